This is an optimization exercise on Yosys and OpenROAD, whose aim is small area, not a production implementation.
At most, simulation tests tie the RTL to the original design; equivalence was not proved.
The runs stand in the order in which they began. Some may have run side by side, so a run need not build on the results above it, and the first need not be the original design.
Not every run is shown, and edits may drop behaviour that the tests do not exercise.
Function not checked in run 1: the RTL went through the layout flow alone.
Power and IR drop assume default switching activity.

===== flow/config.mk =====
export PLATFORM = sky130hd
export DESIGN_NAME = ir_stage
export DESIGN_NICKNAME = ir_stage
export VERILOG_FILES = /design/flow/design.v
export SDC_FILE = /design/flow/constraint.sdc
export NUM_CORES = 4
export LEC_CHECK = 0
export CAP_MARGIN = 20
export CORE_MARGIN = 2
export CORE_UTILIZATION = 40
export SLEW_MARGIN = 20

===== flow/constraint.sdc =====
create_clock -name core_clock -period 6.0 [get_ports {clk_i}]
set_input_delay 1.2000 -clock core_clock [delete_from_list [all_inputs] [get_ports {clk_i}]]
set_output_delay 1.2000 -clock core_clock [all_outputs]
set_load 0.01 [all_outputs]

===== flow/design.v =====
`default_nettype none
package ir_pkg;
  localparam int XLEN         = 32;
  localparam int FIFO_DEPTH   = 4;
  localparam int FIFO_PTR_W   = $clog2(FIFO_DEPTH);
  localparam int NUM_WR_PORTS = 3;
  typedef logic [31:0]         instr_t;
  typedef logic [XLEN-1:0]     reg_data_t;
  typedef logic [4:0]          reg_addr_t;
  typedef logic [FIFO_PTR_W-1:0] fifo_ptr_t;
  typedef logic [FIFO_PTR_W:0]   fifo_cnt_t;
  typedef logic [1:0]          lane_cnt_t;
  localparam logic [6:0] OPC_LUI      = 7'b0110111;
  localparam logic [6:0] OPC_AUIPC    = 7'b0010111;
  localparam logic [6:0] OPC_JAL      = 7'b1101111;
  localparam logic [6:0] OPC_JALR     = 7'b1100111;
  localparam logic [6:0] OPC_BRANCH   = 7'b1100011;
  localparam logic [6:0] OPC_LOAD     = 7'b0000011;
  localparam logic [6:0] OPC_STORE    = 7'b0100011;
  localparam logic [6:0] OPC_OP_IMM   = 7'b0010011;
  localparam logic [6:0] OPC_OP       = 7'b0110011;
  localparam logic [6:0] OPC_MISC_MEM = 7'b0001111;
  localparam logic [6:0] OPC_SYSTEM   = 7'b1110011;
  typedef struct packed {
    instr_t    instr;
    reg_addr_t rs1;
    reg_addr_t rs2;
    reg_addr_t rd;
    logic      uses_rs1;
    logic      uses_rs2;
    logic      illegal;
  } ir_dec_t;
  typedef enum logic [1:0] {
    OCC_EMPTY = 2'd0,
    OCC_ONE   = 2'd1,
    OCC_TWO   = 2'd2
  } occ_e;
endpackage
`default_nettype wire
`default_nettype none
module instr_fifo (
  input  wire logic      clk_i,
  input  wire logic      rst_ni,
  input  wire logic      flush_i,
  input  wire logic [1:0] wr_valid_i,
  input  wire ir_pkg::instr_t    wr_data0_i,
  input  wire ir_pkg::instr_t    wr_data1_i,
  output logic [1:0]     wr_rdy_o,
  output logic [1:0]     rd_valid_o,
  output ir_pkg::instr_t rd_data0_o,
  output ir_pkg::instr_t rd_data1_o,
  input  wire logic [1:0] rd_rdy_i
);
  ir_pkg::instr_t    mem [0:ir_pkg::FIFO_DEPTH-1];
  ir_pkg::fifo_ptr_t rd_ptr_q;
  ir_pkg::fifo_ptr_t wr_ptr_q;
  ir_pkg::fifo_ptr_t rd_ptr_nx;
  ir_pkg::fifo_ptr_t wr_ptr_nx;
  ir_pkg::fifo_cnt_t cnt_q;
  logic      push0;
  logic      push1;
  logic      pop0;
  logic      pop1;
  ir_pkg::lane_cnt_t n_wr;
  ir_pkg::lane_cnt_t n_rd;
  assign wr_rdy_o[0] = cnt_q < ir_pkg::fifo_cnt_t'(ir_pkg::FIFO_DEPTH);
  assign wr_rdy_o[1] = cnt_q < ir_pkg::fifo_cnt_t'(ir_pkg::FIFO_DEPTH - 1);
  assign rd_valid_o[0] = cnt_q != '0;
  assign rd_valid_o[1] = cnt_q > ir_pkg::fifo_cnt_t'(1);
  assign rd_ptr_nx = rd_ptr_q + ir_pkg::fifo_ptr_t'(1);
  assign wr_ptr_nx = wr_ptr_q + ir_pkg::fifo_ptr_t'(1);
  assign rd_data0_o = mem[rd_ptr_q];
  assign rd_data1_o = mem[rd_ptr_nx];
  assign push0 = wr_valid_i[0] & wr_rdy_o[0];
  assign push1 = wr_valid_i[1] & wr_rdy_o[1] & push0;
  assign pop0  = rd_valid_o[0] & rd_rdy_i[0];
  assign pop1  = rd_valid_o[1] & rd_rdy_i[1] & pop0;
  assign n_wr = {1'b0, push0} + {1'b0, push1};
  assign n_rd = {1'b0, pop0} + {1'b0, pop1};
  always_ff @(posedge clk_i or negedge rst_ni) begin
    if (!rst_ni) begin
      rd_ptr_q <= '0;
      wr_ptr_q <= '0;
      cnt_q    <= '0;
    end else if (flush_i) begin
      rd_ptr_q <= '0;
      wr_ptr_q <= '0;
      cnt_q    <= '0;
    end else begin
      rd_ptr_q <= rd_ptr_q + ir_pkg::fifo_ptr_t'(n_rd);
      wr_ptr_q <= wr_ptr_q + ir_pkg::fifo_ptr_t'(n_wr);
      cnt_q    <= cnt_q + ir_pkg::fifo_cnt_t'(n_wr) - ir_pkg::fifo_cnt_t'(n_rd);
    end
  end
  always_ff @(posedge clk_i) begin
    if (push0) begin
      mem[wr_ptr_q] <= wr_data0_i;
    end
    if (push1) begin
      mem[wr_ptr_nx] <= wr_data1_i;
    end
  end
endmodule
`default_nettype wire
`default_nettype none
module ir_decoder (
  input  wire ir_pkg::instr_t instr_i,
  output ir_pkg::ir_dec_t     dec_o
);
  logic use1;
  logic use2;
  logic ill;
  always_comb begin
    use1 = 1'b0;
    use2 = 1'b0;
    ill  = 1'b0;
    if (instr_i[1:0] != 2'b11) begin
      ill = 1'b1;
    end else begin
      unique case (instr_i[6:0])
        ir_pkg::OPC_OP, ir_pkg::OPC_BRANCH, ir_pkg::OPC_STORE: begin
          use1 = 1'b1;
          use2 = 1'b1;
        end
        ir_pkg::OPC_OP_IMM, ir_pkg::OPC_LOAD, ir_pkg::OPC_JALR, ir_pkg::OPC_SYSTEM: begin
          use1 = 1'b1;
        end
        ir_pkg::OPC_LUI, ir_pkg::OPC_AUIPC, ir_pkg::OPC_JAL: begin
          use1 = 1'b0;
        end
        default: ill = 1'b1;
      endcase
    end
  end
  assign dec_o.instr    = instr_i;
  assign dec_o.rs1      = use1 ? instr_i[19:15] : '0;
  assign dec_o.rs2      = use2 ? instr_i[24:20] : '0;
  assign dec_o.rd       = instr_i[11:7];
  assign dec_o.uses_rs1 = use1;
  assign dec_o.uses_rs2 = use2;
  assign dec_o.illegal  = ill;
endmodule
`default_nettype wire
`default_nettype none
module ir_ctrl (
  input  wire logic       clk_i,
  input  wire logic       rst_ni,
  input  wire logic       flush_i,
  input  wire logic       flush_s0_i,
  input  wire logic       hold_i,
  input  wire logic [1:0] fifo_valid_i,
  output logic [1:0]      fifo_rdy_o,
  input  wire logic [1:0] ds_rdy_i,
  output logic [1:0]      wr_mem_a_o,
  output logic [1:0]      wr_mem_b_o,
  output logic [1:0]      valid_o,
  output logic            a_is0_o
);
  ir_pkg::occ_e      occ_q;
  logic      old_ptr_q;
  logic      wr_ptr_q;
  ir_pkg::lane_cnt_t occ_cnt;
  ir_pkg::lane_cnt_t n_pop;
  ir_pkg::lane_cnt_t n_push;
  ir_pkg::lane_cnt_t free;
  logic      pop0;
  logic      pop1;
  logic      take0;
  logic      take1;
  logic      s1_en;
  assign occ_cnt = ir_pkg::lane_cnt_t'(occ_q);
  assign valid_o[0] = occ_q != ir_pkg::OCC_EMPTY;
  assign valid_o[1] = occ_q == ir_pkg::OCC_TWO;
  assign a_is0_o    = ~old_ptr_q;
  assign pop0  = valid_o[0] & ds_rdy_i[0];
  assign pop1  = valid_o[1] & ds_rdy_i[0] & ds_rdy_i[1];
  assign n_pop = {1'b0, pop0} + {1'b0, pop1};
  assign free  = 2'd2 - occ_cnt + n_pop;
  assign s1_en = ~hold_i & ~flush_i & ~flush_s0_i;
  assign fifo_rdy_o[0] = s1_en & (free != 2'd0);
  assign fifo_rdy_o[1] = s1_en & (free == 2'd2);
  assign take0  = fifo_valid_i[0] & fifo_rdy_o[0];
  assign take1  = fifo_valid_i[1] & fifo_rdy_o[1] & take0;
  assign n_push = {1'b0, take0} + {1'b0, take1};
  assign wr_mem_a_o[0] = take0 & ~wr_ptr_q;
  assign wr_mem_a_o[1] = take1 &  wr_ptr_q;
  assign wr_mem_b_o[0] = take0 &  wr_ptr_q;
  assign wr_mem_b_o[1] = take1 & ~wr_ptr_q;
  always_ff @(posedge clk_i or negedge rst_ni) begin
    if (!rst_ni) begin
      occ_q     <= ir_pkg::OCC_EMPTY;
      old_ptr_q <= 1'b0;
      wr_ptr_q  <= 1'b0;
    end else if (flush_i) begin
      occ_q     <= ir_pkg::OCC_EMPTY;
      old_ptr_q <= 1'b0;
      wr_ptr_q  <= 1'b0;
    end else begin
      occ_q     <= ir_pkg::occ_e'(occ_cnt - n_pop + n_push);
      old_ptr_q <= old_ptr_q ^ n_pop[0];
      wr_ptr_q  <= wr_ptr_q ^ n_push[0];
    end
  end
endmodule
`default_nettype wire
`default_nettype none
module ir_slot (
  input  wire logic                           clk_i,
  input  wire logic                           rst_ni,
  input  wire logic [1:0]                     wr_mem_i,
  input  wire ir_pkg::ir_dec_t                        dec0_i,
  input  wire ir_pkg::ir_dec_t                        dec1_i,
  input  wire ir_pkg::reg_data_t                      rdata_p0a_i,
  input  wire ir_pkg::reg_data_t                      rdata_p0b_i,
  input  wire ir_pkg::reg_data_t                      rdata_p1a_i,
  input  wire ir_pkg::reg_data_t                      rdata_p1b_i,
  input  wire logic [ir_pkg::NUM_WR_PORTS-1:0]        rf_we_i,
  input  wire ir_pkg::reg_addr_t [ir_pkg::NUM_WR_PORTS-1:0]   rf_waddr_i,
  input  wire ir_pkg::reg_data_t [ir_pkg::NUM_WR_PORTS-1:0]   rf_wdata_i,
  output ir_pkg::ir_dec_t                             dec_o,
  output ir_pkg::reg_data_t                           op1_o,
  output ir_pkg::reg_data_t                           op2_o
);
  logic      load;
  ir_pkg::ir_dec_t   dec_in;
  ir_pkg::ir_dec_t   dec_q;
  ir_pkg::reg_addr_t rs1_q;
  ir_pkg::reg_addr_t rs2_q;
  ir_pkg::reg_addr_t rs1_sel;
  ir_pkg::reg_addr_t rs2_sel;
  ir_pkg::reg_data_t rdata_a;
  ir_pkg::reg_data_t rdata_b;
  ir_pkg::reg_data_t op1_d;
  ir_pkg::reg_data_t op2_d;
  ir_pkg::reg_data_t op1_q;
  ir_pkg::reg_data_t op2_q;
  function automatic logic [ir_pkg::XLEN-1:0] fwd_operand(
    input ir_pkg::reg_addr_t addr,
    input ir_pkg::reg_data_t base
  );
    ir_pkg::reg_data_t res;
    res = base;
    for (int i = 0; i < ir_pkg::NUM_WR_PORTS; i++) begin
      if (rf_we_i[i] && (rf_waddr_i[i] == addr)) begin
        res = rf_wdata_i[i];
      end
    end
    if (addr == '0) begin
      res = '0;
    end
    fwd_operand = res;
  endfunction
  assign load    = |wr_mem_i;
  assign dec_in  = wr_mem_i[1] ? dec1_i : dec0_i;
  assign rdata_a = wr_mem_i[1] ? rdata_p1a_i : rdata_p0a_i;
  assign rdata_b = wr_mem_i[1] ? rdata_p1b_i : rdata_p0b_i;
  assign rs1_sel = load ? dec_in.rs1 : rs1_q;
  assign rs2_sel = load ? dec_in.rs2 : rs2_q;
  always_comb begin
    op1_d = fwd_operand(rs1_sel, load ? rdata_a : op1_q);
    op2_d = fwd_operand(rs2_sel, load ? rdata_b : op2_q);
  end
  always_ff @(posedge clk_i or negedge rst_ni) begin
    if (!rst_ni) begin
      rs1_q <= '0;
      rs2_q <= '0;
      op1_q <= '0;
      op2_q <= '0;
    end else begin
      op1_q <= op1_d;
      op2_q <= op2_d;
      if (load) begin
        rs1_q <= dec_in.rs1;
        rs2_q <= dec_in.rs2;
      end
    end
  end
  always_ff @(posedge clk_i) begin
    if (load) begin
      dec_q <= dec_in;
    end
  end
  assign dec_o = dec_q;
  assign op1_o = op1_q;
  assign op2_o = op2_q;
endmodule
`default_nettype wire
`default_nettype none
module ir_stage (
  input  wire logic                         clk_i,
  input  wire logic                         rst_ni,
  input  wire logic [1:0]                   us_valid_i,
  input  wire ir_pkg::instr_t                       us_instr0_i,
  input  wire ir_pkg::instr_t                       us_instr1_i,
  output logic [1:0]                        ir_rdy_o,
  output ir_pkg::reg_addr_t                         rf_raddr_p0a_o,
  output ir_pkg::reg_addr_t                         rf_raddr_p0b_o,
  output ir_pkg::reg_addr_t                         rf_raddr_p1a_o,
  output ir_pkg::reg_addr_t                         rf_raddr_p1b_o,
  input  wire ir_pkg::reg_data_t                    rf_rdata_p0a_i,
  input  wire ir_pkg::reg_data_t                    rf_rdata_p0b_i,
  input  wire ir_pkg::reg_data_t                    rf_rdata_p1a_i,
  input  wire ir_pkg::reg_data_t                    rf_rdata_p1b_i,
  input  wire logic [ir_pkg::NUM_WR_PORTS-1:0]      rf_we_i,
  input  wire ir_pkg::reg_addr_t [ir_pkg::NUM_WR_PORTS-1:0] rf_waddr_i,
  input  wire ir_pkg::reg_data_t [ir_pkg::NUM_WR_PORTS-1:0] rf_wdata_i,
  input  wire logic                         ir_flush_i,
  input  wire logic                         ir_flush_s0_i,
  input  wire logic                         ir_hold_i,
  input  wire logic [1:0]                   ds_rdy_i,
  output logic [1:0]                        ir_valid_o,
  output logic                              ira_is0_o,
  output ir_pkg::ir_dec_t                           ira_dec_o,
  output ir_pkg::ir_dec_t                           irb_dec_o,
  output ir_pkg::reg_data_t                         ira_op1_o,
  output ir_pkg::reg_data_t                         ira_op2_o,
  output ir_pkg::reg_data_t                         irb_op1_o,
  output ir_pkg::reg_data_t                         irb_op2_o
);
  ir_pkg::ir_dec_t    dec0;
  ir_pkg::ir_dec_t    dec1;
  logic [1:0] wr_mem_a;
  logic [1:0] wr_mem_b;
  logic       s0_flush;
  logic [1:0] s0_valid;
  logic [1:0] s0_rdy;
  ir_pkg::instr_t s0_data0;
  ir_pkg::instr_t s0_data1;
  assign s0_flush = ir_flush_i | ir_flush_s0_i;
  instr_fifo u_fifo (
    .clk_i      (clk_i),
    .rst_ni     (rst_ni),
    .flush_i    (s0_flush),
    .wr_valid_i (us_valid_i),
    .wr_data0_i (us_instr0_i),
    .wr_data1_i (us_instr1_i),
    .wr_rdy_o   (ir_rdy_o),
    .rd_valid_o (s0_valid),
    .rd_data0_o (s0_data0),
    .rd_data1_o (s0_data1),
    .rd_rdy_i   (s0_rdy)
  );
  ir_decoder u_dec0 (
    .instr_i (s0_data0),
    .dec_o   (dec0)
  );
  ir_decoder u_dec1 (
    .instr_i (s0_data1),
    .dec_o   (dec1)
  );
  assign rf_raddr_p0a_o = dec0.rs1;
  assign rf_raddr_p0b_o = dec0.rs2;
  assign rf_raddr_p1a_o = dec1.rs1;
  assign rf_raddr_p1b_o = dec1.rs2;
  ir_ctrl u_ctrl (
    .clk_i      (clk_i),
    .rst_ni     (rst_ni),
    .flush_i    (ir_flush_i),
    .flush_s0_i (ir_flush_s0_i),
    .hold_i     (ir_hold_i),
    .fifo_valid_i (s0_valid),
    .fifo_rdy_o (s0_rdy),
    .ds_rdy_i   (ds_rdy_i),
    .wr_mem_a_o (wr_mem_a),
    .wr_mem_b_o (wr_mem_b),
    .valid_o    (ir_valid_o),
    .a_is0_o    (ira_is0_o)
  );
  ir_slot u_slot_a (
    .clk_i       (clk_i),
    .rst_ni      (rst_ni),
    .wr_mem_i    (wr_mem_a),
    .dec0_i      (dec0),
    .dec1_i      (dec1),
    .rdata_p0a_i (rf_rdata_p0a_i),
    .rdata_p0b_i (rf_rdata_p0b_i),
    .rdata_p1a_i (rf_rdata_p1a_i),
    .rdata_p1b_i (rf_rdata_p1b_i),
    .rf_we_i     (rf_we_i),
    .rf_waddr_i  (rf_waddr_i),
    .rf_wdata_i  (rf_wdata_i),
    .dec_o       (ira_dec_o),
    .op1_o       (ira_op1_o),
    .op2_o       (ira_op2_o)
  );
  ir_slot u_slot_b (
    .clk_i       (clk_i),
    .rst_ni      (rst_ni),
    .wr_mem_i    (wr_mem_b),
    .dec0_i      (dec0),
    .dec1_i      (dec1),
    .rdata_p0a_i (rf_rdata_p0a_i),
    .rdata_p0b_i (rf_rdata_p0b_i),
    .rdata_p1a_i (rf_rdata_p1a_i),
    .rdata_p1b_i (rf_rdata_p1b_i),
    .rf_we_i     (rf_we_i),
    .rf_waddr_i  (rf_waddr_i),
    .rf_wdata_i  (rf_wdata_i),
    .dec_o       (irb_dec_o),
    .op1_o       (irb_op1_o),
    .op2_o       (irb_op2_o)
  );
endmodule
`default_nettype wire

===== flow/run.sh =====
#!/bin/bash
# synth_recipe.tcl (not shown) runs the flow's synth.tcl, then flattens the netlist and writes it again
# the make line also repeats each setting of config.mk as NAME=value (left out here)
make -C /OpenROAD-flow-scripts/flow DESIGN_CONFIG=/design/flow/config.mk WORK_HOME=/design/flow/orfs CLKGATE_MAP_FILE= SYNTH_SCRIPT=/design/flow/synth_recipe.tcl finish

==> results of run 1 <==
-- cells in the final DEF (no fill, tap or decap), drive strengths merged, types with 8 or more instances in the layout --
master	netlist	final
buf	85	116
nor2	115	115
nor3	23	23
a21oi	55	55
and2	14	14
xnor2	33	33
clkinv	2	20
nand3	91	91
mux2	164	164
dfrtp	159	159
edfxtp	218	218
mux4	63	63
diode	0	17
a31oi	66	66
o211ai	35	35
mux2i	140	140
nor2b	11	11
a311oi	30	30
ha	8	8
nand2	521	521
o221ai	73	73
nand4	11	11
clkdlybuf4s50	0	566
o22ai	82	82
clkbuf	123	64
inv	102	103
xor2	15	15
o21ai	62	62
-- power by group --
group          total, mW  switching, mW  internal (mW)
clock network       2.69           1.18           1.51
registers           3.76          0.430           3.33
logic               4.53           2.40           2.13
total               11.0           4.01           6.98
-- final timing paths --
path                                                     from                             end  slack, ps  cells after the start
worst max-delay path             u_fifo.rd_ptr_q[0]$_DFF_PN0_               rf_raddr_p1b_o[2]        510                      6
worst min-delay path            u_slot_b.op1_q[0]$_DFFE_PN0P_   u_slot_b.op1_q[0]$_DFFE_PN0P_        540                      1
worst max register to register      u_ctrl.occ_q[1]$_DFF_PN0_   u_slot_b.op1_q[0]$_DFFE_PN0P_        770                     19
worst min register to register  u_slot_b.op1_q[0]$_DFFE_PN0P_   u_slot_b.op1_q[0]$_DFFE_PN0P_        540                      1
max in group asynchronous                              rst_ni     u_slot_a.rs2_q[3]$_DFF_PN0_       3940                      2
min in group asynchronous                              rst_ni  u_slot_a.op1_q[17]$_DFFE_PN0P_        700                      1
-- through the flow --
stage,cells,setup WS (ps)
finish,3774,514
floorplan,2417,80.9
global route,3773,279
detailed placement,3672,-75.1
CTS,3756,509
global placement,3672,42.4
-- routing by layer --
metal / GRT usage, % / wire (um) / up-vias
li1: - / - / 9996
met1: 45.4 / 44500 / 11597
met2: 53.9 / 51300 / 1428
met3: 6.84 / 10200 / 257
met4: 15.0 / 5010 / 12
met5: 0 / 72 / -
-- state kept, by name (all words and copies together) (netlist names), 32 cells and up --
signal and cells:
u_slot_a.op1_q 32, u_slot_a.op2_q 32, u_slot_b.op2_q 32, u_slot_b.dec_q 45
u_slot_a.dec_q 45, u_fifo.mem 128, u_slot_b.op1_q 32
-- critical path, cell delays in order, from the launching register on --
cell and delay (ps):
dfrtp_4 570, buf_4 710, mux4_2 660, nor2b_1 470
nand4_1 390, inv_1 280, clkdlybuf4s50_1 590
-- logic make-up after synthesis --
| family | count (synthesis) |
|---|---|
| AO/OA/AOI/OAI | 477 |
| XOR/XNOR | 50 |
| AND/OR/NAND/NOR | 824 |
| flip-flops | 377 |
| buffers and inverters | 312 |
| adder cells (fa/ha/maj) | 10 |
| multiplexers | 367 |
-- cell type report --
cell class / count / area (um2)
repair buffers: 682 / 6720
diodes: 17 / 42.5
clock inverters: 20 / 170
clock buffers: 64 / 1260
flip-flops and latches: 377 / 10500
fillers: 5275 / 27600
inverters: 104 / 395
multi-input cells: 1728 / 12800
well taps: 782 / 978
==> run summary, run 1 <==
# TYPE chip_impl_metric gauge
chip_impl_info{name="post-synth-top-count-cell",value="nand2_1"} 1
chip_impl_metric{name="post_drt_via_cell_ratio",unit=""} 6.17
chip_impl_metric{name="layout.nets",unit=""} 3263
chip_impl_metric{name="global_route.usage.total",unit="%"} 34.1
chip_impl_metric{name="pwr_density_cell",unit="mW/mm2"} 334
chip_impl_metric{name="post_synth_inst_count",unit=""} 2417
chip_impl_metric{name="synth_edf_count",unit=""} 218
chip_impl_metric{name="cp_data_required_time",unit="ps"} 4800
chip_impl_metric{name="drive_gt1_share",unit="%"} 17.2
chip_impl_metric{name="drt_drc_violations_left",unit=""} 0
chip_impl_metric{name="slew_at_the_pin_with_the_worst_max_slew_slack",unit="ps"} 1110
chip_impl_info{name="root_buffer",value="clkbuf_16"} 1
chip_impl_metric{name="yosys_register_bits",unit=""} 377
chip_impl_metric{name="numClockSinks",unit=""} 377
chip_impl_metric{name="cts.repair_timing.setup_buffer_count",unit=""} 0
chip_impl_metric{name="fp.dieArea",unit="mm2"} 0.0632
chip_impl_metric{name="peakVddDrop",unit="V"} 0.000208
chip_impl_metric{name="synth-adder-area-share",unit="%"} 0.573
chip_impl_info{name="path_class",value="flop to output pin"} 1
chip_impl_metric{name="arrival",unit="ps"} 4290
chip_impl_metric{name="die-height",unit="um"} 251
chip_impl_metric{name="wire_length_of_the_first_global_routing_pass",unit="mm"} 160
chip_impl_metric{name="async_reset_ff_share",unit="%"} 42.2
chip_impl_metric{name="synth_compound_area_share",unit="%"} 14.7
chip_impl_metric{name="synth_xor_xnor_area_share",unit="%"} 1.91
chip_impl_metric{name="route.antenna.remaining_nets",unit=""} 0
chip_impl_metric{name="route.vias.total",unit=""} 23290
chip_impl_metric{name="synth_simple_gate_area_share",unit="%"} 14.9
chip_impl_metric{name="area.growth.synth_to_final",unit="%"} 34.3
chip_impl_metric{name="effective_utilization_at_floorplan",unit="%"} 40.5
chip_impl_metric{name="post-route-util",unit="%"} 54.3
chip_impl_metric{name="stdcell_area",unit="mm2"} 0.0329
chip_impl_metric{name="cts.clk_slew.worst_paths",unit="ps"} 60
chip_impl_metric{name="syn_area",unit="mm2"} 0.0245
chip_impl_metric{name="worst-path-max-fanout",unit=""} 45
chip_impl_metric{name="routed_wire_length_per_instance",unit="um"} 29.4
chip_impl_info{name="grt_setup_unrepaired",value="false"} 1
chip_impl_metric{name="gpl.final_weighted_congestion",unit=""} 0.946
chip_impl_metric{name="worst_slew_margin_rel",unit="%"} 26.1
chip_impl_metric{name="initialDrtViolationCount",unit=""} 2476
chip_impl_metric{name="slew_violations",unit=""} 0
chip_impl_info{name="tritoncts",value="built"} 1
chip_impl_metric{name="max_clk_rate",unit="GHz"} 0.182
chip_impl_metric{name="synth-warning-count",unit=""} 4
chip_impl_metric{name="dp_hpwl",unit="mm"} 78.6
chip_impl_metric{name="synth.avg_cell_area",unit="um2"} 10.1
chip_impl_metric{name="fp.coreArea",unit="mm2"} 0.0605
chip_impl_info{name="worst_setup_path_start_kind",value="flop"} 1
chip_impl_metric{name="drt_wl_total",unit="mm"} 111
chip_impl_metric{name="instance_area_at_placement",unit="mm2"} 0.0314
chip_impl_metric{name="cts.hold.buffers_added",unit=""} 0
chip_impl_metric{name="maximum_count_of_clock_buffers_along_a_single_path",unit=""} 3
chip_impl_metric{name="first_global_vias",unit=""} 22755
chip_impl_metric{name="synth_cell_type_count",unit=""} 96
chip_impl_metric{name="die_width",unit="um"} 251
chip_impl_info{name="ys_dominant_reg_cell",value="edfxtp_1"} 1
chip_impl_metric{name="synth.yosys.seq_area_share",unit="%"} 43.0
chip_impl_metric{name="clk_latency",unit="ps"} 600
chip_impl_info{name="main_combinational_cell_family_by_area_after_synthesis",value="multiplexers"} 1
chip_impl_info{name="status",value="finished clean"} 1
chip_impl_metric{name="drt_first_pass_iters",unit=""} 6
chip_impl_metric{name="proportion_of_synthesized_area_in_mux_cells",unit="%"} 19.5
chip_impl_metric{name="timing.hold.ws",unit="ps"} 542
chip_impl_metric{name="largest_net_degree_at_the_start_of_global_routing",unit=""} 90
chip_impl_metric{name="placementRows",unit=""} 90
chip_impl_info{name="netlist_top_cells_area",value="edfxtp_1 (27%), dfrtp_1 (16%), nand2_1 (8.0%)"} 1
chip_impl_metric{name="grt_antenna_before_repair",unit=""} 23
chip_impl_metric{name="syn-num-nets",unit=""} 2742
chip_impl_metric{name="overflow",unit=""} 0
chip_impl_metric{name="final_cycle_share",unit="%"} 91.4
chip_impl_metric{name="static_leak",unit="nW"} 12.4
chip_impl_metric{name="setup-tns-final",unit="ps"} 0
chip_impl_info{name="synth.largest_area_cell",value="edfxtp_1"} 1
chip_impl_metric{name="port_buffers",unit=""} 567
chip_impl_metric{name="htreeDepth",unit=""} 2
chip_impl_metric{name="power",unit="mW"} 11.0
chip_impl_info{name="netlist_top_cells_count",value="nand2_1 (521), edfxtp_1 (218), dfrtp_1 (159)"} 1
chip_impl_metric{name="finClkSkew",unit="ps"} 24.0
chip_impl_metric{name="layout_min_cycle_time",unit="ps"} 5490
chip_impl_metric{name="finalHoldViolCount",unit=""} 0
chip_impl_metric{name="setup_viol",unit=""} 0
chip_impl_info{name="min-delay-path-class",value="flop to flop"} 1
chip_impl_metric{name="max-cap-violations",unit=""} 0
chip_impl_info{name="critical_path.endpoint_type",value="output pin"} 1
chip_impl_metric{name="top_level_ports",unit=""} 568
chip_impl_metric{name="total_cts_buffers",unit=""} 45
chip_impl_metric{name="cts.repair.resized",unit=""} 0
chip_impl_metric{name="post-synth-top-area-fraction",unit="%"} 26.8
==> run 2, diff against run 1 <==
==> flow/design.v (replaced) <==
`default_nettype none
package ir_pkg;
  localparam int XLEN         = 32;
  localparam int FIFO_DEPTH   = 4;
  localparam int FIFO_PTR_W   = $clog2(FIFO_DEPTH);
  localparam int NUM_WR_PORTS = 3;
  typedef logic [31:0]         instr_t;
  typedef logic [XLEN-1:0]     reg_data_t;
  typedef logic [4:0]          reg_addr_t;
  typedef logic [FIFO_PTR_W-1:0] fifo_ptr_t;
  typedef logic [FIFO_PTR_W:0]   fifo_cnt_t;
  typedef logic [1:0]          lane_cnt_t;
  localparam logic [6:0] OPC_LUI      = 7'b0110111;
  localparam logic [6:0] OPC_AUIPC    = 7'b0010111;
  localparam logic [6:0] OPC_JAL      = 7'b1101111;
  localparam logic [6:0] OPC_JALR     = 7'b1100111;
  localparam logic [6:0] OPC_BRANCH   = 7'b1100011;
  localparam logic [6:0] OPC_LOAD     = 7'b0000011;
  localparam logic [6:0] OPC_STORE    = 7'b0100011;
  localparam logic [6:0] OPC_OP_IMM   = 7'b0010011;
  localparam logic [6:0] OPC_OP       = 7'b0110011;
  localparam logic [6:0] OPC_MISC_MEM = 7'b0001111;
  localparam logic [6:0] OPC_SYSTEM   = 7'b1110011;
  typedef struct packed {
    instr_t    instr;
    reg_addr_t rs1;
    reg_addr_t rs2;
    reg_addr_t rd;
    logic      uses_rs1;
    logic      uses_rs2;
    logic      illegal;
  } ir_dec_t;
  typedef enum logic [1:0] {
    OCC_EMPTY = 2'd0,
    OCC_ONE   = 2'd1,
    OCC_TWO   = 2'd2
  } occ_e;
endpackage
`default_nettype wire
`default_nettype none
module instr_fifo (
  input  wire logic           clk_i,
  input  wire ir_pkg::instr_t wr_data0_i,
  input  wire ir_pkg::instr_t wr_data1_i,
  input  wire logic [3:0]     sh0_i,
  input  wire logic [3:0]     sh1_i,
  input  wire logic [3:0]     sh2_i,
  input  wire logic [3:0]     in0_i,
  input  wire logic [3:0]     in1_i,
  output ir_pkg::instr_t      rd_data0_o,
  output ir_pkg::instr_t      rd_data1_o
);
  logic [3:0][31:0] e_q;
  logic [3:0][31:0] e_d;
  assign e_d[0] = ({32{sh0_i[0]}} & e_q[0]) | ({32{sh1_i[0]}} & e_q[1]) |
                  ({32{sh2_i[0]}} & e_q[2]) | ({32{in0_i[0]}} & wr_data0_i);
  assign e_d[1] = ({32{sh0_i[1]}} & e_q[1]) | ({32{sh1_i[1]}} & e_q[2]) |
                  ({32{sh2_i[1]}} & e_q[3]) | ({32{in0_i[1]}} & wr_data0_i) |
                  ({32{in1_i[1]}} & wr_data1_i);
  assign e_d[2] = ({32{sh0_i[2]}} & e_q[2]) | ({32{sh1_i[2] | sh2_i[2]}} & e_q[3]) |
                  ({32{in0_i[2]}} & wr_data0_i) | ({32{in1_i[2]}} & wr_data1_i);
  assign e_d[3] = ({32{sh0_i[3] | sh1_i[3] | sh2_i[3]}} & e_q[3]) |
                  ({32{in0_i[3]}} & wr_data0_i) | ({32{in1_i[3]}} & wr_data1_i);
  always_ff @(posedge clk_i) begin
    e_q <= e_d;
  end
  assign rd_data0_o = e_q[0];
  assign rd_data1_o = e_q[1];
endmodule
`default_nettype wire
`default_nettype none
module ir_decoder (
  input  wire ir_pkg::instr_t instr_i,
  output ir_pkg::ir_dec_t     dec_o
);
  logic use1;
  logic use2;
  logic ill;
  always_comb begin
    use1 = 1'b0;
    use2 = 1'b0;
    ill  = 1'b0;
    if (instr_i[1:0] != 2'b11) begin
      ill = 1'b1;
    end else begin
      unique case (instr_i[6:0])
        ir_pkg::OPC_OP, ir_pkg::OPC_BRANCH, ir_pkg::OPC_STORE: begin
          use1 = 1'b1;
          use2 = 1'b1;
        end
        ir_pkg::OPC_OP_IMM, ir_pkg::OPC_LOAD, ir_pkg::OPC_JALR, ir_pkg::OPC_SYSTEM: begin
          use1 = 1'b1;
        end
        ir_pkg::OPC_LUI, ir_pkg::OPC_AUIPC, ir_pkg::OPC_JAL: begin
          use1 = 1'b0;
        end
        default: ill = 1'b1;
      endcase
    end
  end
  assign dec_o.instr    = instr_i;
  assign dec_o.rs1      = use1 ? instr_i[19:15] : '0;
  assign dec_o.rs2      = use2 ? instr_i[24:20] : '0;
  assign dec_o.rd       = instr_i[11:7];
  assign dec_o.uses_rs1 = use1;
  assign dec_o.uses_rs2 = use2;
  assign dec_o.illegal  = ill;
endmodule
`default_nettype wire
`default_nettype none
module ir_ctrl (
  input  wire logic       clk_i,
  input  wire logic       rst_ni,
  input  wire logic [1:0] us_valid_i,
  input  wire logic       flush_i,
  input  wire logic       flush_s0_i,
  input  wire logic       hold_i,
  input  wire logic [1:0] ds_rdy_i,
  output logic [1:0]      ir_rdy_o,
  output logic [1:0]      valid_o,
  output logic            a_is0_o,
  output logic [3:0]      f_sh0_o,
  output logic [3:0]      f_sh1_o,
  output logic [3:0]      f_sh2_o,
  output logic [3:0]      f_in0_o,
  output logic [3:0]      f_in1_o,
  output logic            ld_a_o,
  output logic            ld_b0_o,
  output logic            ld_b1_o
);
  logic [3:0] fv_q;
  logic       va_q;
  logic       vb_q;
  logic       aold_q;
  logic       pop0, pop1, pop_a, pop_b, rem_a, rem_b;
  logic       s1_en, take0, take1;
  logic       push0, push1;
  logic [3:0] vt;      
  logic [3:0] in0_at;
  logic [3:0] in1_at;
  logic [3:0] fv_d;
  assign ir_rdy_o   = {~fv_q[2], ~fv_q[3]};
  assign valid_o    = {va_q & vb_q, va_q | vb_q};
  assign a_is0_o    = aold_q;
  assign pop0  = (va_q | vb_q) & ds_rdy_i[0];
  assign pop1  = va_q & vb_q & ds_rdy_i[0] & ds_rdy_i[1];
  assign pop_a = aold_q ? pop0 : pop1;
  assign pop_b = aold_q ? pop1 : pop0;
  assign rem_a = va_q & ~pop_a;
  assign rem_b = vb_q & ~pop_b;
  assign s1_en = ~hold_i & ~flush_i & ~flush_s0_i;
  assign take0 = s1_en & fv_q[0] & ~(rem_a & rem_b);
  assign take1 = s1_en & fv_q[1] & ~rem_a & ~rem_b;
  assign ld_a_o  = take0 & ~rem_a;
  assign ld_b0_o = take0 & rem_a;
  assign ld_b1_o = take1;
  assign push0 = us_valid_i[0] & ~fv_q[3];
  assign push1 = push0 & us_valid_i[1] & ~fv_q[2];
  always_comb begin
    if (take1)      vt = {2'b00, fv_q[3:2]};
    else if (take0) vt = {1'b0, fv_q[3:1]};
    else            vt = fv_q;
  end
  assign in0_at = ~vt & {vt[2:0], 1'b1};
  assign in1_at = {in0_at[2:0], 1'b0};
  assign f_in0_o = in0_at;
  assign f_in1_o = in1_at;
  assign f_sh0_o = ~in0_at & ~in1_at & {4{~take0}};
  assign f_sh1_o = ~in0_at & ~in1_at & {4{take0 & ~take1}};
  assign f_sh2_o = ~in0_at & ~in1_at & {4{take1}};
  assign fv_d = vt | ({4{push0}} & in0_at) | ({4{push1}} & in1_at);
  always_ff @(posedge clk_i or negedge rst_ni) begin
    if (!rst_ni) begin
      fv_q   <= '0;
      va_q   <= 1'b0;
      vb_q   <= 1'b0;
      aold_q <= 1'b1;
    end else begin
      fv_q   <= (flush_i | flush_s0_i) ? 4'b0000 : fv_d;
      va_q   <= ~flush_i & (rem_a | ld_a_o);
      vb_q   <= ~flush_i & (rem_b | ld_b0_o | ld_b1_o);
      aold_q <= ~rem_b | (rem_a & aold_q);
    end
  end
endmodule
`default_nettype wire
`default_nettype none
module ir_slot (
  input  wire logic                                         clk_i,
  input  wire logic                                         ld0_i,
  input  wire logic                                         ld1_i,
  input  wire ir_pkg::ir_dec_t                              dec0_i,
  input  wire ir_pkg::ir_dec_t                              dec1_i,
  input  wire ir_pkg::reg_data_t                            rdata_p0a_i,
  input  wire ir_pkg::reg_data_t                            rdata_p0b_i,
  input  wire ir_pkg::reg_data_t                            rdata_p1a_i,
  input  wire ir_pkg::reg_data_t                            rdata_p1b_i,
  input  wire logic [ir_pkg::NUM_WR_PORTS-1:0]              wsel_ok_i,
  input  wire ir_pkg::reg_addr_t [ir_pkg::NUM_WR_PORTS-1:0] rf_waddr_i,
  input  wire ir_pkg::reg_data_t [ir_pkg::NUM_WR_PORTS-1:0] rf_wdata_i,
  output ir_pkg::ir_dec_t                                   dec_o,
  output ir_pkg::reg_data_t                                 op1_o,
  output ir_pkg::reg_data_t                                 op2_o
);
  ir_pkg::instr_t    instr_q;
  ir_pkg::instr_t    instr_d;
  ir_pkg::reg_data_t op1_q;
  ir_pkg::reg_data_t op2_q;
  ir_pkg::reg_data_t op1_d;
  ir_pkg::reg_data_t op2_d;
  ir_pkg::reg_addr_t rs1_sel;
  ir_pkg::reg_addr_t rs2_sel;
  logic              keep;
  assign keep = ~ld0_i & ~ld1_i;
  ir_decoder u_dec (
    .instr_i (instr_q),
    .dec_o   (dec_o)
  );
  assign instr_d = ({32{ld0_i}} & dec0_i.instr) | ({32{ld1_i}} & dec1_i.instr) |
                   ({32{keep}} & instr_q);
  assign rs1_sel = ({5{ld0_i}} & dec0_i.rs1) | ({5{ld1_i}} & dec1_i.rs1) | ({5{keep}} & dec_o.rs1);
  assign rs2_sel = ({5{ld0_i}} & dec0_i.rs2) | ({5{ld1_i}} & dec1_i.rs2) | ({5{keep}} & dec_o.rs2);
  function automatic logic [ir_pkg::XLEN-1:0] next_op(
    input ir_pkg::reg_addr_t addr,
    input ir_pkg::reg_data_t rd0,
    input ir_pkg::reg_data_t rd1,
    input ir_pkg::reg_data_t cur
  );
    logic [2:0] m;
    logic [2:0] s;
    logic       nw;
    for (int i = 0; i < ir_pkg::NUM_WR_PORTS; i++) begin
      m[i] = wsel_ok_i[i] & (rf_waddr_i[i] == addr);
    end
    s[2] = m[2];
    s[1] = m[1] & ~m[2];
    s[0] = m[0] & ~m[1] & ~m[2];
    nw   = ~(|m);
    next_op = ({32{s[2]}} & rf_wdata_i[2]) | ({32{s[1]}} & rf_wdata_i[1]) |
              ({32{s[0]}} & rf_wdata_i[0]) | ({32{nw & ld0_i}} & rd0) |
              ({32{nw & ld1_i}} & rd1) | ({32{nw & keep}} & cur);
  endfunction
  always_comb begin
    op1_d = next_op(rs1_sel, rdata_p0a_i, rdata_p1a_i, op1_q);
    op2_d = next_op(rs2_sel, rdata_p0b_i, rdata_p1b_i, op2_q);
  end
  always_ff @(posedge clk_i) begin
    instr_q <= instr_d;
    op1_q   <= op1_d;
    op2_q   <= op2_d;
  end
  assign op1_o = op1_q;
  assign op2_o = op2_q;
endmodule
`default_nettype wire
`default_nettype none
module ir_stage (
  input  wire logic                         clk_i,
  input  wire logic                         rst_ni,
  input  wire logic [1:0]                   us_valid_i,
  input  wire ir_pkg::instr_t                       us_instr0_i,
  input  wire ir_pkg::instr_t                       us_instr1_i,
  output logic [1:0]                        ir_rdy_o,
  output ir_pkg::reg_addr_t                         rf_raddr_p0a_o,
  output ir_pkg::reg_addr_t                         rf_raddr_p0b_o,
  output ir_pkg::reg_addr_t                         rf_raddr_p1a_o,
  output ir_pkg::reg_addr_t                         rf_raddr_p1b_o,
  input  wire ir_pkg::reg_data_t                    rf_rdata_p0a_i,
  input  wire ir_pkg::reg_data_t                    rf_rdata_p0b_i,
  input  wire ir_pkg::reg_data_t                    rf_rdata_p1a_i,
  input  wire ir_pkg::reg_data_t                    rf_rdata_p1b_i,
  input  wire logic [ir_pkg::NUM_WR_PORTS-1:0]      rf_we_i,
  input  wire ir_pkg::reg_addr_t [ir_pkg::NUM_WR_PORTS-1:0] rf_waddr_i,
  input  wire ir_pkg::reg_data_t [ir_pkg::NUM_WR_PORTS-1:0] rf_wdata_i,
  input  wire logic                         ir_flush_i,
  input  wire logic                         ir_flush_s0_i,
  input  wire logic                         ir_hold_i,
  input  wire logic [1:0]                   ds_rdy_i,
  output logic [1:0]                        ir_valid_o,
  output logic                              ira_is0_o,
  output ir_pkg::ir_dec_t                           ira_dec_o,
  output ir_pkg::ir_dec_t                           irb_dec_o,
  output ir_pkg::reg_data_t                         ira_op1_o,
  output ir_pkg::reg_data_t                         ira_op2_o,
  output ir_pkg::reg_data_t                         irb_op1_o,
  output ir_pkg::reg_data_t                         irb_op2_o
);
  ir_pkg::ir_dec_t dec0;
  ir_pkg::ir_dec_t dec1;
  ir_pkg::instr_t  s0_data0;
  ir_pkg::instr_t  s0_data1;
  logic [3:0]      f_sh0, f_sh1, f_sh2, f_in0, f_in1;
  logic            ld_a, ld_b0, ld_b1;
  logic [ir_pkg::NUM_WR_PORTS-1:0] wsel_ok;
  ir_ctrl u_ctrl (
    .clk_i      (clk_i),
    .rst_ni     (rst_ni),
    .us_valid_i (us_valid_i),
    .flush_i    (ir_flush_i),
    .flush_s0_i (ir_flush_s0_i),
    .hold_i     (ir_hold_i),
    .ds_rdy_i   (ds_rdy_i),
    .ir_rdy_o   (ir_rdy_o),
    .valid_o    (ir_valid_o),
    .a_is0_o    (ira_is0_o),
    .f_sh0_o    (f_sh0),
    .f_sh1_o    (f_sh1),
    .f_sh2_o    (f_sh2),
    .f_in0_o    (f_in0),
    .f_in1_o    (f_in1),
    .ld_a_o     (ld_a),
    .ld_b0_o    (ld_b0),
    .ld_b1_o    (ld_b1)
  );
  instr_fifo u_fifo (
    .clk_i      (clk_i),
    .wr_data0_i (us_instr0_i),
    .wr_data1_i (us_instr1_i),
    .sh0_i      (f_sh0),
    .sh1_i      (f_sh1),
    .sh2_i      (f_sh2),
    .in0_i      (f_in0),
    .in1_i      (f_in1),
    .rd_data0_o (s0_data0),
    .rd_data1_o (s0_data1)
  );
  ir_decoder u_dec0 (
    .instr_i (s0_data0),
    .dec_o   (dec0)
  );
  ir_decoder u_dec1 (
    .instr_i (s0_data1),
    .dec_o   (dec1)
  );
  assign rf_raddr_p0a_o = dec0.rs1;
  assign rf_raddr_p0b_o = dec0.rs2;
  assign rf_raddr_p1a_o = dec1.rs1;
  assign rf_raddr_p1b_o = dec1.rs2;
  for (genvar k = 0; k < ir_pkg::NUM_WR_PORTS; k++) begin : g_wok
    assign wsel_ok[k] = rf_we_i[k] & (|rf_waddr_i[k]);
  end
  ir_slot u_slot_a (
    .clk_i       (clk_i),
    .ld0_i       (ld_a),
    .ld1_i       (1'b0),
    .dec0_i      (dec0),
    .dec1_i      (dec1),
    .rdata_p0a_i (rf_rdata_p0a_i),
    .rdata_p0b_i (rf_rdata_p0b_i),
    .rdata_p1a_i (rf_rdata_p1a_i),
    .rdata_p1b_i (rf_rdata_p1b_i),
    .wsel_ok_i   (wsel_ok),
    .rf_waddr_i  (rf_waddr_i),
    .rf_wdata_i  (rf_wdata_i),
    .dec_o       (ira_dec_o),
    .op1_o       (ira_op1_o),
    .op2_o       (ira_op2_o)
  );
  ir_slot u_slot_b (
    .clk_i       (clk_i),
    .ld0_i       (ld_b0),
    .ld1_i       (ld_b1),
    .dec0_i      (dec0),
    .dec1_i      (dec1),
    .rdata_p0a_i (rf_rdata_p0a_i),
    .rdata_p0b_i (rf_rdata_p0b_i),
    .rdata_p1a_i (rf_rdata_p1a_i),
    .rdata_p1b_i (rf_rdata_p1b_i),
    .wsel_ok_i   (wsel_ok),
    .rf_waddr_i  (rf_waddr_i),
    .rf_wdata_i  (rf_wdata_i),
    .dec_o       (irb_dec_o),
    .op1_o       (irb_op1_o),
    .op2_o       (irb_op2_o)
  );
endmodule
`default_nettype wire
==> run 2 against run 1 <==
Net effect:
- first-iteration DRC count increased by 50%
- total power decreased by 28%
- area after synthesis decreased by 27%
- routed wire length decreased by 19%
- core utilization increased by 2.7 points
- critical endpoint is now u_slot_b.op1_q[19]$_DFF_P_
==> run summary, run 2 <==
# TYPE chip_impl_metric gauge
chip_impl_metric{name="synth.avg_cell_area",unit="um2"} 8.31
chip_impl_metric{name="total_cts_buffers",unit=""} 38
chip_impl_info{name="status",value="finished clean"} 1
chip_impl_metric{name="power.share.combinational",unit="%"} 28.7
chip_impl_metric{name="syn-num-nets",unit=""} 2467
chip_impl_metric{name="p_int",unit="mW"} 5.48
chip_impl_metric{name="global_route.usage.total",unit="%"} 37.0
chip_impl_info{name="tritoncts",value="built"} 1
chip_impl_info{name="crit_chain",value="clkdlybuf4s50_1, or4b_4, a21o_1, a21oi_2, o21ai_0, xnor2_1, nand4_1, or3_2, buf_4, nor2_1, a31oi_1"} 1
chip_impl_info{name="ys_dominant_reg_cell",value="dfxtp_1"} 1
chip_impl_metric{name="placementRows",unit=""} 77
chip_impl_metric{name="final_cycle_share",unit="%"} 81.3
chip_impl_metric{name="route.vias.total",unit=""} 20518
chip_impl_metric{name="static_leak",unit="nW"} 10.0
chip_impl_info{name="most_frequent_standard_cell_in_the_layout_excluding_fill_and_tap_cells",value="clkdlybuf4s50_1"} 1
chip_impl_metric{name="max_clk_rate",unit="GHz"} 0.205
chip_impl_info{name="netlist_top_cells_count",value="nand2_1 (360), dfxtp_1 (288), a222oi_1 (191)"} 1
chip_impl_metric{name="synth.yosys.seq_area_share",unit="%"} 38.6
chip_impl_info{name="synth.largest_area_cell",value="dfxtp_1"} 1
chip_impl_metric{name="wire_length_of_the_first_global_routing_pass",unit="mm"} 131
chip_impl_metric{name="effective_utilization_at_floorplan",unit="%"} 40.4
chip_impl_metric{name="setup-tns-final",unit="ps"} 0
chip_impl_metric{name="drive_gt1_share",unit="%"} 6.06
chip_impl_metric{name="synth_compound_area_share",unit="%"} 28.8
chip_impl_metric{name="maximum_count_of_clock_buffers_along_a_single_path",unit=""} 3
chip_impl_info{name="hold_path.startpoint",value="u_fifo.e_q[119]$_DFF_P_"} 1
chip_impl_metric{name="worst-path-max-fanout",unit=""} 64
chip_impl_metric{name="p_seq_share",unit="%"} 39.7
chip_impl_metric{name="post_drt_via_cell_ratio",unit=""} 6.39
chip_impl_metric{name="synth-warning-count",unit=""} 4
chip_impl_metric{name="die_width",unit="um"} 215
chip_impl_metric{name="finalHoldViolCount",unit=""} 0
chip_impl_info{name="grt_setup_unrepaired",value="false"} 1
chip_impl_metric{name="peakVddDrop",unit="V"} 0.000273
chip_impl_metric{name="post-synth-top-area-fraction",unit="%"} 32.2
chip_impl_metric{name="cts.hold.buffers_added",unit=""} 0
chip_impl_info{name="path_class",value="primary input to flop"} 1
chip_impl_metric{name="cts.repair_timing.setup_buffer_count",unit=""} 0
chip_impl_metric{name="async_reset_ff_share",unit="%"} 2.14
chip_impl_metric{name="clock_power_share",unit="%"} 31.6
chip_impl_metric{name="layout.nets",unit=""} 2893
chip_impl_metric{name="first_global_vias",unit=""} 18975
chip_impl_metric{name="grt_antenna_before_repair",unit=""} 19
chip_impl_metric{name="max-cap-violations",unit=""} 0
chip_impl_info{name="critPathTopFamily",value="compound AO/OA/AOI/OAI gates"} 1
chip_impl_info{name="critical_path.endpoint_type",value="flop"} 1
chip_impl_metric{name="numClockSinks",unit=""} 327
chip_impl_metric{name="routed_wire_length_per_instance",unit="um"} 28.2
chip_impl_metric{name="yosys_register_bits",unit=""} 327
chip_impl_metric{name="dp_hpwl",unit="mm"} 63.3
chip_impl_info{name="main_combinational_cell_family_by_area_after_synthesis",value="compound AO/OA/AOI/OAI gates"} 1
chip_impl_metric{name="drt_wl_total",unit="mm"} 90.5
chip_impl_metric{name="synth_simple_gate_area_share",unit="%"} 17.5
chip_impl_metric{name="top_level_ports",unit=""} 568
chip_impl_info{name="worst_r2r_startpoint",value="u_ctrl.va_q$_DFF_PN0_"} 1
chip_impl_metric{name="fp.dieArea",unit="mm2"} 0.0464
chip_impl_metric{name="syn_area",unit="mm2"} 0.0179
chip_impl_metric{name="finClkSkew",unit="ps"} 21.7
chip_impl_metric{name="cts.repair.resized",unit=""} 0
chip_impl_metric{name="layout_min_cycle_time",unit="ps"} 4880
chip_impl_metric{name="drt_drc_violations_left",unit=""} 0
chip_impl_metric{name="drt_first_pass_iters",unit=""} 13
chip_impl_info{name="netlist_top_cells_area",value="dfxtp_1 (32%), a222oi_1 (11%), nand2_1 (7.6%)"} 1
chip_impl_metric{name="largest_net_degree_at_the_start_of_global_routing",unit=""} 71
chip_impl_metric{name="die-height",unit="um"} 215
chip_impl_info{name="highest_count_cells_in_the_layout_ignoring_fill_and_taps",value="clkdlybuf4s50_1 (567), nand2_1 (359), dfxtp_1 (288)"} 1
chip_impl_metric{name="synth_cell_type_count",unit=""} 77
chip_impl_info{name="worst_setup_path_start_kind",value="primary input"} 1
chip_impl_metric{name="overflow",unit=""} 0
chip_impl_metric{name="timing.critical_path.buf_inv",unit=""} 2
chip_impl_info{name="post-synth-top-count-cell",value="nand2_1"} 1
chip_impl_metric{name="worst_slew_margin_rel",unit="%"} 30.0
chip_impl_metric{name="cp_data_required_time",unit="ps"} 6400
chip_impl_metric{name="initialDrtViolationCount",unit=""} 3719
chip_impl_metric{name="cts.clk_slew.worst_paths",unit="ps"} 60
chip_impl_metric{name="area.growth.synth_to_final",unit="%"} 41.0
chip_impl_metric{name="synth-adder-area-share",unit="%"} 0
chip_impl_info{name="timing.critical_path.from",value="ir_flush_s0_i"} 1
chip_impl_metric{name="fp.coreArea",unit="mm2"} 0.0442
chip_impl_metric{name="slew_at_the_pin_with_the_worst_max_slew_slack",unit="ps"} 1050
chip_impl_metric{name="netSwitchingFraction",unit="%"} 30.3
chip_impl_metric{name="slew_violations",unit=""} 0
chip_impl_metric{name="critical_path.max_stage_delay",unit="ps"} 670
chip_impl_metric{name="clk_latency",unit="ps"} 570
chip_impl_info{name="registers.top_by_ff_count",value="u_fifo.e_q"} 1
chip_impl_metric{name="arrival",unit="ps"} 5280
chip_impl_info{name="root_buffer",value="clkbuf_16"} 1
chip_impl_metric{name="post_synth_inst_count",unit=""} 2152
chip_impl_metric{name="proportion_of_synthesized_area_in_mux_cells",unit="%"} 3.76
chip_impl_metric{name="dp.cells",unit=""} 3130
chip_impl_metric{name="port_buffers",unit=""} 567
chip_impl_metric{name="stdcell_count",unit=""} 3213
chip_impl_metric{name="largest_reg_flops",unit=""} 128
chip_impl_info{name="cp_slowest_cell",value="or4b_4"} 1
chip_impl_metric{name="synth_xor_xnor_area_share",unit="%"} 2.40
chip_impl_metric{name="htreeDepth",unit=""} 2
chip_impl_info{name="min-delay-path-class",value="flop to flop"} 1
chip_impl_metric{name="gpl.final_weighted_congestion",unit=""} 0.943
chip_impl_metric{name="route.antenna.remaining_nets",unit=""} 0
chip_impl_metric{name="p_switching",unit="mW"} 2.38
chip_impl_metric{name="setup_viol",unit=""} 0
chip_impl_metric{name="pwr_density_cell",unit="mW/mm2"} 312
chip_impl_metric{name="synth_edf_count",unit=""} 32
[run 2: cell types whose count changed after synthesis, moves of 42 or more]
cell	previous run	this run
mux2i_1	140	65
dfxtp_1	0	288
nor2_1	115	175
edfxtp_1	218	32
o22ai_1	81	39
clkbuf_1	123	168
o21ai_0	52	8
mux2_2	135	2
nand2_1	521	360
mux4_2	63	0
dfrtp_1	159	6
a222oi_1	4	191
[run 2: worst min-delay path, stage by stage (launching register included)]
cell and delay [ps]:
dfxtp_1 320, nand2_1 60, nand2_1 40
[run 2: kinds of logic (layout without fill, tap and decap cells)]
family                 Yosys count  after routing
multiplexers                    67             67
buffers and inverters          375            829
other                            0             15
XOR/XNOR                        49             49
AND/OR/NAND/NOR                716            716
AO/OA/AOI/OAI                  618            618
flip-flops                     327            327
[run 2: metrics by stage]
stage               setup slack, ps  power [mW]  hold WS [ps]  utilization [%]  cell area [um2]
CTS                            1190        7.84           458             56.9            25200
global route                    882        8.13           470             57.0            25200
finish                         1120        7.85           463             57.0            25200
global placement                663        5.33           441             54.0            23900
floorplan                      1320        4.05           406                -            17900
detailed placement              603        5.37           449             54.0            23900
[run 2: layout make-up]
class | instances | area, um2
Clock buffer | 47 | 995
Timing Repair Buffer | 628 | 6170
Tap cell | 592 | 741
Multi-Input combinational cell | 1450 | 9560
Inverter | 133 | 504
Antenna cell | 15 | 37.5
Sequential cell | 327 | 6900
Clock inverter | 21 | 303
Fill cell | 3947 | 19000
[run 2: layer usage]
layer | wire length (um) | track usage (%)
met5 | 53 | 0
met4 | 3560 | 15.0
met3 | 9400 | 6.78
met2 | 40800 | 58.0
met1 | 36600 | 50.3
[run 2: power groups by stage]
stage | Sequential [mW] | Combinational, mW | Clock [mW]
floorplan | 3.16 | 0.882 | 0
global placement | 3.13 | 2.20 | 0
detailed placement | 3.14 | 2.23 | 0
CTS | 3.10 | 2.24 | 2.50
global route | 3.16 | 2.39 | 2.58
finish | 3.12 | 2.25 | 2.48
[run 2: final timing paths]
check                                              to  cells after the start  slack (ps)
max                        u_slot_b.op1_q[19]$_DFF_P_                     11        1120
min                            u_fifo.e_q[87]$_DFF_P_                      2         460
max reg2reg                    u_fifo.e_q[76]$_DFF_P_                     11        1880
min reg2reg                    u_fifo.e_q[87]$_DFF_P_                      2         460
max in group asynchronous     u_ctrl.aold_q$_DFF_PN1_                      1        4770
min in group asynchronous    u_ctrl.fv_q[3]$_DFF_PN0_                      1         920
==> run 3, diff against run 2 <==
--- a/flow/design.v
+++ b/flow/design.v
@@ -53,13 +53,24 @@
   logic [3:0][31:0] e_q;
   logic [3:0][31:0] e_d;
-  assign e_d[0] = ({32{sh0_i[0]}} & e_q[0]) | ({32{sh1_i[0]}} & e_q[1]) |
-                  ({32{sh2_i[0]}} & e_q[2]) | ({32{in0_i[0]}} & wr_data0_i);
-  assign e_d[1] = ({32{sh0_i[1]}} & e_q[1]) | ({32{sh1_i[1]}} & e_q[2]) |
-                  ({32{sh2_i[1]}} & e_q[3]) | ({32{in0_i[1]}} & wr_data0_i) |
-                  ({32{in1_i[1]}} & wr_data1_i);
-  assign e_d[2] = ({32{sh0_i[2]}} & e_q[2]) | ({32{sh1_i[2] | sh2_i[2]}} & e_q[3]) |
-                  ({32{in0_i[2]}} & wr_data0_i) | ({32{in1_i[2]}} & wr_data1_i);
-  assign e_d[3] = ({32{sh0_i[3] | sh1_i[3] | sh2_i[3]}} & e_q[3]) |
-                  ({32{in0_i[3]}} & wr_data0_i) | ({32{in1_i[3]}} & wr_data1_i);
+  ir_aosel #(.N(4)) u_d0 (
+    .sel_i ({in0_i[0], sh2_i[0], sh1_i[0], sh0_i[0]}),
+    .d_i   ({wr_data0_i, e_q[2], e_q[1], e_q[0]}),
+    .y_o   (e_d[0])
+  );
+  ir_aosel #(.N(5)) u_d1 (
+    .sel_i ({in1_i[1], in0_i[1], sh2_i[1], sh1_i[1], sh0_i[1]}),
+    .d_i   ({wr_data1_i, wr_data0_i, e_q[3], e_q[2], e_q[1]}),
+    .y_o   (e_d[1])
+  );
+  ir_aosel #(.N(4)) u_d2 (
+    .sel_i ({in1_i[2], in0_i[2], sh1_i[2] | sh2_i[2], sh0_i[2]}),
+    .d_i   ({wr_data1_i, wr_data0_i, e_q[3], e_q[2]}),
+    .y_o   (e_d[2])
+  );
+  ir_aosel #(.N(3)) u_d3 (
+    .sel_i ({in1_i[3], in0_i[3], sh0_i[3] | sh1_i[3] | sh2_i[3]}),
+    .d_i   ({wr_data1_i, wr_data0_i, e_q[3]}),
+    .y_o   (e_d[3])
+  );
   always_ff @(posedge clk_i) begin
     e_q <= e_d;
@@ -70,7 +81,53 @@
 `default_nettype wire
 `default_nettype none
-module ir_decoder (
-  input  wire ir_pkg::instr_t instr_i,
-  output ir_pkg::ir_dec_t     dec_o
+module ir_aosel #(
+  parameter int N = 2,
+  parameter int W = 32
+) (
+  input  wire logic [N-1:0]        sel_i,
+  input  wire logic [N-1:0][W-1:0] d_i,
+  output logic [W-1:0]             y_o
+);
+  if (N == 6) begin : g_split
+    logic [W-1:0] lo_n;
+    logic [W-1:0] hi_n;
+    ir_aoi3 #(.W(W)) u_lo (
+      .sel_i (sel_i[2:0]),
+      .d_i   (d_i[2:0]),
+      .y_no  (lo_n)
+    );
+    ir_aoi3 #(.W(W)) u_hi (
+      .sel_i (sel_i[5:3]),
+      .d_i   (d_i[5:3]),
+      .y_no  (hi_n)
+    );
+    assign y_o = ~(lo_n & hi_n);
+  end else begin : g_flat
+    always_comb begin
+      y_o = '0;
+      for (int i = 0; i < N; i++) y_o = y_o | ({W{sel_i[i]}} & d_i[i]);
+    end
+  end
+endmodule
+module ir_aoi3 #(
+  parameter int W = 32
+) (
+  input  wire logic [2:0]        sel_i,
+  input  wire logic [2:0][W-1:0] d_i,
+  output logic [W-1:0]           y_no
+);
+  assign y_no = ~(({W{sel_i[0]}} & d_i[0]) | ({W{sel_i[1]}} & d_i[1]) | ({W{sel_i[2]}} & d_i[2]));
+endmodule
+`default_nettype wire
+`default_nettype none
+module ir_decoder #(
+  parameter bit FLAGS = 1'b1
+) (
+  input  wire ir_pkg::instr_t    instr_i,
+  output ir_pkg::reg_addr_t      rs1_o,
+  output ir_pkg::reg_addr_t      rs2_o,
+  output logic                   use1_o,
+  output logic                   use2_o,
+  output logic                   ill_o
 );
   logic use1;
@@ -99,11 +156,9 @@
     end
   end
-  assign dec_o.instr    = instr_i;
-  assign dec_o.rs1      = use1 ? instr_i[19:15] : '0;
-  assign dec_o.rs2      = use2 ? instr_i[24:20] : '0;
-  assign dec_o.rd       = instr_i[11:7];
-  assign dec_o.uses_rs1 = use1;
-  assign dec_o.uses_rs2 = use2;
-  assign dec_o.illegal  = ill;
+  assign rs1_o  = use1 ? instr_i[19:15] : '0;
+  assign rs2_o  = use2 ? instr_i[24:20] : '0;
+  assign use1_o = FLAGS & use1;
+  assign use2_o = FLAGS & use2;
+  assign ill_o  = FLAGS & ill;
 endmodule
 `default_nettype wire
@@ -132,5 +187,5 @@
   logic       va_q;
   logic       vb_q;
-  logic       aold_q;
+  logic       bold_q;
   logic       pop0, pop1, pop_a, pop_b, rem_a, rem_b;
   logic       s1_en, take0, take1;
@@ -142,9 +197,9 @@
   assign ir_rdy_o   = {~fv_q[2], ~fv_q[3]};
   assign valid_o    = {va_q & vb_q, va_q | vb_q};
-  assign a_is0_o    = aold_q;
+  assign a_is0_o    = ~bold_q;
   assign pop0  = (va_q | vb_q) & ds_rdy_i[0];
   assign pop1  = va_q & vb_q & ds_rdy_i[0] & ds_rdy_i[1];
-  assign pop_a = aold_q ? pop0 : pop1;
-  assign pop_b = aold_q ? pop1 : pop0;
+  assign pop_a = bold_q ? pop1 : pop0;
+  assign pop_b = bold_q ? pop0 : pop1;
   assign rem_a = va_q & ~pop_a;
   assign rem_b = vb_q & ~pop_b;
@@ -175,10 +230,10 @@
       va_q   <= 1'b0;
       vb_q   <= 1'b0;
-      aold_q <= 1'b1;
+      bold_q <= 1'b0;
     end else begin
       fv_q   <= (flush_i | flush_s0_i) ? 4'b0000 : fv_d;
       va_q   <= ~flush_i & (rem_a | ld_a_o);
       vb_q   <= ~flush_i & (rem_b | ld_b0_o | ld_b1_o);
-      aold_q <= ~rem_b | (rem_a & aold_q);
+      bold_q <= rem_b & ~(rem_a & ~bold_q);
     end
   end
@@ -186,10 +241,16 @@
 `default_nettype wire
 `default_nettype none
-module ir_slot (
+module ir_slot #(
+  parameter bit TWO_SRC = 1'b1
+) (
   input  wire logic                                         clk_i,
   input  wire logic                                         ld0_i,
   input  wire logic                                         ld1_i,
-  input  wire ir_pkg::ir_dec_t                              dec0_i,
-  input  wire ir_pkg::ir_dec_t                              dec1_i,
+  input  wire ir_pkg::instr_t                               instr0_i,
+  input  wire ir_pkg::instr_t                               instr1_i,
+  input  wire ir_pkg::reg_addr_t                            raddr_p0a_i,
+  input  wire ir_pkg::reg_addr_t                            raddr_p0b_i,
+  input  wire ir_pkg::reg_addr_t                            raddr_p1a_i,
+  input  wire ir_pkg::reg_addr_t                            raddr_p1b_i,
   input  wire ir_pkg::reg_data_t                            rdata_p0a_i,
   input  wire ir_pkg::reg_data_t                            rdata_p0b_i,
@@ -204,5 +265,4 @@
 );
   ir_pkg::instr_t    instr_q;
-  ir_pkg::instr_t    instr_d;
   ir_pkg::reg_data_t op1_q;
   ir_pkg::reg_data_t op2_q;
@@ -211,42 +271,71 @@
   ir_pkg::reg_addr_t rs1_sel;
   ir_pkg::reg_addr_t rs2_sel;
+  logic              ld1;
   logic              keep;
-  assign keep = ~ld0_i & ~ld1_i;
+  logic [5:0]        s1;
+  logic [5:0]        s2;
+  assign ld1  = TWO_SRC & ld1_i;
+  assign keep = ~ld0_i & ~ld1;
   ir_decoder u_dec (
     .instr_i (instr_q),
-    .dec_o   (dec_o)
-  );
-  assign instr_d = ({32{ld0_i}} & dec0_i.instr) | ({32{ld1_i}} & dec1_i.instr) |
-                   ({32{keep}} & instr_q);
-  assign rs1_sel = ({5{ld0_i}} & dec0_i.rs1) | ({5{ld1_i}} & dec1_i.rs1) | ({5{keep}} & dec_o.rs1);
-  assign rs2_sel = ({5{ld0_i}} & dec0_i.rs2) | ({5{ld1_i}} & dec1_i.rs2) | ({5{keep}} & dec_o.rs2);
-  function automatic logic [ir_pkg::XLEN-1:0] next_op(
-    input ir_pkg::reg_addr_t addr,
-    input ir_pkg::reg_data_t rd0,
-    input ir_pkg::reg_data_t rd1,
-    input ir_pkg::reg_data_t cur
+    .rs1_o   (dec_o.rs1),
+    .rs2_o   (dec_o.rs2),
+    .use1_o  (dec_o.uses_rs1),
+    .use2_o  (dec_o.uses_rs2),
+    .ill_o   (dec_o.illegal)
   );
+  assign dec_o.instr = instr_q;
+  assign dec_o.rd    = instr_q[11:7];
+  assign rs1_sel = ({5{ld0_i}} & raddr_p0a_i) | ({5{ld1}} & raddr_p1a_i) | ({5{keep}} & dec_o.rs1);
+  assign rs2_sel = ({5{ld0_i}} & raddr_p0b_i) | ({5{ld1}} & raddr_p1b_i) | ({5{keep}} & dec_o.rs2);
+  function automatic logic [5:0] op_sel(input ir_pkg::reg_addr_t addr);
     logic [2:0] m;
-    logic [2:0] s;
     logic       nw;
     for (int i = 0; i < ir_pkg::NUM_WR_PORTS; i++) begin
       m[i] = wsel_ok_i[i] & (rf_waddr_i[i] == addr);
     end
-    s[2] = m[2];
-    s[1] = m[1] & ~m[2];
-    s[0] = m[0] & ~m[1] & ~m[2];
-    nw   = ~(|m);
-    next_op = ({32{s[2]}} & rf_wdata_i[2]) | ({32{s[1]}} & rf_wdata_i[1]) |
-              ({32{s[0]}} & rf_wdata_i[0]) | ({32{nw & ld0_i}} & rd0) |
-              ({32{nw & ld1_i}} & rd1) | ({32{nw & keep}} & cur);
+    nw = ~(|m);
+    op_sel = {m[2], m[1] & ~m[2], m[0] & ~m[1] & ~m[2], nw & ld0_i, nw & ld1, nw & keep};
   endfunction
-  always_comb begin
-    op1_d = next_op(rs1_sel, rdata_p0a_i, rdata_p1a_i, op1_q);
-    op2_d = next_op(rs2_sel, rdata_p0b_i, rdata_p1b_i, op2_q);
+  assign s1 = op_sel(rs1_sel);
+  assign s2 = op_sel(rs2_sel);
+  if (TWO_SRC) begin : g_two
+    ir_pkg::instr_t instr_d;
+    ir_aosel #(.N(3)) u_instr (
+      .sel_i ({ld0_i, ld1, keep}),
+      .d_i   ({instr0_i, instr1_i, instr_q}),
+      .y_o   (instr_d)
+    );
+    ir_aosel #(.N(6)) u_op1 (
+      .sel_i (s1),
+      .d_i   ({rf_wdata_i[2], rf_wdata_i[1], rf_wdata_i[0], rdata_p0a_i, rdata_p1a_i, op1_q}),
+      .y_o   (op1_d)
+    );
+    ir_aosel #(.N(6)) u_op2 (
+      .sel_i (s2),
+      .d_i   ({rf_wdata_i[2], rf_wdata_i[1], rf_wdata_i[0], rdata_p0b_i, rdata_p1b_i, op2_q}),
+      .y_o   (op2_d)
+    );
+    always_ff @(posedge clk_i) begin
+      instr_q <= instr_d;
+    end
+  end else begin : g_one
+    ir_aosel #(.N(5)) u_op1 (
+      .sel_i ({s1[5:3], s1[2], s1[0]}),
+      .d_i   ({rf_wdata_i[2], rf_wdata_i[1], rf_wdata_i[0], rdata_p0a_i, op1_q}),
+      .y_o   (op1_d)
+    );
+    ir_aosel #(.N(5)) u_op2 (
+      .sel_i ({s2[5:3], s2[2], s2[0]}),
+      .d_i   ({rf_wdata_i[2], rf_wdata_i[1], rf_wdata_i[0], rdata_p0b_i, op2_q}),
+      .y_o   (op2_d)
+    );
+    always_ff @(posedge clk_i) begin
+      if (ld0_i) instr_q <= instr0_i;
+    end
   end
   always_ff @(posedge clk_i) begin
-    instr_q <= instr_d;
-    op1_q   <= op1_d;
-    op2_q   <= op2_d;
+    op1_q <= op1_d;
+    op2_q <= op2_d;
   end
   assign op1_o = op1_q;
@@ -286,6 +375,4 @@
   output ir_pkg::reg_data_t                         irb_op2_o
 );
-  ir_pkg::ir_dec_t dec0;
-  ir_pkg::ir_dec_t dec1;
   ir_pkg::instr_t  s0_data0;
   ir_pkg::instr_t  s0_data1;
@@ -325,25 +412,34 @@
     .rd_data1_o (s0_data1)
   );
-  ir_decoder u_dec0 (
+  logic [1:0] u1_unused, u2_unused, ill_unused;
+  ir_decoder #(.FLAGS(1'b0)) u_dec0 (
     .instr_i (s0_data0),
-    .dec_o   (dec0)
+    .rs1_o   (rf_raddr_p0a_o),
+    .rs2_o   (rf_raddr_p0b_o),
+    .use1_o  (u1_unused[0]),
+    .use2_o  (u2_unused[0]),
+    .ill_o   (ill_unused[0])
   );
-  ir_decoder u_dec1 (
+  ir_decoder #(.FLAGS(1'b0)) u_dec1 (
     .instr_i (s0_data1),
-    .dec_o   (dec1)
+    .rs1_o   (rf_raddr_p1a_o),
+    .rs2_o   (rf_raddr_p1b_o),
+    .use1_o  (u1_unused[1]),
+    .use2_o  (u2_unused[1]),
+    .ill_o   (ill_unused[1])
   );
-  assign rf_raddr_p0a_o = dec0.rs1;
-  assign rf_raddr_p0b_o = dec0.rs2;
-  assign rf_raddr_p1a_o = dec1.rs1;
-  assign rf_raddr_p1b_o = dec1.rs2;
   for (genvar k = 0; k < ir_pkg::NUM_WR_PORTS; k++) begin : g_wok
     assign wsel_ok[k] = rf_we_i[k] & (|rf_waddr_i[k]);
   end
-  ir_slot u_slot_a (
+  ir_slot #(.TWO_SRC(1'b0)) u_slot_a (
     .clk_i       (clk_i),
     .ld0_i       (ld_a),
     .ld1_i       (1'b0),
-    .dec0_i      (dec0),
-    .dec1_i      (dec1),
+    .instr0_i    (s0_data0),
+    .instr1_i    (s0_data1),
+    .raddr_p0a_i (rf_raddr_p0a_o),
+    .raddr_p0b_i (rf_raddr_p0b_o),
+    .raddr_p1a_i (rf_raddr_p1a_o),
+    .raddr_p1b_i (rf_raddr_p1b_o),
     .rdata_p0a_i (rf_rdata_p0a_i),
     .rdata_p0b_i (rf_rdata_p0b_i),
@@ -357,10 +453,14 @@
     .op2_o       (ira_op2_o)
   );
-  ir_slot u_slot_b (
+  ir_slot #(.TWO_SRC(1'b1)) u_slot_b (
     .clk_i       (clk_i),
     .ld0_i       (ld_b0),
     .ld1_i       (ld_b1),
-    .dec0_i      (dec0),
-    .dec1_i      (dec1),
+    .instr0_i    (s0_data0),
+    .instr1_i    (s0_data1),
+    .raddr_p0a_i (rf_raddr_p0a_o),
+    .raddr_p0b_i (rf_raddr_p0b_o),
+    .raddr_p1a_i (rf_raddr_p1a_o),
+    .raddr_p1b_i (rf_raddr_p1b_o),
     .rdata_p0a_i (rf_rdata_p0a_i),
     .rdata_p0b_i (rf_rdata_p0b_i),
==> flow/flow/run.sh (new file) <==
#!/bin/bash
# Standard ORFS layout (standard synthesis unchanged). Combinational cells
# start at their smallest size before floorplan, port buffers use the
# smallest buffer cell, CTS skips dummy loads, and gates off the critical
# paths are downsized again after global routing.
set -euo pipefail
export BUFFER_PORTS_ARGS="-buffer_cell sky130_fd_sc_hd__buf_1"
export CTS_ARGS="-sink_clustering_enable -repair_clock_nets -dont_use_dummy_load -buf_list sky130_fd_sc_hd__clkbuf_4 -sink_clustering_size 8 -sink_clustering_max_diameter 40"
export RECOVER_POWER=100
export PRE_FLOORPLAN_TCL="$(pwd)/flow/downsize.tcl"
bash standard.sh > standard_flow.log 2>&1
==> flow/flow/downsize.tcl (new file) <==
# Before floorplan: give every combinational cell the smallest drive strength
# of its own function. Later repair (slew, capacitance, timing) sizes up again
# where the loads need it. Registers, buffers and clock cells are left alone.
set db [ord::get_db]
set block [ord::get_db_block]
set dont_use {}
if { [info exists ::env(DONT_USE_CELLS)] } { set dont_use $::env(DONT_USE_CELLS) }
array set smallest {}
foreach lib [$db getLibs] {
  foreach m [$lib getMasters] {
    set n [$m getName]
    if { ![regexp {^(sky130_fd_sc_hd__[a-z0-9]+)_[0-9]+$} $n -> base] } { continue }
    if { [lsearch -exact $dont_use $n] >= 0 } { continue }
    set a [expr { [$m getWidth] * [$m getHeight] }]
    if { ![info exists smallest($base)] || $a < [lindex $smallest($base) 1] } {
      set smallest($base) [list $m $a]
    }
  }
}
set n_swapped 0
set saved 0
foreach inst [$block getInsts] {
  set m [$inst getMaster]
  set n [$m getName]
  if { ![regexp {^(sky130_fd_sc_hd__([a-z0-9]+))_[0-9]+$} $n -> base short] } { continue }
  if { [regexp {^(df|edf|sdf|sedf|dl|buf|clkbuf|clkdly|dlygate|dlymetal|tap|conb|diode|fill|decap|clkinv|lpflow|probe|ebuf|einv)} $short] } { continue }
  if { ![info exists smallest($base)] } { continue }
  set nm [lindex $smallest($base) 0]
  if { $nm eq $m } { continue }
  set a [expr { [$m getWidth] * [$m getHeight] }]
  if { [lindex $smallest($base) 1] >= $a } { continue }
  if { [$inst swapMaster $nm] } {
    incr n_swapped
    set saved [expr { $saved + $a - [lindex $smallest($base) 1] }]
  }
}
puts "downsize: $n_swapped cells swapped to their smallest size, [expr { $saved / 1e6 }] um^2 less"
==> flow/standard.sh (new file) <==
#!/bin/bash
# synth_recipe.tcl (not shown) runs the flow's synth.tcl, then flattens the netlist and writes it again
# the make line also repeats each setting of config.mk as NAME=value (left out here)
make -C /OpenROAD-flow-scripts/flow DESIGN_CONFIG=/design/flow/config.mk WORK_HOME=/design/flow/orfs CLKGATE_MAP_FILE= SYNTH_SCRIPT=/design/flow/synth_recipe.tcl "${@:-finish}"
--- a/flow/config.mk
+++ b/flow/config.mk
@@ -6,6 +6,7 @@
 export NUM_CORES = 4
 export LEC_CHECK = 0
-export CAP_MARGIN = 20
+export CAP_MARGIN = 10
 export CORE_MARGIN = 2
-export CORE_UTILIZATION = 40
-export SLEW_MARGIN = 20
+export CORE_UTILIZATION = 25
+export SLEW_MARGIN = 10
+export SYNTH_HIERARCHICAL = 1
removed: flow/run.sh
==> run 3 against run 2 <==
Net effect:
- now fails the layout checks on capacitance limit, slew limit
- sequential share of layout area grew 8.6 points
- total power shrank 28%
- hold slack lost 230 ps
==> run summary, run 3 <==
# TYPE chip_impl_metric gauge
chip_impl_info{name="status",value="failed layout checks"} 1
chip_impl_info{name="fail_reasons",value="capacitance limit, slew limit"} 1
chip_impl_metric{name="pwr_density_cell",unit="mW/mm2"} 296
chip_impl_metric{name="initialDrtViolationCount",unit=""} 3631
chip_impl_metric{name="largest_reg_flops",unit=""} 128
chip_impl_metric{name="metal3_wl",unit="mm"} 9.24
chip_impl_info{name="most_frequent_standard_cell_in_the_layout_excluding_fill_and_tap_cells",value="buf_1"} 1
chip_impl_metric{name="routed_wire_length_per_instance",unit="um"} 26.0
chip_impl_metric{name="synth.avg_cell_area",unit="um2"} 9.68
chip_impl_metric{name="area.growth.synth_to_final",unit="%"} 16.4
chip_impl_metric{name="route.antenna.remaining_nets",unit=""} 0
chip_impl_metric{name="slew_violations",unit=""} 64
chip_impl_metric{name="m1WireLength",unit="mm"} 30.6
chip_impl_info{name="root_buffer",value="clkbuf_4"} 1
chip_impl_metric{name="static_leak",unit="nW"} 7.19
chip_impl_metric{name="setup_viol",unit=""} 0
chip_impl_metric{name="wire_length_of_the_first_global_routing_pass",unit="mm"} 111
chip_impl_info{name="critical_path.endpoint_type",value="flop"} 1
chip_impl_metric{name="syn_area",unit="mm2"} 0.0165
chip_impl_metric{name="drive_gt1_share",unit="%"} 6.52
chip_impl_metric{name="grt_antenna_before_repair",unit=""} 27
chip_impl_metric{name="syn-num-nets",unit=""} 2017
chip_impl_metric{name="cts.repair_timing.setup_buffer_count",unit=""} 0
chip_impl_metric{name="total_cts_buffers",unit=""} 57
chip_impl_metric{name="final_cycle_share",unit="%"} 88.4
chip_impl_metric{name="instance_area_at_placement",unit="mm2"} 0.0188
chip_impl_info{name="top_layer_used",value="met5"} 1
chip_impl_metric{name="gpl.final_weighted_congestion",unit=""} 0.875
chip_impl_metric{name="stdcell_area",unit="mm2"} 0.0192
chip_impl_metric{name="route.vias.total",unit=""} 17698
chip_impl_metric{name="cts.hold.buffers_added",unit=""} 0
chip_impl_metric{name="port_buffers",unit=""} 567
chip_impl_metric{name="overflow",unit=""} 0
chip_impl_metric{name="cp_data_required_time",unit="ps"} 6660
chip_impl_info{name="path_class",value="primary input to flop"} 1
chip_impl_info{name="grt_setup_unrepaired",value="false"} 1
chip_impl_metric{name="stdcell_count",unit=""} 3055
chip_impl_metric{name="drt_drc_violations_left",unit=""} 0
chip_impl_metric{name="finalHoldViolCount",unit=""} 0
chip_impl_metric{name="dp_hpwl",unit="mm"} 57.7
chip_impl_metric{name="die-height",unit="um"} 261
chip_impl_metric{name="peakVddDrop",unit="V"} 0.000166
chip_impl_info{name="tritoncts",value="built"} 1
chip_impl_metric{name="first_global_vias",unit=""} 16289
chip_impl_metric{name="met2_length",unit="mm"} 36.5
chip_impl_metric{name="slew_at_the_pin_with_the_worst_max_slew_slack",unit="ps"} 2810
chip_impl_metric{name="finClkSkew",unit="ps"} 147
chip_impl_metric{name="cts.clk_slew.worst_paths",unit="ps"} 80
chip_impl_metric{name="worst_slew_margin_rel",unit="%"} -87.7
chip_impl_metric{name="clk_latency",unit="ps"} 870
chip_impl_metric{name="arrival",unit="ps"} 5970
chip_impl_info{name="registers.top_by_ff_count",value="u_fifo.e_q"} 1
chip_impl_metric{name="dp.cells",unit=""} 2985
chip_impl_metric{name="fp.coreArea",unit="mm2"} 0.0655
chip_impl_metric{name="global_route.usage.total",unit="%"} 21.7
chip_impl_metric{name="fp.dieArea",unit="mm2"} 0.0680
chip_impl_metric{name="post_synth_inst_count",unit=""} 1702
chip_impl_metric{name="max_clk_rate",unit="GHz"} 0.189
chip_impl_metric{name="effective_utilization_at_floorplan",unit="%"} 25.2
chip_impl_metric{name="setup-tns-final",unit="ps"} 0
chip_impl_metric{name="htreeDepth",unit=""} 2
chip_impl_metric{name="drt_wl_total",unit="mm"} 79.3
chip_impl_metric{name="layout.nets",unit=""} 2495
chip_impl_metric{name="largest_net_degree_at_the_start_of_global_routing",unit=""} 66
chip_impl_metric{name="drt_first_pass_iters",unit=""} 13
chip_impl_metric{name="cts.repair.resized",unit=""} 0
chip_impl_metric{name="worst-path-max-fanout",unit=""} 32
chip_impl_info{name="worst_setup_path_start_kind",value="primary input"} 1
chip_impl_metric{name="layout_min_cycle_time",unit="ps"} 5300
chip_impl_metric{name="max-cap-violations",unit=""} 2
chip_impl_metric{name="die_width",unit="um"} 261
chip_impl_info{name="min-delay-path-class",value="primary input to asynchronous set/reset pin"} 1
chip_impl_metric{name="post_drt_via_cell_ratio",unit=""} 5.79
chip_impl_info{name="highest_count_cells_in_the_layout_ignoring_fill_and_taps",value="buf_1 (547), a222oi_1 (288), dfxtp_1 (288)"} 1
chip_impl_metric{name="placementRows",unit=""} 94
chip_impl_metric{name="power",unit="mW"} 5.68
chip_impl_metric{name="numClockSinks",unit=""} 327
chip_impl_metric{name="top_level_ports",unit=""} 568
chip_impl_metric{name="maximum_count_of_clock_buffers_along_a_single_path",unit=""} 3
chip_impl_metric{name="synth-warning-count",unit=""} 15
[run 3: layout make-up]
cell class / instances / area (um2)
timing repair buffer: 631 / 2550
clock buffer: 57 / 428
sequential: 327 / 6900
fill: 7149 / 46300
tap: 864 / 1080
inverter: 84 / 322
multi-input combinational: 1079 / 7860
antenna: 13 / 32.5
[run 3: where the power goes]
part           internal (mW)  switching [mW]
Clock                  0.430           0.809
Sequential              2.69           0.355
Combinational          0.630           0.773
Total                   3.75            1.94
[run 3: final timing paths]
path,to,slack (ps),startpoint,depth (start not counted)
worst max-delay path,u_slot_b.op1_q[1]$_DFF_P_,700,ir_flush_i,15
worst min-delay path,u_ctrl.fv_q[2]$_DFF_PN0_,230,rst_ni,1
worst max register to register,u_slot_b.op1_q[1]$_DFF_P_,810,u_slot_b.instr_q[0]$_DFF_P_,11
worst min register to register,u_slot_a.instr_q[26]$_DFFE_PP_,420,u_fifo.e_q[26]$_DFF_P_,0
max in group asynchronous,u_ctrl.vb_q$_DFF_PN0_,5500,rst_ni,1
min in group core_clock,u_slot_a.instr_q[26]$_DFFE_PP_,420,u_fifo.e_q[26]$_DFF_P_,0
[run 3: metal layers]
layer  GRT usage [%]  vias to the layer above
li1                -                     7780
met1            27.1                     8479
met2            35.0                     1244
met5               0                        -
met4            8.81                       20
met3            6.27                      175
[run 3: critical path, stage by stage]
cell	delay (ps)
buf_1	120
nor4b_1	310
clkbuf_1	260
nand2_1	90
a221oi_1	520
buf_4	390
nor2_1	120
clkbuf_1	450
a21oi_1	520
xnor2_1	110
nor4_1	290
buf_4	200
nor2b_4	980
a222oi_1	240
nand2_1	110
[run 3: per-stage QoR]
| stage | util, % | hold WS [ps] | setup slack (ps) |
|---|---|---|---|
| 2_1_floorplan | - | 454 | 302 |
| 3_3_place_gp | 28.8 | 445 | 670 |
| 3_5_place_dp | 28.8 | 456 | 731 |
| 4_1_cts | 29.4 | 151 | 1200 |
| 5_1_grt | 29.3 | 174 | 608 |
| 6_report | 29.3 | 229 | 696 |
==> run 4, diff against run 3 <==
--- a/flow/flow/run.sh
+++ b/flow/flow/run.sh
@@ -6,5 +6,5 @@
 set -euo pipefail
 export BUFFER_PORTS_ARGS="-buffer_cell sky130_fd_sc_hd__buf_1"
-export CTS_ARGS="-sink_clustering_enable -repair_clock_nets -dont_use_dummy_load -buf_list sky130_fd_sc_hd__clkbuf_4 -sink_clustering_size 8 -sink_clustering_max_diameter 40"
+export CTS_ARGS="-sink_clustering_enable -repair_clock_nets -dont_use_dummy_load -buf_list sky130_fd_sc_hd__clkbuf_8 -sink_clustering_size 12 -sink_clustering_max_diameter 50"
 export RECOVER_POWER=100
 export PRE_FLOORPLAN_TCL="$(pwd)/flow/downsize.tcl"
==> run 4 against run 3 <==
Net effect:
- still fails the layout checks on capacitance limit, slew limit
- sequential share of layout area down 0.29 points
- hold slack gained 240 ps
- flip-flop and latch count unchanged
- worst setup slack improved by 38 ps
- critical path type unchanged
- largest power group unchanged
- clock skew down 14 ps
- global-route usage is essentially flat
- total power rose by 3.4%
- sequential power about the same
- critical path depth decreased by 4
==> run summary, run 4 <==
# TYPE chip_impl_metric gauge
chip_impl_metric{name="syn-num-nets",unit=""} 2017
chip_impl_metric{name="worst_slew_margin_rel",unit="%"} -80.7
chip_impl_info{name="highest_count_cells_in_the_layout_ignoring_fill_and_taps",value="buf_1 (547), a222oi_1 (288), dfxtp_1 (288)"} 1
chip_impl_metric{name="maximum_count_of_clock_buffers_along_a_single_path",unit=""} 3
chip_impl_metric{name="top_level_ports",unit=""} 568
chip_impl_metric{name="synth.avg_cell_area",unit="um2"} 9.68
chip_impl_metric{name="max_clk_rate",unit="GHz"} 0.190
chip_impl_metric{name="drt_wl_total",unit="mm"} 79.2
chip_impl_metric{name="global_route.usage.total",unit="%"} 21.7
chip_impl_info{name="timing.critical_path.from",value="ir_flush_i"} 1
chip_impl_metric{name="first_global_vias",unit=""} 16182
chip_impl_metric{name="dp_hpwl",unit="mm"} 57.7
chip_impl_metric{name="cts.repair.resized",unit=""} 0
chip_impl_metric{name="peakVddDrop",unit="V"} 0.000166
chip_impl_metric{name="numClockSinks",unit=""} 327
chip_impl_metric{name="clk_latency",unit="ps"} 640
chip_impl_metric{name="stdcell_count",unit=""} 3039
chip_impl_metric{name="die_width",unit="um"} 261
chip_impl_info{name="status",value="failed layout checks"} 1
chip_impl_metric{name="largest_net_degree_at_the_start_of_global_routing",unit=""} 66
chip_impl_info{name="path_class",value="primary input to flop"} 1
chip_impl_metric{name="fp.dieArea",unit="mm2"} 0.0680
chip_impl_metric{name="initialDrtViolationCount",unit=""} 3762
chip_impl_metric{name="overflow",unit=""} 0
chip_impl_metric{name="layout_min_cycle_time",unit="ps"} 5270
chip_impl_metric{name="cts.clk_slew.worst_paths",unit="ps"} 50
chip_impl_metric{name="clock_power_share",unit="%"} 24.4
chip_impl_metric{name="netSwitchingFraction",unit="%"} 33.0
chip_impl_metric{name="syn_area",unit="mm2"} 0.0165
chip_impl_metric{name="worst-path-max-fanout",unit=""} 30
chip_impl_metric{name="worstRegToRegCells",unit=""} 11
chip_impl_metric{name="cts.repair_timing.setup_buffer_count",unit=""} 0
chip_impl_info{name="tritoncts",value="built"} 1
chip_impl_metric{name="post_synth_inst_count",unit=""} 1702
chip_impl_metric{name="largest_reg_flops",unit=""} 128
chip_impl_metric{name="layout.nets",unit=""} 2480
chip_impl_metric{name="drt_drc_violations_left",unit=""} 0
chip_impl_metric{name="dp.cells",unit=""} 2985
chip_impl_metric{name="p_switching",unit="mW"} 1.94
chip_impl_metric{name="grt_antenna_before_repair",unit=""} 20
chip_impl_info{name="worst_r2r_startpoint",value="u_slot_b.instr_q[6]$_DFF_P_"} 1
chip_impl_info{name="reg2reg_to",value="u_slot_b.op1_q[8]$_DFF_P_"} 1
chip_impl_metric{name="synth-warning-count",unit=""} 15
chip_impl_info{name="cp-endpoint",value="u_fifo.e_q[64]$_DFF_P_"} 1
chip_impl_metric{name="finalHoldViolCount",unit=""} 0
chip_impl_info{name="critical_path.endpoint_type",value="flop"} 1
chip_impl_metric{name="route.antenna.remaining_nets",unit=""} 0
chip_impl_metric{name="route.vias.total",unit=""} 17727
chip_impl_metric{name="total_cts_buffers",unit=""} 42
chip_impl_metric{name="p_int",unit="mW"} 3.94
chip_impl_metric{name="max-cap-violations",unit=""} 2
chip_impl_metric{name="placementRows",unit=""} 94
chip_impl_info{name="crit_chain",value="buf_1, or2_1, nor2_1, nand3_1, clkinvlp_2, buf_4, nor2_1, o22ai_1, buf_4, a22oi_1, nand2_1"} 1
chip_impl_metric{name="static_leak",unit="nW"} 7.23
chip_impl_metric{name="gpl.final_weighted_congestion",unit=""} 0.875
chip_impl_metric{name="slew_violations",unit=""} 64
chip_impl_info{name="cp_slowest_cell",value="o22ai_1"} 1
chip_impl_metric{name="htreeDepth",unit=""} 2
chip_impl_metric{name="slew_at_the_pin_with_the_worst_max_slew_slack",unit="ps"} 2710
chip_impl_metric{name="reg2reg_setup_slack",unit="ps"} 810
chip_impl_info{name="root_buffer",value="clkbuf_8"} 1
chip_impl_metric{name="arrival",unit="ps"} 5810
chip_impl_metric{name="critical_path.max_stage_delay",unit="ps"} 2010
chip_impl_metric{name="p_seq_share",unit="%"} 51.8
chip_impl_metric{name="post_drt_via_cell_ratio",unit=""} 5.83
chip_impl_metric{name="setup_viol",unit=""} 0
chip_impl_metric{name="drive_gt1_share",unit="%"} 5.96
chip_impl_metric{name="die-height",unit="um"} 261
chip_impl_info{name="worst_setup_path_start_kind",value="primary input"} 1
chip_impl_info{name="registers.top_by_ff_count",value="u_fifo.e_q"} 1
chip_impl_metric{name="routed_wire_length_per_instance",unit="um"} 26.0
chip_impl_info{name="most_frequent_standard_cell_in_the_layout_excluding_fill_and_tap_cells",value="buf_1"} 1
chip_impl_metric{name="wire_length_of_the_first_global_routing_pass",unit="mm"} 111
chip_impl_metric{name="drt_first_pass_iters",unit=""} 10
chip_impl_metric{name="area.growth.synth_to_final",unit="%"} 17.3
chip_impl_metric{name="power.share.combinational",unit="%"} 23.9
chip_impl_metric{name="fp.coreArea",unit="mm2"} 0.0655
chip_impl_metric{name="final_cycle_share",unit="%"} 87.8
chip_impl_metric{name="pwr_density_cell",unit="mW/mm2"} 304
chip_impl_info{name="fail_reasons",value="capacitance limit, slew limit"} 1
chip_impl_metric{name="port_buffers",unit=""} 567
chip_impl_metric{name="setup-tns-final",unit="ps"} 0
chip_impl_metric{name="effective_utilization_at_floorplan",unit="%"} 25.2
chip_impl_metric{name="cp_data_required_time",unit="ps"} 6550
chip_impl_metric{name="finClkSkew",unit="ps"} 133
chip_impl_info{name="grt_setup_unrepaired",value="false"} 1
chip_impl_info{name="min-delay-path-class",value="flop to flop"} 1
chip_impl_metric{name="cts.hold.buffers_added",unit=""} 0
run 4: worst min path at each step:
stage / from / to / slack (ps) / cells past startpoint
4_1_cts: rst_ni / u_ctrl.fv_q[2]$_DFF_PN0_ / 420 / 1
2_1_floorplan: u_fifo.e_q[30]$_DFF_P_ / u_fifo.e_q[30]$_DFF_P_ / 450 / 2
3_5_place_dp: u_fifo.e_q[27]$_DFF_P_ / u_slot_a.instr_q[27]$_DFFE_PP_ / 460 / 0
3_3_place_gp: u_fifo.e_q[31]$_DFF_P_ / u_slot_a.instr_q[31]$_DFFE_PP_ / 440 / 0
6_report: u_fifo.e_q[26]$_DFF_P_ / u_slot_a.instr_q[26]$_DFFE_PP_ / 470 / 0
5_1_grt: rst_ni / u_ctrl.fv_q[2]$_DFF_PN0_ / 450 / 1
run 4: power groups by stage:
stage / combinational [mW] / clock (mW) / sequential, mW
final: 1.40 / 1.43 / 3.04
after detailed placement: 1.39 / 0 / 3.07
after CTS: 1.40 / 1.48 / 3.03
after floorplan: 0.773 / 0 / 3.12
after global placement: 1.38 / 0 / 3.08
after global routing: 1.54 / 1.55 / 3.09
run 4: critical path: cells and delay by family:
family	cells	cell delay, ps
buffers and inverters	4	1640
and+or+nand+nor	5	820
AOI/OAI and AO/OA	2	2140
run 4: layout make-up:
class,count,area (um2)
Fill cell,7106,46200
Inverter,84,322
Sequential cell,327,6900
Clock buffer,42,578
Multi-Input combinational cell,1079,7860
Timing Repair Buffer,631,2560
Tap cell,864,1080
Antenna cell,12,30.0
run 4: stage by stage:
step / cell area, um2 / power, mW / setup WS, ps / hold slack [ps] / utilization [%]
floorplan: 16500 / 3.89 / 302 / 454 / -
global placement: 18800 / 4.46 / 670 / 445 / 28.8
detailed placement: 18800 / 4.47 / 731 / 456 / 28.8
CTS: 19400 / 5.90 / 1220 / 423 / 29.6
global route: 19300 / 6.17 / 463 / 452 / 29.5
finish: 19300 / 5.88 / 735 / 466 / 29.5
run 4: routing by layer:
layer,routed length (um),part of all wire [%],vias up,track usage (%)
met3,8940,11,182,5.78
met1,30800,39,8529,27.4
met4,2810,3.6,10,8.79
li1,-,-,7735,-
met5,69,0.087,-,0
met2,36500,46,1271,35.1
==> run 5, diff against run 4 <==
==> flow/flow/run.sh (replaced) <==
#!/bin/bash
# Standard ORFS layout (standard synthesis unchanged). Combinational cells
# start at their smallest size before floorplan, port buffers use the
# smallest buffer cell, CTS skips dummy loads.
set -euo pipefail
export BUFFER_PORTS_ARGS="-buffer_cell sky130_fd_sc_hd__buf_1"
export CTS_ARGS="-sink_clustering_enable -repair_clock_nets -dont_use_dummy_load -buf_list sky130_fd_sc_hd__clkbuf_4 -sink_clustering_size 8 -sink_clustering_max_diameter 40"
export PRE_FLOORPLAN_TCL="$(pwd)/flow/downsize.tcl"
bash standard.sh > standard_flow.log 2>&1
--- a/flow/config.mk
+++ b/flow/config.mk
@@ -6,7 +6,7 @@
 export NUM_CORES = 4
 export LEC_CHECK = 0
-export CAP_MARGIN = 10
+export CAP_MARGIN = 5
 export CORE_MARGIN = 2
 export CORE_UTILIZATION = 25
-export SLEW_MARGIN = 10
+export SLEW_MARGIN = 5
 export SYNTH_HIERARCHICAL = 1
==> run 5 against run 4 <==
Net effect:
- now clean on timing, DRC and antenna
- sequential power about the same
- core utilization down 0.054 points
- clock power down 13%
- clock skew up 14 ps
- synthesized cell count unchanged
- area after synthesis unchanged
- die area unchanged
- critical path depth unchanged
- largest cell class unchanged
- register-to-register slack better by 270 ps
- highest routed layer unchanged
==> run summary, run 5 <==
# TYPE chip_impl_metric gauge
chip_impl_metric{name="fp.dieArea",unit="mm2"} 0.0680
chip_impl_metric{name="overflow",unit=""} 0
chip_impl_metric{name="syn_area",unit="mm2"} 0.0165
chip_impl_metric{name="cts.repair_timing.setup_buffer_count",unit=""} 0
chip_impl_info{name="crit_top_cell",value="nand2_1"} 1
chip_impl_metric{name="drive_gt1_share",unit="%"} 7.58
chip_impl_metric{name="critical_path.max_stage_delay",unit="ps"} 1000
chip_impl_metric{name="initialDrtViolationCount",unit=""} 3715
chip_impl_info{name="most_frequent_standard_cell_in_the_layout_excluding_fill_and_tap_cells",value="buf_1"} 1
chip_impl_info{name="highest_count_cells_in_the_layout_ignoring_fill_and_taps",value="buf_1 (567), a222oi_1 (288), dfxtp_1 (288)"} 1
chip_impl_metric{name="maximum_count_of_clock_buffers_along_a_single_path",unit=""} 3
chip_impl_metric{name="dp_hpwl",unit="mm"} 57.7
chip_impl_metric{name="peakVddDrop",unit="V"} 0.000168
chip_impl_metric{name="die-height",unit="um"} 261
chip_impl_metric{name="setup-tns-final",unit="ps"} 0
chip_impl_metric{name="timing.critical_path.buf_inv",unit=""} 1
chip_impl_metric{name="drt_first_pass_iters",unit=""} 11
chip_impl_info{name="cp_slowest_cell",value="nor2b_4"} 1
chip_impl_metric{name="worst_slew_margin_rel",unit="%"} 15.8
chip_impl_metric{name="top_level_ports",unit=""} 568
chip_impl_metric{name="synth-warning-count",unit=""} 15
chip_impl_info{name="critical_path.endpoint_type",value="flop"} 1
chip_impl_metric{name="synth.avg_cell_area",unit="um2"} 9.68
chip_impl_metric{name="cp_data_required_time",unit="ps"} 6670
chip_impl_info{name="grt_setup_unrepaired",value="false"} 1
chip_impl_metric{name="post_synth_inst_count",unit=""} 1702
chip_impl_metric{name="effective_utilization_at_floorplan",unit="%"} 25.2
chip_impl_metric{name="arrival",unit="ps"} 5600
chip_impl_metric{name="max-cap-violations",unit=""} 0
chip_impl_info{name="registers.top_by_ff_count",value="u_fifo.e_q"} 1
chip_impl_metric{name="clk_latency",unit="ps"} 870
chip_impl_metric{name="route.vias.total",unit=""} 17719
chip_impl_metric{name="drt_drc_violations_left",unit=""} 0
chip_impl_metric{name="cts.clk_slew.worst_paths",unit="ps"} 100
chip_impl_info{name="crit_chain",value="nand2_1, a2111oi_1, and2_1, or3b_1, and3_1, or4_1, nor4_1, buf_4, nor2b_4, a222oi_1, nand2_1"} 1
chip_impl_info{name="path_class",value="flop to flop"} 1
chip_impl_metric{name="post_drt_via_cell_ratio",unit=""} 5.80
chip_impl_metric{name="htreeDepth",unit=""} 2
chip_impl_metric{name="global_route.usage.total",unit="%"} 21.7
chip_impl_metric{name="first_global_vias",unit=""} 16289
chip_impl_metric{name="die_width",unit="um"} 261
chip_impl_metric{name="layout_min_cycle_time",unit="ps"} 4920
chip_impl_metric{name="cts.hold.buffers_added",unit=""} 0
chip_impl_metric{name="total_of_fill_cells_in_the_finished_design",unit=""} 7126
chip_impl_info{name="tritoncts",value="built"} 1
chip_impl_metric{name="finalHoldViolCount",unit=""} 0
chip_impl_metric{name="setup_viol",unit=""} 0
chip_impl_metric{name="fp.coreArea",unit="mm2"} 0.0655
chip_impl_metric{name="routed_wire_length_per_instance",unit="um"} 26.0
chip_impl_info{name="critPathTopFamily",value="simple AND/OR/NAND/NOR gates"} 1
chip_impl_metric{name="grt_antenna_before_repair",unit=""} 27
chip_impl_info{name="root_buffer",value="clkbuf_4"} 1
chip_impl_metric{name="syn-num-nets",unit=""} 2017
chip_impl_metric{name="static_leak",unit="nW"} 7.29
chip_impl_metric{name="post-route-worst-setup-slack",unit="ps"} 1080
chip_impl_metric{name="wire_length_of_the_first_global_routing_pass",unit="mm"} 111
chip_impl_metric{name="slew_violations",unit=""} 0
chip_impl_metric{name="worst-path-max-fanout",unit=""} 32
chip_impl_metric{name="cts.repair.resized",unit=""} 0
chip_impl_metric{name="drt_wl_total",unit="mm"} 79.3
chip_impl_metric{name="layout.nets",unit=""} 2495
chip_impl_metric{name="slew_at_the_pin_with_the_worst_max_slew_slack",unit="ps"} 1260
chip_impl_metric{name="numClockSinks",unit=""} 327
chip_impl_metric{name="dp_worst_setup_slack",unit="ps"} 731
chip_impl_metric{name="gpl.final_weighted_congestion",unit=""} 0.875
chip_impl_metric{name="placementRows",unit=""} 94
chip_impl_metric{name="largest_reg_flops",unit=""} 128
chip_impl_metric{name="final_cycle_share",unit="%"} 82.1
chip_impl_info{name="min-delay-path-class",value="primary input to asynchronous set/reset pin"} 1
chip_impl_info{name="worst_setup_path_start_kind",value="flop"} 1
chip_impl_metric{name="route.antenna.remaining_nets",unit=""} 0
chip_impl_metric{name="pwr_density_cell",unit="mW/mm2"} 295
chip_impl_metric{name="total_cts_buffers",unit=""} 57
chip_impl_metric{name="max_clk_rate",unit="GHz"} 0.203
chip_impl_metric{name="port_buffers",unit=""} 567
chip_impl_metric{name="area.growth.synth_to_final",unit="%"} 17.1
chip_impl_metric{name="finClkSkew",unit="ps"} 147
chip_impl_info{name="status",value="finished clean"} 1
chip_impl_metric{name="largest_net_degree_at_the_start_of_global_routing",unit=""} 66
run 5: final cells by class:
type / instances / area (um2) / area share (%)
tap: 864 / 1080 / 5.60
antenna: 12 / 30.0 / 0.156
inverter: 84 / 322 / 1.67
sequential: 327 / 6900 / 35.8
clock buffer: 57 / 428 / 2.22
timing repair buffer: 631 / 2620 / 13.6
multi-input combinational: 1079 / 7920 / 41.0
run 5: per-layer routing:
| layer | vias to the layer above | part of all wire, % | track usage, % |
|---|---|---|---|
| met3 | 179 | 12 | 6.27 |
| met5 | - | 0.17 | 0 |
| met1 | 8507 | 39 | 27.1 |
| met4 | 20 | 3.3 | 8.81 |
| li1 | 7772 | - | - |
| met2 | 1241 | 46 | 35.0 |
run 5: final timing paths:
check / end / cells after the start / slack, ps / startpoint
min: u_ctrl.fv_q[2]$_DFF_PN0_ / 1 / 220 / rst_ni
min in group core_clock: u_slot_a.instr_q[26]$_DFFE_PP_ / 0 / 420 / u_fifo.e_q[26]$_DFF_P_
max reg2reg: u_slot_b.op1_q[1]$_DFF_P_ / 11 / 1080 / u_slot_b.instr_q[0]$_DFF_P_
min reg2reg: u_slot_a.instr_q[26]$_DFFE_PP_ / 0 / 420 / u_fifo.e_q[26]$_DFF_P_
max in group asynchronous: u_ctrl.vb_q$_DFF_PN0_ / 1 / 5520 / rst_ni
max: u_slot_b.op1_q[1]$_DFF_P_ / 11 / 1080 / u_slot_b.instr_q[0]$_DFF_P_
run 5: where the power goes:
group / switching, mW / internal [mW]
logic: 0.774 / 0.632
clock network: 0.810 / 0.430
registers: 0.356 / 2.69
total: 1.94 / 3.75
run 5: worst reg2reg max path, delay by kind of cell, from the launching register on:
kind / cells / cell delay [ps]
and+or+nand+nor: 8 / 2980
AOI/OAI and AO/OA: 2 / 1150
DFF: 1 / 400
buffers and inverters: 1 / 200
run 5: metrics by stage:
stage / hold WS [ps] / util (%) / total power [mW] / std cells / cell area (um2)
2_1_floorplan: 454 / - / 3.89 / 1702 / 16500
3_3_place_gp: 445 / 28.8 / 4.46 / 2985 / 18800
3_5_place_dp: 456 / 28.8 / 4.47 / 2985 / 18800
4_1_cts: 151 / 29.4 / 5.69 / 3042 / 19300
5_1_grt: 170 / 29.4 / 5.99 / 3051 / 19300
6_report: 218 / 29.5 / 5.69 / 3054 / 19300
==> run 6, diff against run 5 <==
--- a/flow/config.mk
+++ b/flow/config.mk
@@ -6,7 +6,7 @@
 export NUM_CORES = 4
 export LEC_CHECK = 0
-export CAP_MARGIN = 5
+export CAP_MARGIN = 10
 export CORE_MARGIN = 2
 export CORE_UTILIZATION = 25
-export SLEW_MARGIN = 5
+export SLEW_MARGIN = 10
 export SYNTH_HIERARCHICAL = 1
==> run 6 against run 5 <==
Net effect:
- worst setup slack stayed put
- die area stayed put
- fmax stayed put
- largest power group unchanged
- core utilization stayed put
- non-clock buffer count stayed put
- routed wire length stayed put
- total power stayed put
- clock-buffer cell count stayed put
- via count stayed put
- synthesized cell count stayed put
- sequential power hardly changed
==> run summary, run 6 <==
# TYPE chip_impl_metric gauge
chip_impl_metric{name="initialDrtViolationCount",unit=""} 3715
chip_impl_metric{name="wire_length_of_the_first_global_routing_pass",unit="mm"} 111
chip_impl_metric{name="cp_data_required_time",unit="ps"} 6670
chip_impl_metric{name="first_global_vias",unit=""} 16289
chip_impl_info{name="worst_setup_path_start_kind",value="flop"} 1
chip_impl_metric{name="slew_violations",unit=""} 0
chip_impl_metric{name="worstRegToRegCells",unit=""} 11
chip_impl_metric{name="post_synth_inst_count",unit=""} 1702
chip_impl_metric{name="die_width",unit="um"} 261
chip_impl_info{name="root_buffer",value="clkbuf_4"} 1
chip_impl_metric{name="layout.nets",unit=""} 2495
chip_impl_metric{name="clk_latency",unit="ps"} 870
chip_impl_metric{name="syn_area",unit="mm2"} 0.0165
chip_impl_info{name="reg2reg_to",value="u_slot_b.op1_q[1]$_DFF_P_"} 1
chip_impl_metric{name="worst-path-max-fanout",unit=""} 32
chip_impl_metric{name="drt_wl_total",unit="mm"} 79.3
chip_impl_metric{name="max_clk_rate",unit="GHz"} 0.203
chip_impl_metric{name="cts.hold.buffers_added",unit=""} 0
chip_impl_metric{name="slew_at_the_pin_with_the_worst_max_slew_slack",unit="ps"} 1260
chip_impl_info{name="min-delay-path-class",value="primary input to asynchronous set/reset pin"} 1
chip_impl_metric{name="fp.dieArea",unit="mm2"} 0.0680
chip_impl_info{name="most_frequent_standard_cell_in_the_layout_excluding_fill_and_tap_cells",value="buf_1"} 1
chip_impl_metric{name="placementRows",unit=""} 94
chip_impl_metric{name="max-cap-violations",unit=""} 0
chip_impl_metric{name="total_cts_buffers",unit=""} 57
chip_impl_metric{name="drive_gt1_share",unit="%"} 7.58
chip_impl_metric{name="static_leak",unit="nW"} 7.29
chip_impl_metric{name="numClockSinks",unit=""} 327
chip_impl_metric{name="routed_wire_length_per_instance",unit="um"} 26.0
chip_impl_info{name="status",value="finished clean"} 1
chip_impl_metric{name="maximum_count_of_clock_buffers_along_a_single_path",unit=""} 3
chip_impl_metric{name="synth.avg_cell_area",unit="um2"} 9.68
chip_impl_info{name="tritoncts",value="built"} 1
chip_impl_metric{name="route.antenna.remaining_nets",unit=""} 0
chip_impl_metric{name="total_of_fill_cells_in_the_finished_design",unit=""} 7126
chip_impl_metric{name="setup-tns-final",unit="ps"} 0
chip_impl_metric{name="dp_hpwl",unit="mm"} 57.7
chip_impl_metric{name="cts.clk_slew.worst_paths",unit="ps"} 100
chip_impl_metric{name="gpl.final_weighted_congestion",unit=""} 0.875
chip_impl_metric{name="drt_drc_violations_left",unit=""} 0
chip_impl_metric{name="effective_utilization_at_floorplan",unit="%"} 25.2
chip_impl_metric{name="worst_slew_margin_rel",unit="%"} 15.8
chip_impl_info{name="worst_r2r_startpoint",value="u_slot_b.instr_q[0]$_DFF_P_"} 1
chip_impl_metric{name="setup_viol",unit=""} 0
chip_impl_info{name="highest_count_cells_in_the_layout_ignoring_fill_and_taps",value="buf_1 (567), a222oi_1 (288), dfxtp_1 (288)"} 1
chip_impl_metric{name="area.growth.synth_to_final",unit="%"} 17.1
chip_impl_metric{name="reg2reg_setup_slack",unit="ps"} 1080
chip_impl_metric{name="die-height",unit="um"} 261
chip_impl_info{name="registers.top_by_ff_count",value="u_fifo.e_q"} 1
chip_impl_metric{name="cts.repair.resized",unit=""} 0
chip_impl_metric{name="finalHoldViolCount",unit=""} 0
chip_impl_metric{name="area_used_by_multi_input_combinational_logic",unit="mm2"} 0.00792
chip_impl_metric{name="largest_net_degree_at_the_start_of_global_routing",unit=""} 66
chip_impl_info{name="grt_setup_unrepaired",value="false"} 1
chip_impl_metric{name="cts.repair_timing.setup_buffer_count",unit=""} 0
chip_impl_metric{name="final_cycle_share",unit="%"} 82.1
chip_impl_metric{name="pwr_density_cell",unit="mW/mm2"} 295
chip_impl_metric{name="drt_first_pass_iters",unit=""} 11
chip_impl_metric{name="peakVddDrop",unit="V"} 0.000168
chip_impl_metric{name="grt_antenna_before_repair",unit=""} 27
chip_impl_metric{name="arrival",unit="ps"} 5600
chip_impl_metric{name="power",unit="mW"} 5.69
chip_impl_metric{name="synth-warning-count",unit=""} 15
chip_impl_metric{name="global_route.usage.total",unit="%"} 21.7
chip_impl_metric{name="syn-num-nets",unit=""} 2017
chip_impl_info{name="critical_path.endpoint_type",value="flop"} 1
chip_impl_metric{name="fp.coreArea",unit="mm2"} 0.0655
chip_impl_metric{name="largest_reg_flops",unit=""} 128
chip_impl_metric{name="layout_min_cycle_time",unit="ps"} 4920
chip_impl_metric{name="port_buffers",unit=""} 567
chip_impl_info{name="path_class",value="flop to flop"} 1
chip_impl_metric{name="post_drt_via_cell_ratio",unit=""} 5.80
chip_impl_metric{name="overflow",unit=""} 0
chip_impl_metric{name="top_level_ports",unit=""} 568
chip_impl_metric{name="route.vias.total",unit=""} 17719
chip_impl_metric{name="finClkSkew",unit="ps"} 147
chip_impl_metric{name="seq_area",unit="mm2"} 0.00690
chip_impl_metric{name="htreeDepth",unit=""} 2
==> run 6: critical path, stage by stage, from the launching register on <==
cell and delay, ps:
dfxtp_1 400, nand2_1 130, a2111oi_1 880, and2_1 320, or3b_1 440, and3_1 210, or4_1 510, nor4_1 260
buf_4 200, nor2b_4 1000, a222oi_1 250, nand2_1 110
==> run 6: worst max path at each step <==
stage | startpoint | endpoint
detailed placement | ir_flush_i | u_slot_b.op1_q[13]$_DFF_P_
floorplan | ir_flush_i | u_slot_a.op1_q[10]$_DFF_P_
global placement | ir_flush_i | u_slot_b.op2_q[30]$_DFF_P_
CTS | u_slot_b.instr_q[0]$_DFF_P_ | u_slot_b.op1_q[1]$_DFF_P_
global route | u_slot_b.instr_q[0]$_DFF_P_ | u_slot_b.op1_q[3]$_DFF_P_
finish | u_slot_b.instr_q[0]$_DFF_P_ | u_slot_b.op1_q[1]$_DFF_P_
==> run 6: power breakdown <==
| part | internal, mW | switching [mW] |
|---|---|---|
| sequential | 2.69 | 0.356 |
| clock | 0.430 | 0.810 |
| combinational | 0.632 | 0.774 |
==> run 6: stage by stage <==
step,utilization (%),area (um2),setup WS (ps),instances,hold WS [ps]
floorplan,-,16500,302,1702,454
global placement,28.8,18800,670,2985,445
detailed placement,28.8,18800,731,2985,456
CTS,29.4,19300,1200,3042,151
global route,29.4,19300,947,3051,170
finish,29.5,19300,1080,3054,218
==> run 6: per-layer routing <==
metal,up-vias,track usage (%),share of wire (%)
li1,7772,-,-
met1,8507,27.1,39
met2,1241,35.0,46
met3,179,6.27,12
met4,20,8.81,3.3
met5,-,0,0.17
==> run 6: final cells by class <==
cell class                 instances  share of cell area, %
multi-input combinational       1079                   41.0
sequential                       327                   35.8
timing repair buffer             631                   13.6
tap                              864                   5.60
clock buffer                      57                   2.22
inverter                          84                   1.67
antenna                           12                  0.156
==> run 7, diff against run 6 <==
--- a/flow/config.mk
+++ b/flow/config.mk
@@ -8,5 +8,5 @@
 export CAP_MARGIN = 10
 export CORE_MARGIN = 2
-export CORE_UTILIZATION = 25
+export CORE_UTILIZATION = 30
 export SLEW_MARGIN = 10
 export SYNTH_HIERARCHICAL = 1
==> run 7 against run 6 <==
Net effect:
- first-iteration DRC count is 14% lower
- fmax grew 3.8%
- critical path depth is 2 higher
- final cell count decreased by 5.1%
- clock-buffer cell count grew 4
- core utilization up 5.9 points
- via count increased by 2.5%
- sequential power about the same
- synthesized cell count did not move
- register-to-register slack gained 180 ps
- largest cell class unchanged
==> run summary, run 7 <==
# TYPE chip_impl_metric gauge
chip_impl_metric{name="drt_drc_violations_left",unit=""} 0
chip_impl_metric{name="fp.coreArea",unit="mm2"} 0.0540
chip_impl_metric{name="m1WireLength",unit="mm"} 29.0
chip_impl_metric{name="overflow",unit=""} 0
chip_impl_info{name="highest_count_cells_in_the_layout_ignoring_fill_and_taps",value="buf_1 (567), a222oi_1 (288), dfxtp_1 (288)"} 1
chip_impl_metric{name="die_width",unit="um"} 238
chip_impl_info{name="top_layer_used",value="met5"} 1
chip_impl_metric{name="setup-tns-final",unit="ps"} 0
chip_impl_metric{name="route.antenna.remaining_nets",unit=""} 0
chip_impl_metric{name="max-cap-violations",unit=""} 0
chip_impl_metric{name="cts.repair_timing.setup_buffer_count",unit=""} 0
chip_impl_metric{name="cts.hold.buffers_added",unit=""} 0
chip_impl_info{name="reg2reg_to",value="u_slot_b.op2_q[9]$_DFF_P_"} 1
chip_impl_metric{name="post-route-worst-setup-slack",unit="ps"} 1260
chip_impl_info{name="worst_setup_path_start_kind",value="flop"} 1
chip_impl_metric{name="drt_first_pass_iters",unit=""} 13
chip_impl_metric{name="metal3_wl",unit="mm"} 9.45
chip_impl_metric{name="worst_slew_margin_rel",unit="%"} 11.2
chip_impl_metric{name="maximum_count_of_clock_buffers_along_a_single_path",unit=""} 3
chip_impl_metric{name="arrival",unit="ps"} 5410
chip_impl_info{name="critical_path.endpoint_type",value="flop"} 1
chip_impl_metric{name="worstRegToRegCells",unit=""} 13
chip_impl_info{name="status",value="finished clean"} 1
chip_impl_metric{name="synth-warning-count",unit=""} 15
chip_impl_metric{name="route.vias.total",unit=""} 18154
chip_impl_metric{name="post-route-util",unit="%"} 35.4
chip_impl_metric{name="dp_hpwl",unit="mm"} 58.7
chip_impl_metric{name="max_clk_rate",unit="GHz"} 0.211
chip_impl_metric{name="final_cycle_share",unit="%"} 79.1
chip_impl_info{name="worst_r2r_startpoint",value="u_ctrl.va_q$_DFF_PN0_"} 1
chip_impl_metric{name="instance_area_at_placement",unit="mm2"} 0.0186
chip_impl_info{name="path_class",value="flop to flop"} 1
chip_impl_metric{name="cts.clk_slew.worst_paths",unit="ps"} 90
chip_impl_metric{name="finClkSkew",unit="ps"} 142
chip_impl_metric{name="total_of_fill_cells_in_the_finished_design",unit=""} 5743
chip_impl_metric{name="numClockSinks",unit=""} 327
chip_impl_info{name="grt_setup_unrepaired",value="false"} 1
chip_impl_metric{name="dp.cells",unit=""} 2810
chip_impl_metric{name="syn_area",unit="mm2"} 0.0165
chip_impl_metric{name="slew_violations",unit=""} 0
chip_impl_metric{name="slew_at_the_pin_with_the_worst_max_slew_slack",unit="ps"} 1330
chip_impl_info{name="most_frequent_standard_cell_in_the_layout_excluding_fill_and_tap_cells",value="buf_1"} 1
chip_impl_metric{name="drt_wl_total",unit="mm"} 80.7
chip_impl_metric{name="reg2reg_setup_slack",unit="ps"} 1260
chip_impl_metric{name="total_cts_buffers",unit=""} 61
chip_impl_metric{name="area.growth.synth_to_final",unit="%"} 16.1
chip_impl_metric{name="first_global_vias",unit=""} 16795
chip_impl_metric{name="largest_reg_flops",unit=""} 128
chip_impl_metric{name="stdcell_area",unit="mm2"} 0.0191
chip_impl_metric{name="setup_viol",unit=""} 0
chip_impl_metric{name="finalHoldViolCount",unit=""} 0
chip_impl_metric{name="global_route.usage.total",unit="%"} 26.7
chip_impl_metric{name="met2_length",unit="mm"} 37.7
chip_impl_metric{name="placementRows",unit=""} 85
chip_impl_metric{name="cp_data_required_time",unit="ps"} 6670
chip_impl_metric{name="stdcell_count",unit=""} 2899
chip_impl_metric{name="pwr_density_cell",unit="mW/mm2"} 301
chip_impl_metric{name="drive_gt1_share",unit="%"} 7.49
chip_impl_info{name="root_buffer",value="clkbuf_4"} 1
chip_impl_metric{name="routed_wire_length_per_instance",unit="um"} 27.8
chip_impl_metric{name="synth.avg_cell_area",unit="um2"} 9.68
chip_impl_metric{name="wire_length_of_the_first_global_routing_pass",unit="mm"} 114
chip_impl_metric{name="initialDrtViolationCount",unit=""} 3191
chip_impl_metric{name="htreeDepth",unit=""} 2
chip_impl_metric{name="top_level_ports",unit=""} 568
chip_impl_metric{name="clk_latency",unit="ps"} 860
chip_impl_metric{name="layout_min_cycle_time",unit="ps"} 4740
chip_impl_info{name="tritoncts",value="built"} 1
chip_impl_metric{name="post_synth_inst_count",unit=""} 1702
chip_impl_metric{name="layout.nets",unit=""} 2492
chip_impl_metric{name="fp.dieArea",unit="mm2"} 0.0568
chip_impl_metric{name="worst-path-max-fanout",unit=""} 29
chip_impl_info{name="min-delay-path-class",value="primary input to asynchronous set/reset pin"} 1
chip_impl_metric{name="largest_net_degree_at_the_start_of_global_routing",unit=""} 51
chip_impl_info{name="registers.top_by_ff_count",value="u_fifo.e_q"} 1
chip_impl_metric{name="syn-num-nets",unit=""} 2017
chip_impl_metric{name="gpl.final_weighted_congestion",unit=""} 0.952
chip_impl_metric{name="die-height",unit="um"} 238
chip_impl_metric{name="dp_worst_setup_slack",unit="ps"} 538
chip_impl_metric{name="peakVddDrop",unit="V"} 0.000188
chip_impl_metric{name="static_leak",unit="nW"} 7.28
chip_impl_metric{name="port_buffers",unit=""} 567
chip_impl_metric{name="post_drt_via_cell_ratio",unit=""} 6.26
chip_impl_metric{name="cts.repair.resized",unit=""} 0
chip_impl_metric{name="effective_utilization_at_floorplan",unit="%"} 30.5
chip_impl_metric{name="grt_antenna_before_repair",unit=""} 39
[run 7: layer usage]
layer  track usage, %  vias up
li1                 -     7814
met1             31.3     8730
met2             43.9     1344
met3             8.73      246
met4             13.1       20
met5                0        -
[run 7: power by group]
| part | switching (mW) | internal (mW) |
|---|---|---|
| registers | 0.376 | 2.69 |
| clock network | 0.818 | 0.459 |
| logic | 0.793 | 0.631 |
[run 7: critical path, stage by stage, from the launching register on]
cell      delay, ps
dfrtp_1         540
and2_0          180
a32oi_1          80
nand3_1         430
clkinv_2        540
or3b_2          670
a21oi_1         170
or4b_1          140
nor4_1           50
buf_4           160
nor4b_2         800
buf_4           500
a222oi_1        180
nand2_1         100
[run 7: layout make-up]
class	instances	area (um2)	share of cell area (%)
Clock buffer	61	458	2.39
Tap cell	696	871	4.55
Sequential cell	327	6900	36.1
Inverter	84	322	1.68
Multi-Input combinational cell	1079	7920	41.4
Timing Repair Buffer	624	2580	13.5
Antenna cell	28	70.1	0.366
[run 7: how the worst max path moves through the flow]
stage          slack (ps)  cells past startpoint                         end                   from
3_5_place_dp          540                     13  u_slot_b.op2_q[10]$_DFF_P_            ds_rdy_i[0]
6_report             1260                     13   u_slot_b.op2_q[9]$_DFF_P_  u_ctrl.va_q$_DFF_PN0_
2_1_floorplan         300                     12  u_slot_a.op1_q[10]$_DFF_P_             ir_flush_i
4_1_cts              1250                     13   u_slot_b.op2_q[9]$_DFF_P_  u_ctrl.va_q$_DFF_PN0_
3_3_place_gp          720                     14  u_slot_b.op1_q[23]$_DFF_P_            ds_rdy_i[0]
5_1_grt              1000                     13   u_slot_b.op2_q[9]$_DFF_P_  u_ctrl.va_q$_DFF_PN0_
[run 7: metrics by stage]
stage	hold slack [ps]	power, mW
2_1_floorplan	454	3.89
3_3_place_gp	451	4.45
3_5_place_dp	448	4.50
4_1_cts	184	5.76
5_1_grt	204	6.05
6_report	245	5.76
==> run 8, diff against run 7 <==
==> flow/flow/run.sh (replaced) <==
#!/bin/bash
# Standard ORFS layout (standard synthesis unchanged). Combinational cells
# start at their smallest size before floorplan, port buffers use the
# smallest buffer cell, CTS skips dummy loads.
set -euo pipefail
export BUFFER_PORTS_ARGS="-buffer_cell sky130_fd_sc_hd__buf_1"
export CTS_ARGS="-sink_clustering_enable -repair_clock_nets -dont_use_dummy_load -buf_list sky130_fd_sc_hd__clkbuf_4 -sink_clustering_size 9 -sink_clustering_max_diameter 50"
export PRE_FLOORPLAN_TCL="$(pwd)/flow/downsize.tcl"
bash standard.sh > standard_flow.log 2>&1
--- a/flow/config.mk
+++ b/flow/config.mk
@@ -8,5 +8,5 @@
 export CAP_MARGIN = 10
 export CORE_MARGIN = 2
-export CORE_UTILIZATION = 30
+export CORE_UTILIZATION = 25
 export SLEW_MARGIN = 10
 export SYNTH_HIERARCHICAL = 1
==> run 8 against run 7 <==
Net effect:
- core utilization is 6.0 points lower
- worst setup slack worse by 120 ps
- total power fell by 2.8%
- via count is 2.7% lower
- clock power fell by 9%
- fmax is 2.5% lower
==> run summary, run 8 <==
# TYPE chip_impl_metric gauge
chip_impl_info{name="status",value="finished clean"} 1
chip_impl_info{name="reg2reg_to",value="u_slot_b.op1_q[11]$_DFF_P_"} 1
chip_impl_metric{name="overflow",unit=""} 0
chip_impl_metric{name="finClkSkew",unit="ps"} 88.9
chip_impl_metric{name="cts.repair.resized",unit=""} 0
chip_impl_metric{name="area.growth.synth_to_final",unit="%"} 16.7
chip_impl_metric{name="gpl.final_weighted_congestion",unit=""} 0.875
chip_impl_metric{name="pwr_density_cell",unit="mW/mm2"} 291
chip_impl_metric{name="worst-path-max-fanout",unit=""} 32
chip_impl_metric{name="post_drt_via_cell_ratio",unit=""} 5.80
chip_impl_metric{name="p_seq_share",unit="%"} 54.2
chip_impl_metric{name="total_cts_buffers",unit=""} 49
chip_impl_info{name="registers.top_by_ff_count",value="u_fifo.e_q"} 1
chip_impl_metric{name="grt_antenna_before_repair",unit=""} 24
chip_impl_info{name="grt_setup_unrepaired",value="false"} 1
chip_impl_metric{name="htreeDepth",unit=""} 2
chip_impl_metric{name="dp_hpwl",unit="mm"} 57.7
chip_impl_info{name="worst_r2r_startpoint",value="u_slot_b.instr_q[6]$_DFF_P_"} 1
chip_impl_metric{name="worst_slew_margin_rel",unit="%"} 15.2
chip_impl_info{name="root_buffer",value="clkbuf_4"} 1
chip_impl_metric{name="worstRegToRegCells",unit=""} 11
chip_impl_metric{name="total_of_fill_cells_in_the_finished_design",unit=""} 7120
chip_impl_metric{name="max-cap-violations",unit=""} 0
chip_impl_metric{name="finalHoldViolCount",unit=""} 0
chip_impl_metric{name="global_route.usage.total",unit="%"} 21.8
chip_impl_metric{name="cts.repair_timing.setup_buffer_count",unit=""} 0
chip_impl_metric{name="first_global_vias",unit=""} 16301
chip_impl_metric{name="reg2reg_setup_slack",unit="ps"} 1130
chip_impl_metric{name="maximum_count_of_clock_buffers_along_a_single_path",unit=""} 3
chip_impl_metric{name="synth.avg_cell_area",unit="um2"} 9.68
chip_impl_metric{name="syn-num-nets",unit=""} 2017
chip_impl_info{name="critical_path.endpoint_type",value="flop"} 1
chip_impl_info{name="most_frequent_standard_cell_in_the_layout_excluding_fill_and_tap_cells",value="buf_1"} 1
chip_impl_metric{name="p_switching",unit="mW"} 1.92
chip_impl_metric{name="dp_worst_setup_slack",unit="ps"} 731
chip_impl_metric{name="fp.coreArea",unit="mm2"} 0.0655
chip_impl_info{name="highest_count_cells_in_the_layout_ignoring_fill_and_taps",value="buf_1 (567), a222oi_1 (288), dfxtp_1 (288)"} 1
chip_impl_metric{name="largest_net_degree_at_the_start_of_global_routing",unit=""} 66
chip_impl_metric{name="met2_length",unit="mm"} 37.0
chip_impl_metric{name="setup_viol",unit=""} 0
chip_impl_metric{name="metal3_wl",unit="mm"} 8.99
chip_impl_metric{name="peakVddDrop",unit="V"} 0.000170
chip_impl_metric{name="slew_at_the_pin_with_the_worst_max_slew_slack",unit="ps"} 1270
chip_impl_metric{name="drt_drc_violations_left",unit=""} 0
chip_impl_metric{name="drive_gt1_share",unit="%"} 7.24
chip_impl_metric{name="post_synth_inst_count",unit=""} 1702
chip_impl_metric{name="max_clk_rate",unit="GHz"} 0.206
chip_impl_metric{name="initialDrtViolationCount",unit=""} 3562
chip_impl_metric{name="top_level_ports",unit=""} 568
chip_impl_metric{name="routed_wire_length_per_instance",unit="um"} 26.1
chip_impl_metric{name="route.antenna.remaining_nets",unit=""} 0
chip_impl_metric{name="clk_latency",unit="ps"} 790
chip_impl_metric{name="die_width",unit="um"} 261
chip_impl_metric{name="setup-tns-final",unit="ps"} 0
chip_impl_metric{name="power.share.combinational",unit="%"} 25.1
chip_impl_metric{name="route.vias.total",unit=""} 17664
chip_impl_metric{name="arrival",unit="ps"} 5550
chip_impl_metric{name="cts.hold.buffers_added",unit=""} 0
chip_impl_metric{name="post-route-util",unit="%"} 29.4
chip_impl_metric{name="clock_power_share",unit="%"} 20.7
chip_impl_metric{name="die-height",unit="um"} 261
chip_impl_metric{name="fp.dieArea",unit="mm2"} 0.0680
chip_impl_info{name="path_class",value="flop to flop"} 1
chip_impl_metric{name="syn_area",unit="mm2"} 0.0165
chip_impl_metric{name="final_cycle_share",unit="%"} 81.1
chip_impl_metric{name="netSwitchingFraction",unit="%"} 34.2
chip_impl_info{name="min-delay-path-class",value="primary input to asynchronous set/reset pin"} 1
chip_impl_metric{name="wire_length_of_the_first_global_routing_pass",unit="mm"} 111
chip_impl_metric{name="m1WireLength",unit="mm"} 30.9
chip_impl_info{name="top_layer_used",value="met5"} 1
chip_impl_metric{name="largest_reg_flops",unit=""} 128
chip_impl_metric{name="drt_first_pass_iters",unit=""} 13
chip_impl_metric{name="layout.nets",unit=""} 2487
chip_impl_info{name="worst_setup_path_start_kind",value="flop"} 1
chip_impl_info{name="tritoncts",value="built"} 1
chip_impl_metric{name="layout_min_cycle_time",unit="ps"} 4870
chip_impl_metric{name="numClockSinks",unit=""} 327
chip_impl_metric{name="static_leak",unit="nW"} 7.25
chip_impl_metric{name="p_int",unit="mW"} 3.69
chip_impl_metric{name="synth-warning-count",unit=""} 15
chip_impl_metric{name="port_buffers",unit=""} 567
chip_impl_metric{name="drt_wl_total",unit="mm"} 79.6
chip_impl_metric{name="cts.clk_slew.worst_paths",unit="ps"} 100
chip_impl_metric{name="placementRows",unit=""} 94
chip_impl_metric{name="effective_utilization_at_floorplan",unit="%"} 25.2
chip_impl_metric{name="slew_violations",unit=""} 0
chip_impl_metric{name="post-route-worst-setup-slack",unit="ps"} 1130
chip_impl_metric{name="cp_data_required_time",unit="ps"} 6680
==> run 8: worst max path at each step <==
| stage | slack [ps] | endpoint | startpoint | depth (start not counted) |
|---|---|---|---|---|
| after detailed placement | 730 | u_slot_b.op1_q[13]$_DFF_P_ | ir_flush_i | 14 |
| final | 1130 | u_slot_b.op1_q[11]$_DFF_P_ | u_slot_b.instr_q[6]$_DFF_P_ | 11 |
| after global placement | 670 | u_slot_b.op2_q[30]$_DFF_P_ | ir_flush_i | 15 |
| after CTS | 1240 | u_slot_b.op1_q[17]$_DFF_P_ | u_slot_b.instr_q[6]$_DFF_P_ | 11 |
| after global routing | 920 | u_slot_b.op1_q[24]$_DFF_P_ | u_slot_b.instr_q[6]$_DFF_P_ | 11 |
| after floorplan | 300 | u_slot_a.op1_q[10]$_DFF_P_ | ir_flush_i | 12 |
==> run 8: power groups by stage <==
stage / clock (mW) / sequential [mW] / combinational [mW]
after global routing: 1.28 / 3.09 / 1.54
final: 1.16 / 3.04 / 1.41
after CTS: 1.20 / 3.03 / 1.40
after global placement: 0 / 3.08 / 1.38
after floorplan: 0 / 3.12 / 0.773
after detailed placement: 0 / 3.07 / 1.39
==> run 8: routing by layer <==
metal / GRT usage, % / vias up
met5: 0 / -
li1: - / 7756
met2: 35.5 / 1183
met3: 6.12 / 167
met1: 27.2 / 8542
met4: 8.65 / 16
==> run 8: critical path: stages, from the launching register on <==
cell	delay, ps
dfxtp_1	470
nand2b_1	80
a2111oi_1	890
and2_1	320
or3b_1	440
and3_1	210
or4_1	510
nor4_1	260
buf_4	200
nor2b_4	1010
a222oi_1	240
nand2_1	110
==> run 8: through the flow <==
step | std cells | area, um2 | hold WS, ps | total power [mW]
finish | 3046 | 19200 | 314 | 5.60
CTS | 3034 | 19200 | 213 | 5.62
detailed placement | 2985 | 18800 | 456 | 4.47
global placement | 2985 | 18800 | 445 | 4.46
floorplan | 1702 | 16500 | 454 | 3.89
global route | 3042 | 19200 | 243 | 5.91
==> run 8: final cells by class <==
| class | instances | area (um2) | area share [%] |
|---|---|---|---|
| repair buffers | 631 | 2620 | 13.6 |
| inverters | 84 | 322 | 1.67 |
| multi-input cells | 1079 | 7920 | 41.1 |
| clock buffers | 49 | 368 | 1.91 |
| diodes | 12 | 30.0 | 0.156 |
| well taps | 864 | 1080 | 5.62 |
| flip-flops and latches | 327 | 6900 | 35.9 |
==> run 9, diff against run 8 <==
--- a/flow/design.v
+++ b/flow/design.v
@@ -131,29 +131,14 @@
   output logic                   ill_o
 );
-  logic use1;
-  logic use2;
-  logic ill;
-  always_comb begin
-    use1 = 1'b0;
-    use2 = 1'b0;
-    ill  = 1'b0;
-    if (instr_i[1:0] != 2'b11) begin
-      ill = 1'b1;
-    end else begin
-      unique case (instr_i[6:0])
-        ir_pkg::OPC_OP, ir_pkg::OPC_BRANCH, ir_pkg::OPC_STORE: begin
-          use1 = 1'b1;
-          use2 = 1'b1;
-        end
-        ir_pkg::OPC_OP_IMM, ir_pkg::OPC_LOAD, ir_pkg::OPC_JALR, ir_pkg::OPC_SYSTEM: begin
-          use1 = 1'b1;
-        end
-        ir_pkg::OPC_LUI, ir_pkg::OPC_AUIPC, ir_pkg::OPC_JAL: begin
-          use1 = 1'b0;
-        end
-        default: ill = 1'b1;
-      endcase
-    end
-  end
+  logic [6:0] o;
+  logic       use1;
+  logic       use2;
+  logic       ill;
+  assign o    = instr_i[6:0];
+  assign use2 = o[1] & o[0] & ~o[3] & ~o[2] & o[5] & ~(o[6] & o[4]);
+  assign use1 = o[1] & o[0] & ~o[3] &
+                ((~o[2] & ~(o[6] & ~o[5])) | (o[2] & o[6] & o[5] & ~o[4]));
+  assign ill  = ~(use1 | (o[1] & o[0] & o[2] &
+                          ((~o[3] & ~o[6] & o[4]) | (o[3] & o[6] & o[5] & ~o[4]))));
   assign rs1_o  = use1 ? instr_i[19:15] : '0;
   assign rs2_o  = use2 ? instr_i[24:20] : '0;
==> run 9 against run 8 <==
Net effect:
- core utilization is essentially flat
- final cell count is essentially flat
- register-to-register slack lost 70 ps
- critical path type unchanged
==> run summary, run 9 <==
# TYPE chip_impl_metric gauge
chip_impl_metric{name="total_cts_buffers",unit=""} 49
chip_impl_metric{name="numClockSinks",unit=""} 327
chip_impl_metric{name="die-height",unit="um"} 261
chip_impl_metric{name="route.antenna.remaining_nets",unit=""} 0
chip_impl_metric{name="grt_antenna_before_repair",unit=""} 29
chip_impl_metric{name="max-cap-violations",unit=""} 0
chip_impl_info{name="grt_setup_unrepaired",value="false"} 1
chip_impl_metric{name="synth.avg_cell_area",unit="um2"} 9.72
chip_impl_metric{name="top_level_ports",unit=""} 568
chip_impl_info{name="highest_count_cells_in_the_layout_ignoring_fill_and_taps",value="buf_1 (567), a222oi_1 (288), dfxtp_1 (288)"} 1
chip_impl_metric{name="clk_latency",unit="ps"} 820
chip_impl_info{name="registers.top_by_ff_count",value="u_fifo.e_q"} 1
chip_impl_metric{name="global_route.usage.total",unit="%"} 22.2
chip_impl_info{name="reg2reg_to",value="u_slot_b.op1_q[21]$_DFF_P_"} 1
chip_impl_metric{name="power",unit="mW"} 5.64
chip_impl_metric{name="synth-warning-count",unit=""} 13
chip_impl_metric{name="drive_gt1_share",unit="%"} 7.14
chip_impl_info{name="status",value="finished clean"} 1
chip_impl_info{name="critPathTopFamily",value="simple AND/OR/NAND/NOR gates"} 1
chip_impl_metric{name="fp.coreArea",unit="mm2"} 0.0655
chip_impl_metric{name="maximum_count_of_clock_buffers_along_a_single_path",unit=""} 3
chip_impl_metric{name="htreeDepth",unit=""} 2
chip_impl_metric{name="layout.nets",unit=""} 2473
chip_impl_info{name="most_frequent_standard_cell_in_the_layout_excluding_fill_and_tap_cells",value="buf_1"} 1
chip_impl_info{name="worst_r2r_startpoint",value="u_slot_b.instr_q[5]$_DFF_P_"} 1
chip_impl_metric{name="die_width",unit="um"} 261
chip_impl_metric{name="post_drt_via_cell_ratio",unit=""} 5.82
chip_impl_metric{name="setup-tns-final",unit="ps"} 0
chip_impl_metric{name="routed_wire_length_per_instance",unit="um"} 26.5
chip_impl_metric{name="critical_path.max_stage_delay",unit="ps"} 1020
chip_impl_metric{name="worstRegToRegCells",unit=""} 10
chip_impl_info{name="root_buffer",value="clkbuf_4"} 1
chip_impl_metric{name="syn_area",unit="mm2"} 0.0165
chip_impl_metric{name="finalHoldViolCount",unit=""} 0
chip_impl_metric{name="static_leak",unit="nW"} 7.23
chip_impl_metric{name="worst_slew_margin_rel",unit="%"} 21.7
chip_impl_metric{name="first_global_vias",unit=""} 16125
chip_impl_metric{name="slew_violations",unit=""} 0
chip_impl_metric{name="reg2reg_setup_slack",unit="ps"} 1070
chip_impl_info{name="min-delay-path-class",value="primary input to asynchronous set/reset pin"} 1
chip_impl_metric{name="peakVddDrop",unit="V"} 0.000144
chip_impl_metric{name="drt_wl_total",unit="mm"} 80.7
chip_impl_info{name="critical_path.endpoint_type",value="flop"} 1
chip_impl_metric{name="layout_min_cycle_time",unit="ps"} 4930
chip_impl_metric{name="port_buffers",unit=""} 567
chip_impl_metric{name="finClkSkew",unit="ps"} 129
chip_impl_info{name="cp_slowest_cell",value="nor2b_4"} 1
chip_impl_metric{name="cts.clk_slew.worst_paths",unit="ps"} 100
chip_impl_metric{name="area.growth.synth_to_final",unit="%"} 17.0
chip_impl_metric{name="cts.hold.buffers_added",unit=""} 0
chip_impl_info{name="crit_chain",value="and2b_1, a211oi_1, and2_1, or3b_1, and3_1, or4_1, nor4_1, nor2b_4, a222oi_1, nand2_1"} 1
chip_impl_metric{name="cts.repair.resized",unit=""} 0
chip_impl_metric{name="largest_reg_flops",unit=""} 128
chip_impl_metric{name="route.vias.total",unit=""} 17702
chip_impl_metric{name="overflow",unit=""} 0
chip_impl_metric{name="syn-num-nets",unit=""} 2009
chip_impl_info{name="path_class",value="flop to flop"} 1
chip_impl_metric{name="largest_net_degree_at_the_start_of_global_routing",unit=""} 66
chip_impl_metric{name="worst-path-max-fanout",unit=""} 32
chip_impl_metric{name="fp.dieArea",unit="mm2"} 0.0679
chip_impl_metric{name="seq_area",unit="mm2"} 0.00690
chip_impl_metric{name="cp_data_required_time",unit="ps"} 6730
chip_impl_metric{name="stdcell_count",unit=""} 3044
chip_impl_metric{name="wire_length_of_the_first_global_routing_pass",unit="mm"} 112
chip_impl_metric{name="max_clk_rate",unit="GHz"} 0.203
chip_impl_metric{name="arrival",unit="ps"} 5660
chip_impl_metric{name="pwr_density_cell",unit="mW/mm2"} 293
chip_impl_metric{name="post_synth_inst_count",unit=""} 1694
chip_impl_metric{name="effective_utilization_at_floorplan",unit="%"} 25.1
chip_impl_metric{name="final_cycle_share",unit="%"} 82.2
chip_impl_metric{name="total_of_fill_cells_in_the_finished_design",unit=""} 7122
chip_impl_metric{name="drt_drc_violations_left",unit=""} 0
chip_impl_metric{name="placementRows",unit=""} 94
chip_impl_metric{name="initialDrtViolationCount",unit=""} 3935
chip_impl_metric{name="cts.repair_timing.setup_buffer_count",unit=""} 0
chip_impl_metric{name="drt_first_pass_iters",unit=""} 11
chip_impl_info{name="tritoncts",value="built"} 1
chip_impl_metric{name="area_used_by_multi_input_combinational_logic",unit="mm2"} 0.00794
chip_impl_metric{name="dp_hpwl",unit="mm"} 57.7
chip_impl_metric{name="setup_viol",unit=""} 0
chip_impl_metric{name="timing.critical_path.buf_inv",unit=""} 0
chip_impl_metric{name="gpl.final_weighted_congestion",unit=""} 0.918
chip_impl_metric{name="post-route-util",unit="%"} 29.4
chip_impl_metric{name="slew_at_the_pin_with_the_worst_max_slew_slack",unit="ps"} 1170
chip_impl_info{name="worst_setup_path_start_kind",value="flop"} 1
chip_impl_metric{name="dp.cells",unit=""} 2971
## run 9: per-layer routing
layer  up-vias  global-route usage, %  part of all wire [%]
met5         -                      0                  0.12
met4        14                   8.33                   3.6
met1      8482                   27.5                    38
met2      1262                   36.6                    46
li1       7747                      -                     -
met3       197                   5.98                    12
## run 9: worst reg2reg max path: stages (launching register included)
cell and delay (ps):
dfxtp_1 520, and2b_1 240, a211oi_1 510, and2_1 440
or3b_1 480, and3_1 210, or4_1 520, nor4_1 500
nor2b_4 1020, a222oi_1 290, nand2_1 120
## run 9: worst max-delay path by stage
stage                                      from                         end  cells after the start
global placement         u_fifo.e_q[35]$_DFF_P_  u_slot_b.op1_q[16]$_DFF_P_                     10
global route        u_slot_b.instr_q[5]$_DFF_P_  u_slot_b.op1_q[26]$_DFF_P_                     10
CTS                 u_slot_b.instr_q[5]$_DFF_P_   u_slot_b.op1_q[7]$_DFF_P_                     10
detailed placement                   ir_flush_i  u_slot_b.op1_q[28]$_DFF_P_                     13
finish              u_slot_b.instr_q[5]$_DFF_P_  u_slot_b.op1_q[21]$_DFF_P_                     10
floorplan                            ir_flush_i  u_slot_a.op1_q[10]$_DFF_P_                     12
## run 9: per-stage QoR
step	setup slack, ps	area [um2]	hold slack (ps)
6_report	1070	19300	256
5_1_grt	963	19200	222
4_1_cts	1220	19200	182
3_5_place_dp	766	18800	453
3_3_place_gp	500	18800	452
2_1_floorplan	302	16500	454
## run 9: layout make-up
cell class	count	area share (%)
Inverter	86	1.71
Multi-Input combinational cell	1069	41.2
Timing Repair Buffer	625	13.4
Clock buffer	49	1.91
Tap cell	864	5.61
Sequential cell	327	35.8
Antenna cell	24	0.312
## run 9: power breakdown
part / switching (mW) / internal, mW
clock network: 0.810 / 0.372
registers: 0.359 / 2.69
logic: 0.785 / 0.630
total: 1.95 / 3.69
==> run 10, diff against run 9 <==
--- a/flow/config.mk
+++ b/flow/config.mk
@@ -9,4 +9,5 @@
 export CORE_MARGIN = 2
 export CORE_UTILIZATION = 25
+export PLACE_DENSITY = 0.8
 export SLEW_MARGIN = 10
 export SYNTH_HIERARCHICAL = 1
==> run 10 against run 9 <==
Net effect:
- still clean
- critical path depth is 1 higher
- clock power fell by 5%
- via count rose by 3.0%
- core utilization is 0.095 points lower
- clock-buffer cell count shrank 3
- flip-flop and latch count unchanged
- fmax rose by 0.20%
- register-to-register slack hardly changed
- first-iteration DRC count up 19%
- final area shrank 0.32%
- synthesized cell count did not move
==> run summary, run 10 <==
# TYPE chip_impl_metric gauge
chip_impl_metric{name="dp_hpwl",unit="mm"} 62.3
chip_impl_info{name="registers.top_by_ff_count",value="u_fifo.e_q"} 1
chip_impl_metric{name="largest_reg_flops",unit=""} 128
chip_impl_metric{name="timing.critical_path.buf_inv",unit=""} 2
chip_impl_metric{name="first_global_vias",unit=""} 16190
chip_impl_metric{name="drt_wl_total",unit="mm"} 82.8
chip_impl_info{name="grt_setup_unrepaired",value="false"} 1
chip_impl_metric{name="cts.repair_timing.setup_buffer_count",unit=""} 0
chip_impl_metric{name="power.share.combinational",unit="%"} 25.6
chip_impl_metric{name="layout_min_cycle_time",unit="ps"} 4920
chip_impl_info{name="path_class",value="flop to flop"} 1
chip_impl_metric{name="effective_utilization_at_floorplan",unit="%"} 25.1
chip_impl_metric{name="pwr_density_cell",unit="mW/mm2"} 292
chip_impl_metric{name="setup_viol",unit=""} 0
chip_impl_metric{name="synth-warning-count",unit=""} 13
chip_impl_metric{name="p_int",unit="mW"} 3.67
chip_impl_metric{name="p_switching",unit="mW"} 1.93
chip_impl_info{name="status",value="finished clean"} 1
chip_impl_info{name="worst_r2r_startpoint",value="u_fifo.e_q[3]$_DFF_P_"} 1
chip_impl_metric{name="cp_data_required_time",unit="ps"} 6660
chip_impl_metric{name="max-cap-violations",unit=""} 0
chip_impl_metric{name="fp.coreArea",unit="mm2"} 0.0655
chip_impl_info{name="min-delay-path-class",value="primary input to asynchronous set/reset pin"} 1
chip_impl_info{name="crit_top_cell",value="buf_4"} 1
chip_impl_info{name="critPathTopFamily",value="simple AND/OR/NAND/NOR gates"} 1
chip_impl_metric{name="top_level_ports",unit=""} 568
chip_impl_metric{name="route.antenna.remaining_nets",unit=""} 0
chip_impl_metric{name="global_route.usage.total",unit="%"} 22.7
chip_impl_metric{name="die_width",unit="um"} 261
chip_impl_info{name="cp_slowest_cell",value="a2111oi_0"} 1
chip_impl_metric{name="route.vias.total",unit=""} 18227
chip_impl_metric{name="worst_slew_margin_rel",unit="%"} 12.4
chip_impl_metric{name="arrival",unit="ps"} 5580
chip_impl_info{name="reg2reg_to",value="u_slot_b.op1_q[16]$_DFF_P_"} 1
chip_impl_metric{name="maximum_count_of_clock_buffers_along_a_single_path",unit=""} 3
chip_impl_metric{name="dp.cells",unit=""} 2968
chip_impl_metric{name="wire_length_of_the_first_global_routing_pass",unit="mm"} 114
chip_impl_metric{name="clk_latency",unit="ps"} 800
chip_impl_metric{name="drt_drc_violations_left",unit=""} 0
chip_impl_metric{name="drive_gt1_share",unit="%"} 6.65
chip_impl_metric{name="clock_power_share",unit="%"} 20.0
chip_impl_metric{name="finClkSkew",unit="ps"} 122
chip_impl_metric{name="stdcell_count",unit=""} 3034
chip_impl_metric{name="initialDrtViolationCount",unit=""} 4700
chip_impl_metric{name="post_drt_via_cell_ratio",unit=""} 6.01
chip_impl_metric{name="drt_first_pass_iters",unit=""} 22
chip_impl_metric{name="final_cycle_share",unit="%"} 82.1
chip_impl_metric{name="cts.repair.resized",unit=""} 0
chip_impl_metric{name="synth.avg_cell_area",unit="um2"} 9.72
chip_impl_info{name="tritoncts",value="built"} 1
chip_impl_info{name="timing.critical_path.from",value="u_fifo.e_q[3]$_DFF_P_"} 1
chip_impl_metric{name="p_seq_share",unit="%"} 54.4
chip_impl_metric{name="cts.hold.buffers_added",unit=""} 0
chip_impl_metric{name="setup-tns-final",unit="ps"} 0
chip_impl_metric{name="port_buffers",unit=""} 567
chip_impl_metric{name="gpl.final_weighted_congestion",unit=""} 0.919
chip_impl_info{name="most_frequent_standard_cell_in_the_layout_excluding_fill_and_tap_cells",value="buf_1"} 1
chip_impl_metric{name="die-height",unit="um"} 261
chip_impl_metric{name="area.growth.synth_to_final",unit="%"} 16.6
chip_impl_info{name="crit_chain",value="nand3b_1, a2111oi_0, a22oi_1, and3_1, or4_1, nor4_1, buf_4, nor2b_4, buf_4, a222oi_1, nand2_1"} 1
chip_impl_metric{name="syn-num-nets",unit=""} 2009
chip_impl_metric{name="worst-path-max-fanout",unit=""} 20
chip_impl_info{name="worst_setup_path_start_kind",value="flop"} 1
chip_impl_metric{name="htreeDepth",unit=""} 2
chip_impl_metric{name="total_cts_buffers",unit=""} 46
chip_impl_metric{name="peakVddDrop",unit="V"} 0.000155
chip_impl_info{name="highest_count_cells_in_the_layout_ignoring_fill_and_taps",value="buf_1 (567), a222oi_1 (288), dfxtp_1 (288)"} 1
chip_impl_info{name="root_buffer",value="clkbuf_4"} 1
chip_impl_metric{name="post_synth_inst_count",unit=""} 1694
chip_impl_metric{name="largest_net_degree_at_the_start_of_global_routing",unit=""} 65
chip_impl_metric{name="static_leak",unit="nW"} 7.21
chip_impl_info{name="cp-endpoint",value="u_slot_b.op1_q[16]$_DFF_P_"} 1
chip_impl_metric{name="placementRows",unit=""} 94
chip_impl_metric{name="slew_violations",unit=""} 0
chip_impl_metric{name="slew_at_the_pin_with_the_worst_max_slew_slack",unit="ps"} 1280
chip_impl_metric{name="fp.dieArea",unit="mm2"} 0.0679
chip_impl_metric{name="cts.clk_slew.worst_paths",unit="ps"} 100
chip_impl_metric{name="netSwitchingFraction",unit="%"} 34.5
chip_impl_metric{name="routed_wire_length_per_instance",unit="um"} 27.3
chip_impl_metric{name="critical_path.max_stage_delay",unit="ps"} 1120
chip_impl_metric{name="layout.nets",unit=""} 2467
chip_impl_metric{name="syn_area",unit="mm2"} 0.0165
chip_impl_metric{name="grt_antenna_before_repair",unit=""} 30
chip_impl_info{name="critical_path.endpoint_type",value="flop"} 1
chip_impl_metric{name="finalHoldViolCount",unit=""} 0
chip_impl_metric{name="overflow",unit=""} 0
chip_impl_metric{name="max_clk_rate",unit="GHz"} 0.203
chip_impl_metric{name="worstRegToRegCells",unit=""} 11
chip_impl_metric{name="numClockSinks",unit=""} 327
chip_impl_metric{name="reg2reg_setup_slack",unit="ps"} 1080
chip_impl_metric{name="timing.critical_path.depth",unit=""} 11
==> run 10: cell types whose count changed in the layout (fill, tap and decap cells not counted), sizes merged <==
| cell | change |
|---|---|
| clkbuf | -3 |
| diode | -4 |
| buf | -3 |
==> run 10: routing by layer <==
layer	share of wire (%)	track usage [%]	vias up
met5	0.16	0.356	-
met1	36	27.3	8608
li1	-	-	7720
met4	5.3	10.2	18
met3	15	8.88	297
met2	44	35.6	1584
==> run 10: cell type report <==
| class | instances | area (um2) |
|---|---|---|
| diodes | 20 | 50.0 |
| clock buffers | 46 | 345 |
| fillers | 7002 | 46300 |
| inverters | 86 | 329 |
| multi-input cells | 1069 | 7900 |
| flip-flops and latches | 327 | 6900 |
| well taps | 864 | 1080 |
| repair buffers | 622 | 2590 |
==> run 10: worst min-delay path by stage <==
stage | from | to | slack [ps]
2_1_floorplan | u_fifo.e_q[30]$_DFF_P_ | u_fifo.e_q[30]$_DFF_P_ | 450
3_3_place_gp | u_fifo.e_q[30]$_DFF_P_ | u_slot_a.instr_q[30]$_DFFE_PP_ | 450
3_5_place_dp | u_fifo.e_q[29]$_DFF_P_ | u_slot_a.instr_q[29]$_DFFE_PP_ | 460
4_1_cts | rst_ni | u_ctrl.bold_q$_DFF_PN0_ | 230
5_1_grt | rst_ni | u_ctrl.bold_q$_DFF_PN0_ | 260
6_report | rst_ni | u_ctrl.bold_q$_DFF_PN0_ | 290
==> run 10: stage by stage <==
| step | total power [mW] | hold WS, ps | cell area [um2] | util (%) | setup WS [ps] |
|---|---|---|---|---|---|
| 6_report | 5.60 | 289 | 19200 | 29.3 | 1080 |
| 5_1_grt | 5.86 | 262 | 19200 | 29.3 | 962 |
| 4_1_cts | 5.57 | 232 | 19100 | 29.2 | 1240 |
| 3_5_place_dp | 4.49 | 462 | 18800 | 28.7 | 479 |
| 3_3_place_gp | 4.45 | 449 | 18800 | 28.7 | 590 |
| 2_1_floorplan | 3.89 | 454 | 16500 | - | 302 |
==> run 10: worst reg2reg max path, cell delays in order, from the launching register on <==
cell,delay [ps]
dfxtp_1,360
nand3b_1,440
a2111oi_0,1130
a22oi_1,390
and3_1,270
or4_1,510
nor4_1,240
buf_4,200
nor2b_4,710
buf_4,360
a222oi_1,120
nand2_1,80
==> run 10: power by group through the flow <==
stage	Combinational (mW)	Sequential (mW)	Clock, mW
after floorplan	0.769	3.12	0
after global placement	1.38	3.07	0
after detailed placement	1.41	3.08	0
after CTS	1.41	3.03	1.13
after global routing	1.56	3.09	1.20
final	1.43	3.05	1.12

## re-timing with driven ports
How much do the figures lean on ideal ports? The routed layouts below were timed once more, with nothing changed but the port constraints.
Step 1, drivers: a clkbuf_16 drives clk_i and a buf_2 each remaining input, both assumed.
Step 2 also shifts input and output timing later by t, the mid clock arrival at the registers, as if the neighbouring blocks saw the same clock.
Three values: ideal, step 1, step 2; two values: the first two.
run	shift t [ns]	slack for setup (ns)	hold WS [ns]	worst slew at a driven data input, ns
run 1	0.653	0.514 / 0.448 / -0.034	0.542 / 0.542 / 0.542	0.14
run 2	0.611	1.121 / 1.120 / 0.509	0.463 / 0.463 / 0.463	0.19
run 3	0.843	0.696 / 0.725 / -0.118	0.229 / 0.204 / 0.423	0.18
run 4	0.618	0.735 / 0.760 / 0.142	0.466 / 0.452 / 0.466	0.16
run 5	0.849	1.076 / 1.076 / 0.546	0.218 / 0.193 / 0.422	0.17
run 6	0.849	1.076 / 1.076 / 0.546	0.218 / 0.193 / 0.422	0.17
run 7	0.834	1.257 / 1.257 / 0.477	0.245 / 0.217 / 0.428	0.15
run 8	0.802	1.134 / 1.134 / 0.582	0.314 / 0.286 / 0.417	0.17
run 9	0.808	1.066 / 1.066 / 0.553	0.256 / 0.232 / 0.463	0.17
run 10	0.792	1.076 / 1.076 / 0.297	0.289 / 0.274 / 0.471	0.16
The setup slack of run 3, which loses most, moves by +0.029 ns with the drivers and by -0.814 ns with both steps.
